From an optimization exercise on the open Yosys and OpenROAD flow, aimed at small area and a short achievable clock period; shortcuts taken in it are not production practice.
At most, simulation tests tie the RTL to the original design; equivalence was not proved.
Order is by start time. A run may have started before the one above it ended, and the first run may already hold edits.
The series may have gaps, and a smaller design here may also do less where the tests do not look.
Function not checked in runs 2 and 3: the RTL went through the layout flow alone.

==> design.v <==
package fir_pkg;
    localparam int FIR_NUM_TAPS    = 8;
    localparam int FIR_COEFF_WIDTH = 16;    
    localparam int FIR_ADDR_WIDTH  = 3;     
    localparam int FIR_GUARD_BITS  = 3;     
    typedef logic signed [FIR_COEFF_WIDTH-1:0] fir_coeff_t;
    typedef enum logic {
        FIR_LOW_PASS  = 1'b0,
        FIR_HIGH_PASS = 1'b1
    } fir_shape_e;
    localparam logic [FIR_NUM_TAPS*FIR_COEFF_WIDTH-1:0] FIR_LOW_PASS_TABLE = {
        16'h0400, 16'h0800, 16'h0C00, 16'h1000,
        16'h1000, 16'h0C00, 16'h0800, 16'h0400
    };
    localparam logic [FIR_NUM_TAPS*FIR_COEFF_WIDTH-1:0] FIR_HIGH_PASS_TABLE = {
        16'hFC00, 16'hF800, 16'h0400, 16'h0800,
        16'h0800, 16'h0400, 16'hF800, 16'hFC00
    };
endpackage
`timescale 1ns/10ps
module fir_coeff_regs (
    input  logic                                 clk,
    input  logic                                 rst_n,
    input  logic                                 coeff_wr,           
    input  logic [fir_pkg::FIR_ADDR_WIDTH-1:0]   coeff_addr,         
    input  fir_pkg::fir_coeff_t                  coeff_wdata,
    input  logic                                 coeff_preset,       
    input  fir_pkg::fir_shape_e                  coeff_preset_sel,
    output fir_pkg::fir_coeff_t                  coeff_rdata,
    output logic [fir_pkg::FIR_NUM_TAPS*fir_pkg::FIR_COEFF_WIDTH-1:0] coeffs
);
    logic [fir_pkg::FIR_NUM_TAPS*fir_pkg::FIR_COEFF_WIDTH-1:0] bank;
    logic [fir_pkg::FIR_NUM_TAPS*fir_pkg::FIR_COEFF_WIDTH-1:0] preset_tbl;
    always_comb begin
        case (coeff_preset_sel)
            fir_pkg::FIR_LOW_PASS:  preset_tbl = fir_pkg::FIR_LOW_PASS_TABLE;
            fir_pkg::FIR_HIGH_PASS: preset_tbl = fir_pkg::FIR_HIGH_PASS_TABLE;
            default:       preset_tbl = fir_pkg::FIR_LOW_PASS_TABLE;    
        endcase
    end
    always_ff @(posedge clk or negedge rst_n) begin
        if (!rst_n) begin
            bank <= fir_pkg::FIR_LOW_PASS_TABLE;                                  
        end else if (coeff_preset) begin
            bank <= preset_tbl;                                          
        end else if (coeff_wr) begin
            bank[coeff_addr*fir_pkg::FIR_COEFF_WIDTH +: fir_pkg::FIR_COEFF_WIDTH] <= coeff_wdata;   
        end
    end
    assign coeff_rdata = bank[coeff_addr*fir_pkg::FIR_COEFF_WIDTH +: fir_pkg::FIR_COEFF_WIDTH];
    assign coeffs = bank;
endmodule
`timescale 1ns/10ps
module fir_tap_line #(
    parameter int DATA_WIDTH = 16                    
) (
    input  logic                                       clk,
    input  logic                                       rst_n,
    input  logic [DATA_WIDTH-1:0]                      data_in,       
    input  logic                                       data_valid,    
    output logic [fir_pkg::FIR_NUM_TAPS*DATA_WIDTH-1:0] taps,         
    output logic                                       window_valid   
);
    logic [fir_pkg::FIR_NUM_TAPS*DATA_WIDTH-1:0] line_q;
    always_ff @(posedge clk or negedge rst_n) begin
        if (!rst_n) begin
            line_q       <= '0;
            window_valid <= 1'b0;
        end else begin
            window_valid <= data_valid;              
            if (data_valid) begin
                line_q <= {line_q[(fir_pkg::FIR_NUM_TAPS-1)*DATA_WIDTH-1:0], data_in};   
            end
        end
    end
    assign taps = line_q;
endmodule
`timescale 1ns/10ps
module fir_mac_tree #(
    parameter int DATA_WIDTH = 16                    
) (
    input  logic                                       clk,
    input  logic                                       rst_n,
    input  logic [fir_pkg::FIR_NUM_TAPS*DATA_WIDTH-1:0] taps,          
    input  logic                                       window_valid,
    input  logic [fir_pkg::FIR_NUM_TAPS*fir_pkg::FIR_COEFF_WIDTH-1:0] coeffs,
    output logic signed [DATA_WIDTH-1:0]               data_out,      
    output logic                                       data_out_valid
);
    localparam int PROD_WIDTH = DATA_WIDTH + fir_pkg::FIR_COEFF_WIDTH;
    localparam int ACC_WIDTH  = PROD_WIDTH + fir_pkg::FIR_GUARD_BITS;    
    localparam logic signed [ACC_WIDTH-1:0] SAT_MAX =
        {{(ACC_WIDTH-DATA_WIDTH+1){1'b0}}, {(DATA_WIDTH-1){1'b1}}};
    localparam logic signed [ACC_WIDTH-1:0] SAT_MIN =
        {{(ACC_WIDTH-DATA_WIDTH+1){1'b1}}, {(DATA_WIDTH-1){1'b0}}};
    logic [fir_pkg::FIR_NUM_TAPS*PROD_WIDTH-1:0] prod_q;
    logic                               prod_valid;
    logic [2*fir_pkg::FIR_NUM_TAPS*ACC_WIDTH-1:0] node;
    logic signed [ACC_WIDTH-1:0]  sum_scaled;     
    logic signed [DATA_WIDTH-1:0] sat_val;        
    always_ff @(posedge clk or negedge rst_n) begin
        if (!rst_n) begin
            prod_q     <= '0;
            prod_valid <= 1'b0;
        end else begin
            prod_valid <= window_valid;
            if (window_valid) begin
                for (int i = 0; i < fir_pkg::FIR_NUM_TAPS; i++) begin
                    prod_q[i*PROD_WIDTH +: PROD_WIDTH] <=
                        PROD_WIDTH'($signed(taps[i*DATA_WIDTH +: DATA_WIDTH]))
                      * PROD_WIDTH'($signed(coeffs[i*fir_pkg::FIR_COEFF_WIDTH +: fir_pkg::FIR_COEFF_WIDTH]));
                end
            end
        end
    end
    always_comb begin
        node[ACC_WIDTH-1:0] = '0;                                         
        for (int n = 0; n < fir_pkg::FIR_NUM_TAPS; n++) begin
            node[(fir_pkg::FIR_NUM_TAPS+n)*ACC_WIDTH +: ACC_WIDTH] =
                ACC_WIDTH'($signed(prod_q[n*PROD_WIDTH +: PROD_WIDTH]));    
        end
        for (int n = fir_pkg::FIR_NUM_TAPS-1; n > 0; n--) begin
            node[n*ACC_WIDTH +: ACC_WIDTH] = node[2*n*ACC_WIDTH +: ACC_WIDTH]
                                           + node[(2*n+1)*ACC_WIDTH +: ACC_WIDTH];   
        end
    end
    always_comb begin
        sum_scaled = $signed(node[ACC_WIDTH +: ACC_WIDTH]) >>> fir_pkg::FIR_COEFF_WIDTH;   
        if (sum_scaled > SAT_MAX) begin
            sat_val = SAT_MAX[DATA_WIDTH-1:0];           
        end else if (sum_scaled < SAT_MIN) begin
            sat_val = SAT_MIN[DATA_WIDTH-1:0];           
        end else begin
            sat_val = sum_scaled[DATA_WIDTH-1:0];        
        end
    end
    always_ff @(posedge clk or negedge rst_n) begin
        if (!rst_n) begin
            data_out       <= '0;
            data_out_valid <= 1'b0;
        end else begin
            data_out_valid <= prod_valid;                 
            if (prod_valid) begin
                data_out <= sat_val;
            end
        end
    end
endmodule
`timescale 1ns/10ps
module fir_filter_top #(
    parameter int DATA_WIDTH = 16                    
) (
    input  logic                               clk,
    input  logic                               rst_n,
    input  logic [DATA_WIDTH-1:0]              data_in,
    input  logic                               data_valid,
    output logic signed [DATA_WIDTH-1:0]       data_out,
    output logic                               data_out_valid,
    input  logic                               coeff_wr,
    input  logic                               coeff_preset,
    input  fir_pkg::fir_shape_e                coeff_preset_sel,
    input  logic [fir_pkg::FIR_ADDR_WIDTH-1:0] coeff_addr,
    input  fir_pkg::fir_coeff_t                coeff_wdata,
    output fir_pkg::fir_coeff_t                coeff_rdata
);
    logic [fir_pkg::FIR_NUM_TAPS*fir_pkg::FIR_COEFF_WIDTH-1:0] coeffs;
    logic [fir_pkg::FIR_NUM_TAPS*DATA_WIDTH-1:0] taps;
    logic                               window_valid;
    fir_coeff_regs u_coeff_regs (
        .clk              (clk),
        .rst_n            (rst_n),
        .coeff_wr         (coeff_wr),
        .coeff_addr       (coeff_addr),
        .coeff_wdata      (coeff_wdata),
        .coeff_preset     (coeff_preset),
        .coeff_preset_sel (coeff_preset_sel),
        .coeff_rdata      (coeff_rdata),
        .coeffs           (coeffs)
    );
    fir_tap_line #(
        .DATA_WIDTH (DATA_WIDTH)
    ) u_tap_line (
        .clk          (clk),
        .rst_n        (rst_n),
        .data_in      (data_in),
        .data_valid   (data_valid),
        .taps         (taps),
        .window_valid (window_valid)
    );
    fir_mac_tree #(
        .DATA_WIDTH (DATA_WIDTH)
    ) u_mac_tree (
        .clk            (clk),
        .rst_n          (rst_n),
        .taps           (taps),
        .window_valid   (window_valid),
        .coeffs         (coeffs),
        .data_out       (data_out),
        .data_out_valid (data_out_valid)
    );
endmodule
==> run.sh <==
#!/bin/bash
# synth_recipe.tcl (not shown) runs the flow's synth.tcl, then flattens the netlist and writes it again
# the make line also repeats each setting of config.mk as NAME=value (left out here)
make -C /OpenROAD-flow-scripts/flow DESIGN_CONFIG=/design/flow/config.mk WORK_HOME=/design/flow/orfs CLKGATE_MAP_FILE= SYNTH_SCRIPT=/design/flow/synth_recipe.tcl finish
==> config.mk <==
export PLATFORM = sky130hd
export DESIGN_NAME = fir_filter_top
export DESIGN_NICKNAME = fir_filter_top
export VERILOG_FILES = /design/flow/design.v
export SDC_FILE = /design/flow/constraint.sdc
export NUM_CORES = 4
export LEC_CHECK = 0
export CAP_MARGIN = 20
export CORE_MARGIN = 2
export CORE_UTILIZATION = 40
export SLEW_MARGIN = 20
==> constraint.sdc <==
create_clock -name core_clock -period 7.5 [get_ports {clk}]
set_input_delay 1.5000 -clock core_clock [delete_from_list [all_inputs] [get_ports {clk}]]
set_output_delay 1.5000 -clock core_clock [all_outputs]
set_load 0.01 [all_outputs]
==> reports/qor.txt, run 1 <==
Slowest CP cell - dfrtp_1
Root buf cell - clkbuf_16
Setup Buffers After CTS - 0
CP dominant cell by count - fa_1
Setup Crit Path Kind - flop to flop
Worst EP required - 8.11 ns
Clock latency (worst-skew pair) - 0.74 ns
Starting density of the core - 40.2%
DR DRC count - 0
Initial antenna violation count - 23
CTS Buf Count - 75
Post-CTS sizing - 0
DIE AREA - 273000 um^2
Cells along the critical path - nand2_1 -> inv_1 -> fa_1 -> fa_1 -> inv_1 -> fa_1 -> fa_1 -> fa_1 -> fa_1 -> inv_1 -> ha_1 -> and3_1 -> nor2b_1 -> nand3_1 -> nor3_1 -> o21ai_0 -> a21oi_1 -> o211a_1 -> o21ai_0 -> a31o_2
Avg Synthesized Cell Area - 9.60 um^2
Cells after Synth - 11200
Global-route wire length before repair - 507 mm
Mapped Area - 108000 um^2
EDFF count, synth - 0
Vias in the first global route - 84100
Critical path arrival - 7.70 ns
Ys Warns - 3
# Max-Cap Violations - 0
Deepest clock path buffer count - 3
Share of layout cells above drive strength 1 - 7.07%
Final setup margin - 0.413 ns
I/O Buffers - 73
Antenna Violating Nets Remaining - 0
Clock-pin slew on the worst setup and hold paths - 0.06 ns
Seq/Total Area, Yosys - 12.4%
Dpl hpwl - 269 mm
Final setup vio count - 0
Tcrit/Tclk final - 94.5%
Startpoint Class - flop
P&R area growth vs syn - 7.52%
Min cycle time layout - 7.09 ns
Worst Skew - 0.0463 ns
Clk sink count - 531
Number of nets in the layout - 14200
FF+latch count, synth - 531
Row cnt - 190
IO Pins - 74
GR Overflow Total - 0
Asr flop ratio synth - 100%
Die Height - 523 um
Slew @ Worst Pin - 1.19 ns
Post-DR wirelength/cell - 22.1 um
Total Wirelength - 326 mm
FMAX - 141 MHz
Largest fanout on the critical path - 18
Status - complete, no violations
DR iter-0 viols - 5539
Pre-CTS setup slack - 0.404 ns
Core area - 268000 um^2
CTS hold repair buffers - 0
GPL Wtd Cong - 0.942
Aggregate global-route resource usage - 24.3%
Die W - 523 um
Slowest stage delay, CP - 0.87 ns
Post-Syn Nets - 14200
Max Slew Vio Count - 0
Via count - 78300
DR pass1 iterations - 7
Fin. Hold Viols - 0
CTS H-tree lvls - 3
CTS tree - done
CP Capture Type - flop
Vias per inst - 5.31
Synth cell types - 84
Largest net degree at the start of global routing - 161
Worst rel slew slack - 20.7%
Hold Path Class - flop to flop
Layout fillers - 25800
Top FF cell, synth - dfrtp_1
RSZ-0062 raised after global routing - true
[placed cells by master, fill, tap and decap left out, drive strengths merged, types with 259 or more instances in the layout]
cell	Yosys	routed
nor2	259	259
and2	812	812
fa	2166	2166
nand2	1352	1352
mux2	312	312
a21oi	291	291
ha	823	823
dfrtp	521	521
xnor2	302	302
inv	2362	2369
[stage by stage]
step	utilization [%]	setup TNS [ns]	hold WS [ns]	std cells	area, um^2
floorplan	-	0	0.352	11200	108000
global placement	42.2	0	0.480	14600	113000
detailed placement	42.2	0	0.481	14600	113000
CTS	43.2	0	0.495	14700	116000
global route	43.2	-0.00203	0.524	14800	116000
finish	43.2	0	0.491	14800	116000
[per-layer routing]
layer / GRT usage (%) / share of wire (%) / up-vias
met5: 0 / 0.018 / -
met4: 11.1 / 5.4 / 8
met3: 3.85 / 6.5 / 538
met2: 40.2 / 48 / 2594
met1: 31.4 / 40 / 41000
li1: - / - / 34200
[final timing paths]
path	from	to	slack, ns	depth (start not counted)
worst max-delay path	u_coeff_regs.bank[116]$_DFFE_PN0P_	u_mac_tree.prod_q[255]$_DFFE_PN0P_	0.41	20
worst min-delay path	u_mac_tree.prod_q[188]$_DFFE_PN0P_	u_mac_tree.prod_q[188]$_DFFE_PN0P_	0.49	2
worst max register to register	u_coeff_regs.bank[116]$_DFFE_PN0P_	u_mac_tree.prod_q[255]$_DFFE_PN0P_	0.41	20
worst min register to register	u_mac_tree.prod_q[188]$_DFFE_PN0P_	u_mac_tree.prod_q[188]$_DFFE_PN0P_	0.49	2
max in group asynchronous	rst_n	u_mac_tree.prod_q[184]$_DFFE_PN0P_	5.18	2
min in group asynchronous	rst_n	u_mac_tree.prod_q[22]$_DFFE_PN0P_	0.74	1
[logic make-up after synthesis]
family | share of synthesized area (%)
compound gates | 7.57
xor+xnor | 3.16
fa+ha+maj | 49.9
buf+inv | 9.90
flops | 12.4
mux | 3.98
simple gates | 13.1
[Yosys cell counts, drive strengths merged, types with 27 or more instances]
library cell / instances / area, um^2
inv: 2362 / 8870
fa: 2166 / 43400
nand2: 1352 / 5070
ha: 823 / 10300
and2: 812 / 5080
dfrtp: 521 / 13000
clkbuf: 453 / 1700
mux2: 312 / 3510
xnor2: 302 / 2650
a21oi: 291 / 1460
nor2: 259 / 972
a21o: 244 / 1830
o21ai: 177 / 890
nand2b: 148 / 926
nand3: 97 / 485
xor2: 86 / 753
a22oi: 73 / 548
nor3: 64 / 320
a31oi: 53 / 359
o21bai: 46 / 345
o21a: 41 / 308
and3: 40 / 250
nor2b: 33 / 206
a22o: 32 / 280
mux4: 32 / 721
a211oi: 30 / 225
a221o: 28 / 280
o211ai: 27 / 208
[worst max-delay path: cells and delay by family, from the launching register on]
family          cells  cell delay, ns
fa+ha+maj           7            3.32
simple gates        5            1.08
compound gates      5            1.08
flops               1            0.87
buf+inv             3            0.53
[registers in the layout (all words and copies together), names as in the netlist]
name                       count
u_mac_tree.prod_q            256
u_coeff_regs.bank            128
u_tap_line.window_valid        1
u_mac_tree.prod_valid          1
u_tap_line.line_q            128
u_mac_tree.data_out_valid      1
u_mac_tree.data_out           16
[layout make-up]
class                           count  area [um^2]  share of cell area (%)
Clock buffer                       97         2050                    1.77
Tap cell                         3552         4440                    3.84
Antenna cell                       11         27.5                  0.0238
Timing Repair Buffer              320         2630                    2.27
Inverter                         2364         8870                    7.67
Multi-Input combinational cell   7844        83700                    72.4
Sequential cell                   531        13300                    11.5
Clock inverter                     40          637                   0.551
Power of run 1 is not shown: the default activity estimate is doubtful for this run.
--- run 2: outline of the changes from run 1 ---
design.v: 201 -> 6236 lines; modules unchanged: 1
  fir_tap_line: edited, 24 -> 37 lines
  fir_mac_tree: edited, 70 -> 6092 lines, shown in part
  fir_filter_top: edited, 52 -> 52 lines
==> module fir_tap_line as of run 2 <==
module fir_tap_line #(
    parameter int DATA_WIDTH = 16                    
) (
    input  logic                                       clk,
    input  logic                                       rst_n,
    input  logic [DATA_WIDTH-1:0]                      data_in,       
    input  logic                                       data_valid,    
    output logic [fir_pkg::FIR_NUM_TAPS*3*(DATA_WIDTH/2)-1:0] taps,   
    output logic                                       window_valid   
);
    localparam int ND = DATA_WIDTH / 2;              
    localparam int TW = 3 * ND;                      
    logic [TW-1:0] enc;                              
    logic [DATA_WIDTH:0] xe;                         
    assign xe = {data_in, 1'b0};
    always_comb begin
        for (int i = 0; i < ND; i++) begin
            enc[3*i]   = xe[2*i+1] ^ xe[2*i];                                     
            enc[3*i+1] = (xe[2*i+2] & ~xe[2*i+1] & ~xe[2*i])
                       | (~xe[2*i+2] & xe[2*i+1] & xe[2*i]);                      
            enc[3*i+2] = xe[2*i+2];                                               
        end
    end
    logic [fir_pkg::FIR_NUM_TAPS*TW-1:0] line_q;
    always_ff @(posedge clk or negedge rst_n) begin
        if (!rst_n) begin
            line_q       <= '0;
            window_valid <= 1'b0;
        end else begin
            window_valid <= data_valid;              
            if (data_valid) begin
                line_q <= {line_q[(fir_pkg::FIR_NUM_TAPS-1)*TW-1:0], enc};   
            end
        end
    end
    assign taps = line_q;
endmodule
==> module fir_mac_tree as of run 2, first 63 of 6092 lines <==
module fir_mac_tree #(
    parameter int DATA_WIDTH = 16                    
) (
    input  logic                                       clk,
    input  logic                                       rst_n,
    input  logic [fir_pkg::FIR_NUM_TAPS*3*(DATA_WIDTH/2)-1:0] taps,    
    input  logic                                       window_valid,
    input  logic [fir_pkg::FIR_NUM_TAPS*fir_pkg::FIR_COEFF_WIDTH-1:0] coeffs,
    output logic signed [DATA_WIDTH-1:0]               data_out,      
    output logic                                       data_out_valid
);
    logic [23:0] d0;
    logic [15:0] c0;
    assign d0 = taps[23:0];
    assign c0 = coeffs[15:0];
    logic [23:0] d1;
    logic [15:0] c1;
    assign d1 = taps[47:24];
    assign c1 = coeffs[31:16];
    logic [23:0] d2;
    logic [15:0] c2;
    assign d2 = taps[71:48];
    assign c2 = coeffs[47:32];
    logic [23:0] d3;
    logic [15:0] c3;
    assign d3 = taps[95:72];
    assign c3 = coeffs[63:48];
    logic [23:0] d4;
    logic [15:0] c4;
    assign d4 = taps[119:96];
    assign c4 = coeffs[79:64];
    logic [23:0] d5;
    logic [15:0] c5;
    assign d5 = taps[143:120];
    assign c5 = coeffs[95:80];
    logic [23:0] d6;
    logic [15:0] c6;
    assign d6 = taps[167:144];
    assign c6 = coeffs[111:96];
    logic [23:0] d7;
    logic [15:0] c7;
    assign d7 = taps[191:168];
    assign c7 = coeffs[127:112];
    logic e0_0_one, e0_0_two, e0_0_neg;
    logic p0_0_0;
    logic q0_0;
    logic p0_0_1;
    logic p0_0_2;
    logic p0_0_3;
    logic p0_0_4;
    logic p0_0_5;
    logic p0_0_6;
    logic p0_0_7;
    logic p0_0_8;
    logic p0_0_9;
    logic p0_0_10;
    logic p0_0_11;
    logic p0_0_12;
    logic p0_0_13;
    logic p0_0_14;
    logic p0_0_15;
    logic p0_0_16;
    logic e0_1_one, e0_1_two, e0_1_neg;
==> module fir_filter_top, changes in run 2 <==
@@ -15,7 +15,7 @@
     output fir_pkg::fir_coeff_t                coeff_rdata
 );
     logic [fir_pkg::FIR_NUM_TAPS*fir_pkg::FIR_COEFF_WIDTH-1:0] coeffs;
-    logic [fir_pkg::FIR_NUM_TAPS*DATA_WIDTH-1:0] taps;
+    logic [fir_pkg::FIR_NUM_TAPS*3*(DATA_WIDTH/2)-1:0] taps;    
     logic                               window_valid;
     fir_coeff_regs u_coeff_regs (
         .clk              (clk),
--- a/config.mk
+++ b/config.mk
@@ -5,6 +5,7 @@
 export SDC_FILE = /design/flow/constraint.sdc
 export NUM_CORES = 4
 export LEC_CHECK = 0
+export ABC_AREA = 1
 export CAP_MARGIN = 20
 export CORE_MARGIN = 2
 export CORE_UTILIZATION = 40
==> reports/qor.txt, run 2 <==
Die Height - 399 um (-24%)
Worst Skew - 0.0674 ns (+0.0212 ns)
GPL Wtd Cong - 1.25 (+33%)
Aggregate global-route resource usage - 43.7% (+19 points)
Vias per inst - 6.49 (+22%)
DR iter-0 viols - 9510 (+72%)
Core area - 155000 um^2 (-42%)
EDFF count, synth - 0 (unchanged)
Mapped Area - 62400 um^2 (-42%)
Cells after Synth - 6842 (-39%)
Root buf cell - clkbuf_16
Critical path arrival - 4.59 ns (-3.11 ns)
Worst hold start - u_tap_line.window_valid$_DFF_PN0_
TNS Setup - 0 ns (unchanged)
CTS H-tree lvls - 3 (unchanged)
Worst EP required - 6.00 ns (-2.11 ns)
Final setup vio count - 0 (unchanged)
Placed Area - 64500 um^2 (-43%)
Commonest non-fill, non-tap cell in the layout - fa_1
Via count - 56400 (-28%)
Most flops, register - u_tap_line.line_q
Synth top cells by count - fa_1 (1097), inv_1 (1097), o22ai_1 (1044)
IO Pins - 74 (unchanged)
CTS tree - done
Commonest cells after routing, fill and taps aside - fa_1 (1097), inv_1 (1095), o22ai_1 (1044)
CTS Buf Count - 66 (-12%)
DIE AREA - 159000 um^2 (-42%)
Reg2reg start - u_tap_line.line_q[110]$_DFFE_PN0P_
Max reg flops - 192 (-25%)
Avg Synthesized Cell Area - 9.12 um^2 (-4.9%)
Post-synth top area cell - fa_1
Max Slew Vio Count - 0 (unchanged)
Clock latency (worst-skew pair) - 0.74 ns (about the same)
Ys Warns - 3 (unchanged)
Worst r2r dst - u_mac_tree.r2158$_DFF_P_
Synth cell types - 53 (-37%)
FF-to-FF path depth - 11 (-45%)
Hold Path Class - flop to flop
Dpl hpwl - 274 mm (+1.9%)
Setup Buffers After CTS - 0 (unchanged)
Total Wirelength - 350 mm (+7.5%)
RSZ-0062 raised after global routing - false
Antenna Violating Nets Remaining - 0 (unchanged)
Hold path depth - 0 (-2)
Number of nets in the layout - 7755 (-45%)
Row cnt - 144 (-24%)
FF+latch count, synth - 469 (-12%)
FMAX - 164 MHz (+16%)
Fin. Hold Viols - 0 (unchanged)
GR Overflow Total - 0 (unchanged)
Share of layout cells above drive strength 1 - 4.54% (-2.5 points)
R2R Setup Slk - 1.71 ns (+1.30 ns)
Final Cell Area - 66800 um^2 (-42%)
Die W - 399 um (-24%)
P&R area growth vs syn - 7.02%
Hold Path End - u_mac_tree.prod_valid$_DFF_PN0_
Worst rel slew slack - 16.7% (-4.0 points)
Vias in the first global route - 55600 (-34%)
Largest fanout on the critical path - 48 (+30)
Post-DR wirelength/cell - 40.3 um (+83%)
CTS hold repair buffers - 0 (unchanged)
Asr flop ratio synth - 72.3% (-28 points)
Hold Slack - 0.361 ns (-0.130 ns)
Largest regs - u_tap_line.line_q: 192 flops, u_coeff_regs.bank: 128 flops, u_mac_tree.data_out: 16 flops
I/O Buffers - 73 (unchanged)
Startpoint Class - input port
Seq/Total Area, Yosys - 17.8% (+5.4 points)
Min cycle time layout - 6.09 ns (-0.994 ns)
# Max-Cap Violations - 0 (unchanged)
DR DRC count - 0 (unchanged)
DR pass1 iterations - 12 (+5)
Clock-pin slew on the worst setup and hold paths - 0.05 ns (about the same)
Initial antenna violation count - 23 (unchanged)
Top FF cell, synth - dfrtp_1
Largest cells by area after synthesis - fa_1 (35%), xor2_1 (14%), dfrtp_1 (13%)
Tcrit/Tclk final - 81.2% (-13 points)
Post-Syn Nets - 8016 (-44%)
Deepest clock path buffer count - 3 (unchanged)
Starting density of the core - 40.4% (+0.20 points)
Status - complete, no violations
CP Capture Type - output pin
Post-synth top area share - 35.2% (-5.1 points)
Clk sink count - 469 (-12%)
Global-route wire length before repair - 473 mm (-6.8%)
Post-CTS sizing - 0 (unchanged)
Slew @ Worst Pin - 1.24 ns (+0.0562 ns)
Largest net degree at the start of global routing - 169 (+5.0%)
Setup Crit Path Kind - input port to output pin
run 2: cell count changes after synthesis, moves of 312 or more:
cell	previous run	this run
ha_1	823	36
mux2_2	312	0
fa_1	2166	1097
xor2_1	86	1027
inv_1	2362	1097
o22ai_1	2	1044
and2_1	810	0
nand2_1	1352	481
run 2: metal layers:
metal / part of all wire [%] / wire length, um / track usage, %
met1: 34 / 121000 / 51.8
met2: 38 / 135000 / 58.7
met3: 16 / 56000 / 21.8
met4: 11 / 38500 / 36.3
met5: 0.18 / 642 / 2.18
run 2: how the worst max path moves through the flow:
stage                                 startpoint                           endpoint  cells after the start
3_3_place_gp                       coeff_addr[0]  u_coeff_regs.bank[64]$_DFFE_PN0P_                     14
2_1_floorplan  u_tap_line.line_q[74]$_DFFE_PN0P_           u_mac_tree.r2090$_DFF_P_                     13
6_report                           coeff_addr[0]                     coeff_rdata[2]                      7
5_1_grt                            coeff_addr[0]                     coeff_rdata[2]                      7
4_1_cts                            coeff_addr[0]                     coeff_rdata[2]                      7
3_5_place_dp                       coeff_addr[0]  u_coeff_regs.bank[64]$_DFFE_PN0P_                     14
run 2: layout make-up:
cell class                      instances  area [um^2]
Antenna cell                           13         32.5
Tap cell                             2044         2560
Fill cell                           15400        87800
Multi-Input combinational cell       4619        44700
Sequential cell                       469        11100
Inverter                             1276         4790
Clock inverter                         29          437
Timing Repair Buffer                  149         1360
Clock buffer                           89         1840
run 2: cell families (layout without fill, tap and decap cells):
| group | Yosys count | after routing | share of synthesized area (%) |
|---|---|---|---|
| compound gates | 1649 | 1649 | 15.9 |
| xor+xnor | 1032 | 1032 | 14.5 |
| fa+ha+maj | 1133 | 1133 | 35.9 |
| buf+inv | 1754 | 1543 | 10.6 |
| flops | 469 | 469 | 17.8 |
| other cells | 0 | 13 | 0 |
| simple gates | 805 | 805 | 5.33 |
run 2: per-stage QoR:
| stage | instances | worst slack [ns] | utilization, % |
|---|---|---|---|
| final | 8688 | 1.41 | 43.2 |
| after floorplan | 6842 | 3.05 | - |
| after CTS | 8675 | 1.56 | 43.2 |
| after global placement | 8557 | 1.37 | 41.7 |
| after detailed placement | 8557 | 1.45 | 41.7 |
| after global routing | 8675 | 1.42 | 43.2 |
run 2: worst max-delay path, cell delays in order:
cell and delay (ns):
buf_2 0.84, buf_4 0.59, nand2_1 0.16, o21ai_0 0.12
a221oi_1 0.14, a31oi_1 0.51, clkdlybuf4s50_1 0.69
Power of run 2 is left out: the tool's default activity adds up to more than one toggle a clock period on the data nets, which glitch-free logic cannot reach.
==> run 3, diff against run 2 <==
==> flow/run.sh (new file) <==
#!/bin/bash
# Standard layout, with one netlist pass between synthesis and floorplan:
# flow/fixinv.py flips full adders (FA(~a,~b,~c) = ~FA(a,b,c)) and XOR/XNOR types so that
# fewer inverters sit between the carry-save adder cells. Registers and ports are untouched.
set -euo pipefail
R=orfs/results/${FLOW_PLATFORM}/fir_filter_top/base
bash standard.sh synth > synth.log 2>&1
cp $R/1_2_yosys.v $R/1_2_yosys.std.v
python3 flow/fixinv.py $R/1_2_yosys.std.v $R/1_2_yosys.fix.v > fixinv.log 2>&1
cp $R/1_2_yosys.fix.v $R/1_2_yosys.v
rm -f $R/1_synth.odb $R/1_synth.sdc
bash standard.sh do-1_synth > synth_odb.log 2>&1
bash standard.sh finish > finish.log 2>&1
test -f out/final.def
==> flow/fixinv.py (new file) <==
#!/usr/bin/env python3
"""Remove inverters around full-adder cells in a mapped sky130 netlist.

A full adder is self-dual: FA(~a, ~b, ~c) = (~sum, ~cout). So any full adder may be
"flipped": its inputs take the complement and its outputs then carry the complement. This
pass picks, by local search, which full adders to flip so that the fewest signals need an
inverted copy, then rewires the netlist: every pin that read a signal through inverters reads
the signal itself or one shared inverter of it. Registers and ports are untouched.

usage: fixinv.py IN.v OUT.v
"""
import re
import sys
from collections import defaultdict

src = open(sys.argv[1]).read()
mod_start = src.index('module ')
body_start = src.index(');', mod_start) + 2
end = src.rindex('endmodule')
header, body = src[:body_start], src[body_start:end]

inst_re = re.compile(r'^\s*(sky130_fd_sc_hd__\w+)\s+(\S+)\s*\((.*?)\);\s*$', re.S | re.M)
pin_re = re.compile(r'\.(\w+)\(\s*(.*?)\s*\)\s*(?:,|$)', re.S)

cells = []            # [type, name, {pin: net}, start, end]
for m in inst_re.finditer(body):
    pins = dict((p, n.strip()) for p, n in pin_re.findall(m.group(3)))
    cells.append([m.group(1), m.group(2), pins, m.start(), m.end()])

OUTPINS = {'X', 'Y', 'Q', 'Q_N', 'SUM', 'COUT', 'HI', 'LO'}
ports = set()
for m in re.finditer(r'^\s*(input|output|inout)\s+(?:\[[^\]]*\]\s*)?(\S+?)\s*;', body + header, re.M):
    ports.add(m.group(2))

def esc(net):
    return net + ' ' if net.startswith('\\') else net


def is_inv(t):
    return re.match(r'sky130_fd_sc_hd__(clk)?inv_\d+$', t) is not None

def is_fa(t):
    return re.match(r'sky130_fd_sc_hd__fa_\d+$', t) is not None


def is_x(t):
    return re.match(r'sky130_fd_sc_hd__x(n)?or2_\d+$', t) is not None

driver = {}
loads = defaultdict(list)     # net -> [(cell index, pin)]
for ci, (t, n, pins, _, _) in enumerate(cells):
    for p, net in pins.items():
        if p in OUTPINS:
            driver[net] = (ci, p)
        else:
            loads[net].append((ci, p))

def portnet(net):
    base = re.sub(r'\s*\[\d+\]$', '', net).lstrip('\\').strip()
    return base in ports or net.lstrip('\\').strip() in ports

# trace each load pin back through inverter chains: (source net, k inversions mod 2)
def trace(net):
    k = 0
    seen = 0
    while net in driver and is_inv(cells[driver[net][0]][0]) and seen < 8:
        net = cells[driver[net][0]][2]['A']
        k ^= 1
        seen += 1
    return net, k

fa_idx = [ci for ci, c in enumerate(cells) if is_fa(c[0])]
x_idx = [ci for ci, c in enumerate(cells) if is_x(c[0])]
fa_of_net = {}
for ci in fa_idx:
    for p in ('SUM', 'COUT'):
        if p in cells[ci][2]:
            fa_of_net[cells[ci][2][p]] = ci
def xout(ci):
    return cells[ci][2]['X'] if 'X' in cells[ci][2] else cells[ci][2]['Y']


for ci in x_idx:
    fa_of_net[xout(ci)] = ci

# pins to manage: every non-inverter pin whose net is an inverter output (not a port) or an FA output
managed = []          # (ci, pin, src, k)
for ci, (t, n, pins, _, _) in enumerate(cells):
    if is_inv(t):
        continue
    for p, net in pins.items():
        if p in OUTPINS:
            continue
        s, k = trace(net)
        if k == 0 and s not in fa_of_net and not is_fa(t) and not is_x(t):
            continue
        managed.append((ci, p, s, k))

# keep any inverter whose output is a port, or that feeds something we do not manage
# (an inverter feeding an unmanaged pin stays exactly as it is)
flip = defaultdict(int)

def raw_need(ci, s, k):
    fs = flip[fa_of_net[s]] if s in fa_of_net else 0
    fc = flip[ci] if is_fa(cells[ci][0]) else 0
    return fs ^ k ^ fc


def need(ci, s, k):
    # an XOR/XNOR absorbs any input inversion by swapping to the other type
    if is_x(cells[ci][0]):
        return 0
    return raw_need(ci, s, k)

cnt = defaultdict(int)      # src -> number of managed pins needing its complement
by_cell = defaultdict(list)
by_src = defaultdict(list)
for mi, (ci, p, s, k) in enumerate(managed):
    by_cell[ci].append(mi)
    by_src[s].append(mi)
    if need(ci, s, k):
        cnt[s] += 1

def cost_of(srcs):
    return sum(1 for s in srcs if cnt[s] > 0)

def toggle(fi):
    aff = set(by_cell[fi]) if is_fa(cells[fi][0]) else set()
    for p in ('SUM', 'COUT', 'X', 'Y'):
        net = cells[fi][2].get(p)
        if net:
            aff.update(by_src[net])
    srcs = {managed[mi][2] for mi in aff}
    before = cost_of(srcs)
    for mi in aff:
        ci, p, s, k = managed[mi]
        if need(ci, s, k):
            cnt[s] -= 1
    flip[fi] ^= 1
    for mi in aff:
        ci, p, s, k = managed[mi]
        if need(ci, s, k):
            cnt[s] += 1
    return cost_of(srcs) - before

start_cost = sum(1 for s in cnt if cnt[s] > 0)
for it in range(20):
    improved = 0
    for fi in fa_idx + x_idx:
        d = toggle(fi)
        if d < 0:
            improved += 1
        elif d > 0:
            toggle(fi)
        # d == 0: keep (random walk on plateaus is fine)
    if not improved:
        break
# simulated annealing from the greedy result, keeping the best assignment
flippable = fa_idx + x_idx
import math
import random
rng = random.Random(1)
cur = sum(1 for s in cnt if cnt[s] > 0)
best, best_flip = cur, dict(flip)
moves = 60 * len(fa_idx)
for m in range(moves):
    temp = 1.5 * (1 - m / moves) + 0.01
    fi = flippable[rng.randrange(len(flippable))]
    d = toggle(fi)
    if d <= 0 or rng.random() < math.exp(-d / temp):
        cur += d
        if cur < best:
            best, best_flip = cur, dict(flip)
    else:
        toggle(fi)
# restore the best assignment
for fi in flippable:
    if flip[fi] != best_flip.get(fi, 0):
        toggle(fi)
for it in range(20):
    improved = 0
    for fi in fa_idx + x_idx:
        d = toggle(fi)
        if d < 0:
            improved += 1
        elif d > 0:
            toggle(fi)
    if not improved:
        break
end_cost = sum(1 for s in cnt if cnt[s] > 0)

# rewrite connections
existing_inv = {}
for ci, c in enumerate(cells):
    if is_inv(c[0]):
        existing_inv.setdefault(c[2]['A'], c[2]['Y'])
new_cells = []
newnets = []
inv_for = {}
def inv_net(s):
    if s in inv_for:
        return inv_for[s]
    nn = f'_fixinv_{len(inv_for)}_'
    inv_for[s] = nn
    newnets.append(nn)
    new_cells.append(f'  sky130_fd_sc_hd__inv_1 _fixinv_i{len(inv_for)}_ (\n    .A({esc(s)}),\n    .Y({nn})\n  );\n')
    return nn

xpar = defaultdict(int)
for ci, p, s, k in managed:
    if is_x(cells[ci][0]):
        xpar[ci] ^= raw_need(ci, s, k)
    cells[ci][2][p] = inv_net(s) if need(ci, s, k) else s
for ci in x_idx:
    if xpar[ci] ^ flip[ci]:
        t = cells[ci][0]
        pins = cells[ci][2]
        if 'xnor2' in t:
            cells[ci][0] = t.replace('xnor2', 'xor2')
            pins['X'] = pins.pop('Y')
        else:
            cells[ci][0] = t.replace('xor2', 'xnor2')
            pins['Y'] = pins.pop('X')

# drop inverters that no longer drive anything
used = defaultdict(int)
for ci, c in enumerate(cells):
    for p, net in c[2].items():
        if p not in OUTPINS:
            used[net] += 1
keep = []
removed = 0
for ci, c in enumerate(cells):
    if is_inv(c[0]) and used[c[2]['Y']] == 0 and not portnet(c[2]['Y']):
        removed += 1
        continue
    keep.append(ci)
# iterate: removing inverters can orphan inverter chains
changed = True
while changed:
    changed = False
    used = defaultdict(int)
    for ci in keep:
        for p, net in cells[ci][2].items():
            if p not in OUTPINS:
                used[net] += 1
    nk = []
    for ci in keep:
        c = cells[ci]
        if is_inv(c[0]) and used[c[2]['Y']] == 0 and not portnet(c[2]['Y']):
            removed += 1
            changed = True
            continue
        nk.append(ci)
    keep = nk

out = [header]
out.append(''.join(f'  wire {n};\n' for n in newnets))
# keep wire declarations and assigns from the body, then the cells
decls = [l for l in body.split('\n') if re.match(r'\s*(wire|input|output|inout|assign)\b', l)]
out.append('\n'.join(decls) + '\n')
for ci in keep:
    t, n, pins, _, _ = cells[ci]
    out.append(f'  {t} {n} (\n' + ',\n'.join(f'    .{p}({esc(net)})' for p, net in pins.items()) + '\n  );\n')
out.extend(new_cells)
out.append('endmodule\n')
open(sys.argv[2], 'w').write(''.join(out))
nflip = sum(flip[f] for f in fa_idx + x_idx)
sys.stderr.write(f'fixinv: {len(fa_idx)} full adders, {nflip} flipped; inverted copies {start_cost} -> {end_cost}; '
                 f'removed {removed} inverters, added {len(new_cells)}\n')
==> standard.sh (new file) <==
#!/bin/bash
# synth_recipe.tcl (not shown) runs the flow's synth.tcl, then flattens the netlist and writes it again
# the make line also repeats each setting of config.mk as NAME=value (left out here)
make -C /OpenROAD-flow-scripts/flow DESIGN_CONFIG=/design/flow/config.mk WORK_HOME=/design/flow/orfs CLKGATE_MAP_FILE= SYNTH_SCRIPT=/design/flow/synth_recipe.tcl "${@:-finish}"
removed: run.sh
==> reports/qor.txt, run 3 <==
Status - complete, no violations
Reg2reg start - u_tap_line.line_q[90]$_DFFE_PN0P_
Tcrit/Tclk final - 76.1% (-5.2 points)
Layout fillers - 14800 (-3.8%)
Via count - 53300 (-5.4%)
GPL Wtd Cong - 1.17 (-6.5%)
Largest regs - u_tap_line.line_q: 192 flops, u_coeff_regs.bank: 128 flops, u_mac_tree.data_out: 16 flops
Worst EP required - 8.10 ns (+2.10 ns)
RSZ-0062 raised after global routing - false
Core area - 150000 um^2 (-3.2%)
Commonest cells after routing, fill and taps aside - fa_1 (1097), o22ai_1 (1044), inv_1 (682)
Number of nets in the layout - 7196 (-7.2%)
Most flops, register - u_tap_line.line_q
Row cnt - 142 (-1.4%)
Setup Crit Path Kind - flop to flop
Die Height - 392 um (-1.8%)
Worst rel slew slack - 16.2% (-0.50 points)
Fin. Hold Viols - 0 (unchanged)
Initial antenna violation count - 17 (-26%)
Startpoint Class - flop
Clock latency (worst-skew pair) - 0.75 ns (about the same)
Min cycle time layout - 5.71 ns (-0.387 ns)
Clock-pin slew on the worst setup and hold paths - 0.06 ns (about the same)
Share of layout cells above drive strength 1 - 4.94% (+0.40 points)
Vias in the first global route - 52700 (-5.2%)
Critical path arrival - 6.30 ns (+1.71 ns)
Die W - 392 um (-1.8%)
Final setup vio count - 0 (unchanged)
FMAX - 175 MHz (+6.8%)
Critical Path End - u_mac_tree.r2155$_DFF_P_
CTS hold repair buffers - 0 (unchanged)
Ys Warns - 3 (unchanged)
Critical path depth - 10 (+3)
Post-CTS sizing - 0 (unchanged)
Dpl hpwl - 283 mm (+3.3%)
Starting density of the core - 40.3% (-0.13 points)
I/O Buffers - 73 (unchanged)
CTS H-tree lvls - 3 (unchanged)
CP dominant cell by count - fa_1
Hold path depth - 0 (unchanged)
Slowest CP cell - xnor2_1
Vias per inst - 6.59 (+1.5%)
CTS Buf Count - 67 (+1.5%)
Critical Path Source - u_tap_line.line_q[90]$_DFFE_PN0P_
Crit path max-delay family - adder cells
Clk sink count - 469 (unchanged)
FF-to-FF path depth - 10 (-1)
Cells after Synth - 6252 (-8.6%)
Avg Synthesized Cell Area - 9.63 um^2 (+5.6%)
Pre-CTS setup slack - 1.97 ns (+0.523 ns)
CP Capture Type - flop
IO Pins - 74 (unchanged)
Mapped Area - 60200 um^2 (-3.5%)
TNS Setup - 0 ns (unchanged)
Total Wirelength - 350 mm (-0.13%)
Largest net degree at the start of global routing - 143 (-15%)
CTS tree - done
GR Overflow Total - 0 (unchanged)
DR pass1 iterations - 9 (-3)
DR iter-0 viols - 8496 (-11%)
Post-Syn Nets - 7426 (-7.4%)
Final setup margin - 1.79 ns (+0.387 ns)
CP Buf/Inv Count - 2 (-1)
Setup Buffers After CTS - 0 (unchanged)
Commonest non-fill, non-tap cell in the layout - fa_1
Final Cell Area - 64800 um^2 (-3.0%)
Placed Area - 62400 um^2 (-3.2%)
Max Slew Vio Count - 0 (unchanged)
Cells along the critical path - inv_1 -> o22ai_1 -> xnor2_1 -> fa_1 -> fa_1 -> fa_1 -> fa_1 -> fa_1 -> fa_1 -> inv_1
Post-DR wirelength/cell - 43.2 um (+7.2%)
Max reg flops - 192 (unchanged)
Global-route wire length before repair - 469 mm (-0.69%)
Hold Path Class - flop to flop
Largest fanout on the critical path - 16 (-67%)
Slowest stage delay, CP - 0.92 ns (+0.08 ns)
P&R area growth vs syn - 7.67%
R2R Setup Slk - 1.79 ns (+0.08 ns)
Antenna Violating Nets Remaining - 0 (unchanged)
Aggregate global-route resource usage - 45.6% (+1.9 points)
# Max-Cap Violations - 0 (unchanged)
DR DRC count - 0 (unchanged)
Slew @ Worst Pin - 1.26 ns (+0.0152 ns)
Deepest clock path buffer count - 3 (unchanged)
Root buf cell - clkbuf_16
DIE AREA - 154000 um^2 (-3.5%)
Worst Skew - 0.0753 ns (+0.00781 ns)
Worst r2r dst - u_mac_tree.r2155$_DFF_P_
## run 3: cell type report
cell class	count	area, um^2	share of cell area [%]
antenna	4	10.0	0.0154
clock buffer	91	1900	2.93
clock inverter	33	432	0.666
inverter	686	2570	3.97
multi-input combinational	4619	44700	68.9
sequential	469	11100	17.1
tap	2016	2520	3.89
timing repair buffer	179	1610	2.48
## run 3: worst register-to-register path, stage by stage (launching register included)
cell and delay, ns:
dfrtp_1 0.54, inv_1 0.70, o22ai_1 0.18, xnor2_1 0.92, fa_1 0.68, fa_1 0.46, fa_1 0.53, fa_1 0.58
fa_1 0.43, fa_1 0.50, inv_1 0.04
## run 3: worst min path at each step
stage	startpoint	endpoint
final	u_tap_line.window_valid$_DFF_PN0_	u_mac_tree.prod_valid$_DFF_PN0_
after global routing	u_tap_line.window_valid$_DFF_PN0_	u_mac_tree.prod_valid$_DFF_PN0_
after CTS	u_tap_line.window_valid$_DFF_PN0_	u_mac_tree.prod_valid$_DFF_PN0_
after detailed placement	u_tap_line.window_valid$_DFF_PN0_	u_mac_tree.prod_valid$_DFF_PN0_
after global placement	u_tap_line.window_valid$_DFF_PN0_	u_mac_tree.prod_valid$_DFF_PN0_
after floorplan	u_tap_line.window_valid$_DFF_PN0_	u_mac_tree.prod_valid$_DFF_PN0_
## run 3: stage by stage
stage	util (%)	hold slack [ns]	std cells
finish	43.3	0.357	8097
global route	43.3	0.370	8093
CTS	43.3	0.358	8091
detailed placement	41.7	0.346	7967
global placement	41.7	0.333	7967
floorplan	-	0.331	6252
## run 3: per-layer routing
layer,track usage (%),part of all wire [%],routed length [um],vias to the layer above
li1,-,-,-,20300
met1,58.5,37,131000,27700
met3,16.5,13,46700,977
met4,33.2,9.5,33100,14
met2,63.0,40,139000,4355
met5,0,0.031,109,-
Power of run 3 is left out for the same reason.
==> run 4, diff against run 3 <==
--- a/design.v
+++ b/design.v
@@ -2330,54 +2330,102 @@
     logic s1959, k1960;
     logic s1961, k1962;
     logic s1963, k1964;
-    logic s1965, k1966;
-    logic s1967, k1968;
-    logic s1969, k1970;
-    logic s1971, k1972;
-    logic s1973, k1974;
-    logic s1975, k1976;
-    logic s1977, k1978;
-    logic s1979, k1980;
-    logic s1981, k1982;
-    logic s1983, k1984;
-    logic s1985, k1986;
-    logic s1987, k1988;
-    logic s1989, k1990;
-    logic s1991, k1992;
-    logic s1993, k1994;
-    logic s1995, k1996;
-    logic s1997, k1998;
-    logic s1999, k2000;
-    logic s2001, k2002;
-    logic s2003, k2004;
-    logic s2005, k2006;
-    logic s2007, k2008;
-    logic s2009, k2010;
-    logic s2011, k2012;
-    logic s2013, k2014;
-    logic s2015, k2016;
-    logic s2017, k2018;
-    logic s2019, k2020;
-    logic s2021, k2022;
-    logic s2023, k2024;
-    logic s2025, k2026;
-    logic s2027, k2028;
-    logic s2029, k2030;
-    logic s2031, k2032;
-    logic s2033, k2034;
-    logic s2035, k2036;
-    logic s2037, k2038;
-    logic s2039, k2040;
-    logic s2041, k2042;
-    logic s2043, k2044;
-    logic s2045, k2046;
-    logic s2047, k2048;
-    logic s2049, k2050;
-    logic s2051, k2052;
-    logic s2053, k2054;
-    logic s2055, k2056;
-    logic s2057, k2058;
-    logic s2059, k2060;
+    logic r1965;
+    logic r1966;
+    logic r1967;
+    logic r1968;
+    logic r1969;
+    logic r1970;
+    logic r1971;
+    logic r1972;
+    logic r1973;
+    logic r1974;
+    logic r1975;
+    logic r1976;
+    logic r1977;
+    logic r1978;
+    logic r1979;
+    logic r1980;
+    logic r1981;
+    logic r1982;
+    logic r1983;
+    logic r1984;
+    logic r1985;
+    logic r1986;
+    logic r1987;
+    logic r1988;
+    logic r1989;
+    logic r1990;
+    logic r1991;
+    logic r1992;
+    logic r1993;
+    logic r1994;
+    logic r1995;
+    logic r1996;
+    logic r1997;
+    logic r1998;
+    logic r1999;
+    logic r2000;
+    logic r2001;
+    logic r2002;
+    logic r2003;
+    logic r2004;
+    logic r2005;
+    logic r2006;
+    logic r2007;
+    logic r2008;
+    logic r2009;
+    logic r2010;
+    logic r2011;
+    logic r2012;
+    logic r2013;
+    logic r2014;
+    logic r2015;
+    logic r2016;
+    logic r2017;
+    logic r2018;
+    logic r2019;
+    logic r2020;
+    logic r2021;
+    logic r2022;
+    logic r2023;
+    logic r2024;
+    logic r2025;
+    logic r2026;
+    logic r2027;
+    logic r2028;
+    logic r2029;
+    logic r2030;
+    logic r2031;
+    logic r2032;
+    logic r2033;
+    logic r2034;
+    logic r2035;
+    logic r2036;
+    logic r2037;
+    logic r2038;
+    logic r2039;
+    logic r2040;
+    logic r2041;
+    logic r2042;
+    logic r2043;
+    logic r2044;
+    logic r2045;
+    logic r2046;
+    logic r2047;
+    logic r2048;
+    logic r2049;
+    logic r2050;
+    logic r2051;
+    logic r2052;
+    logic r2053;
+    logic r2054;
+    logic r2055;
+    logic r2056;
+    logic r2057;
+    logic r2058;
+    logic r2059;
+    logic r2060;
     logic r2061;
     logic r2062;
     logic r2063;
@@ -2460,54 +2508,30 @@
     logic r2140;
     logic r2141;
     logic r2142;
-    logic r2143;
-    logic r2144;
-    logic r2145;
-    logic r2146;
-    logic r2147;
-    logic r2148;
-    logic r2149;
-    logic r2150;
-    logic r2151;
-    logic r2152;
-    logic r2153;
-    logic r2154;
-    logic r2155;
-    logic r2156;
-    logic r2157;
-    logic r2158;
-    logic r2159;
-    logic r2160;
-    logic r2161;
-    logic r2162;
-    logic r2163;
-    logic r2164;
-    logic r2165;
-    logic r2166;
-    logic r2167;
-    logic r2168;
-    logic r2169;
-    logic r2170;
-    logic r2171;
-    logic r2172;
-    logic r2173;
-    logic r2174;
-    logic r2175;
-    logic r2176;
-    logic r2177;
-    logic r2178;
-    logic r2179;
-    logic r2180;
-    logic r2181;
-    logic r2182;
-    logic r2183;
-    logic r2184;
-    logic r2185;
-    logic r2186;
-    logic r2187;
-    logic r2188;
-    logic r2189;
-    logic r2190;
+    logic s2143, k2144;
+    logic s2145, k2146;
+    logic s2147, k2148;
+    logic s2149, k2150;
+    logic s2151, k2152;
+    logic s2153, k2154;
+    logic s2155, k2156;
+    logic s2157, k2158;
+    logic s2159, k2160;
+    logic s2161, k2162;
+    logic s2163, k2164;
+    logic s2165, k2166;
+    logic s2167, k2168;
+    logic s2169, k2170;
+    logic s2171, k2172;
+    logic s2173, k2174;
+    logic s2175, k2176;
+    logic s2177, k2178;
+    logic s2179, k2180;
+    logic s2181, k2182;
+    logic s2183, k2184;
+    logic s2185, k2186;
+    logic s2187, k2188;
+    logic s2189, k2190;
     logic s2191, k2192;
     logic s2193, k2194;
     logic s2195, k2196;
@@ -2587,6 +2611,30 @@
     logic s2343, k2344;
     logic s2345, k2346;
     logic s2347, k2348;
+    logic s2349, k2350;
+    logic s2351, k2352;
+    logic s2353, k2354;
+    logic s2355, k2356;
+    logic s2357, k2358;
+    logic s2359, k2360;
+    logic s2361, k2362;
+    logic s2363, k2364;
+    logic s2365, k2366;
+    logic s2367, k2368;
+    logic s2369, k2370;
+    logic s2371, k2372;
+    logic s2373, k2374;
+    logic s2375, k2376;
+    logic s2377, k2378;
+    logic s2379, k2380;
+    logic s2381, k2382;
+    logic s2383, k2384;
+    logic s2385, k2386;
+    logic s2387, k2388;
+    logic s2389, k2390;
+    logic s2391, k2392;
+    logic s2393, k2394;
+    logic s2395, k2396;
     assign {e0_0_neg, e0_0_two, e0_0_one} = d0[2:0];
     assign p0_0_0 = e0_0_one & c0[0];
     assign q0_0 = e0_0_neg & ~(e0_0_one & c0[0]);
@@ -5767,419 +5815,477 @@
     assign k1962 = (k1580 & s1805) | (k1804 & (k1580 ^ s1805));
     assign s1963 = 1'b1 ^ k1250 ^ k1806;
     assign k1964 = (1'b1 & k1250) | (k1806 & (1'b1 ^ k1250));
-    assign s1965 = s1591 ^ k1810 ^ s1811;
-    assign k1966 = (s1591 & k1810) | (s1811 & (s1591 ^ k1810));
-    assign s1967 = s1813 ^ k1812 ^ s1815;
-    assign k1968 = (s1813 & k1812) | (s1815 & (s1813 ^ k1812));
-    assign s1969 = k1814 ^ s1817 ^ k1816;
-    assign k1970 = (k1814 & s1817) | (k1816 & (k1814 ^ s1817));
-    assign s1971 = k1818 ^ s1821 ^ k1820;
-    assign k1972 = (k1818 & s1821) | (k1820 & (k1818 ^ s1821));
-    assign s1973 = s1615 ^ k1822 ^ s1825;
-    assign k1974 = (s1615 & k1822) | (s1825 & (s1615 ^ k1822));
-    assign s1975 = k1826 ^ s1829 ^ k1828;
-    assign k1976 = (k1826 & s1829) | (k1828 & (k1826 ^ s1829));
-    assign s1977 = k1830 ^ s1835 ^ k1832;
-    assign k1978 = (k1830 & s1835) | (k1832 & (k1830 ^ s1835));
-    assign s1979 = k1834 ^ s1837 ^ s1839;
-    assign k1980 = (k1834 & s1837) | (s1839 & (k1834 ^ s1837));
-    assign s1981 = k1836 ^ k1838 ^ s1841;
-    assign k1982 = (k1836 & k1838) | (s1841 & (k1836 ^ k1838));
-    assign s1983 = k1840 ^ s1843 ^ s1845;
-    assign k1984 = (k1840 & s1843) | (s1845 & (k1840 ^ s1843));
-    assign s1985 = s1847 ^ k1842 ^ k1844;
-    assign k1986 = (s1847 & k1842) | (k1844 & (s1847 ^ k1842));
-    assign s1987 = s1849 ^ k1846 ^ s1851;
-    assign k1988 = (s1849 & k1846) | (s1851 & (s1849 ^ k1846));
-    assign s1989 = s1661 ^ k1848 ^ s1663;
-    assign k1990 = (s1661 & k1848) | (s1663 & (s1661 ^ k1848));
-    assign s1991 = s1855 ^ k1850 ^ k1852;
-    assign k1992 = (s1855 & k1850) | (k1852 & (s1855 ^ k1850));
-    assign s1993 = s1857 ^ k1854 ^ s1859;
-    assign k1994 = (s1857 & k1854) | (s1859 & (s1857 ^ k1854));
-    assign s1995 = k1856 ^ k1858 ^ s1861;
-    assign k1996 = (k1856 & k1858) | (s1861 & (k1856 ^ k1858));
-    assign s1997 = k1860 ^ s1863 ^ s1865;
-    assign k1998 = (k1860 & s1863) | (s1865 & (k1860 ^ s1863));
-    assign s1999 = s1685 ^ s1687 ^ s1869;
-    assign k2000 = (s1685 & s1687) | (s1869 & (s1685 ^ s1687));
-    assign s2001 = k1862 ^ k1864 ^ k1866;
-    assign k2002 = (k1862 & k1864) | (k1866 & (k1862 ^ k1864));
-    assign s2003 = s1871 ^ k1868 ^ s1873;
-    assign k2004 = (s1871 & k1868) | (s1873 & (s1871 ^ k1868));
-    assign s2005 = s1697 ^ s1699 ^ k1870;
-    assign k2006 = (s1697 & s1699) | (k1870 & (s1697 ^ s1699));
-    assign s2007 = s1877 ^ k1872 ^ k1874;
-    assign k2008 = (s1877 & k1872) | (k1874 & (s1877 ^ k1872));
-    assign s2009 = k1876 ^ s1879 ^ s1881;
-    assign k2010 = (k1876 & s1879) | (s1881 & (k1876 ^ s1879));
-    assign s2011 = s1709 ^ s1711 ^ k1878;
-    assign k2012 = (s1709 & s1711) | (k1878 & (s1709 ^ s1711));
-    assign s2013 = s1885 ^ k1880 ^ k1882;
-    assign k2014 = (s1885 & k1880) | (k1882 & (s1885 ^ k1880));
-    assign s2015 = k1884 ^ s1887 ^ s1889;
-    assign k2016 = (k1884 & s1887) | (s1889 & (k1884 ^ s1887));
-    assign s2017 = s1723 ^ k1886 ^ s1893;
-    assign k2018 = (s1723 & k1886) | (s1893 & (s1723 ^ k1886));
-    assign s2019 = k1888 ^ k1890 ^ k1892;
-    assign k2020 = (k1888 & k1890) | (k1892 & (k1888 ^ k1890));
-    assign s2021 = s1895 ^ s1897 ^ s1899;
-    assign k2022 = (s1895 & s1897) | (s1899 & (s1895 ^ s1897));
-    assign s2023 = k1894 ^ s1901 ^ k1896;
-    assign k2024 = (k1894 & s1901) | (k1896 & (k1894 ^ s1901));
-    assign s2025 = k1898 ^ k1900 ^ s1903;
-    assign k2026 = (k1898 & k1900) | (s1903 & (k1898 ^ k1900));
-    assign s2027 = k1902 ^ s1909 ^ k1904;
-    assign k2028 = (k1902 & s1909) | (k1904 & (k1902 ^ s1909));
-    assign s2029 = k1906 ^ s1911 ^ k1908;
-    assign k2030 = (k1906 & s1911) | (k1908 & (k1906 ^ s1911));
-    assign s2031 = s1751 ^ s1753 ^ k1910;
-    assign k2032 = (s1751 & s1753) | (k1910 & (s1751 ^ s1753));
-    assign s2033 = s1917 ^ k1912 ^ k1914;
-    assign k2034 = (s1917 & k1912) | (k1914 & (s1917 ^ k1912));
-    assign s2035 = s1919 ^ k1916 ^ s1921;
-    assign k2036 = (s1919 & k1916) | (s1921 & (s1919 ^ k1916));
-    assign s2037 = k1918 ^ k1920 ^ s1923;
-    assign k2038 = (k1918 & k1920) | (s1923 & (k1918 ^ k1920));
-    assign s2039 = k1922 ^ s1925 ^ s1927;
-    assign k2040 = (k1922 & s1925) | (s1927 & (k1922 ^ s1925));
-    assign s2041 = k1924 ^ k1926 ^ s1929;
-    assign k2042 = (k1924 & k1926) | (s1929 & (k1924 ^ k1926));
-    assign s2043 = k1928 ^ s1931 ^ s1933;
-    assign k2044 = (k1928 & s1931) | (s1933 & (k1928 ^ s1931));
-    assign s2045 = s1935 ^ k1930 ^ k1932;
-    assign k2046 = (s1935 & k1930) | (k1932 & (s1935 ^ k1930));
-    assign s2047 = s1937 ^ k1934 ^ s1939;
-    assign k2048 = (s1937 & k1934) | (s1939 & (s1937 ^ k1934));
-    assign s2049 = s1781 ^ s1783 ^ k1936;
-    assign k2050 = (s1781 & s1783) | (k1936 & (s1781 ^ s1783));
-    assign s2051 = s1941 ^ k1938 ^ k1940;
-    assign k2052 = (s1941 & k1938) | (k1940 & (s1941 ^ k1938));
-    assign s2053 = k1942 ^ k1944 ^ s1945;
-    assign k2054 = (k1942 & k1944) | (s1945 & (k1942 ^ k1944));
-    assign s2055 = k1946 ^ s1949 ^ k1948;
-    assign k2056 = (k1946 & s1949) | (k1948 & (k1946 ^ s1949));
-    assign s2057 = s1953 ^ k1950 ^ k1952;
-    assign k2058 = (s1953 & k1950) | (k1952 & (s1953 ^ k1950));
-    assign s2059 = k1800 ^ s1801 ^ s1957;
-    assign k2060 = (k1800 & s1801) | (s1957 & (k1800 ^ s1801));
-    assign s2191 = r2070 ^ r2071 ^ r2072;
-    assign k2192 = (r2070 & r2071) | (r2072 & (r2070 ^ r2071));
-    assign s2193 = r2073 ^ r2074 ^ r2075;
-    assign k2194 = (r2073 & r2074) | (r2075 & (r2073 ^ r2074));
-    assign s2195 = r2076 ^ r2077 ^ r2078;
-    assign k2196 = (r2076 & r2077) | (r2078 & (r2076 ^ r2077));
-    assign s2197 = r2080 ^ r2081 ^ r2082;
-    assign k2198 = (r2080 & r2081) | (r2082 & (r2080 ^ r2081));
-    assign s2199 = r2084 ^ r2085 ^ r2086;
-    assign k2200 = (r2084 & r2085) | (r2086 & (r2084 ^ r2085));
-    assign s2201 = r2087 ^ r2088 ^ r2089;
-    assign k2202 = (r2087 & r2088) | (r2089 & (r2087 ^ r2088));
-    assign s2203 = r2091 ^ r2092 ^ r2093;
-    assign k2204 = (r2091 & r2092) | (r2093 & (r2091 ^ r2092));
-    assign s2205 = r2096 ^ r2097 ^ r2098;
-    assign k2206 = (r2096 & r2097) | (r2098 & (r2096 ^ r2097));
-    assign s2207 = r2101 ^ r2102 ^ r2103;
-    assign k2208 = (r2101 & r2102) | (r2103 & (r2101 ^ r2102));
-    assign s2209 = r2104 ^ r2105 ^ r2106;
-    assign k2210 = (r2104 & r2105) | (r2106 & (r2104 ^ r2105));
-    assign s2211 = r2107 ^ r2108 ^ r2109;
-    assign k2212 = (r2107 & r2108) | (r2109 & (r2107 ^ r2108));
-    assign s2213 = r2110 ^ r2111 ^ r2112;
-    assign k2214 = (r2110 & r2111) | (r2112 & (r2110 ^ r2111));
-    assign s2215 = r2113 ^ r2114 ^ r2115;
-    assign k2216 = (r2113 & r2114) | (r2115 & (r2113 ^ r2114));
-    assign s2217 = r2116 ^ r2117 ^ r2118;
-    assign k2218 = (r2116 & r2117) | (r2118 & (r2116 ^ r2117));
-    assign s2219 = r2120 ^ r2121 ^ r2122;
-    assign k2220 = (r2120 & r2121) | (r2122 & (r2120 ^ r2121));
-    assign s2221 = r2123 ^ r2124 ^ r2125;
-    assign k2222 = (r2123 & r2124) | (r2125 & (r2123 ^ r2124));
-    assign s2223 = r2127 ^ r2128 ^ r2129;
-    assign k2224 = (r2127 & r2128) | (r2129 & (r2127 ^ r2128));
-    assign s2225 = r2130 ^ r2131 ^ r2132;
-    assign k2226 = (r2130 & r2131) | (r2132 & (r2130 ^ r2131));
-    assign s2227 = r2133 ^ r2134 ^ r2135;
-    assign k2228 = (r2133 & r2134) | (r2135 & (r2133 ^ r2134));
-    assign s2229 = r2136 ^ r2137 ^ r2138;
-    assign k2230 = (r2136 & r2137) | (r2138 & (r2136 ^ r2137));
-    assign s2231 = r2140 ^ r2141 ^ r2142;
-    assign k2232 = (r2140 & r2141) | (r2142 & (r2140 ^ r2141));
-    assign s2233 = r2143 ^ r2144 ^ r2145;
-    assign k2234 = (r2143 & r2144) | (r2145 & (r2143 ^ r2144));
-    assign s2235 = r2146 ^ r2147 ^ r2148;
-    assign k2236 = (r2146 & r2147) | (r2148 & (r2146 ^ r2147));
-    assign s2237 = r2151 ^ r2152 ^ r2153;
-    assign k2238 = (r2151 & r2152) | (r2153 & (r2151 ^ r2152));
-    assign s2239 = r2156 ^ r2157 ^ r2158;
-    assign k2240 = (r2156 & r2157) | (r2158 & (r2156 ^ r2157));
-    assign s2241 = r2160 ^ r2161 ^ r2162;
-    assign k2242 = (r2160 & r2161) | (r2162 & (r2160 ^ r2161));
-    assign s2243 = r2164 ^ r2165 ^ r2166;
-    assign k2244 = (r2164 & r2165) | (r2166 & (r2164 ^ r2165));
-    assign s2245 = r2169 ^ r2170 ^ r2171;
-    assign k2246 = (r2169 & r2170) | (r2171 & (r2169 ^ r2170));
-    assign s2247 = r2173 ^ r2174 ^ r2175;
-    assign k2248 = (r2173 & r2174) | (r2175 & (r2173 ^ r2174));
-    assign s2249 = r2176 ^ r2177 ^ r2178;
-    assign k2250 = (r2176 & r2177) | (r2178 & (r2176 ^ r2177));
-    assign s2251 = r2179 ^ r2180 ^ r2181;
-    assign k2252 = (r2179 & r2180) | (r2181 & (r2179 ^ r2180));
-    assign s2253 = r2183 ^ r2184 ^ r2185;
-    assign k2254 = (r2183 & r2184) | (r2185 & (r2183 ^ r2184));
-    assign s2255 = r2079 ^ k2194 ^ s2195;
-    assign k2256 = (r2079 & k2194) | (s2195 & (r2079 ^ k2194));
-    assign s2257 = r2083 ^ k2196 ^ s2197;
-    assign k2258 = (r2083 & k2196) | (s2197 & (r2083 ^ k2196));
-    assign s2259 = r2090 ^ k2200 ^ s2201;
-    assign k2260 = (r2090 & k2200) | (s2201 & (r2090 ^ k2200));
-    assign s2261 = r2094 ^ r2095 ^ k2202;
-    assign k2262 = (r2094 & r2095) | (k2202 & (r2094 ^ r2095));
-    assign s2263 = r2099 ^ r2100 ^ k2204;
-    assign k2264 = (r2099 & r2100) | (k2204 & (r2099 ^ r2100));
-    assign s2265 = k2206 ^ s2207 ^ s2209;
-    assign k2266 = (k2206 & s2207) | (s2209 & (k2206 ^ s2207));
-    assign s2267 = k2208 ^ k2210 ^ s2211;
-    assign k2268 = (k2208 & k2210) | (s2211 & (k2208 ^ k2210));
-    assign s2269 = r2119 ^ k2212 ^ k2214;
-    assign k2270 = (r2119 & k2212) | (k2214 & (r2119 ^ k2212));
-    assign s2271 = r2126 ^ k2216 ^ k2218;
-    assign k2272 = (r2126 & k2216) | (k2218 & (r2126 ^ k2216));
-    assign s2273 = k2220 ^ k2222 ^ s2223;
-    assign k2274 = (k2220 & k2222) | (s2223 & (k2220 ^ k2222));
-    assign s2275 = r2139 ^ k2224 ^ k2226;
-    assign k2276 = (r2139 & k2224) | (k2226 & (r2139 ^ k2224));
-    assign s2277 = k2228 ^ k2230 ^ s2231;
-    assign k2278 = (k2228 & k2230) | (s2231 & (k2228 ^ k2230));
-    assign s2279 = r2149 ^ r2150 ^ k2232;
-    assign k2280 = (r2149 & r2150) | (k2232 & (r2149 ^ r2150));
-    assign s2281 = r2154 ^ r2155 ^ k2236;
-    assign k2282 = (r2154 & r2155) | (k2236 & (r2154 ^ r2155));
-    assign s2283 = r2159 ^ k2238 ^ s2239;
-    assign k2284 = (r2159 & k2238) | (s2239 & (r2159 ^ k2238));
-    assign s2285 = r2163 ^ k2240 ^ s2241;
-    assign k2286 = (r2163 & k2240) | (s2241 & (r2163 ^ k2240));
-    assign s2287 = r2167 ^ r2168 ^ k2242;
-    assign k2288 = (r2167 & r2168) | (k2242 & (r2167 ^ r2168));
-    assign s2289 = r2172 ^ k2244 ^ s2245;
-    assign k2290 = (r2172 & k2244) | (s2245 & (r2172 ^ k2244));
-    assign s2291 = r2182 ^ k2250 ^ s2251;
-    assign k2292 = (r2182 & k2250) | (s2251 & (r2182 ^ k2250));
-    assign s2293 = r2186 ^ r2187 ^ k2254;
-    assign k2294 = (r2186 & r2187) | (k2254 & (r2186 ^ r2187));
-    assign s2295 = k2198 ^ s2199 ^ k2258;
-    assign k2296 = (k2198 & s2199) | (k2258 & (k2198 ^ s2199));
-    assign s2297 = s2203 ^ s2261 ^ k2260;
-    assign k2298 = (s2203 & s2261) | (k2260 & (s2203 ^ s2261));
-    assign s2299 = s2205 ^ k2262 ^ s2263;
-    assign k2300 = (s2205 & k2262) | (s2263 & (s2205 ^ k2262));
-    assign s2301 = s2213 ^ k2266 ^ s2267;
-    assign k2302 = (s2213 & k2266) | (s2267 & (s2213 ^ k2266));
-    assign s2303 = s2215 ^ s2217 ^ k2268;
-    assign k2304 = (s2215 & s2217) | (k2268 & (s2215 ^ s2217));
-    assign s2305 = s2219 ^ s2221 ^ k2270;
-    assign k2306 = (s2219 & s2221) | (k2270 & (s2219 ^ s2221));
-    assign s2307 = s2225 ^ k2272 ^ s2273;
-    assign k2308 = (s2225 & k2272) | (s2273 & (s2225 ^ k2272));
-    assign s2309 = s2227 ^ s2229 ^ k2274;
-    assign k2310 = (s2227 & s2229) | (k2274 & (s2227 ^ s2229));
-    assign s2311 = s2233 ^ k2276 ^ s2277;
-    assign k2312 = (s2233 & k2276) | (s2277 & (s2233 ^ k2276));
-    assign s2313 = k2234 ^ s2235 ^ s2279;
-    assign k2314 = (k2234 & s2235) | (s2279 & (k2234 ^ s2235));
-    assign s2315 = s2237 ^ k2280 ^ s2281;
-    assign k2316 = (s2237 & k2280) | (s2281 & (s2237 ^ k2280));
-    assign s2317 = s2243 ^ s2287 ^ k2286;
-    assign k2318 = (s2243 & s2287) | (k2286 & (s2243 ^ s2287));
-    assign s2319 = k2246 ^ s2247 ^ k2290;
-    assign k2320 = (k2246 & s2247) | (k2290 & (k2246 ^ s2247));
-    assign s2321 = k2252 ^ s2253 ^ k2292;
-    assign k2322 = (k2252 & s2253) | (k2292 & (k2252 ^ s2253));
-    assign s2323 = r2188 ^ r2189 ^ k2294;
-    assign k2324 = (r2188 & r2189) | (k2294 & (r2188 ^ r2189));
-    assign s2325 = k2264 ^ s2265 ^ k2300;
-    assign k2326 = (k2264 & s2265) | (k2300 & (k2264 ^ s2265));
-    assign s2327 = s2269 ^ s2303 ^ k2302;
-    assign k2328 = (s2269 & s2303) | (k2302 & (s2269 ^ s2303));
-    assign s2329 = s2271 ^ k2304 ^ s2305;
-    assign k2330 = (s2271 & k2304) | (s2305 & (s2271 ^ k2304));
-    assign s2331 = k2306 ^ s2307;
-    assign k2332 = k2306 & s2307;
-    assign s2333 = s2275 ^ s2309 ^ k2308;
-    assign k2334 = (s2275 & s2309) | (k2308 & (s2275 ^ s2309));
-    assign s2335 = k2310 ^ s2311;
-    assign k2336 = k2310 & s2311;
-    assign s2337 = k2278 ^ s2313 ^ k2312;
-    assign k2338 = (k2278 & s2313) | (k2312 & (k2278 ^ s2313));
-    assign s2339 = k2314 ^ s2315;
-    assign k2340 = k2314 & s2315;
-    assign s2341 = k2282 ^ s2283 ^ k2316;
-    assign k2342 = (k2282 & s2283) | (k2316 & (k2282 ^ s2283));
-    assign s2343 = k2284 ^ s2285;
-    assign k2344 = k2284 & s2285;
-    assign s2345 = k2288 ^ s2289 ^ k2318;
-    assign k2346 = (k2288 & s2289) | (k2318 & (k2288 ^ s2289));
-    assign s2347 = k2248 ^ s2249 ^ k2320;
-    assign k2348 = (k2248 & s2249) | (k2320 & (k2248 ^ s2249));
+    assign s2143 = r1971 ^ r1972 ^ r1973;
+    assign k2144 = (r1971 & r1972) | (r1973 & (r1971 ^ r1972));
+    assign s2145 = r1974 ^ r1975 ^ r1976;
+    assign k2146 = (r1974 & r1975) | (r1976 & (r1974 ^ r1975));
+    assign s2147 = r1977 ^ r1978 ^ r1979;
+    assign k2148 = (r1977 & r1978) | (r1979 & (r1977 ^ r1978));
+    assign s2149 = r1981 ^ r1982 ^ r1983;
+    assign k2150 = (r1981 & r1982) | (r1983 & (r1981 ^ r1982));
+    assign s2151 = r1985 ^ r1986 ^ r1987;
+    assign k2152 = (r1985 & r1986) | (r1987 & (r1985 ^ r1986));
+    assign s2153 = r1990 ^ r1991 ^ r1992;
+    assign k2154 = (r1990 & r1991) | (r1992 & (r1990 ^ r1991));
+    assign s2155 = r1995 ^ r1996 ^ r1997;
+    assign k2156 = (r1995 & r1996) | (r1997 & (r1995 ^ r1996));
+    assign s2157 = r1998 ^ r1999 ^ r2000;
+    assign k2158 = (r1998 & r1999) | (r2000 & (r1998 ^ r1999));
+    assign s2159 = r2001 ^ r2002 ^ r2003;
+    assign k2160 = (r2001 & r2002) | (r2003 & (r2001 ^ r2002));
+    assign s2161 = r2004 ^ r2005 ^ r2006;
+    assign k2162 = (r2004 & r2005) | (r2006 & (r2004 ^ r2005));
+    assign s2163 = r2007 ^ r2008 ^ r2009;
+    assign k2164 = (r2007 & r2008) | (r2009 & (r2007 ^ r2008));
+    assign s2165 = r2010 ^ r2011 ^ r2012;
+    assign k2166 = (r2010 & r2011) | (r2012 & (r2010 ^ r2011));
+    assign s2167 = r2014 ^ r2015 ^ r2016;
+    assign k2168 = (r2014 & r2015) | (r2016 & (r2014 ^ r2015));
+    assign s2169 = r2017 ^ r2018 ^ r2019;
+    assign k2170 = (r2017 & r2018) | (r2019 & (r2017 ^ r2018));
+    assign s2171 = r2020 ^ r2021 ^ r2022;
+    assign k2172 = (r2020 & r2021) | (r2022 & (r2020 ^ r2021));
+    assign s2173 = r2023 ^ r2024 ^ r2025;
+    assign k2174 = (r2023 & r2024) | (r2025 & (r2023 ^ r2024));
+    assign s2175 = r2026 ^ r2027 ^ r2028;
+    assign k2176 = (r2026 & r2027) | (r2028 & (r2026 ^ r2027));
+    assign s2177 = r2030 ^ r2031 ^ r2032;
+    assign k2178 = (r2030 & r2031) | (r2032 & (r2030 ^ r2031));
+    assign s2179 = r2033 ^ r2034 ^ r2035;
+    assign k2180 = (r2033 & r2034) | (r2035 & (r2033 ^ r2034));
+    assign s2181 = r2036 ^ r2037 ^ r2038;
+    assign k2182 = (r2036 & r2037) | (r2038 & (r2036 ^ r2037));
+    assign s2183 = r2040 ^ r2041 ^ r2042;
+    assign k2184 = (r2040 & r2041) | (r2042 & (r2040 ^ r2041));
+    assign s2185 = r2043 ^ r2044 ^ r2045;
+    assign k2186 = (r2043 & r2044) | (r2045 & (r2043 ^ r2044));
+    assign s2187 = r2046 ^ r2047 ^ r2048;
+    assign k2188 = (r2046 & r2047) | (r2048 & (r2046 ^ r2047));
+    assign s2189 = r2050 ^ r2051 ^ r2052;
+    assign k2190 = (r2050 & r2051) | (r2052 & (r2050 ^ r2051));
+    assign s2191 = r2053 ^ r2054 ^ r2055;
+    assign k2192 = (r2053 & r2054) | (r2055 & (r2053 ^ r2054));
+    assign s2193 = r2056 ^ r2057 ^ r2058;
+    assign k2194 = (r2056 & r2057) | (r2058 & (r2056 ^ r2057));
+    assign s2195 = r2060 ^ r2061 ^ r2062;
+    assign k2196 = (r2060 & r2061) | (r2062 & (r2060 ^ r2061));
+    assign s2197 = r2063 ^ r2064 ^ r2065;
+    assign k2198 = (r2063 & r2064) | (r2065 & (r2063 ^ r2064));
+    assign s2199 = r2066 ^ r2067 ^ r2068;
+    assign k2200 = (r2066 & r2067) | (r2068 & (r2066 ^ r2067));
+    assign s2201 = r2069 ^ r2070 ^ r2071;
+    assign k2202 = (r2069 & r2070) | (r2071 & (r2069 ^ r2070));
+    assign s2203 = r2072 ^ r2073 ^ r2074;
+    assign k2204 = (r2072 & r2073) | (r2074 & (r2072 ^ r2073));
+    assign s2205 = r2077 ^ r2078 ^ r2079;
+    assign k2206 = (r2077 & r2078) | (r2079 & (r2077 ^ r2078));
+    assign s2207 = r2080 ^ r2081 ^ r2082;
+    assign k2208 = (r2080 & r2081) | (r2082 & (r2080 ^ r2081));
+    assign s2209 = r2085 ^ r2086 ^ r2087;
+    assign k2210 = (r2085 & r2086) | (r2087 & (r2085 ^ r2086));
+    assign s2211 = r2088 ^ r2089 ^ r2090;
+    assign k2212 = (r2088 & r2089) | (r2090 & (r2088 ^ r2089));
+    assign s2213 = r2091 ^ r2092 ^ r2093;
+    assign k2214 = (r2091 & r2092) | (r2093 & (r2091 ^ r2092));
+    assign s2215 = r2094 ^ r2095 ^ r2096;
+    assign k2216 = (r2094 & r2095) | (r2096 & (r2094 ^ r2095));
+    assign s2217 = r2097 ^ r2098 ^ r2099;
+    assign k2218 = (r2097 & r2098) | (r2099 & (r2097 ^ r2098));
+    assign s2219 = r2100 ^ r2101 ^ r2102;
+    assign k2220 = (r2100 & r2101) | (r2102 & (r2100 ^ r2101));
+    assign s2221 = r2103 ^ r2104 ^ r2105;
+    assign k2222 = (r2103 & r2104) | (r2105 & (r2103 ^ r2104));
+    assign s2223 = r2106 ^ r2107 ^ r2108;
+    assign k2224 = (r2106 & r2107) | (r2108 & (r2106 ^ r2107));
+    assign s2225 = r2109 ^ r2110 ^ r2111;
+    assign k2226 = (r2109 & r2110) | (r2111 & (r2109 ^ r2110));
+    assign s2227 = r2112 ^ r2113 ^ r2114;
+    assign k2228 = (r2112 & r2113) | (r2114 & (r2112 ^ r2113));
+    assign s2229 = r2115 ^ r2116 ^ r2117;
+    assign k2230 = (r2115 & r2116) | (r2117 & (r2115 ^ r2116));
+    assign s2231 = r2119 ^ r2120 ^ r2121;
+    assign k2232 = (r2119 & r2120) | (r2121 & (r2119 ^ r2120));
+    assign s2233 = r2123 ^ r2124 ^ r2125;
+    assign k2234 = (r2123 & r2124) | (r2125 & (r2123 ^ r2124));
+    assign s2235 = r2127 ^ r2128 ^ r2129;
+    assign k2236 = (r2127 & r2128) | (r2129 & (r2127 ^ r2128));
+    assign s2237 = r2131 ^ r2132 ^ r2133;
+    assign k2238 = (r2131 & r2132) | (r2133 & (r2131 ^ r2132));
+    assign s2239 = r1980 ^ k2146 ^ s2147;
+    assign k2240 = (r1980 & k2146) | (s2147 & (r1980 ^ k2146));
+    assign s2241 = r1984 ^ k2148 ^ s2149;
+    assign k2242 = (r1984 & k2148) | (s2149 & (r1984 ^ k2148));
+    assign s2243 = r1988 ^ r1989 ^ k2150;
+    assign k2244 = (r1988 & r1989) | (k2150 & (r1988 ^ r1989));
+    assign s2245 = r1993 ^ r1994 ^ k2152;
+    assign k2246 = (r1993 & r1994) | (k2152 & (r1993 ^ r1994));
+    assign s2247 = k2154 ^ s2155 ^ s2157;
+    assign k2248 = (k2154 & s2155) | (s2157 & (k2154 ^ s2155));
+    assign s2249 = k2156 ^ k2158 ^ s2159;
+    assign k2250 = (k2156 & k2158) | (s2159 & (k2156 ^ k2158));
+    assign s2251 = r2013 ^ k2160 ^ k2162;
+    assign k2252 = (r2013 & k2160) | (k2162 & (r2013 ^ k2160));
+    assign s2253 = k2164 ^ k2166 ^ s2167;
+    assign k2254 = (k2164 & k2166) | (s2167 & (k2164 ^ k2166));
+    assign s2255 = r2029 ^ k2168 ^ k2170;
+    assign k2256 = (r2029 & k2168) | (k2170 & (r2029 ^ k2168));
+    assign s2257 = k2172 ^ s2173 ^ s2175;
+    assign k2258 = (k2172 & s2173) | (s2175 & (k2172 ^ s2173));
+    assign s2259 = r2039 ^ k2174 ^ k2176;
+    assign k2260 = (r2039 & k2174) | (k2176 & (r2039 ^ k2174));
+    assign s2261 = s2177 ^ s2179 ^ s2181;
+    assign k2262 = (s2177 & s2179) | (s2181 & (s2177 ^ s2179));
+    assign s2263 = r2049 ^ k2178 ^ k2180;
+    assign k2264 = (r2049 & k2178) | (k2180 & (r2049 ^ k2178));
+    assign s2265 = k2182 ^ s2183 ^ s2185;
+    assign k2266 = (k2182 & s2183) | (s2185 & (k2182 ^ s2183));
+    assign s2267 = r2059 ^ k2184 ^ k2186;
+    assign k2268 = (r2059 & k2184) | (k2186 & (r2059 ^ k2184));
+    assign s2269 = k2188 ^ s2189 ^ s2191;
+    assign k2270 = (k2188 & s2189) | (s2191 & (k2188 ^ s2189));
+    assign s2271 = k2190 ^ k2192 ^ k2194;
+    assign k2272 = (k2190 & k2192) | (k2194 & (k2190 ^ k2192));
+    assign s2273 = s2195 ^ s2197 ^ s2199;
+    assign k2274 = (s2195 & s2197) | (s2199 & (s2195 ^ s2197));
+    assign s2275 = r2075 ^ r2076 ^ k2196;
+    assign k2276 = (r2075 & r2076) | (k2196 & (r2075 ^ r2076));
+    assign s2277 = k2198 ^ k2200 ^ s2201;
+    assign k2278 = (k2198 & k2200) | (s2201 & (k2198 ^ k2200));
+    assign s2279 = r2083 ^ r2084 ^ k2202;
+    assign k2280 = (r2083 & r2084) | (k2202 & (r2083 ^ r2084));
+    assign s2281 = k2204 ^ s2205 ^ s2207;
+    assign k2282 = (k2204 & s2205) | (s2207 & (k2204 ^ s2205));
+    assign s2283 = k2206 ^ k2208 ^ s2209;
+    assign k2284 = (k2206 & k2208) | (s2209 & (k2206 ^ k2208));
+    assign s2285 = k2210 ^ k2212 ^ k2214;
+    assign k2286 = (k2210 & k2212) | (k2214 & (k2210 ^ k2212));
+    assign s2287 = k2216 ^ k2218 ^ s2219;
+    assign k2288 = (k2216 & k2218) | (s2219 & (k2216 ^ k2218));
+    assign s2289 = k2220 ^ k2222 ^ s2223;
+    assign k2290 = (k2220 & k2222) | (s2223 & (k2220 ^ k2222));
+    assign s2291 = r2118 ^ k2224 ^ k2226;
+    assign k2292 = (r2118 & k2224) | (k2226 & (r2118 ^ k2224));
+    assign s2293 = r2122 ^ k2228 ^ k2230;
+    assign k2294 = (r2122 & k2228) | (k2230 & (r2122 ^ k2228));
+    assign s2295 = r2126 ^ k2232 ^ s2233;
+    assign k2296 = (r2126 & k2232) | (s2233 & (r2126 ^ k2232));
+    assign s2297 = r2130 ^ k2234 ^ s2235;
+    assign k2298 = (r2130 & k2234) | (s2235 & (r2130 ^ k2234));
+    assign s2299 = r2134 ^ r2135 ^ k2236;
+    assign k2300 = (r2134 & r2135) | (k2236 & (r2134 ^ r2135));
+    assign s2301 = r2136 ^ r2137 ^ k2238;
+    assign k2302 = (r2136 & r2137) | (k2238 & (r2136 ^ r2137));
+    assign s2303 = s2151 ^ s2243 ^ k2242;
+    assign k2304 = (s2151 & s2243) | (k2242 & (s2151 ^ s2243));
+    assign s2305 = s2153 ^ k2244 ^ s2245;
+    assign k2306 = (s2153 & k2244) | (s2245 & (s2153 ^ k2244));
+    assign s2307 = s2161 ^ k2248 ^ s2249;
+    assign k2308 = (s2161 & k2248) | (s2249 & (s2161 ^ k2248));
+    assign s2309 = s2163 ^ s2165 ^ k2250;
+    assign k2310 = (s2163 & s2165) | (k2250 & (s2163 ^ s2165));
+    assign s2311 = s2169 ^ s2171 ^ k2252;
+    assign k2312 = (s2169 & s2171) | (k2252 & (s2169 ^ s2171));
+    assign s2313 = k2254 ^ s2255 ^ s2257;
+    assign k2314 = (k2254 & s2255) | (s2257 & (k2254 ^ s2255));
+    assign s2315 = k2256 ^ k2258 ^ s2259;
+    assign k2316 = (k2256 & k2258) | (s2259 & (k2256 ^ k2258));
+    assign s2317 = s2187 ^ k2260 ^ k2262;
+    assign k2318 = (s2187 & k2260) | (k2262 & (s2187 ^ k2260));
+    assign s2319 = s2193 ^ k2264 ^ k2266;
+    assign k2320 = (s2193 & k2264) | (k2266 & (s2193 ^ k2264));
+    assign s2321 = k2268 ^ k2270 ^ s2271;
+    assign k2322 = (k2268 & k2270) | (s2271 & (k2268 ^ k2270));
+    assign s2323 = s2203 ^ s2275 ^ k2272;
+    assign k2324 = (s2203 & s2275) | (k2272 & (s2203 ^ s2275));
+    assign s2325 = k2276 ^ s2279 ^ k2278;
+    assign k2326 = (k2276 & s2279) | (k2278 & (k2276 ^ s2279));
+    assign s2327 = s2211 ^ s2213 ^ k2280;
+    assign k2328 = (s2211 & s2213) | (k2280 & (s2211 ^ s2213));
+    assign s2329 = s2215 ^ s2217 ^ k2284;
+    assign k2330 = (s2215 & s2217) | (k2284 & (s2215 ^ s2217));
+    assign s2331 = s2221 ^ k2286 ^ s2287;
+    assign k2332 = (s2221 & k2286) | (s2287 & (s2221 ^ k2286));
+    assign s2333 = s2225 ^ k2288 ^ s2289;
+    assign k2334 = (s2225 & k2288) | (s2289 & (s2225 ^ k2288));
+    assign s2335 = s2227 ^ s2229 ^ k2290;
+    assign k2336 = (s2227 & s2229) | (k2290 & (s2227 ^ s2229));
+    assign s2337 = s2231 ^ k2292 ^ s2293;
+    assign k2338 = (s2231 & k2292) | (s2293 & (s2231 ^ k2292));
+    assign s2339 = s2237 ^ s2299 ^ k2298;
+    assign k2340 = (s2237 & s2299) | (k2298 & (s2237 ^ s2299));
+    assign s2341 = r2138 ^ r2139 ^ k2302;
+    assign k2342 = (r2138 & r2139) | (k2302 & (r2138 ^ r2139));
+    assign s2343 = k2246 ^ s2247 ^ k2306;
+    assign k2344 = (k2246 & s2247) | (k2306 & (k2246 ^ s2247));
+    assign s2345 = s2251 ^ s2309 ^ k2308;
+    assign k2346 = (s2251 & s2309) | (k2308 & (s2251 ^ s2309));
+    assign s2347 = s2253 ^ k2310 ^ s2311;
+    assign k2348 = (s2253 & k2310) | (s2311 & (s2253 ^ k2310));
+    assign s2349 = s2261 ^ k2314 ^ s2315;
+    assign k2350 = (s2261 & k2314) | (s2315 & (s2261 ^ k2314));
+    assign s2351 = s2263 ^ s2265 ^ k2316;
+    assign k2352 = (s2263 & s2265) | (k2316 & (s2263 ^ s2265));
+    assign s2353 = s2267 ^ s2269 ^ k2318;
+    assign k2354 = (s2267 & s2269) | (k2318 & (s2267 ^ s2269));
+    assign s2355 = s2273 ^ k2320 ^ s2321;
+    assign k2356 = (s2273 & k2320) | (s2321 & (s2273 ^ k2320));
+    assign s2357 = k2274 ^ s2277 ^ s2323;
+    assign k2358 = (k2274 & s2277) | (s2323 & (k2274 ^ s2277));
+    assign s2359 = s2281 ^ k2324 ^ s2325;
+    assign k2360 = (s2281 & k2324) | (s2325 & (s2281 ^ k2324));
+    assign s2361 = k2282 ^ s2283 ^ s2327;
+    assign k2362 = (k2282 & s2283) | (s2327 & (k2282 ^ s2283));
+    assign s2363 = s2285 ^ k2328 ^ s2329;
+    assign k2364 = (s2285 & k2328) | (s2329 & (s2285 ^ k2328));
+    assign s2365 = s2291 ^ s2335 ^ k2334;
+    assign k2366 = (s2291 & s2335) | (k2334 & (s2291 ^ s2335));
+    assign s2367 = k2294 ^ s2295 ^ k2338;
+    assign k2368 = (k2294 & s2295) | (k2338 & (k2294 ^ s2295));
+    assign s2369 = k2300 ^ s2301 ^ k2340;
+    assign k2370 = (k2300 & s2301) | (k2340 & (k2300 ^ s2301));
+    assign s2371 = r2140 ^ r2141 ^ k2342;
+    assign k2372 = (r2140 & r2141) | (k2342 & (r2140 ^ r2141));
+    assign s2373 = k2312 ^ s2313 ^ k2348;
+    assign k2374 = (k2312 & s2313) | (k2348 & (k2312 ^ s2313));
+    assign s2375 = s2317 ^ s2351 ^ k2350;
+    assign k2376 = (s2317 & s2351) | (k2350 & (s2317 ^ s2351));
+    assign s2377 = s2319 ^ s2353 ^ k2352;
+    assign k2378 = (s2319 & s2353) | (k2352 & (s2319 ^ s2353));
+    assign s2379 = k2354 ^ s2355;
+    assign k2380 = k2354 & s2355;
+    assign s2381 = k2322 ^ s2357 ^ k2356;
+    assign k2382 = (k2322 & s2357) | (k2356 & (k2322 ^ s2357));
+    assign s2383 = k2358 ^ s2359;
+    assign k2384 = k2358 & s2359;
+    assign s2385 = k2326 ^ s2361 ^ k2360;
+    assign k2386 = (k2326 & s2361) | (k2360 & (k2326 ^ s2361));
+    assign s2387 = k2362 ^ s2363;
+    assign k2388 = k2362 & s2363;
+    assign s2389 = k2330 ^ s2331 ^ k2364;
+    assign k2390 = (k2330 & s2331) | (k2364 & (k2330 ^ s2331));
+    assign s2391 = k2332 ^ s2333;
+    assign k2392 = k2332 & s2333;
+    assign s2393 = k2336 ^ s2337 ^ k2366;
+    assign k2394 = (k2336 & s2337) | (k2366 & (k2336 ^ s2337));
+    assign s2395 = k2296 ^ s2297 ^ k2368;
+    assign k2396 = (k2296 & s2297) | (k2368 & (k2296 ^ s2297));
     logic prod_valid;
     always_ff @(posedge clk) begin
-        r2061 <= s3;
-        r2062 <= s751;
-        r2063 <= s1581;
-        r2064 <= s1807;
-        r2065 <= k1808;
-        r2066 <= s1809;
-        r2067 <= s1965;
-        r2068 <= k1966;
-        r2069 <= s1967;
-        r2070 <= k1968;
-        r2071 <= s1969;
-        r2072 <= s1819;
-        r2073 <= k1970;
-        r2074 <= s1971;
-        r2075 <= s1823;
-        r2076 <= k1972;
-        r2077 <= s1973;
-        r2078 <= k1824;
-        r2079 <= s1827;
-        r2080 <= k1974;
-        r2081 <= s1975;
-        r2082 <= s1831;
-        r2083 <= s1833;
-        r2084 <= k1976;
-        r2085 <= s1977;
-        r2086 <= s1979;
-        r2087 <= k1978;
-        r2088 <= k1980;
-        r2089 <= s1981;
-        r2090 <= s1983;
-        r2091 <= k1982;
-        r2092 <= k1984;
-        r2093 <= s1985;
-        r2094 <= s1987;
-        r2095 <= s1853;
-        r2096 <= k1986;
-        r2097 <= k1988;
-        r2098 <= s1989;
-        r2099 <= s1991;
-        r2100 <= s1993;
-        r2101 <= k1990;
-        r2102 <= k1992;
-        r2103 <= k1994;
-        r2104 <= s1995;
-        r2105 <= s1997;
-        r2106 <= s1867;
-        r2107 <= k1996;
-        r2108 <= k1998;
-        r2109 <= s1999;
-        r2110 <= s2001;
-        r2111 <= s2003;
-        r2112 <= s1875;
-        r2113 <= k2000;
-        r2114 <= k2002;
-        r2115 <= k2004;
-        r2116 <= s2005;
-        r2117 <= s2007;
-        r2118 <= s2009;
-        r2119 <= s1883;
-        r2120 <= k2006;
-        r2121 <= k2008;
-        r2122 <= k2010;
-        r2123 <= s2011;
-        r2124 <= s2013;
-        r2125 <= s2015;
-        r2126 <= s1891;
-        r2127 <= k2012;
-        r2128 <= k2014;
-        r2129 <= k2016;
-        r2130 <= s2017;
-        r2131 <= s2019;
-        r2132 <= s2021;
-        r2133 <= k2018;
-        r2134 <= k2020;
-        r2135 <= k2022;
-        r2136 <= s2023;
-        r2137 <= s2025;
-        r2138 <= s1905;
-        r2139 <= s1907;
-        r2140 <= k2024;
-        r2141 <= k2026;
-        r2142 <= s2027;
-        r2143 <= s2029;
-        r2144 <= s1913;
-        r2145 <= s1915;
-        r2146 <= k2028;
-        r2147 <= k2030;
-        r2148 <= s2031;
-        r2149 <= s2033;
-        r2150 <= s2035;
-        r2151 <= k2032;
-        r2152 <= k2034;
-        r2153 <= k2036;
-        r2154 <= s2037;
-        r2155 <= s2039;
-        r2156 <= k2038;
-        r2157 <= k2040;
-        r2158 <= s2041;
-        r2159 <= s2043;
-        r2160 <= k2042;
-        r2161 <= k2044;
-        r2162 <= s2045;
-        r2163 <= s2047;
-        r2164 <= k2046;
-        r2165 <= k2048;
-        r2166 <= s2049;
-        r2167 <= s2051;
-        r2168 <= s1943;
-        r2169 <= k2050;
-        r2170 <= k2052;
-        r2171 <= s2053;
-        r2172 <= s1947;
-        r2173 <= k2054;
-        r2174 <= s2055;
-        r2175 <= s1951;
-        r2176 <= k2056;
-        r2177 <= s2057;
-        r2178 <= s1955;
-        r2179 <= k2058;
-        r2180 <= s2059;
-        r2181 <= k1954;
-        r2182 <= k1956;
-        r2183 <= k2060;
-        r2184 <= k1958;
-        r2185 <= s1959;
-        r2186 <= s1961;
-        r2187 <= k1960;
-        r2188 <= s1963;
-        r2189 <= k1962;
-        r2190 <= k1964;
+        r1965 <= s3;
+        r1966 <= s751;
+        r1967 <= s1581;
+        r1968 <= s1807;
+        r1969 <= k1808;
+        r1970 <= s1809;
+        r1971 <= k1810;
+        r1972 <= s1811;
+        r1973 <= s1591;
+        r1974 <= k1812;
+        r1975 <= s1813;
+        r1976 <= s1815;
+        r1977 <= k1814;
+        r1978 <= k1816;
+        r1979 <= s1817;
+        r1980 <= s1819;
+        r1981 <= k1818;
+        r1982 <= k1820;
+        r1983 <= s1821;
+        r1984 <= s1823;
+        r1985 <= k1822;
+        r1986 <= k1824;
+        r1987 <= s1825;
+        r1988 <= s1827;
+        r1989 <= s1615;
+        r1990 <= k1826;
+        r1991 <= k1828;
+        r1992 <= s1829;
+        r1993 <= s1831;
+        r1994 <= s1833;
+        r1995 <= k1830;
+        r1996 <= k1832;
+        r1997 <= k1834;
+        r1998 <= s1835;
+        r1999 <= s1837;
+        r2000 <= s1839;
+        r2001 <= k1836;
+        r2002 <= k1838;
+        r2003 <= k1840;
+        r2004 <= s1841;
+        r2005 <= s1843;
+        r2006 <= s1845;
+        r2007 <= k1842;
+        r2008 <= k1844;
+        r2009 <= k1846;
+        r2010 <= s1847;
+        r2011 <= s1849;
+        r2012 <= s1851;
+        r2013 <= s1853;
+        r2014 <= k1848;
+        r2015 <= k1850;
+        r2016 <= k1852;
+        r2017 <= k1854;
+        r2018 <= s1855;
+        r2019 <= s1857;
+        r2020 <= s1859;
+        r2021 <= s1661;
+        r2022 <= s1663;
+        r2023 <= k1856;
+        r2024 <= k1858;
+        r2025 <= k1860;
+        r2026 <= s1861;
+        r2027 <= s1863;
+        r2028 <= s1865;
+        r2029 <= s1867;
+        r2030 <= k1862;
+        r2031 <= k1864;
+        r2032 <= k1866;
+        r2033 <= k1868;
+        r2034 <= s1869;
+        r2035 <= s1871;
+        r2036 <= s1873;
+        r2037 <= s1875;
+        r2038 <= s1685;
+        r2039 <= s1687;
+        r2040 <= k1870;
+        r2041 <= k1872;
+        r2042 <= k1874;
+        r2043 <= k1876;
+        r2044 <= s1877;
+        r2045 <= s1879;
+        r2046 <= s1881;
+        r2047 <= s1883;
+        r2048 <= s1697;
+        r2049 <= s1699;
+        r2050 <= k1878;
+        r2051 <= k1880;
+        r2052 <= k1882;
+        r2053 <= k1884;
+        r2054 <= s1885;
+        r2055 <= s1887;
+        r2056 <= s1889;
+        r2057 <= s1891;
+        r2058 <= s1709;
+        r2059 <= s1711;
+        r2060 <= k1886;
+        r2061 <= k1888;
+        r2062 <= k1890;
+        r2063 <= k1892;
+        r2064 <= s1893;
+        r2065 <= s1895;
+        r2066 <= s1897;
+        r2067 <= s1899;
+        r2068 <= s1723;
+        r2069 <= k1894;
+        r2070 <= k1896;
+        r2071 <= k1898;
+        r2072 <= k1900;
+        r2073 <= s1901;
+        r2074 <= s1903;
+        r2075 <= s1905;
+        r2076 <= s1907;
+        r2077 <= k1902;
+        r2078 <= k1904;
+        r2079 <= k1906;
+        r2080 <= k1908;
+        r2081 <= s1909;
+        r2082 <= s1911;
+        r2083 <= s1913;
+        r2084 <= s1915;
+        r2085 <= k1910;
+        r2086 <= k1912;
+        r2087 <= k1914;
+        r2088 <= k1916;
+        r2089 <= s1917;
+        r2090 <= s1919;
+        r2091 <= s1921;
+        r2092 <= s1751;
+        r2093 <= s1753;
+        r2094 <= k1918;
+        r2095 <= k1920;
+        r2096 <= k1922;
+        r2097 <= s1923;
+        r2098 <= s1925;
+        r2099 <= s1927;
+        r2100 <= k1924;
+        r2101 <= k1926;
+        r2102 <= k1928;
+        r2103 <= s1929;
+        r2104 <= s1931;
+        r2105 <= s1933;
+        r2106 <= k1930;
+        r2107 <= k1932;
+        r2108 <= k1934;
+        r2109 <= s1935;
+        r2110 <= s1937;
+        r2111 <= s1939;
+        r2112 <= k1936;
+        r2113 <= k1938;
+        r2114 <= k1940;
+        r2115 <= s1941;
+        r2116 <= s1943;
+        r2117 <= s1781;
+        r2118 <= s1783;
+        r2119 <= k1942;
+        r2120 <= k1944;
+        r2121 <= s1945;
+        r2122 <= s1947;
+        r2123 <= k1946;
+        r2124 <= k1948;
+        r2125 <= s1949;
+        r2126 <= s1951;
+        r2127 <= k1950;
+        r2128 <= k1952;
+        r2129 <= s1953;
+        r2130 <= s1955;
+        r2131 <= k1954;
+        r2132 <= k1956;
+        r2133 <= s1957;
+        r2134 <= k1800;
+        r2135 <= s1801;
+        r2136 <= k1958;
+        r2137 <= s1959;
+        r2138 <= k1960;
+        r2139 <= s1961;
+        r2140 <= k1962;
+        r2141 <= s1963;
+        r2142 <= k1964;
     end
     always_ff @(posedge clk or negedge rst_n) begin
         if (!rst_n) prod_valid <= 1'b0;
         else        prod_valid <= window_valid;
     end
-    logic [34:0] row_a, row_b, sum;
-    assign row_a = {1'b1, r2190, s2323, s2293, s2321, k2348, s2347, k2346, s2345, k2344, k2342, k2340, k2338, k2336, k2334, k2332, k2330, k2328, s2327, k2326, s2325, k2298, s2297, s2259, s2295, k2256, s2255, k2192, s2191, r2068, r2067, r2065, r2064, r2063, r2061};
-    assign row_b = {1'b0, k2324, 1'b0, k2322, 1'b0, s2291, 1'b0, s2319, 1'b0, s2317, s2343, s2341, s2339, s2337, s2335, s2333, s2331, s2329, 1'b0, s2301, 1'b0, s2299, 1'b0, k2296, 1'b0, s2257, 1'b0, s2193, 1'b0, r2069, 1'b0, r2066, 1'b0, 1'b0, r2062};
-    assign sum = row_a + row_b;
-    logic signed [DATA_WIDTH-1:0] sat_val;
-    always_comb begin
-        if (sum[34:31] == 4'b0000 || sum[34:31] == 4'b1111)
-            sat_val = sum[31:16];
-        else if (sum[34])
-            sat_val = 16'h8000;
-        else
-            sat_val = 16'h7FFF;
-    end
+    logic [34:0] row_a, row_b;
+    assign row_a = {1'b1, r2142, s2371, s2341, s2369, k2396, s2395, k2394, s2393, k2392, k2390, k2388, k2386, k2384, k2382, k2380, k2378, k2376, s2375, k2374, s2373, k2346, s2345, s2307, s2343, k2304, s2303, k2240, s2239, k2144, s2143, r1969, r1968, r1967, r1965};
+    assign row_b = {1'b0, k2372, 1'b0, k2370, 1'b0, s2339, 1'b0, s2367, 1'b0, s2365, s2391, s2389, s2387, s2385, s2383, s2381, s2379, s2377, 1'b0, s2349, 1'b0, s2347, 1'b0, k2344, 1'b0, s2305, 1'b0, s2241, 1'b0, s2145, 1'b0, r1970, 1'b0, 1'b0, r1966};
+    logic [16:0] lo_sum;
+    assign lo_sum = {1'b0, row_a[15:0]} + {1'b0, row_b[15:0]};
+    logic [18:0] hi_a_q, hi_b_q;
+    logic        lo_c_q;
     always_ff @(posedge clk or negedge rst_n) begin
         if (!rst_n) begin
-            data_out       <= '0;
+            hi_a_q         <= '0;
+            hi_b_q         <= '0;
+            lo_c_q         <= 1'b0;
             data_out_valid <= 1'b0;
         end else begin
             data_out_valid <= prod_valid;
-            if (prod_valid) data_out <= sat_val;
+            if (prod_valid) begin
+                hi_a_q <= row_a[34:16];
+                hi_b_q <= row_b[34:16];
+                lo_c_q <= lo_sum[16];
+            end
         end
     end
+    logic [18:0] sum_hi;
+    assign sum_hi = hi_a_q + hi_b_q + {18'd0, lo_c_q};
+    always_comb begin
+        if (sum_hi[18:15] == 4'b0000 || sum_hi[18:15] == 4'b1111)
+            data_out = sum_hi[15:0];
+        else if (sum_hi[18])
+            data_out = 16'h8000;
+        else
+            data_out = 16'h7FFF;
+    end
 endmodule
 `timescale 1ns/10ps
 module fir_filter_top #(
==> run.sh (new file) <==
#!/bin/bash
# synth_recipe.tcl (not shown) runs the flow's synth.tcl, then flattens the netlist and writes it again
# the make line also repeats each setting of config.mk as NAME=value (left out here)
make -C /OpenROAD-flow-scripts/flow DESIGN_CONFIG=/design/flow/config.mk WORK_HOME=/design/flow/orfs CLKGATE_MAP_FILE= SYNTH_SCRIPT=/design/flow/synth_recipe.tcl finish
--- a/config.mk
+++ b/config.mk
@@ -9,4 +9,5 @@
 export CAP_MARGIN = 20
 export CORE_MARGIN = 2
 export CORE_UTILIZATION = 40
+export SETUP_SLACK_MARGIN = 3.0
 export SLEW_MARGIN = 20
removed: flow/run.sh
removed: flow/fixinv.py
removed: standard.sh
==> reports/qor.txt, run 4 <==
Die Height - 403 um (+2.8%)
Slowest CP cell - fa_2
FMAX - 216 MHz (+24%)
CTS Buf Count - 74 (+10%)
Share of layout cells above drive strength 1 - 11.5% (+6.5 points)
Post-Syn Nets - 8077 (+8.8%)
Clk sink count - 534 (+14%)
FF-to-FF path depth - 9 (-1)
Commonest non-fill, non-tap cell in the layout - fa_1
GR Overflow Total - 0 (unchanged)
R2R Setup Slk - 2.88 ns (+1.09 ns)
Seq/Total Area, Yosys - 19.6%
Max reg flops - 192 (unchanged)
Ys Warns - 3 (unchanged)
Vias in the first global route - 55200 (+4.7%)
Hold Path Class - flop to flop
Top FF cell, synth - dfrtp_1
Total Wirelength - 333 mm (-4.9%)
Post-synth top area share - 34.5%
CP dominant cell by count - fa_1
Setup Crit Path Kind - flop to flop
CP Buf/Inv Count - 2 (unchanged)
I/O Buffers - 73 (unchanged)
Starting density of the core - 40.2% (about the same)
Cells after Synth - 6901 (+10%)
Post-synth top area cell - fa_1
CTS hold repair buffers - 0 (unchanged)
Vias per inst - 6.23 (-5.4%)
Post-DR wirelength/cell - 37.1 um (-14%)
Die W - 403 um (+2.8%)
Clock-pin slew on the worst setup and hold paths - 0.06 ns (about the same)
Cells along the critical path - clkinvlp_2 -> o22ai_1 -> xor2_1 -> fa_2 -> fa_1 -> fa_1 -> inv_1 -> fa_1 -> fa_1
Core area - 158000 um^2 (+5.7%)
CP Capture Type - flop
DR pass1 iterations - 9 (unchanged)
Largest regs - u_tap_line.line_q: 192 flops, u_coeff_regs.bank: 128 flops, u_mac_tree.hi_a_q: 19 flops
Row cnt - 146 (+2.8%)
Most frequent cell after synthesis - inv_1
Root buf cell - clkbuf_16
Worst Skew - 0.0721 ns (-0.00312 ns)
Largest cells by area after synthesis - fa_1 (35%), xor2_1 (14%), dfrtp_1 (14%)
Avg Synthesized Cell Area - 9.22 um^2 (-4.2%)
Max Slew Vio Count - 0 (unchanged)
Clock latency (worst-skew pair) - 0.78 ns (+0.03 ns)
Critical path depth - 9 (-1)
Number of nets in the layout - 8006 (+11%)
# Max-Cap Violations - 0 (unchanged)
EDFF count, synth - 0
Final setup vio count - 0 (unchanged)
CTS H-tree lvls - 3 (unchanged)
Initial antenna violation count - 31 (+14)
Commonest cells after routing, fill and taps aside - fa_1 (1052), inv_1 (1049), o22ai_1 (1036)
Synth top cells by count - inv_1 (1107), fa_1 (1098), o22ai_1 (1040)
DR iter-0 viols - 8372 (-1.5%)
Deepest clock path buffer count - 3 (unchanged)
Slew @ Worst Pin - 1.22 ns (-0.0334 ns)
P&R area growth vs syn - 11.7%
Antenna Violating Nets Remaining - 0 (unchanged)
Crit path max-delay family - adder cells
Worst rel slew slack - 18.2% (+1.9 points)
Most flops, register - u_tap_line.line_q
Dpl hpwl - 258 mm (-8.9%)
Worst EP required - 8.10 ns (about the same)
Critical path arrival - 5.22 ns (-1.08 ns)
Tcrit/Tclk final - 61.6% (-14 points)
DIE AREA - 162000 um^2 (+5.7%)
Startpoint Class - flop
RSZ-0062 raised after global routing - true
Fin. Hold Viols - 0 (unchanged)
Asr flop ratio synth - 66.7%
GPL Wtd Cong - 1.11 (-4.6%)
DR DRC count - 0 (unchanged)
Hold path depth - 0 (unchanged)
Largest fanout on the critical path - 6 (-10)
Via count - 55900 (+4.9%)
Status - complete, no violations
TNS Setup - 0 ns (unchanged)
IO Pins - 74 (unchanged)
Min cycle time layout - 4.62 ns (-1.09 ns)
Mapped Area - 63700 um^2 (+5.7%)
Largest net degree at the start of global routing - 180 (+26%)
Global-route wire length before repair - 454 mm (-3.4%)
Aggregate global-route resource usage - 40.6% (-5.0 points)
CTS tree - done
FF+latch count, synth - 534
Layout fillers - 15500 (+5.0%)
Slowest stage delay, CP - 0.79 ns (-0.13 ns)
Synth cell types - 51
==> run 4: layer usage <==
layer / routed length [um] / GRT usage [%] / vias to the layer above / part of all wire [%]
met2: 134000 / 57.0 / 4575 / 40
met1: 115000 / 47.8 / 28100 / 34
met3: 52900 / 21.1 / 1293 / 16
met5: 415 / 0 / - / 0.12
li1: - / - / 22000 / -
met4: 30300 / 28.2 / 36 / 9.1
==> run 4: kinds of logic (layout without fill, tap and decap cells) <==
group | count (synthesis) | in the layout | share of synthesized area, %
other cells | 0 | 15 | 0
fa+ha+maj | 1135 | 1135 | 35.3
simple gates | 796 | 798 | 5.02
buf+inv | 1781 | 1769 | 10.6
compound gates | 1618 | 1618 | 15.2
xor+xnor | 1037 | 1037 | 14.3
flops | 534 | 534 | 19.6
==> run 4: repair_timing <==
action | CTS | global route
hold endpoints to repair | 0 | 0
cloned | 5 | 1
resized for setup | 321 | 204
setup buffers | 73 | 85
setup endpoints to repair | 231 | 109
pin swaps | 24 | 26
==> run 4: layout make-up <==
class / instances / area (um^2) / share of cell area, %
multi-input cells: 4588 / 45000 / 63.3
well taps: 2072 / 2590 / 3.65
clock buffers: 102 / 2130 / 3.00
inverters: 1304 / 5310 / 7.47
diodes: 15 / 37.5 / 0.0528
flip-flops and latches: 534 / 12500 / 17.6
clock inverters: 35 / 538 / 0.756
repair inverters: 2 / 12.5 / 0.0176
repair buffers: 326 / 2960 / 4.16
==> run 4: worst paths after layout <==
kind                                                   start                                  end
max                         u_tap_line.line_q[9]$_DFFE_PN0P_             u_mac_tree.r2029$_DFF_P_
min                        u_tap_line.window_valid$_DFF_PN0_      u_mac_tree.prod_valid$_DFF_PN0_
max reg2reg                 u_tap_line.line_q[9]$_DFFE_PN0P_             u_mac_tree.r2029$_DFF_P_
min reg2reg                u_tap_line.window_valid$_DFF_PN0_      u_mac_tree.prod_valid$_DFF_PN0_
max in group asynchronous                              rst_n   u_coeff_regs.bank[127]$_DFFE_PN0P_
min in group asynchronous                              rst_n  u_mac_tree.data_out_valid$_DFF_PN0_
==> run 4: per-stage QoR <==
step | utilization [%] | worst slack, ns | hold WS [ns] | cell area, um^2 | std cells
finish | 45.0 | 2.88 | 0.348 | 71100 | 8978
CTS | 44.0 | 2.94 | 0.350 | 69700 | 8877
floorplan | - | 3.37 | 0.331 | 63700 | 6901
detailed placement | 41.6 | 1.84 | 0.336 | 65900 | 8662
global placement | 41.6 | 1.82 | 0.332 | 65800 | 8659
global route | 44.9 | 2.82 | 0.355 | 71100 | 8963
Power of run 4 is not shown: the default activity estimate is doubtful for this run.
==> run 5, diff against run 4 <==
==> flow/run.sh (new file) <==
#!/bin/bash
# Standard layout, with one netlist pass between synthesis and floorplan:
# flow/fixinv.py flips full adders (FA(~a,~b,~c) = ~FA(a,b,c)) and XOR/XNOR types so that
# fewer inverters sit between the carry-save adder cells. Registers and ports are untouched.
set -euo pipefail
R=orfs/results/${FLOW_PLATFORM}/fir_filter_top/base
bash standard.sh synth > synth.log 2>&1
cp $R/1_2_yosys.v $R/1_2_yosys.std.v
python3 flow/fixinv.py $R/1_2_yosys.std.v $R/1_2_yosys.fix.v > fixinv.log 2>&1
cp $R/1_2_yosys.fix.v $R/1_2_yosys.v
rm -f $R/1_synth.odb $R/1_synth.sdc
bash standard.sh do-1_synth > synth_odb.log 2>&1
bash standard.sh finish > finish.log 2>&1
test -f out/final.def
==> flow/fixinv.py: back to that of run 3 <==
==> standard.sh (new file) <==
#!/bin/bash
# synth_recipe.tcl (not shown) runs the flow's synth.tcl, then flattens the netlist and writes it again
# the make line also repeats each setting of config.mk as NAME=value (left out here)
make -C /OpenROAD-flow-scripts/flow DESIGN_CONFIG=/design/flow/config.mk WORK_HOME=/design/flow/orfs CLKGATE_MAP_FILE= SYNTH_SCRIPT=/design/flow/synth_recipe.tcl "${@:-finish}"
removed: run.sh
==> reports/qor.txt, run 5 <==
Status - complete, no violations
Ys Warns - 3 (unchanged)
Dpl hpwl - 256 mm (-0.85%)
Setup Crit Path Kind - flop to flop
Worst EP required - 8.09 ns (about the same)
Die W - 395 um (-1.9%)
TNS Setup - 0 ns (unchanged)
Root buf cell - clkbuf_16
Commonest cells after routing, fill and taps aside - fa_1 (1069), o22ai_1 (1039), xor2_1 (619)
Slowest CP cell - dfrtp_1
WL met3 - 55.5 mm (+4.8%)
Post-Syn Nets - 7433 (-8.0%)
Core area - 152000 um^2 (-4.0%)
Final setup vio count - 0 (unchanged)
DIE AREA - 156000 um^2 (-3.8%)
Critical Path Source - u_tap_line.line_q[179]$_DFFE_PN0P_
CTS tree - done
Cells along the critical path - inv_1 -> xor2_1 -> fa_1 -> fa_1 -> fa_1 -> fa_1 -> fa_1 -> inv_1
Post-DR wirelength/cell - 39.2 um (+5.8%)
Aggregate global-route resource usage - 41.8% (+1.2 points)
Max layer used - met5
Die Height - 395 um (-1.9%)
Largest fanout on the critical path - 10 (+4)
Largest net degree at the start of global routing - 160 (-11%)
Initial antenna violation count - 25 (-19%)
Vias per inst - 6.50 (+4.4%)
RSZ-0062 raised after global routing - true
Max Slew Vio Count - 0 (unchanged)
Tcrit/Tclk final - 61.3% (-0.30 points)
DR pass1 iterations - 8 (-1)
Startpoint Class - flop
Slowest stage delay, CP - 0.82 ns (+0.03 ns)
Final Cell Area - 69900 um^2 (-1.7%)
Largest regs - u_tap_line.line_q: 192 flops, u_coeff_regs.bank: 128 flops, u_mac_tree.hi_a_q: 19 flops
Max reg flops - 192 (unchanged)
Deepest clock path buffer count - 3 (unchanged)
CTS H-tree lvls - 3 (unchanged)
Antenna Violating Nets Remaining - 0 (unchanged)
CP Capture Type - flop
CTS Buf Count - 70 (-5.4%)
IO Pins - 74 (unchanged)
CP dominant cell by count - fa_1
Crit path max-delay family - adder cells
CP Buf/Inv Count - 2 (unchanged)
WL met1 - 114 mm (-0.18%)
Hold Path Class - flop to flop
Worst rel slew slack - 22.5% (+4.3 points)
Min cycle time layout - 4.60 ns (-0.0224 ns)
Vias in the first global route - 53700 (-2.7%)
FMAX - 218 MHz (+0.49%)
Layout fillers - 14400 (-7.2%)
Critical path arrival - 5.19 ns (-0.03 ns)
Starting density of the core - 40.3% (+0.076 points)
Cells after Synth - 6257 (-9.3%)
Row cnt - 143 (-2.1%)
Clock latency (worst-skew pair) - 0.75 ns (-0.03 ns)
Global-route wire length before repair - 449 mm (-0.98%)
Avg Synthesized Cell Area - 9.79 um^2 (+6.1%)
Worst hold start - u_tap_line.window_valid$_DFF_PN0_
Total Wirelength - 330 mm (-0.94%)
P&R area growth vs syn - 14.1%
Placed Area - 63600 um^2 (-3.5%)
Clk sink count - 534 (unchanged)
Met2 Routed Length - 129 mm (-4.2%)
DR DRC count - 0 (unchanged)
GR Overflow Total - 0 (unchanged)
Number of nets in the layout - 7488 (-6.5%)
GPL Wtd Cong - 1.12 (about the same)
Share of layout cells above drive strength 1 - 13.1% (+1.6 points)
I/O Buffers - 73 (unchanged)
DR iter-0 viols - 8233 (-1.7%)
# Max-Cap Violations - 0 (unchanged)
Commonest non-fill, non-tap cell in the layout - fa_1
Reg2reg start - u_tap_line.line_q[179]$_DFFE_PN0P_
Hold Slack - 0.359 ns (+0.0107 ns)
Most flops, register - u_tap_line.line_q
Fin. Hold Viols - 0 (unchanged)
Via count - 54700 (-2.2%)
Worst Skew - 0.0564 ns (-0.0157 ns)
Mapped Area - 61200 um^2 (-3.8%)
Slew @ Worst Pin - 1.16 ns (-0.0610 ns)
Clock-pin slew on the worst setup and hold paths - 0.06 ns (about the same)
CTS hold repair buffers - 0 (unchanged)
-- run 5: stage by stage --
stage,worst slack (ns),std cells,util (%)
final,2.90,8407,46.0
after global routing,2.93,8402,46.0
after floorplan,3.29,6257,-
after CTS,2.95,8260,44.6
after global placement,2.01,7998,41.8
after detailed placement,2.03,7998,41.8
-- run 5: area by class of cell --
type | instances | area (um^2) | area share (%)
Timing Repair Buffer | 457 | 4270 | 6.12
Antenna cell | 7 | 17.5 | 0.0251
Clock buffer | 102 | 2110 | 3.02
Tap cell | 2030 | 2540 | 3.63
Timing Repair inverter | 1 | 5.00 | 0.00716
Multi-Input combinational cell | 4588 | 45100 | 64.5
Clock inverter | 28 | 443 | 0.634
Inverter | 660 | 2910 | 4.16
Sequential cell | 534 | 12500 | 17.9
-- run 5: what timing repair did --
action | 4_1_cts | 5_1_grt
setup buffers | 130 | 135
setup endpoints to repair | 142 | 104
gates cloned | 2 | 2
pin swaps | 24 | 23
gates resized for setup | 246 | 171
-- run 5: final timing paths --
path / endpoint / slack (ns) / cells after the start
hold reg to reg: u_mac_tree.prod_valid$_DFF_PN0_ / 0.36 / 0
min in group asynchronous: u_mac_tree.lo_c_q$_DFFE_PN0P_ / 0.78 / 1
setup / recovery: u_mac_tree.r2012$_DFF_P_ / 2.90 / 8
setup reg to reg: u_mac_tree.r2012$_DFF_P_ / 2.90 / 8
hold / removal: u_mac_tree.prod_valid$_DFF_PN0_ / 0.36 / 0
max in group asynchronous: u_coeff_regs.bank[31]$_DFFE_PN0P_ / 4.99 / 2
-- run 5: metal layers --
metal / global-route usage (%) / up-vias
met5: 3.23 / -
met4: 28.2 / 38
met3: 23.2 / 1374
met2: 56.8 / 4768
met1: 49.8 / 27600
li1: - / 20900
Power of run 5 is not shown: the default activity estimate is doubtful for this run.
==> run 6, diff against run 5 <==
--- a/design.v
+++ b/design.v
@@ -27,9 +27,9 @@
     input  logic                                 coeff_preset,       
     input  fir_pkg::fir_shape_e                  coeff_preset_sel,
     output fir_pkg::fir_coeff_t                  coeff_rdata,
-    output logic [fir_pkg::FIR_NUM_TAPS*fir_pkg::FIR_COEFF_WIDTH-1:0] coeffs
+    output logic [fir_pkg::FIR_NUM_TAPS*fir_pkg::FIR_COEFF_WIDTH-1:0] coeffs_n    
 );
-    logic [fir_pkg::FIR_NUM_TAPS*fir_pkg::FIR_COEFF_WIDTH-1:0] bank;
+    logic [fir_pkg::FIR_NUM_TAPS*fir_pkg::FIR_COEFF_WIDTH-1:0] bank_n;
     logic [fir_pkg::FIR_NUM_TAPS*fir_pkg::FIR_COEFF_WIDTH-1:0] preset_tbl;
     always_comb begin
         case (coeff_preset_sel)
@@ -40,15 +40,15 @@
     end
     always_ff @(posedge clk or negedge rst_n) begin
         if (!rst_n) begin
-            bank <= fir_pkg::FIR_LOW_PASS_TABLE;                                  
+            bank_n <= ~fir_pkg::FIR_LOW_PASS_TABLE;                               
         end else if (coeff_preset) begin
-            bank <= preset_tbl;                                          
+            bank_n <= ~preset_tbl;                                       
         end else if (coeff_wr) begin
-            bank[coeff_addr*fir_pkg::FIR_COEFF_WIDTH +: fir_pkg::FIR_COEFF_WIDTH] <= coeff_wdata;   
+            bank_n[coeff_addr*fir_pkg::FIR_COEFF_WIDTH +: fir_pkg::FIR_COEFF_WIDTH] <= ~coeff_wdata;   
         end
     end
-    assign coeff_rdata = bank[coeff_addr*fir_pkg::FIR_COEFF_WIDTH +: fir_pkg::FIR_COEFF_WIDTH];
-    assign coeffs = bank;
+    assign coeff_rdata = ~bank_n[coeff_addr*fir_pkg::FIR_COEFF_WIDTH +: fir_pkg::FIR_COEFF_WIDTH];
+    assign coeffs_n = bank_n;
 endmodule
 `timescale 1ns/10ps
 module fir_tap_line #(
@@ -68,16 +68,16 @@
     assign xe = {data_in, 1'b0};
     always_comb begin
         for (int i = 0; i < ND; i++) begin
-            enc[3*i]   = xe[2*i+1] ^ xe[2*i];                                     
-            enc[3*i+1] = (xe[2*i+2] & ~xe[2*i+1] & ~xe[2*i])
-                       | (~xe[2*i+2] & xe[2*i+1] & xe[2*i]);                      
+            enc[3*i]   = ~(xe[2*i+1] ^ xe[2*i]);                                  
+            enc[3*i+1] = ~((xe[2*i+2] & ~xe[2*i+1] & ~xe[2*i])
+                         | (~xe[2*i+2] & xe[2*i+1] & xe[2*i]));                   
             enc[3*i+2] = xe[2*i+2];                                               
         end
     end
     logic [fir_pkg::FIR_NUM_TAPS*TW-1:0] line_q;
     always_ff @(posedge clk or negedge rst_n) begin
         if (!rst_n) begin
-            line_q       <= '0;
+            line_q       <= {(fir_pkg::FIR_NUM_TAPS*ND){3'b011}};
             window_valid <= 1'b0;
         end else begin
             window_valid <= data_valid;              
@@ -96,42 +96,42 @@
     input  logic                                       rst_n,
     input  logic [fir_pkg::FIR_NUM_TAPS*3*(DATA_WIDTH/2)-1:0] taps,    
     input  logic                                       window_valid,
-    input  logic [fir_pkg::FIR_NUM_TAPS*fir_pkg::FIR_COEFF_WIDTH-1:0] coeffs,
+    input  logic [fir_pkg::FIR_NUM_TAPS*fir_pkg::FIR_COEFF_WIDTH-1:0] coeffs_n,
     output logic signed [DATA_WIDTH-1:0]               data_out,      
     output logic                                       data_out_valid
 );
     logic [23:0] d0;
     logic [15:0] c0;
     assign d0 = taps[23:0];
-    assign c0 = coeffs[15:0];
+    assign c0 = ~coeffs_n[15:0];
     logic [23:0] d1;
     logic [15:0] c1;
     assign d1 = taps[47:24];
-    assign c1 = coeffs[31:16];
+    assign c1 = ~coeffs_n[31:16];
     logic [23:0] d2;
     logic [15:0] c2;
     assign d2 = taps[71:48];
-    assign c2 = coeffs[47:32];
+    assign c2 = ~coeffs_n[47:32];
     logic [23:0] d3;
     logic [15:0] c3;
     assign d3 = taps[95:72];
-    assign c3 = coeffs[63:48];
+    assign c3 = ~coeffs_n[63:48];
     logic [23:0] d4;
     logic [15:0] c4;
     assign d4 = taps[119:96];
-    assign c4 = coeffs[79:64];
+    assign c4 = ~coeffs_n[79:64];
     logic [23:0] d5;
     logic [15:0] c5;
     assign d5 = taps[143:120];
-    assign c5 = coeffs[95:80];
+    assign c5 = ~coeffs_n[95:80];
     logic [23:0] d6;
     logic [15:0] c6;
     assign d6 = taps[167:144];
-    assign c6 = coeffs[111:96];
+    assign c6 = ~coeffs_n[111:96];
     logic [23:0] d7;
     logic [15:0] c7;
     assign d7 = taps[191:168];
-    assign c7 = coeffs[127:112];
+    assign c7 = ~coeffs_n[127:112];
     logic e0_0_one, e0_0_two, e0_0_neg;
     logic p0_0_0;
     logic q0_0;
@@ -2635,7 +2635,7 @@
     logic s2391, k2392;
     logic s2393, k2394;
     logic s2395, k2396;
-    assign {e0_0_neg, e0_0_two, e0_0_one} = d0[2:0];
+    assign {e0_0_neg, e0_0_two, e0_0_one} = {d0[2], ~d0[1], ~d0[0]};
     assign p0_0_0 = e0_0_one & c0[0];
     assign q0_0 = e0_0_neg & ~(e0_0_one & c0[0]);
     assign p0_0_1 = e0_0_neg ^ ((e0_0_one & c0[1]) | (e0_0_two & c0[0]));
@@ -2654,7 +2654,7 @@
     assign p0_0_14 = e0_0_neg ^ ((e0_0_one & c0[14]) | (e0_0_two & c0[13]));
     assign p0_0_15 = e0_0_neg ^ ((e0_0_one & c0[15]) | (e0_0_two & c0[14]));
     assign p0_0_16 = ~(e0_0_neg ^ ((e0_0_one & c0[15]) | (e0_0_two & c0[15])));
-    assign {e0_1_neg, e0_1_two, e0_1_one} = d0[5:3];
+    assign {e0_1_neg, e0_1_two, e0_1_one} = {d0[5], ~d0[4], ~d0[3]};
     assign p0_1_0 = e0_1_one & c0[0];
     assign q0_1 = e0_1_neg & ~(e0_1_one & c0[0]);
     assign p0_1_1 = e0_1_neg ^ ((e0_1_one & c0[1]) | (e0_1_two & c0[0]));
@@ -2673,7 +2673,7 @@
     assign p0_1_14 = e0_1_neg ^ ((e0_1_one & c0[14]) | (e0_1_two & c0[13]));
     assign p0_1_15 = e0_1_neg ^ ((e0_1_one & c0[15]) | (e0_1_two & c0[14]));
     assign p0_1_16 = ~(e0_1_neg ^ ((e0_1_one & c0[15]) | (e0_1_two & c0[15])));
-    assign {e0_2_neg, e0_2_two, e0_2_one} = d0[8:6];
+    assign {e0_2_neg, e0_2_two, e0_2_one} = {d0[8], ~d0[7], ~d0[6]};
     assign p0_2_0 = e0_2_one & c0[0];
     assign q0_2 = e0_2_neg & ~(e0_2_one & c0[0]);
     assign p0_2_1 = e0_2_neg ^ ((e0_2_one & c0[1]) | (e0_2_two & c0[0]));
@@ -2692,7 +2692,7 @@
     assign p0_2_14 = e0_2_neg ^ ((e0_2_one & c0[14]) | (e0_2_two & c0[13]));
     assign p0_2_15 = e0_2_neg ^ ((e0_2_one & c0[15]) | (e0_2_two & c0[14]));
     assign p0_2_16 = ~(e0_2_neg ^ ((e0_2_one & c0[15]) | (e0_2_two & c0[15])));
-    assign {e0_3_neg, e0_3_two, e0_3_one} = d0[11:9];
+    assign {e0_3_neg, e0_3_two, e0_3_one} = {d0[11], ~d0[10], ~d0[9]};
     assign p0_3_0 = e0_3_one & c0[0];
     assign q0_3 = e0_3_neg & ~(e0_3_one & c0[0]);
     assign p0_3_1 = e0_3_neg ^ ((e0_3_one & c0[1]) | (e0_3_two & c0[0]));
@@ -2711,7 +2711,7 @@
     assign p0_3_14 = e0_3_neg ^ ((e0_3_one & c0[14]) | (e0_3_two & c0[13]));
     assign p0_3_15 = e0_3_neg ^ ((e0_3_one & c0[15]) | (e0_3_two & c0[14]));
     assign p0_3_16 = ~(e0_3_neg ^ ((e0_3_one & c0[15]) | (e0_3_two & c0[15])));
-    assign {e0_4_neg, e0_4_two, e0_4_one} = d0[14:12];
+    assign {e0_4_neg, e0_4_two, e0_4_one} = {d0[14], ~d0[13], ~d0[12]};
     assign p0_4_0 = e0_4_one & c0[0];
     assign q0_4 = e0_4_neg & ~(e0_4_one & c0[0]);
     assign p0_4_1 = e0_4_neg ^ ((e0_4_one & c0[1]) | (e0_4_two & c0[0]));
@@ -2730,7 +2730,7 @@
     assign p0_4_14 = e0_4_neg ^ ((e0_4_one & c0[14]) | (e0_4_two & c0[13]));
     assign p0_4_15 = e0_4_neg ^ ((e0_4_one & c0[15]) | (e0_4_two & c0[14]));
     assign p0_4_16 = ~(e0_4_neg ^ ((e0_4_one & c0[15]) | (e0_4_two & c0[15])));
-    assign {e0_5_neg, e0_5_two, e0_5_one} = d0[17:15];
+    assign {e0_5_neg, e0_5_two, e0_5_one} = {d0[17], ~d0[16], ~d0[15]};
     assign p0_5_0 = e0_5_one & c0[0];
     assign q0_5 = e0_5_neg & ~(e0_5_one & c0[0]);
     assign p0_5_1 = e0_5_neg ^ ((e0_5_one & c0[1]) | (e0_5_two & c0[0]));
@@ -2749,7 +2749,7 @@
     assign p0_5_14 = e0_5_neg ^ ((e0_5_one & c0[14]) | (e0_5_two & c0[13]));
     assign p0_5_15 = e0_5_neg ^ ((e0_5_one & c0[15]) | (e0_5_two & c0[14]));
     assign p0_5_16 = ~(e0_5_neg ^ ((e0_5_one & c0[15]) | (e0_5_two & c0[15])));
-    assign {e0_6_neg, e0_6_two, e0_6_one} = d0[20:18];
+    assign {e0_6_neg, e0_6_two, e0_6_one} = {d0[20], ~d0[19], ~d0[18]};
     assign p0_6_0 = e0_6_one & c0[0];
     assign q0_6 = e0_6_neg & ~(e0_6_one & c0[0]);
     assign p0_6_1 = e0_6_neg ^ ((e0_6_one & c0[1]) | (e0_6_two & c0[0]));
@@ -2768,7 +2768,7 @@
     assign p0_6_14 = e0_6_neg ^ ((e0_6_one & c0[14]) | (e0_6_two & c0[13]));
     assign p0_6_15 = e0_6_neg ^ ((e0_6_one & c0[15]) | (e0_6_two & c0[14]));
     assign p0_6_16 = ~(e0_6_neg ^ ((e0_6_one & c0[15]) | (e0_6_two & c0[15])));
-    assign {e0_7_neg, e0_7_two, e0_7_one} = d0[23:21];
+    assign {e0_7_neg, e0_7_two, e0_7_one} = {d0[23], ~d0[22], ~d0[21]};
     assign p0_7_0 = e0_7_one & c0[0];
     assign q0_7 = e0_7_neg & ~(e0_7_one & c0[0]);
     assign p0_7_1 = e0_7_neg ^ ((e0_7_one & c0[1]) | (e0_7_two & c0[0]));
@@ -2787,7 +2787,7 @@
     assign p0_7_14 = e0_7_neg ^ ((e0_7_one & c0[14]) | (e0_7_two & c0[13]));
     assign p0_7_15 = e0_7_neg ^ ((e0_7_one & c0[15]) | (e0_7_two & c0[14]));
     assign p0_7_16 = ~(e0_7_neg ^ ((e0_7_one & c0[15]) | (e0_7_two & c0[15])));
-    assign {e1_0_neg, e1_0_two, e1_0_one} = d1[2:0];
+    assign {e1_0_neg, e1_0_two, e1_0_one} = {d1[2], ~d1[1], ~d1[0]};
     assign p1_0_0 = e1_0_one & c1[0];
     assign q1_0 = e1_0_neg & ~(e1_0_one & c1[0]);
     assign p1_0_1 = e1_0_neg ^ ((e1_0_one & c1[1]) | (e1_0_two & c1[0]));
@@ -2806,7 +2806,7 @@
     assign p1_0_14 = e1_0_neg ^ ((e1_0_one & c1[14]) | (e1_0_two & c1[13]));
     assign p1_0_15 = e1_0_neg ^ ((e1_0_one & c1[15]) | (e1_0_two & c1[14]));
     assign p1_0_16 = ~(e1_0_neg ^ ((e1_0_one & c1[15]) | (e1_0_two & c1[15])));
-    assign {e1_1_neg, e1_1_two, e1_1_one} = d1[5:3];
+    assign {e1_1_neg, e1_1_two, e1_1_one} = {d1[5], ~d1[4], ~d1[3]};
     assign p1_1_0 = e1_1_one & c1[0];
     assign q1_1 = e1_1_neg & ~(e1_1_one & c1[0]);
     assign p1_1_1 = e1_1_neg ^ ((e1_1_one & c1[1]) | (e1_1_two & c1[0]));
@@ -2825,7 +2825,7 @@
     assign p1_1_14 = e1_1_neg ^ ((e1_1_one & c1[14]) | (e1_1_two & c1[13]));
     assign p1_1_15 = e1_1_neg ^ ((e1_1_one & c1[15]) | (e1_1_two & c1[14]));
     assign p1_1_16 = ~(e1_1_neg ^ ((e1_1_one & c1[15]) | (e1_1_two & c1[15])));
-    assign {e1_2_neg, e1_2_two, e1_2_one} = d1[8:6];
+    assign {e1_2_neg, e1_2_two, e1_2_one} = {d1[8], ~d1[7], ~d1[6]};
     assign p1_2_0 = e1_2_one & c1[0];
     assign q1_2 = e1_2_neg & ~(e1_2_one & c1[0]);
     assign p1_2_1 = e1_2_neg ^ ((e1_2_one & c1[1]) | (e1_2_two & c1[0]));
@@ -2844,7 +2844,7 @@
     assign p1_2_14 = e1_2_neg ^ ((e1_2_one & c1[14]) | (e1_2_two & c1[13]));
     assign p1_2_15 = e1_2_neg ^ ((e1_2_one & c1[15]) | (e1_2_two & c1[14]));
     assign p1_2_16 = ~(e1_2_neg ^ ((e1_2_one & c1[15]) | (e1_2_two & c1[15])));
-    assign {e1_3_neg, e1_3_two, e1_3_one} = d1[11:9];
+    assign {e1_3_neg, e1_3_two, e1_3_one} = {d1[11], ~d1[10], ~d1[9]};
     assign p1_3_0 = e1_3_one & c1[0];
     assign q1_3 = e1_3_neg & ~(e1_3_one & c1[0]);
     assign p1_3_1 = e1_3_neg ^ ((e1_3_one & c1[1]) | (e1_3_two & c1[0]));
@@ -2863,7 +2863,7 @@
     assign p1_3_14 = e1_3_neg ^ ((e1_3_one & c1[14]) | (e1_3_two & c1[13]));
     assign p1_3_15 = e1_3_neg ^ ((e1_3_one & c1[15]) | (e1_3_two & c1[14]));
     assign p1_3_16 = ~(e1_3_neg ^ ((e1_3_one & c1[15]) | (e1_3_two & c1[15])));
-    assign {e1_4_neg, e1_4_two, e1_4_one} = d1[14:12];
+    assign {e1_4_neg, e1_4_two, e1_4_one} = {d1[14], ~d1[13], ~d1[12]};
     assign p1_4_0 = e1_4_one & c1[0];
     assign q1_4 = e1_4_neg & ~(e1_4_one & c1[0]);
     assign p1_4_1 = e1_4_neg ^ ((e1_4_one & c1[1]) | (e1_4_two & c1[0]));
@@ -2882,7 +2882,7 @@
     assign p1_4_14 = e1_4_neg ^ ((e1_4_one & c1[14]) | (e1_4_two & c1[13]));
     assign p1_4_15 = e1_4_neg ^ ((e1_4_one & c1[15]) | (e1_4_two & c1[14]));
     assign p1_4_16 = ~(e1_4_neg ^ ((e1_4_one & c1[15]) | (e1_4_two & c1[15])));
-    assign {e1_5_neg, e1_5_two, e1_5_one} = d1[17:15];
+    assign {e1_5_neg, e1_5_two, e1_5_one} = {d1[17], ~d1[16], ~d1[15]};
     assign p1_5_0 = e1_5_one & c1[0];
     assign q1_5 = e1_5_neg & ~(e1_5_one & c1[0]);
     assign p1_5_1 = e1_5_neg ^ ((e1_5_one & c1[1]) | (e1_5_two & c1[0]));
@@ -2901,7 +2901,7 @@
     assign p1_5_14 = e1_5_neg ^ ((e1_5_one & c1[14]) | (e1_5_two & c1[13]));
     assign p1_5_15 = e1_5_neg ^ ((e1_5_one & c1[15]) | (e1_5_two & c1[14]));
     assign p1_5_16 = ~(e1_5_neg ^ ((e1_5_one & c1[15]) | (e1_5_two & c1[15])));
-    assign {e1_6_neg, e1_6_two, e1_6_one} = d1[20:18];
+    assign {e1_6_neg, e1_6_two, e1_6_one} = {d1[20], ~d1[19], ~d1[18]};
     assign p1_6_0 = e1_6_one & c1[0];
     assign q1_6 = e1_6_neg & ~(e1_6_one & c1[0]);
     assign p1_6_1 = e1_6_neg ^ ((e1_6_one & c1[1]) | (e1_6_two & c1[0]));
@@ -2920,7 +2920,7 @@
     assign p1_6_14 = e1_6_neg ^ ((e1_6_one & c1[14]) | (e1_6_two & c1[13]));
     assign p1_6_15 = e1_6_neg ^ ((e1_6_one & c1[15]) | (e1_6_two & c1[14]));
     assign p1_6_16 = ~(e1_6_neg ^ ((e1_6_one & c1[15]) | (e1_6_two & c1[15])));
-    assign {e1_7_neg, e1_7_two, e1_7_one} = d1[23:21];
+    assign {e1_7_neg, e1_7_two, e1_7_one} = {d1[23], ~d1[22], ~d1[21]};
     assign p1_7_0 = e1_7_one & c1[0];
     assign q1_7 = e1_7_neg & ~(e1_7_one & c1[0]);
     assign p1_7_1 = e1_7_neg ^ ((e1_7_one & c1[1]) | (e1_7_two & c1[0]));
@@ -2939,7 +2939,7 @@
     assign p1_7_14 = e1_7_neg ^ ((e1_7_one & c1[14]) | (e1_7_two & c1[13]));
     assign p1_7_15 = e1_7_neg ^ ((e1_7_one & c1[15]) | (e1_7_two & c1[14]));
     assign p1_7_16 = ~(e1_7_neg ^ ((e1_7_one & c1[15]) | (e1_7_two & c1[15])));
-    assign {e2_0_neg, e2_0_two, e2_0_one} = d2[2:0];
+    assign {e2_0_neg, e2_0_two, e2_0_one} = {d2[2], ~d2[1], ~d2[0]};
     assign p2_0_0 = e2_0_one & c2[0];
     assign q2_0 = e2_0_neg & ~(e2_0_one & c2[0]);
     assign p2_0_1 = e2_0_neg ^ ((e2_0_one & c2[1]) | (e2_0_two & c2[0]));
@@ -2958,7 +2958,7 @@
     assign p2_0_14 = e2_0_neg ^ ((e2_0_one & c2[14]) | (e2_0_two & c2[13]));
     assign p2_0_15 = e2_0_neg ^ ((e2_0_one & c2[15]) | (e2_0_two & c2[14]));
     assign p2_0_16 = ~(e2_0_neg ^ ((e2_0_one & c2[15]) | (e2_0_two & c2[15])));
-    assign {e2_1_neg, e2_1_two, e2_1_one} = d2[5:3];
+    assign {e2_1_neg, e2_1_two, e2_1_one} = {d2[5], ~d2[4], ~d2[3]};
     assign p2_1_0 = e2_1_one & c2[0];
     assign q2_1 = e2_1_neg & ~(e2_1_one & c2[0]);
     assign p2_1_1 = e2_1_neg ^ ((e2_1_one & c2[1]) | (e2_1_two & c2[0]));
@@ -2977,7 +2977,7 @@
     assign p2_1_14 = e2_1_neg ^ ((e2_1_one & c2[14]) | (e2_1_two & c2[13]));
     assign p2_1_15 = e2_1_neg ^ ((e2_1_one & c2[15]) | (e2_1_two & c2[14]));
     assign p2_1_16 = ~(e2_1_neg ^ ((e2_1_one & c2[15]) | (e2_1_two & c2[15])));
-    assign {e2_2_neg, e2_2_two, e2_2_one} = d2[8:6];
+    assign {e2_2_neg, e2_2_two, e2_2_one} = {d2[8], ~d2[7], ~d2[6]};
     assign p2_2_0 = e2_2_one & c2[0];
     assign q2_2 = e2_2_neg & ~(e2_2_one & c2[0]);
     assign p2_2_1 = e2_2_neg ^ ((e2_2_one & c2[1]) | (e2_2_two & c2[0]));
@@ -2996,7 +2996,7 @@
     assign p2_2_14 = e2_2_neg ^ ((e2_2_one & c2[14]) | (e2_2_two & c2[13]));
     assign p2_2_15 = e2_2_neg ^ ((e2_2_one & c2[15]) | (e2_2_two & c2[14]));
     assign p2_2_16 = ~(e2_2_neg ^ ((e2_2_one & c2[15]) | (e2_2_two & c2[15])));
-    assign {e2_3_neg, e2_3_two, e2_3_one} = d2[11:9];
+    assign {e2_3_neg, e2_3_two, e2_3_one} = {d2[11], ~d2[10], ~d2[9]};
     assign p2_3_0 = e2_3_one & c2[0];
     assign q2_3 = e2_3_neg & ~(e2_3_one & c2[0]);
     assign p2_3_1 = e2_3_neg ^ ((e2_3_one & c2[1]) | (e2_3_two & c2[0]));
@@ -3015,7 +3015,7 @@
     assign p2_3_14 = e2_3_neg ^ ((e2_3_one & c2[14]) | (e2_3_two & c2[13]));
     assign p2_3_15 = e2_3_neg ^ ((e2_3_one & c2[15]) | (e2_3_two & c2[14]));
     assign p2_3_16 = ~(e2_3_neg ^ ((e2_3_one & c2[15]) | (e2_3_two & c2[15])));
-    assign {e2_4_neg, e2_4_two, e2_4_one} = d2[14:12];
+    assign {e2_4_neg, e2_4_two, e2_4_one} = {d2[14], ~d2[13], ~d2[12]};
     assign p2_4_0 = e2_4_one & c2[0];
     assign q2_4 = e2_4_neg & ~(e2_4_one & c2[0]);
     assign p2_4_1 = e2_4_neg ^ ((e2_4_one & c2[1]) | (e2_4_two & c2[0]));
@@ -3034,7 +3034,7 @@
     assign p2_4_14 = e2_4_neg ^ ((e2_4_one & c2[14]) | (e2_4_two & c2[13]));
     assign p2_4_15 = e2_4_neg ^ ((e2_4_one & c2[15]) | (e2_4_two & c2[14]));
     assign p2_4_16 = ~(e2_4_neg ^ ((e2_4_one & c2[15]) | (e2_4_two & c2[15])));
-    assign {e2_5_neg, e2_5_two, e2_5_one} = d2[17:15];
+    assign {e2_5_neg, e2_5_two, e2_5_one} = {d2[17], ~d2[16], ~d2[15]};
     assign p2_5_0 = e2_5_one & c2[0];
     assign q2_5 = e2_5_neg & ~(e2_5_one & c2[0]);
     assign p2_5_1 = e2_5_neg ^ ((e2_5_one & c2[1]) | (e2_5_two & c2[0]));
@@ -3053,7 +3053,7 @@
     assign p2_5_14 = e2_5_neg ^ ((e2_5_one & c2[14]) | (e2_5_two & c2[13]));
     assign p2_5_15 = e2_5_neg ^ ((e2_5_one & c2[15]) | (e2_5_two & c2[14]));
     assign p2_5_16 = ~(e2_5_neg ^ ((e2_5_one & c2[15]) | (e2_5_two & c2[15])));
-    assign {e2_6_neg, e2_6_two, e2_6_one} = d2[20:18];
+    assign {e2_6_neg, e2_6_two, e2_6_one} = {d2[20], ~d2[19], ~d2[18]};
     assign p2_6_0 = e2_6_one & c2[0];
     assign q2_6 = e2_6_neg & ~(e2_6_one & c2[0]);
     assign p2_6_1 = e2_6_neg ^ ((e2_6_one & c2[1]) | (e2_6_two & c2[0]));
@@ -3072,7 +3072,7 @@
     assign p2_6_14 = e2_6_neg ^ ((e2_6_one & c2[14]) | (e2_6_two & c2[13]));
     assign p2_6_15 = e2_6_neg ^ ((e2_6_one & c2[15]) | (e2_6_two & c2[14]));
     assign p2_6_16 = ~(e2_6_neg ^ ((e2_6_one & c2[15]) | (e2_6_two & c2[15])));
-    assign {e2_7_neg, e2_7_two, e2_7_one} = d2[23:21];
+    assign {e2_7_neg, e2_7_two, e2_7_one} = {d2[23], ~d2[22], ~d2[21]};
     assign p2_7_0 = e2_7_one & c2[0];
     assign q2_7 = e2_7_neg & ~(e2_7_one & c2[0]);
     assign p2_7_1 = e2_7_neg ^ ((e2_7_one & c2[1]) | (e2_7_two & c2[0]));
@@ -3091,7 +3091,7 @@
     assign p2_7_14 = e2_7_neg ^ ((e2_7_one & c2[14]) | (e2_7_two & c2[13]));
     assign p2_7_15 = e2_7_neg ^ ((e2_7_one & c2[15]) | (e2_7_two & c2[14]));
     assign p2_7_16 = ~(e2_7_neg ^ ((e2_7_one & c2[15]) | (e2_7_two & c2[15])));
-    assign {e3_0_neg, e3_0_two, e3_0_one} = d3[2:0];
+    assign {e3_0_neg, e3_0_two, e3_0_one} = {d3[2], ~d3[1], ~d3[0]};
     assign p3_0_0 = e3_0_one & c3[0];
     assign q3_0 = e3_0_neg & ~(e3_0_one & c3[0]);
     assign p3_0_1 = e3_0_neg ^ ((e3_0_one & c3[1]) | (e3_0_two & c3[0]));
@@ -3110,7 +3110,7 @@
     assign p3_0_14 = e3_0_neg ^ ((e3_0_one & c3[14]) | (e3_0_two & c3[13]));
     assign p3_0_15 = e3_0_neg ^ ((e3_0_one & c3[15]) | (e3_0_two & c3[14]));
     assign p3_0_16 = ~(e3_0_neg ^ ((e3_0_one & c3[15]) | (e3_0_two & c3[15])));
-    assign {e3_1_neg, e3_1_two, e3_1_one} = d3[5:3];
+    assign {e3_1_neg, e3_1_two, e3_1_one} = {d3[5], ~d3[4], ~d3[3]};
     assign p3_1_0 = e3_1_one & c3[0];
     assign q3_1 = e3_1_neg & ~(e3_1_one & c3[0]);
     assign p3_1_1 = e3_1_neg ^ ((e3_1_one & c3[1]) | (e3_1_two & c3[0]));
@@ -3129,7 +3129,7 @@
     assign p3_1_14 = e3_1_neg ^ ((e3_1_one & c3[14]) | (e3_1_two & c3[13]));
     assign p3_1_15 = e3_1_neg ^ ((e3_1_one & c3[15]) | (e3_1_two & c3[14]));
     assign p3_1_16 = ~(e3_1_neg ^ ((e3_1_one & c3[15]) | (e3_1_two & c3[15])));
-    assign {e3_2_neg, e3_2_two, e3_2_one} = d3[8:6];
+    assign {e3_2_neg, e3_2_two, e3_2_one} = {d3[8], ~d3[7], ~d3[6]};
     assign p3_2_0 = e3_2_one & c3[0];
     assign q3_2 = e3_2_neg & ~(e3_2_one & c3[0]);
     assign p3_2_1 = e3_2_neg ^ ((e3_2_one & c3[1]) | (e3_2_two & c3[0]));
@@ -3148,7 +3148,7 @@
     assign p3_2_14 = e3_2_neg ^ ((e3_2_one & c3[14]) | (e3_2_two & c3[13]));
     assign p3_2_15 = e3_2_neg ^ ((e3_2_one & c3[15]) | (e3_2_two & c3[14]));
     assign p3_2_16 = ~(e3_2_neg ^ ((e3_2_one & c3[15]) | (e3_2_two & c3[15])));
-    assign {e3_3_neg, e3_3_two, e3_3_one} = d3[11:9];
+    assign {e3_3_neg, e3_3_two, e3_3_one} = {d3[11], ~d3[10], ~d3[9]};
     assign p3_3_0 = e3_3_one & c3[0];
     assign q3_3 = e3_3_neg & ~(e3_3_one & c3[0]);
     assign p3_3_1 = e3_3_neg ^ ((e3_3_one & c3[1]) | (e3_3_two & c3[0]));
@@ -3167,7 +3167,7 @@
     assign p3_3_14 = e3_3_neg ^ ((e3_3_one & c3[14]) | (e3_3_two & c3[13]));
     assign p3_3_15 = e3_3_neg ^ ((e3_3_one & c3[15]) | (e3_3_two & c3[14]));
     assign p3_3_16 = ~(e3_3_neg ^ ((e3_3_one & c3[15]) | (e3_3_two & c3[15])));
-    assign {e3_4_neg, e3_4_two, e3_4_one} = d3[14:12];
+    assign {e3_4_neg, e3_4_two, e3_4_one} = {d3[14], ~d3[13], ~d3[12]};
     assign p3_4_0 = e3_4_one & c3[0];
     assign q3_4 = e3_4_neg & ~(e3_4_one & c3[0]);
     assign p3_4_1 = e3_4_neg ^ ((e3_4_one & c3[1]) | (e3_4_two & c3[0]));
@@ -3186,7 +3186,7 @@
     assign p3_4_14 = e3_4_neg ^ ((e3_4_one & c3[14]) | (e3_4_two & c3[13]));
     assign p3_4_15 = e3_4_neg ^ ((e3_4_one & c3[15]) | (e3_4_two & c3[14]));
     assign p3_4_16 = ~(e3_4_neg ^ ((e3_4_one & c3[15]) | (e3_4_two & c3[15])));
-    assign {e3_5_neg, e3_5_two, e3_5_one} = d3[17:15];
+    assign {e3_5_neg, e3_5_two, e3_5_one} = {d3[17], ~d3[16], ~d3[15]};
     assign p3_5_0 = e3_5_one & c3[0];
     assign q3_5 = e3_5_neg & ~(e3_5_one & c3[0]);
     assign p3_5_1 = e3_5_neg ^ ((e3_5_one & c3[1]) | (e3_5_two & c3[0]));
@@ -3205,7 +3205,7 @@
     assign p3_5_14 = e3_5_neg ^ ((e3_5_one & c3[14]) | (e3_5_two & c3[13]));
     assign p3_5_15 = e3_5_neg ^ ((e3_5_one & c3[15]) | (e3_5_two & c3[14]));
     assign p3_5_16 = ~(e3_5_neg ^ ((e3_5_one & c3[15]) | (e3_5_two & c3[15])));
-    assign {e3_6_neg, e3_6_two, e3_6_one} = d3[20:18];
+    assign {e3_6_neg, e3_6_two, e3_6_one} = {d3[20], ~d3[19], ~d3[18]};
     assign p3_6_0 = e3_6_one & c3[0];
     assign q3_6 = e3_6_neg & ~(e3_6_one & c3[0]);
     assign p3_6_1 = e3_6_neg ^ ((e3_6_one & c3[1]) | (e3_6_two & c3[0]));
@@ -3224,7 +3224,7 @@
     assign p3_6_14 = e3_6_neg ^ ((e3_6_one & c3[14]) | (e3_6_two & c3[13]));
     assign p3_6_15 = e3_6_neg ^ ((e3_6_one & c3[15]) | (e3_6_two & c3[14]));
     assign p3_6_16 = ~(e3_6_neg ^ ((e3_6_one & c3[15]) | (e3_6_two & c3[15])));
-    assign {e3_7_neg, e3_7_two, e3_7_one} = d3[23:21];
+    assign {e3_7_neg, e3_7_two, e3_7_one} = {d3[23], ~d3[22], ~d3[21]};
     assign p3_7_0 = e3_7_one & c3[0];
     assign q3_7 = e3_7_neg & ~(e3_7_one & c3[0]);
     assign p3_7_1 = e3_7_neg ^ ((e3_7_one & c3[1]) | (e3_7_two & c3[0]));
@@ -3243,7 +3243,7 @@
     assign p3_7_14 = e3_7_neg ^ ((e3_7_one & c3[14]) | (e3_7_two & c3[13]));
     assign p3_7_15 = e3_7_neg ^ ((e3_7_one & c3[15]) | (e3_7_two & c3[14]));
     assign p3_7_16 = ~(e3_7_neg ^ ((e3_7_one & c3[15]) | (e3_7_two & c3[15])));
-    assign {e4_0_neg, e4_0_two, e4_0_one} = d4[2:0];
+    assign {e4_0_neg, e4_0_two, e4_0_one} = {d4[2], ~d4[1], ~d4[0]};
     assign p4_0_0 = e4_0_one & c4[0];
     assign q4_0 = e4_0_neg & ~(e4_0_one & c4[0]);
     assign p4_0_1 = e4_0_neg ^ ((e4_0_one & c4[1]) | (e4_0_two & c4[0]));
@@ -3262,7 +3262,7 @@
     assign p4_0_14 = e4_0_neg ^ ((e4_0_one & c4[14]) | (e4_0_two & c4[13]));
     assign p4_0_15 = e4_0_neg ^ ((e4_0_one & c4[15]) | (e4_0_two & c4[14]));
     assign p4_0_16 = ~(e4_0_neg ^ ((e4_0_one & c4[15]) | (e4_0_two & c4[15])));
-    assign {e4_1_neg, e4_1_two, e4_1_one} = d4[5:3];
+    assign {e4_1_neg, e4_1_two, e4_1_one} = {d4[5], ~d4[4], ~d4[3]};
     assign p4_1_0 = e4_1_one & c4[0];
     assign q4_1 = e4_1_neg & ~(e4_1_one & c4[0]);
     assign p4_1_1 = e4_1_neg ^ ((e4_1_one & c4[1]) | (e4_1_two & c4[0]));
@@ -3281,7 +3281,7 @@
     assign p4_1_14 = e4_1_neg ^ ((e4_1_one & c4[14]) | (e4_1_two & c4[13]));
     assign p4_1_15 = e4_1_neg ^ ((e4_1_one & c4[15]) | (e4_1_two & c4[14]));
     assign p4_1_16 = ~(e4_1_neg ^ ((e4_1_one & c4[15]) | (e4_1_two & c4[15])));
-    assign {e4_2_neg, e4_2_two, e4_2_one} = d4[8:6];
+    assign {e4_2_neg, e4_2_two, e4_2_one} = {d4[8], ~d4[7], ~d4[6]};
     assign p4_2_0 = e4_2_one & c4[0];
     assign q4_2 = e4_2_neg & ~(e4_2_one & c4[0]);
     assign p4_2_1 = e4_2_neg ^ ((e4_2_one & c4[1]) | (e4_2_two & c4[0]));
@@ -3300,7 +3300,7 @@
     assign p4_2_14 = e4_2_neg ^ ((e4_2_one & c4[14]) | (e4_2_two & c4[13]));
     assign p4_2_15 = e4_2_neg ^ ((e4_2_one & c4[15]) | (e4_2_two & c4[14]));
     assign p4_2_16 = ~(e4_2_neg ^ ((e4_2_one & c4[15]) | (e4_2_two & c4[15])));
-    assign {e4_3_neg, e4_3_two, e4_3_one} = d4[11:9];
+    assign {e4_3_neg, e4_3_two, e4_3_one} = {d4[11], ~d4[10], ~d4[9]};
     assign p4_3_0 = e4_3_one & c4[0];
     assign q4_3 = e4_3_neg & ~(e4_3_one & c4[0]);
     assign p4_3_1 = e4_3_neg ^ ((e4_3_one & c4[1]) | (e4_3_two & c4[0]));
@@ -3319,7 +3319,7 @@
     assign p4_3_14 = e4_3_neg ^ ((e4_3_one & c4[14]) | (e4_3_two & c4[13]));
     assign p4_3_15 = e4_3_neg ^ ((e4_3_one & c4[15]) | (e4_3_two & c4[14]));
     assign p4_3_16 = ~(e4_3_neg ^ ((e4_3_one & c4[15]) | (e4_3_two & c4[15])));
-    assign {e4_4_neg, e4_4_two, e4_4_one} = d4[14:12];
+    assign {e4_4_neg, e4_4_two, e4_4_one} = {d4[14], ~d4[13], ~d4[12]};
     assign p4_4_0 = e4_4_one & c4[0];
     assign q4_4 = e4_4_neg & ~(e4_4_one & c4[0]);
     assign p4_4_1 = e4_4_neg ^ ((e4_4_one & c4[1]) | (e4_4_two & c4[0]));
@@ -3338,7 +3338,7 @@
     assign p4_4_14 = e4_4_neg ^ ((e4_4_one & c4[14]) | (e4_4_two & c4[13]));
     assign p4_4_15 = e4_4_neg ^ ((e4_4_one & c4[15]) | (e4_4_two & c4[14]));
     assign p4_4_16 = ~(e4_4_neg ^ ((e4_4_one & c4[15]) | (e4_4_two & c4[15])));
-    assign {e4_5_neg, e4_5_two, e4_5_one} = d4[17:15];
+    assign {e4_5_neg, e4_5_two, e4_5_one} = {d4[17], ~d4[16], ~d4[15]};
     assign p4_5_0 = e4_5_one & c4[0];
     assign q4_5 = e4_5_neg & ~(e4_5_one & c4[0]);
     assign p4_5_1 = e4_5_neg ^ ((e4_5_one & c4[1]) | (e4_5_two & c4[0]));
@@ -3357,7 +3357,7 @@
     assign p4_5_14 = e4_5_neg ^ ((e4_5_one & c4[14]) | (e4_5_two & c4[13]));
     assign p4_5_15 = e4_5_neg ^ ((e4_5_one & c4[15]) | (e4_5_two & c4[14]));
     assign p4_5_16 = ~(e4_5_neg ^ ((e4_5_one & c4[15]) | (e4_5_two & c4[15])));
-    assign {e4_6_neg, e4_6_two, e4_6_one} = d4[20:18];
+    assign {e4_6_neg, e4_6_two, e4_6_one} = {d4[20], ~d4[19], ~d4[18]};
     assign p4_6_0 = e4_6_one & c4[0];
     assign q4_6 = e4_6_neg & ~(e4_6_one & c4[0]);
     assign p4_6_1 = e4_6_neg ^ ((e4_6_one & c4[1]) | (e4_6_two & c4[0]));
@@ -3376,7 +3376,7 @@
     assign p4_6_14 = e4_6_neg ^ ((e4_6_one & c4[14]) | (e4_6_two & c4[13]));
     assign p4_6_15 = e4_6_neg ^ ((e4_6_one & c4[15]) | (e4_6_two & c4[14]));
     assign p4_6_16 = ~(e4_6_neg ^ ((e4_6_one & c4[15]) | (e4_6_two & c4[15])));
-    assign {e4_7_neg, e4_7_two, e4_7_one} = d4[23:21];
+    assign {e4_7_neg, e4_7_two, e4_7_one} = {d4[23], ~d4[22], ~d4[21]};
     assign p4_7_0 = e4_7_one & c4[0];
     assign q4_7 = e4_7_neg & ~(e4_7_one & c4[0]);
     assign p4_7_1 = e4_7_neg ^ ((e4_7_one & c4[1]) | (e4_7_two & c4[0]));
@@ -3395,7 +3395,7 @@
     assign p4_7_14 = e4_7_neg ^ ((e4_7_one & c4[14]) | (e4_7_two & c4[13]));
     assign p4_7_15 = e4_7_neg ^ ((e4_7_one & c4[15]) | (e4_7_two & c4[14]));
     assign p4_7_16 = ~(e4_7_neg ^ ((e4_7_one & c4[15]) | (e4_7_two & c4[15])));
-    assign {e5_0_neg, e5_0_two, e5_0_one} = d5[2:0];
+    assign {e5_0_neg, e5_0_two, e5_0_one} = {d5[2], ~d5[1], ~d5[0]};
     assign p5_0_0 = e5_0_one & c5[0];
     assign q5_0 = e5_0_neg & ~(e5_0_one & c5[0]);
     assign p5_0_1 = e5_0_neg ^ ((e5_0_one & c5[1]) | (e5_0_two & c5[0]));
@@ -3414,7 +3414,7 @@
     assign p5_0_14 = e5_0_neg ^ ((e5_0_one & c5[14]) | (e5_0_two & c5[13]));
     assign p5_0_15 = e5_0_neg ^ ((e5_0_one & c5[15]) | (e5_0_two & c5[14]));
     assign p5_0_16 = ~(e5_0_neg ^ ((e5_0_one & c5[15]) | (e5_0_two & c5[15])));
-    assign {e5_1_neg, e5_1_two, e5_1_one} = d5[5:3];
+    assign {e5_1_neg, e5_1_two, e5_1_one} = {d5[5], ~d5[4], ~d5[3]};
     assign p5_1_0 = e5_1_one & c5[0];
     assign q5_1 = e5_1_neg & ~(e5_1_one & c5[0]);
     assign p5_1_1 = e5_1_neg ^ ((e5_1_one & c5[1]) | (e5_1_two & c5[0]));
@@ -3433,7 +3433,7 @@
     assign p5_1_14 = e5_1_neg ^ ((e5_1_one & c5[14]) | (e5_1_two & c5[13]));
     assign p5_1_15 = e5_1_neg ^ ((e5_1_one & c5[15]) | (e5_1_two & c5[14]));
     assign p5_1_16 = ~(e5_1_neg ^ ((e5_1_one & c5[15]) | (e5_1_two & c5[15])));
-    assign {e5_2_neg, e5_2_two, e5_2_one} = d5[8:6];
+    assign {e5_2_neg, e5_2_two, e5_2_one} = {d5[8], ~d5[7], ~d5[6]};
     assign p5_2_0 = e5_2_one & c5[0];
     assign q5_2 = e5_2_neg & ~(e5_2_one & c5[0]);
     assign p5_2_1 = e5_2_neg ^ ((e5_2_one & c5[1]) | (e5_2_two & c5[0]));
@@ -3452,7 +3452,7 @@
     assign p5_2_14 = e5_2_neg ^ ((e5_2_one & c5[14]) | (e5_2_two & c5[13]));
     assign p5_2_15 = e5_2_neg ^ ((e5_2_one & c5[15]) | (e5_2_two & c5[14]));
     assign p5_2_16 = ~(e5_2_neg ^ ((e5_2_one & c5[15]) | (e5_2_two & c5[15])));
-    assign {e5_3_neg, e5_3_two, e5_3_one} = d5[11:9];
+    assign {e5_3_neg, e5_3_two, e5_3_one} = {d5[11], ~d5[10], ~d5[9]};
     assign p5_3_0 = e5_3_one & c5[0];
     assign q5_3 = e5_3_neg & ~(e5_3_one & c5[0]);
     assign p5_3_1 = e5_3_neg ^ ((e5_3_one & c5[1]) | (e5_3_two & c5[0]));
@@ -3471,7 +3471,7 @@
     assign p5_3_14 = e5_3_neg ^ ((e5_3_one & c5[14]) | (e5_3_two & c5[13]));
     assign p5_3_15 = e5_3_neg ^ ((e5_3_one & c5[15]) | (e5_3_two & c5[14]));
     assign p5_3_16 = ~(e5_3_neg ^ ((e5_3_one & c5[15]) | (e5_3_two & c5[15])));
-    assign {e5_4_neg, e5_4_two, e5_4_one} = d5[14:12];
+    assign {e5_4_neg, e5_4_two, e5_4_one} = {d5[14], ~d5[13], ~d5[12]};
     assign p5_4_0 = e5_4_one & c5[0];
     assign q5_4 = e5_4_neg & ~(e5_4_one & c5[0]);
     assign p5_4_1 = e5_4_neg ^ ((e5_4_one & c5[1]) | (e5_4_two & c5[0]));
@@ -3490,7 +3490,7 @@
     assign p5_4_14 = e5_4_neg ^ ((e5_4_one & c5[14]) | (e5_4_two & c5[13]));
     assign p5_4_15 = e5_4_neg ^ ((e5_4_one & c5[15]) | (e5_4_two & c5[14]));
     assign p5_4_16 = ~(e5_4_neg ^ ((e5_4_one & c5[15]) | (e5_4_two & c5[15])));
-    assign {e5_5_neg, e5_5_two, e5_5_one} = d5[17:15];
+    assign {e5_5_neg, e5_5_two, e5_5_one} = {d5[17], ~d5[16], ~d5[15]};
     assign p5_5_0 = e5_5_one & c5[0];
     assign q5_5 = e5_5_neg & ~(e5_5_one & c5[0]);
     assign p5_5_1 = e5_5_neg ^ ((e5_5_one & c5[1]) | (e5_5_two & c5[0]));
@@ -3509,7 +3509,7 @@
     assign p5_5_14 = e5_5_neg ^ ((e5_5_one & c5[14]) | (e5_5_two & c5[13]));
     assign p5_5_15 = e5_5_neg ^ ((e5_5_one & c5[15]) | (e5_5_two & c5[14]));
     assign p5_5_16 = ~(e5_5_neg ^ ((e5_5_one & c5[15]) | (e5_5_two & c5[15])));
-    assign {e5_6_neg, e5_6_two, e5_6_one} = d5[20:18];
+    assign {e5_6_neg, e5_6_two, e5_6_one} = {d5[20], ~d5[19], ~d5[18]};
     assign p5_6_0 = e5_6_one & c5[0];
     assign q5_6 = e5_6_neg & ~(e5_6_one & c5[0]);
     assign p5_6_1 = e5_6_neg ^ ((e5_6_one & c5[1]) | (e5_6_two & c5[0]));
@@ -3528,7 +3528,7 @@
     assign p5_6_14 = e5_6_neg ^ ((e5_6_one & c5[14]) | (e5_6_two & c5[13]));
     assign p5_6_15 = e5_6_neg ^ ((e5_6_one & c5[15]) | (e5_6_two & c5[14]));
     assign p5_6_16 = ~(e5_6_neg ^ ((e5_6_one & c5[15]) | (e5_6_two & c5[15])));
-    assign {e5_7_neg, e5_7_two, e5_7_one} = d5[23:21];
+    assign {e5_7_neg, e5_7_two, e5_7_one} = {d5[23], ~d5[22], ~d5[21]};
     assign p5_7_0 = e5_7_one & c5[0];
     assign q5_7 = e5_7_neg & ~(e5_7_one & c5[0]);
     assign p5_7_1 = e5_7_neg ^ ((e5_7_one & c5[1]) | (e5_7_two & c5[0]));
@@ -3547,7 +3547,7 @@
     assign p5_7_14 = e5_7_neg ^ ((e5_7_one & c5[14]) | (e5_7_two & c5[13]));
     assign p5_7_15 = e5_7_neg ^ ((e5_7_one & c5[15]) | (e5_7_two & c5[14]));
     assign p5_7_16 = ~(e5_7_neg ^ ((e5_7_one & c5[15]) | (e5_7_two & c5[15])));
-    assign {e6_0_neg, e6_0_two, e6_0_one} = d6[2:0];
+    assign {e6_0_neg, e6_0_two, e6_0_one} = {d6[2], ~d6[1], ~d6[0]};
     assign p6_0_0 = e6_0_one & c6[0];
     assign q6_0 = e6_0_neg & ~(e6_0_one & c6[0]);
     assign p6_0_1 = e6_0_neg ^ ((e6_0_one & c6[1]) | (e6_0_two & c6[0]));
@@ -3566,7 +3566,7 @@
     assign p6_0_14 = e6_0_neg ^ ((e6_0_one & c6[14]) | (e6_0_two & c6[13]));
     assign p6_0_15 = e6_0_neg ^ ((e6_0_one & c6[15]) | (e6_0_two & c6[14]));
     assign p6_0_16 = ~(e6_0_neg ^ ((e6_0_one & c6[15]) | (e6_0_two & c6[15])));
-    assign {e6_1_neg, e6_1_two, e6_1_one} = d6[5:3];
+    assign {e6_1_neg, e6_1_two, e6_1_one} = {d6[5], ~d6[4], ~d6[3]};
     assign p6_1_0 = e6_1_one & c6[0];
     assign q6_1 = e6_1_neg & ~(e6_1_one & c6[0]);
     assign p6_1_1 = e6_1_neg ^ ((e6_1_one & c6[1]) | (e6_1_two & c6[0]));
@@ -3585,7 +3585,7 @@
     assign p6_1_14 = e6_1_neg ^ ((e6_1_one & c6[14]) | (e6_1_two & c6[13]));
     assign p6_1_15 = e6_1_neg ^ ((e6_1_one & c6[15]) | (e6_1_two & c6[14]));
     assign p6_1_16 = ~(e6_1_neg ^ ((e6_1_one & c6[15]) | (e6_1_two & c6[15])));
-    assign {e6_2_neg, e6_2_two, e6_2_one} = d6[8:6];
+    assign {e6_2_neg, e6_2_two, e6_2_one} = {d6[8], ~d6[7], ~d6[6]};
     assign p6_2_0 = e6_2_one & c6[0];
     assign q6_2 = e6_2_neg & ~(e6_2_one & c6[0]);
     assign p6_2_1 = e6_2_neg ^ ((e6_2_one & c6[1]) | (e6_2_two & c6[0]));
@@ -3604,7 +3604,7 @@
     assign p6_2_14 = e6_2_neg ^ ((e6_2_one & c6[14]) | (e6_2_two & c6[13]));
     assign p6_2_15 = e6_2_neg ^ ((e6_2_one & c6[15]) | (e6_2_two & c6[14]));
     assign p6_2_16 = ~(e6_2_neg ^ ((e6_2_one & c6[15]) | (e6_2_two & c6[15])));
-    assign {e6_3_neg, e6_3_two, e6_3_one} = d6[11:9];
+    assign {e6_3_neg, e6_3_two, e6_3_one} = {d6[11], ~d6[10], ~d6[9]};
     assign p6_3_0 = e6_3_one & c6[0];
     assign q6_3 = e6_3_neg & ~(e6_3_one & c6[0]);
     assign p6_3_1 = e6_3_neg ^ ((e6_3_one & c6[1]) | (e6_3_two & c6[0]));
@@ -3623,7 +3623,7 @@
     assign p6_3_14 = e6_3_neg ^ ((e6_3_one & c6[14]) | (e6_3_two & c6[13]));
     assign p6_3_15 = e6_3_neg ^ ((e6_3_one & c6[15]) | (e6_3_two & c6[14]));
     assign p6_3_16 = ~(e6_3_neg ^ ((e6_3_one & c6[15]) | (e6_3_two & c6[15])));
-    assign {e6_4_neg, e6_4_two, e6_4_one} = d6[14:12];
+    assign {e6_4_neg, e6_4_two, e6_4_one} = {d6[14], ~d6[13], ~d6[12]};
     assign p6_4_0 = e6_4_one & c6[0];
     assign q6_4 = e6_4_neg & ~(e6_4_one & c6[0]);
     assign p6_4_1 = e6_4_neg ^ ((e6_4_one & c6[1]) | (e6_4_two & c6[0]));
@@ -3642,7 +3642,7 @@
     assign p6_4_14 = e6_4_neg ^ ((e6_4_one & c6[14]) | (e6_4_two & c6[13]));
     assign p6_4_15 = e6_4_neg ^ ((e6_4_one & c6[15]) | (e6_4_two & c6[14]));
     assign p6_4_16 = ~(e6_4_neg ^ ((e6_4_one & c6[15]) | (e6_4_two & c6[15])));
-    assign {e6_5_neg, e6_5_two, e6_5_one} = d6[17:15];
+    assign {e6_5_neg, e6_5_two, e6_5_one} = {d6[17], ~d6[16], ~d6[15]};
     assign p6_5_0 = e6_5_one & c6[0];
     assign q6_5 = e6_5_neg & ~(e6_5_one & c6[0]);
     assign p6_5_1 = e6_5_neg ^ ((e6_5_one & c6[1]) | (e6_5_two & c6[0]));
@@ -3661,7 +3661,7 @@
     assign p6_5_14 = e6_5_neg ^ ((e6_5_one & c6[14]) | (e6_5_two & c6[13]));
     assign p6_5_15 = e6_5_neg ^ ((e6_5_one & c6[15]) | (e6_5_two & c6[14]));
     assign p6_5_16 = ~(e6_5_neg ^ ((e6_5_one & c6[15]) | (e6_5_two & c6[15])));
-    assign {e6_6_neg, e6_6_two, e6_6_one} = d6[20:18];
+    assign {e6_6_neg, e6_6_two, e6_6_one} = {d6[20], ~d6[19], ~d6[18]};
     assign p6_6_0 = e6_6_one & c6[0];
     assign q6_6 = e6_6_neg & ~(e6_6_one & c6[0]);
     assign p6_6_1 = e6_6_neg ^ ((e6_6_one & c6[1]) | (e6_6_two & c6[0]));
@@ -3680,7 +3680,7 @@
     assign p6_6_14 = e6_6_neg ^ ((e6_6_one & c6[14]) | (e6_6_two & c6[13]));
     assign p6_6_15 = e6_6_neg ^ ((e6_6_one & c6[15]) | (e6_6_two & c6[14]));
     assign p6_6_16 = ~(e6_6_neg ^ ((e6_6_one & c6[15]) | (e6_6_two & c6[15])));
-    assign {e6_7_neg, e6_7_two, e6_7_one} = d6[23:21];
+    assign {e6_7_neg, e6_7_two, e6_7_one} = {d6[23], ~d6[22], ~d6[21]};
     assign p6_7_0 = e6_7_one & c6[0];
     assign q6_7 = e6_7_neg & ~(e6_7_one & c6[0]);
     assign p6_7_1 = e6_7_neg ^ ((e6_7_one & c6[1]) | (e6_7_two & c6[0]));
@@ -3699,7 +3699,7 @@
     assign p6_7_14 = e6_7_neg ^ ((e6_7_one & c6[14]) | (e6_7_two & c6[13]));
     assign p6_7_15 = e6_7_neg ^ ((e6_7_one & c6[15]) | (e6_7_two & c6[14]));
     assign p6_7_16 = ~(e6_7_neg ^ ((e6_7_one & c6[15]) | (e6_7_two & c6[15])));
-    assign {e7_0_neg, e7_0_two, e7_0_one} = d7[2:0];
+    assign {e7_0_neg, e7_0_two, e7_0_one} = {d7[2], ~d7[1], ~d7[0]};
     assign p7_0_0 = e7_0_one & c7[0];
     assign q7_0 = e7_0_neg & ~(e7_0_one & c7[0]);
     assign p7_0_1 = e7_0_neg ^ ((e7_0_one & c7[1]) | (e7_0_two & c7[0]));
@@ -3718,7 +3718,7 @@
     assign p7_0_14 = e7_0_neg ^ ((e7_0_one & c7[14]) | (e7_0_two & c7[13]));
     assign p7_0_15 = e7_0_neg ^ ((e7_0_one & c7[15]) | (e7_0_two & c7[14]));
     assign p7_0_16 = ~(e7_0_neg ^ ((e7_0_one & c7[15]) | (e7_0_two & c7[15])));
-    assign {e7_1_neg, e7_1_two, e7_1_one} = d7[5:3];
+    assign {e7_1_neg, e7_1_two, e7_1_one} = {d7[5], ~d7[4], ~d7[3]};
     assign p7_1_0 = e7_1_one & c7[0];
     assign q7_1 = e7_1_neg & ~(e7_1_one & c7[0]);
     assign p7_1_1 = e7_1_neg ^ ((e7_1_one & c7[1]) | (e7_1_two & c7[0]));
@@ -3737,7 +3737,7 @@
     assign p7_1_14 = e7_1_neg ^ ((e7_1_one & c7[14]) | (e7_1_two & c7[13]));
     assign p7_1_15 = e7_1_neg ^ ((e7_1_one & c7[15]) | (e7_1_two & c7[14]));
     assign p7_1_16 = ~(e7_1_neg ^ ((e7_1_one & c7[15]) | (e7_1_two & c7[15])));
-    assign {e7_2_neg, e7_2_two, e7_2_one} = d7[8:6];
+    assign {e7_2_neg, e7_2_two, e7_2_one} = {d7[8], ~d7[7], ~d7[6]};
     assign p7_2_0 = e7_2_one & c7[0];
     assign q7_2 = e7_2_neg & ~(e7_2_one & c7[0]);
     assign p7_2_1 = e7_2_neg ^ ((e7_2_one & c7[1]) | (e7_2_two & c7[0]));
@@ -3756,7 +3756,7 @@
     assign p7_2_14 = e7_2_neg ^ ((e7_2_one & c7[14]) | (e7_2_two & c7[13]));
     assign p7_2_15 = e7_2_neg ^ ((e7_2_one & c7[15]) | (e7_2_two & c7[14]));
     assign p7_2_16 = ~(e7_2_neg ^ ((e7_2_one & c7[15]) | (e7_2_two & c7[15])));
-    assign {e7_3_neg, e7_3_two, e7_3_one} = d7[11:9];
+    assign {e7_3_neg, e7_3_two, e7_3_one} = {d7[11], ~d7[10], ~d7[9]};
     assign p7_3_0 = e7_3_one & c7[0];
     assign q7_3 = e7_3_neg & ~(e7_3_one & c7[0]);
     assign p7_3_1 = e7_3_neg ^ ((e7_3_one & c7[1]) | (e7_3_two & c7[0]));
@@ -3775,7 +3775,7 @@
     assign p7_3_14 = e7_3_neg ^ ((e7_3_one & c7[14]) | (e7_3_two & c7[13]));
     assign p7_3_15 = e7_3_neg ^ ((e7_3_one & c7[15]) | (e7_3_two & c7[14]));
     assign p7_3_16 = ~(e7_3_neg ^ ((e7_3_one & c7[15]) | (e7_3_two & c7[15])));
-    assign {e7_4_neg, e7_4_two, e7_4_one} = d7[14:12];
+    assign {e7_4_neg, e7_4_two, e7_4_one} = {d7[14], ~d7[13], ~d7[12]};
     assign p7_4_0 = e7_4_one & c7[0];
     assign q7_4 = e7_4_neg & ~(e7_4_one & c7[0]);
     assign p7_4_1 = e7_4_neg ^ ((e7_4_one & c7[1]) | (e7_4_two & c7[0]));
@@ -3794,7 +3794,7 @@
     assign p7_4_14 = e7_4_neg ^ ((e7_4_one & c7[14]) | (e7_4_two & c7[13]));
     assign p7_4_15 = e7_4_neg ^ ((e7_4_one & c7[15]) | (e7_4_two & c7[14]));
     assign p7_4_16 = ~(e7_4_neg ^ ((e7_4_one & c7[15]) | (e7_4_two & c7[15])));
-    assign {e7_5_neg, e7_5_two, e7_5_one} = d7[17:15];
+    assign {e7_5_neg, e7_5_two, e7_5_one} = {d7[17], ~d7[16], ~d7[15]};
     assign p7_5_0 = e7_5_one & c7[0];
     assign q7_5 = e7_5_neg & ~(e7_5_one & c7[0]);
     assign p7_5_1 = e7_5_neg ^ ((e7_5_one & c7[1]) | (e7_5_two & c7[0]));
@@ -3813,7 +3813,7 @@
     assign p7_5_14 = e7_5_neg ^ ((e7_5_one & c7[14]) | (e7_5_two & c7[13]));
     assign p7_5_15 = e7_5_neg ^ ((e7_5_one & c7[15]) | (e7_5_two & c7[14]));
     assign p7_5_16 = ~(e7_5_neg ^ ((e7_5_one & c7[15]) | (e7_5_two & c7[15])));
-    assign {e7_6_neg, e7_6_two, e7_6_one} = d7[20:18];
+    assign {e7_6_neg, e7_6_two, e7_6_one} = {d7[20], ~d7[19], ~d7[18]};
     assign p7_6_0 = e7_6_one & c7[0];
     assign q7_6 = e7_6_neg & ~(e7_6_one & c7[0]);
     assign p7_6_1 = e7_6_neg ^ ((e7_6_one & c7[1]) | (e7_6_two & c7[0]));
@@ -3832,7 +3832,7 @@
     assign p7_6_14 = e7_6_neg ^ ((e7_6_one & c7[14]) | (e7_6_two & c7[13]));
     assign p7_6_15 = e7_6_neg ^ ((e7_6_one & c7[15]) | (e7_6_two & c7[14]));
     assign p7_6_16 = ~(e7_6_neg ^ ((e7_6_one & c7[15]) | (e7_6_two & c7[15])));
-    assign {e7_7_neg, e7_7_two, e7_7_one} = d7[23:21];
+    assign {e7_7_neg, e7_7_two, e7_7_one} = {d7[23], ~d7[22], ~d7[21]};
     assign p7_7_0 = e7_7_one & c7[0];
     assign q7_7 = e7_7_neg & ~(e7_7_one & c7[0]);
     assign p7_7_1 = e7_7_neg ^ ((e7_7_one & c7[1]) | (e7_7_two & c7[0]));
@@ -6304,7 +6304,7 @@
     input  fir_pkg::fir_coeff_t                coeff_wdata,
     output fir_pkg::fir_coeff_t                coeff_rdata
 );
-    logic [fir_pkg::FIR_NUM_TAPS*fir_pkg::FIR_COEFF_WIDTH-1:0] coeffs;
+    logic [fir_pkg::FIR_NUM_TAPS*fir_pkg::FIR_COEFF_WIDTH-1:0] coeffs_n;    
     logic [fir_pkg::FIR_NUM_TAPS*3*(DATA_WIDTH/2)-1:0] taps;    
     logic                               window_valid;
     fir_coeff_regs u_coeff_regs (
@@ -6316,7 +6316,7 @@
         .coeff_preset     (coeff_preset),
         .coeff_preset_sel (coeff_preset_sel),
         .coeff_rdata      (coeff_rdata),
-        .coeffs           (coeffs)
+        .coeffs_n         (coeffs_n)
     );
     fir_tap_line #(
         .DATA_WIDTH (DATA_WIDTH)
@@ -6335,7 +6335,7 @@
         .rst_n          (rst_n),
         .taps           (taps),
         .window_valid   (window_valid),
-        .coeffs         (coeffs),
+        .coeffs_n       (coeffs_n),
         .data_out       (data_out),
         .data_out_valid (data_out_valid)
     );
--- a/flow/fixinv.py
+++ b/flow/fixinv.py
@@ -60,12 +60,20 @@
     return base in ports or net.lstrip('\\').strip() in ports
 
 # trace each load pin back through inverter chains: (source net, k inversions mod 2)
+def is_buf(t):
+    return re.match(r'sky130_fd_sc_hd__(clk)?buf_\d+$', t) is not None
+
+
 def trace(net):
     k = 0
     seen = 0
-    while net in driver and is_inv(cells[driver[net][0]][0]) and seen < 8:
+    while net in driver and seen < 12:
+        t = cells[driver[net][0]][0]
+        if is_inv(t):
+            k ^= 1
+        elif not is_buf(t):
+            break
         net = cells[driver[net][0]][2]['A']
-        k ^= 1
         seen += 1
     return net, k
 
@@ -86,13 +94,13 @@
 # pins to manage: every non-inverter pin whose net is an inverter output (not a port) or an FA output
 managed = []          # (ci, pin, src, k)
 for ci, (t, n, pins, _, _) in enumerate(cells):
-    if is_inv(t):
+    if is_inv(t) or is_buf(t):
         continue
     for p, net in pins.items():
         if p in OUTPINS:
             continue
         s, k = trace(net)
-        if k == 0 and s not in fa_of_net and not is_fa(t) and not is_x(t):
+        if k == 0 and s == net and s not in fa_of_net and not is_fa(t) and not is_x(t):
             continue
         managed.append((ci, p, s, k))
 
@@ -231,7 +239,8 @@
 keep = []
 removed = 0
 for ci, c in enumerate(cells):
-    if is_inv(c[0]) and used[c[2]['Y']] == 0 and not portnet(c[2]['Y']):
+    if (is_inv(c[0]) and used[c[2]['Y']] == 0 and not portnet(c[2]['Y'])) or \
+       (is_buf(c[0]) and used[c[2]['X']] == 0 and not portnet(c[2]['X'])):
         removed += 1
         continue
     keep.append(ci)
@@ -247,7 +256,8 @@
     nk = []
     for ci in keep:
         c = cells[ci]
-        if is_inv(c[0]) and used[c[2]['Y']] == 0 and not portnet(c[2]['Y']):
+        if (is_inv(c[0]) and used[c[2]['Y']] == 0 and not portnet(c[2]['Y'])) or \
+           (is_buf(c[0]) and used[c[2]['X']] == 0 and not portnet(c[2]['X'])):
             removed += 1
             changed = True
             continue
==> reports/qor.txt, run 6 <==
Starting density of the core - 40.4% (+0.075 points)
Largest fanout on the critical path - 18 (+8)
Finished Layout Cells - 7826 (-6.9%)
Crit path max-delay family - adder cells
CTS tree - done
Post-Syn Nets - 6758 (-9.1%)
Worst Skew - 0.0498 ns (-0.00659 ns)
Global-route wire length before repair - 389 mm (-13%)
Vias per inst - 6.62 (+1.8%)
GPL Wtd Cong - 1.06 (-5.3%)
TNS Setup - 0 ns (unchanged)
CTS H-tree lvls - 3 (unchanged)
Worst EP required - 8.08 ns (about the same)
Dpl hpwl - 201 mm (-21%)
FMAX - 219 MHz (+0.89%)
Cells along the critical path - o22ai_1 -> xnor2_1 -> fa_1 -> fa_1 -> fa_1 -> fa_1 -> fa_1 -> inv_1
Hold Path End - u_mac_tree.prod_valid$_DFF_PN0_
FF-to-FF path depth - 8 (unchanged)
Reg2reg start - u_coeff_regs.bank_n[5]$_DFFE_PN1P_
Via count - 51800 (-5.3%)
Worst r2r dst - u_mac_tree.r2076$_DFF_P_
Total Wirelength - 273 mm (-17%)
Most flops, register - u_tap_line.line_q
Critical path arrival - 5.14 ns (-0.05 ns)
Die Height - 388 um (-1.9%)
Antenna Violating Nets Remaining - 0 (unchanged)
I/O Buffers - 73 (unchanged)
Largest net degree at the start of global routing - 137 (-14%)
Clk sink count - 534 (unchanged)
CP dominant cell by count - fa_1
Commonest cells after routing, fill and taps aside - fa_1 (1097), o22ai_1 (963), xor2_1 (541)
Mapped Area - 58900 um^2 (-3.8%)
GR Overflow Total - 0 (unchanged)
Share of layout cells above drive strength 1 - 9.74% (-3.4 points)
Commonest non-fill, non-tap cell in the layout - fa_1
Max Slew Vio Count - 0 (unchanged)
Final setup margin - 2.94 ns (+0.0404 ns)
Cells after Synth - 5579 (-11%)
Root buf cell - clkbuf_16
Number of nets in the layout - 7027 (-6.2%)
CTS hold repair buffers - 0 (unchanged)
Status - complete, no violations
Slew @ Worst Pin - 1.21 ns (+0.0441 ns)
Aggregate global-route resource usage - 36.0% (-5.8 points)
Vias in the first global route - 52700 (-1.9%)
Hold Path Class - flop to flop
Deepest clock path buffer count - 3 (unchanged)
Fin. Hold Viols - 0 (unchanged)
# Max-Cap Violations - 0 (unchanged)
DIE AREA - 150000 um^2 (-3.7%)
Cells after DPL - 7660 (-4.2%)
RSZ-0062 raised after global routing - true
Initial antenna violation count - 12 (-52%)
CTS Buf Count - 67 (-4.3%)
Pre-CTS setup slack - 1.46 ns (-0.562 ns)
CP Capture Type - flop
Startpoint Class - flop
Largest regs - u_tap_line.line_q: 192 flops, u_coeff_regs.bank_n: 128 flops, u_mac_tree.hi_a_q: 19 flops
Core area - 146000 um^2 (-3.9%)
Avg Synthesized Cell Area - 10.6 um^2 (+7.9%)
P&R area growth vs syn - 11.5%
DR DRC count - 0 (unchanged)
DR iter-0 viols - 7499 (-8.9%)
Die W - 388 um (-1.9%)
Slowest CP cell - dfstp_2
Ys Warns - 3 (unchanged)
Min cycle time layout - 4.56 ns (-0.0404 ns)
Clock latency (worst-skew pair) - 0.72 ns (-0.03 ns)
DR pass1 iterations - 8 (unchanged)
CP Buf/Inv Count - 1 (-1)
Tcrit/Tclk final - 60.8% (-0.54 points)
Post-DR wirelength/cell - 34.9 um (-11%)
Setup Crit Path Kind - flop to flop
Final setup vio count - 0 (unchanged)
Hold path depth - 0 (unchanged)
Worst hold start - u_tap_line.window_valid$_DFF_PN0_
R2R Setup Slk - 2.94 ns (+0.04 ns)
Max reg flops - 192 (unchanged)
IO Pins - 74 (unchanged)
Slowest stage delay, CP - 0.99 ns (+0.17 ns)
Clock-pin slew on the worst setup and hold paths - 0.06 ns (about the same)
Worst rel slew slack - 19.6% (-2.9 points)
Row cnt - 140 (-2.1%)
-- run 6: through the flow --
step / utilization (%) / hold slack [ns] / area (um^2)
5_1_grt: 45.0 / 0.376 / 65700
2_1_floorplan: - / 0.331 / 58900
3_3_place_gp: 43.0 / 0.332 / 62800
6_report: 45.0 / 0.355 / 65700
3_5_place_dp: 43.0 / 0.345 / 62800
4_1_cts: 45.0 / 0.359 / 65600
-- run 6: layout make-up --
cell class,instances,area [um^2]
fill,13800,80200
multi-input combinational,4547,44600
sequential,534,12800
tap,1917,2400
inverter,499,1890
clock buffer,84,1820
timing repair buffer,195,1700
clock inverter,40,468
timing repair inverter,4,30.0
antenna,6,15.0
-- run 6: worst max path at each step --
stage | slack (ns) | cells after the start | end | start
floorplan | 3.03 | 7 | u_coeff_regs.bank_n[77]$_DFFE_PN1P_ | coeff_addr[0]
global placement | 1.48 | 7 | coeff_rdata[15] | coeff_addr[0]
detailed placement | 1.46 | 7 | coeff_rdata[15] | coeff_addr[0]
CTS | 3.00 | 15 | data_out[3] | u_mac_tree.hi_b_q[3]$_DFFE_PN0P_
global route | 2.95 | 15 | data_out[0] | u_mac_tree.hi_a_q[0]$_DFFE_PN0P_
finish | 2.94 | 8 | u_mac_tree.r2076$_DFF_P_ | u_coeff_regs.bank_n[5]$_DFFE_PN1P_
-- run 6: per-layer routing --
layer	part of all wire [%]	wire (um)	GRT usage, %
met5	0.11	291	0.829
met4	5.6	15200	16.5
met3	18	47800	19.9
met2	41	111000	50.7
met1	36	98700	44.6
-- run 6: repair_timing --
item,CTS,global route
pin swaps,10,8
setup buffers,26,4
gates cloned,6,0
gates resized for setup,116,48
endpoints found under the setup margin,162,27
Power of run 6 is not shown: the default activity estimate is doubtful for this run.
==> run 7, diff against run 6 <==
--- a/flow/fixinv.py
+++ b/flow/fixinv.py
@@ -264,6 +264,70 @@
         nk.append(ci)
     keep = nk
 
+# Pin order: A, B and CIN of a full adder are interchangeable; CIN is the fastest input.
+# Estimate arrival times with a rough per-cell delay and put each full adder's latest input
+# on CIN.
+def fa_pin_order():
+    keepset = set(keep)
+    drv = {}
+    for ci in keep:
+        for p, net in cells[ci][2].items():
+            if p in OUTPINS:
+                drv[net] = ci
+    for nn in new_cells_info:
+        drv[nn[1]] = ('inv', nn[0])
+    arr = {}
+    def cell_delay(t, p_in, p_out):
+        if is_fa(t):
+            d = 0.49 if p_in == 'CIN' else 0.53
+            return d if p_out == 'SUM' else d - 0.06
+        if 'ha_' in t:
+            return 0.35
+        if is_inv(t):
+            return 0.08
+        if is_buf(t):
+            return 0.15
+        return 0.2
+    seq = re.compile(r'sky130_fd_sc_hd__(df|edf|sdf|dl)')
+    import sys as _s
+    _s.setrecursionlimit(100000)
+    def at(net):
+        if net in arr:
+            return arr[net]
+        arr[net] = 0.0
+        d = drv.get(net)
+        if d is None:
+            return 0.0
+        if isinstance(d, tuple):
+            v = at(d[1]) + 0.08
+        else:
+            t, nm, pins, _, _ = cells[d]
+            if seq.match(t):
+                v = 0.45
+            else:
+                outp = [p for p, n in pins.items() if n == net and p in OUTPINS][0]
+                v = max((at(n) + cell_delay(t, p, outp) for p, n in pins.items() if p not in OUTPINS), default=0.0)
+        arr[net] = v
+        return v
+    swaps = 0
+    for ci in keep:
+        t, nm, pins, _, _ = cells[ci]
+        if not is_fa(t):
+            continue
+        ins = [pins['A'], pins['B'], pins['CIN']]
+        ts = [at(n) for n in ins]
+        order = sorted(range(3), key=lambda i: ts[i])
+        na, nb, nc = ins[order[0]], ins[order[1]], ins[order[2]]
+        if nc != pins['CIN']:
+            swaps += 1
+        pins['A'], pins['B'], pins['CIN'] = na, nb, nc
+    return swaps
+
+
+new_cells_info = [(s, n) for s, n in inv_for.items()]
+nswap = fa_pin_order()
+sys.stderr.write(f'fixinv: moved the latest input of {nswap} full adders to CIN\n')
+
 out = [header]
 out.append(''.join(f'  wire {n};\n' for n in newnets))
 # keep wire declarations and assigns from the body, then the cells
==> reports/qor.txt, run 7 <==
Status - complete, no violations
Hold Slack - 0.347 ns (-0.00810 ns)
GR Util met1 - 45.5% (+0.83 points)
Worst hold start - u_tap_line.window_valid$_DFF_PN0_
Commonest non-fill, non-tap cell in the layout - fa_1
Clk sink count - 534 (unchanged)
Deepest clock path buffer count - 3 (unchanged)
Max Slew Vio Count - 0 (unchanged)
Cells along the critical path - o22ai_1 -> xor2_1 -> fa_1 -> fa_1 -> fa_1 -> fa_1 -> fa_1
Met2 Use GR - 50.3% (-0.32 points)
CTS Buf Count - 70 (+4.5%)
Setup Crit Path Kind - flop to flop
Largest net degree at the start of global routing - 172 (+26%)
Die Height - 388 um (unchanged)
Final setup margin - 3.01 ns (+0.0649 ns)
CP dominant cell by count - fa_1
Via count - 51200 (-1.1%)
FMAX - 223 MHz (+1.4%)
Global-route wire length before repair - 388 mm (-0.29%)
GR Overflow Total - 0 (unchanged)
I/O Buffers - 73 (unchanged)
Worst Skew - 0.0453 ns (-0.00447 ns)
Fin. Hold Viols - 0 (unchanged)
Avg Synthesized Cell Area - 10.6 um^2 (unchanged)
Root buf cell - clkbuf_16
Total Wirelength - 272 mm (-0.20%)
Core area - 146000 um^2 (unchanged)
Vias in the first global route - 52100 (-1.0%)
DIE AREA - 150000 um^2 (unchanged)
Finished Layout Cells - 7837 (+0.14%)
GPL Wtd Cong - 1.05 (-0.96%)
Pre-CTS setup slack - 1.67 ns (+0.201 ns)
Worst EP required - 8.09 ns (about the same)
Antenna Violating Nets Remaining - 0 (unchanged)
Clock-pin slew on the worst setup and hold paths - 0.05 ns (about the same)
Crit path max-delay family - adder cells
Mapped Area - 58900 um^2 (unchanged)
Min cycle time layout - 4.49 ns (-0.0649 ns)
TNS Setup - 0 ns (unchanged)
Slew @ Worst Pin - 1.20 ns (-0.00395 ns)
Starting density of the core - 40.4% (unchanged)
Initial antenna violation count - 13 (+1)
Die W - 388 um (unchanged)
Hold Path Class - flop to flop
DR DRC count - 0 (unchanged)
Final setup vio count - 0 (unchanged)
Cells after DPL - 7651 (-0.12%)
DR iter-0 viols - 7673 (+2.3%)
Critical path depth - 7 (-1)
CTS H-tree lvls - 3 (unchanged)
DR pass1 iterations - 6 (-2)
CP Capture Type - flop
Slowest stage delay, CP - 1.01 ns (+0.02 ns)
R2R Setup Slk - 3.01 ns (+0.06 ns)
Most flops, register - u_tap_line.line_q
RSZ-0062 raised after global routing - true
Clock latency (worst-skew pair) - 0.74 ns (+0.02 ns)
Aggregate global-route resource usage - 36.0% (about the same)
Hold path depth - 0 (unchanged)
IO Pins - 74 (unchanged)
Ys Warns - 3 (unchanged)
Tcrit/Tclk final - 59.9% (-0.87 points)
Reg2reg start - u_coeff_regs.bank_n[27]$_DFFE_PN0P_
Critical path arrival - 5.08 ns (-0.06 ns)
Max reg flops - 192 (unchanged)
Hold Path End - u_mac_tree.prod_valid$_DFF_PN0_
Post-DR wirelength/cell - 34.8 um (-0.34%)
Worst r2r dst - u_mac_tree.r2029$_DFF_P_
Vias per inst - 6.54 (-1.2%)
Cells after Synth - 5579 (unchanged)
Share of layout cells above drive strength 1 - 10.3% (+0.56 points)
Worst rel slew slack - 19.8% (+0.26 points)
Startpoint Class - flop
Row cnt - 140 (unchanged)
FF-to-FF path depth - 7 (-1)
Number of nets in the layout - 7037 (+0.14%)
CP Buf/Inv Count - 0 (-1)
GR peak layer - met2
Commonest cells after routing, fill and taps aside - fa_1 (1097), o22ai_1 (963), xor2_1 (540)
Dpl hpwl - 200 mm (-0.40%)
Grt met3 use - 18.6% (-1.4 points)
P&R area growth vs syn - 12.2%
CTS tree - done
# Max-Cap Violations - 0 (unchanged)
Post-Syn Nets - 6758 (unchanged)
Largest regs - u_tap_line.line_q: 192 flops, u_coeff_regs.bank_n: 128 flops, u_mac_tree.hi_a_q: 19 flops
Slowest CP cell - dfrtp_1
Largest fanout on the critical path - 19 (+1)
==> run 7: cell count changes in the layout (fill, tap and decap cells not counted), sizes merged <==
| cell | delta |
|---|---|
| nand2 | +1 |
| diode | -1 |
| clkbuf | +14 |
| inv | -8 |
| clkinvlp | -3 |
| clkinv | +3 |
| buf | +2 |
| dlygate4sd2 | -2 |
| bufinv | +3 |
| dlymetal6s2s | +2 |
==> run 7: what timing repair did <==
| action | CTS | global route |
|---|---|---|
| gates cloned | 8 | 1 |
| resized for setup | 109 | 78 |
| endpoints found under the setup margin | 160 | 32 |
| pin swaps | 12 | 23 |
| setup buffers | 26 | 17 |
| hold buffers | 0 | 0 |
==> run 7: cell type report <==
class / count / area, um^2
tap: 1917 / 2400
sequential: 534 / 12800
clock inverter: 34 / 567
inverter: 499 / 1890
timing repair buffer: 200 / 1740
antenna: 5 / 12.5
fill: 13900 / 79800
timing repair inverter: 5 / 37.5
multi-input combinational: 4548 / 44700
clock buffer: 95 / 1990
==> run 7: worst reg2reg max path: stages (launching register included) <==
cell     delay, ns
dfrtp_1       1.01
o22ai_1       0.19
xor2_1        0.21
fa_1          0.61
fa_1          0.53
fa_1          0.82
fa_1          0.52
fa_1          0.48
==> run 7: stage by stage <==
stage                     instance area (um^2)  util, %
final                                    66100     45.3
after global routing                     66100     45.3
after CTS                                65800     45.1
after detailed placement                 62700     43.0
after global placement                   62700     43.0
after floorplan                          58900        -
==> run 7: how the worst max path moves through the flow <==
stage                                              startpoint  slack, ns                             endpoint
after floorplan                                 coeff_addr[0]       3.03  u_coeff_regs.bank_n[77]$_DFFE_PN1P_
after global placement                          coeff_addr[2]       1.64                      coeff_rdata[10]
after detailed placement                        coeff_addr[2]       1.67                      coeff_rdata[10]
after CTS                                       coeff_addr[0]       2.86                       coeff_rdata[9]
after global routing         u_mac_tree.hi_a_q[0]$_DFFE_PN0P_       2.95                          data_out[8]
final                     u_coeff_regs.bank_n[27]$_DFFE_PN0P_       3.01             u_mac_tree.r2029$_DFF_P_
==> run 7: per-layer routing <==
| metal | vias to the layer above | part of all wire, % |
|---|---|---|
| met3 | 1119 | 18 |
| li1 | 19900 | - |
| met4 | 14 | 6.0 |
| met5 | - | 0.039 |
| met2 | 4453 | 40 |
| met1 | 25700 | 36 |
Power of run 7 is not shown: the default activity estimate is doubtful for this run.
==> run 8, diff against run 7 <==
--- a/design.v
+++ b/design.v
@@ -6276,8 +6276,10 @@
             end
         end
     end
+    logic [19:0] sum_hi2;
     logic [18:0] sum_hi;
-    assign sum_hi = hi_a_q + hi_b_q + {18'd0, lo_c_q};
+    assign sum_hi2 = {hi_a_q, lo_c_q} + {hi_b_q, lo_c_q};
+    assign sum_hi  = sum_hi2[19:1];
     always_comb begin
         if (sum_hi[18:15] == 4'b0000 || sum_hi[18:15] == 4'b1111)
             data_out = sum_hi[15:0];
--- a/config.mk
+++ b/config.mk
@@ -9,5 +9,5 @@
 export CAP_MARGIN = 20
 export CORE_MARGIN = 2
 export CORE_UTILIZATION = 40
-export SETUP_SLACK_MARGIN = 3.0
+export SETUP_SLACK_MARGIN = 3.2
 export SLEW_MARGIN = 20
==> reports/qor.txt, run 8 <==
Core area - 146000 um^2 (unchanged)
DR pass1 iterations - 7 (+1)
Number of nets in the layout - 6998 (-0.55%)
Cells after Synth - 5541 (-0.68%)
Largest regs - u_tap_line.line_q: 192 flops, u_coeff_regs.bank_n: 128 flops, u_mac_tree.hi_a_q: 19 flops
TNS Setup - 0 ns (unchanged)
IO Pins - 74 (unchanged)
P&R area growth vs syn - 13.2%
Root buf cell - clkbuf_16
DR DRC count - 0 (unchanged)
Cells after DPL - 7615 (-0.47%)
Via count - 52200 (+2.0%)
Starting density of the core - 40.4% (about the same)
Avg Synthesized Cell Area - 10.6 um^2 (+0.67%)
Worst rel slew slack - 18.8% (-1.0 points)
Status - complete, no violations
Max reg flops - 192 (unchanged)
CTS H-tree lvls - 3 (unchanged)
Critical Path Source - u_mac_tree.hi_b_q[7]$_DFFE_PN0P_
CTS tree - done
Critical path arrival - 2.88 ns (-2.20 ns)
Share of layout cells above drive strength 1 - 11.5% (+1.2 points)
Worst hold start - u_tap_line.window_valid$_DFF_PN0_
DR iter-0 viols - 7823 (+2.0%)
Aggregate global-route resource usage - 36.5% (+0.46 points)
FMAX - 229 MHz (+2.7%)
Initial antenna violation count - 5 (-8)
Total Wirelength - 277 mm (+1.6%)
Deepest clock path buffer count - 3 (unchanged)
Hold Path Class - flop to flop
Row cnt - 140 (unchanged)
Largest net degree at the start of global routing - 192 (+12%)
Final setup vio count - 0 (unchanged)
Reg2reg start - u_coeff_regs.bank_n[117]$_DFFE_PN1P_
CP Capture Type - output pin
Post-layout util - 45.7% (+0.41 points)
Worst Skew - 0.0597 ns (+0.0143 ns)
DIE AREA - 150000 um^2 (about the same)
Clock latency (worst-skew pair) - 0.73 ns (about the same)
Post-Syn Nets - 6716 (-0.62%)
I/O Buffers - 73 (unchanged)
Fin. Hold Viols - 0 (unchanged)
Largest fanout on the critical path - 6 (-13)
Finished Layout Cells - 7797 (-0.51%)
Post-DR wirelength/cell - 35.5 um (+2.1%)
Clock-pin slew on the worst setup and hold paths - 0.06 ns (about the same)
Tcrit/Tclk final - 58.3% (-1.5 points)
Max Slew Vio Count - 0 (unchanged)
Setup Crit Path Kind - flop to output pin
Startpoint Class - flop
Worst EP required - 6.00 ns (-2.09 ns)
Ys Warns - 3 (unchanged)
Vias per inst - 6.70 (+2.5%)
CP dominant cell by count - nand2_8
Most flops, register - u_tap_line.line_q
GR Overflow Total - 0 (unchanged)
Slew @ Worst Pin - 1.22 ns (+0.0154 ns)
CTS hold repair buffers - 0 (unchanged)
Die Height - 388 um (about the same)
Cells along the critical path - ha_4 -> nand2_4 -> inv_1 -> a21oi_2 -> nand3_2 -> nand2_1 -> nand3b_1 -> nand2_2 -> nand2_4 -> nand2_8 -> nand2_8 -> nand2_8 -> buf_6 -> nand2_2 -> buf_6
GPL Wtd Cong - 1.06 (+0.97%)
CTS Buf Count - 67 (-4.3%)
# Max-Cap Violations - 0 (unchanged)
Global-route wire length before repair - 393 mm (+1.3%)
Dpl hpwl - 201 mm (+0.54%)
Slowest stage delay, CP - 0.41 ns (-0.60 ns)
Antenna Violating Nets Remaining - 0 (unchanged)
Slowest CP cell - dfrtp_1
RSZ-0062 raised after global routing - true
Min cycle time layout - 4.38 ns (-0.116 ns)
Die W - 388 um (about the same)
Vias in the first global route - 53200 (+2.2%)
Commonest cells after routing, fill and taps aside - fa_1 (1095), o22ai_1 (967), xnor2_1 (529)
Commonest non-fill, non-tap cell in the layout - fa_1
Mapped Area - 58900 um^2 (about the same)
Clk sink count - 534 (unchanged)
run 8: critical path, delay by kind of cell, from the launching register on:
family	cells	cell delay, ns
and+or+nand+nor	10	1.03
DFF	1	0.41
buffers and inverters	3	0.29
adders and majority gates	1	0.27
AOI/OAI and AO/OA	1	0.15
run 8: through the flow:
step                area (um^2)  hold slack, ns  setup slack, ns
global placement          62700           0.332             2.19
floorplan                 58900           0.331             3.23
finish                    66700           0.351             3.12
CTS                       66000           0.353             3.09
global route              66700           0.354             3.01
detailed placement        62700           0.341             2.16
run 8: repair_timing:
item                       4_1_cts  5_1_grt
gates resized for setup        224      170
setup endpoints to repair      159      145
gates cloned                     7        1
pin swaps                       31       31
setup buffers                   39        8
run 8: area by class of cell:
| cell class | instances | area, um^2 |
|---|---|---|
| Fill cell | 13600 | 79200 |
| Multi-Input combinational cell | 4525 | 45000 |
| Sequential cell | 534 | 13100 |
| Tap cell | 1917 | 2400 |
| Timing Repair Buffer | 207 | 1920 |
| Clock buffer | 91 | 1900 |
| Inverter | 486 | 1850 |
| Clock inverter | 33 | 472 |
| Timing Repair inverter | 2 | 15.0 |
| Antenna cell | 2 | 5.00 |
run 8: worst paths after layout:
path	end	slack, ns	depth (start not counted)
worst max-delay path	data_out[8]	3.12	15
worst min-delay path	u_mac_tree.prod_valid$_DFF_PN0_	0.35	0
worst max register to register	u_mac_tree.r2000$_DFF_P_	3.14	7
worst min register to register	u_mac_tree.prod_valid$_DFF_PN0_	0.35	0
max in group asynchronous	u_coeff_regs.bank_n[27]$_DFFE_PN0P_	5.21	2
min in group asynchronous	u_mac_tree.data_out_valid$_DFF_PN0_	0.80	1
run 8: layer usage:
layer	global-route usage, %	vias to the layer above	wire, um
met1	44.1	26200	96600
met2	52.0	4840	113000
met3	19.7	1361	48600
met5	0.925	-	359
li1	-	19900	-
met4	18.8	10	18500
Power of run 8 is not shown: the default activity estimate is doubtful for this run.
==> run 9, diff against run 8 <==
--- a/design.v
+++ b/design.v
@@ -6259,27 +6259,40 @@
     assign row_b = {1'b0, k2372, 1'b0, k2370, 1'b0, s2339, 1'b0, s2367, 1'b0, s2365, s2391, s2389, s2387, s2385, s2383, s2381, s2379, s2377, 1'b0, s2349, 1'b0, s2347, 1'b0, k2344, 1'b0, s2305, 1'b0, s2241, 1'b0, s2145, 1'b0, r1970, 1'b0, 1'b0, r1966};
     logic [16:0] lo_sum;
     assign lo_sum = {1'b0, row_a[15:0]} + {1'b0, row_b[15:0]};
-    logic [18:0] hi_a_q, hi_b_q;
+    logic [18:0] hi_p_q, hi_g_q;
     logic        lo_c_q;
     always_ff @(posedge clk or negedge rst_n) begin
         if (!rst_n) begin
-            hi_a_q         <= '0;
-            hi_b_q         <= '0;
+            hi_p_q         <= '0;
+            hi_g_q         <= '0;
             lo_c_q         <= 1'b0;
             data_out_valid <= 1'b0;
         end else begin
             data_out_valid <= prod_valid;
             if (prod_valid) begin
-                hi_a_q <= row_a[34:16];
-                hi_b_q <= row_b[34:16];
+                hi_p_q <= row_a[34:16] ^ row_b[34:16];
+                hi_g_q <= row_a[34:16] & row_b[34:16];
                 lo_c_q <= lo_sum[16];
             end
         end
     end
-    logic [19:0] sum_hi2;
+    logic [19:0] pg_g [0:5];
+    logic [19:0] pg_p [0:5];
+    assign pg_g[0] = {hi_g_q, lo_c_q};
+    assign pg_p[0] = {hi_p_q, 1'b0};
+    for (genvar l = 0; l < 5; l++) begin : g_ks
+        for (genvar i = 0; i < 20; i++) begin : g_bit
+            if (i >= (1 << l)) begin : g_merge
+                assign pg_g[l+1][i] = pg_g[l][i] | (pg_p[l][i] & pg_g[l][i - (1 << l)]);
+                assign pg_p[l+1][i] = pg_p[l][i] & pg_p[l][i - (1 << l)];
+            end else begin : g_pass
+                assign pg_g[l+1][i] = pg_g[l][i];
+                assign pg_p[l+1][i] = pg_p[l][i];
+            end
+        end
+    end
     logic [18:0] sum_hi;
-    assign sum_hi2 = {hi_a_q, lo_c_q} + {hi_b_q, lo_c_q};
-    assign sum_hi  = sum_hi2[19:1];
+    assign sum_hi = hi_p_q ^ pg_g[5][18:0];
     always_comb begin
         if (sum_hi[18:15] == 4'b0000 || sum_hi[18:15] == 4'b1111)
             data_out = sum_hi[15:0];
==> reports/qor.txt, run 9 <==
Critical path arrival - 4.95 ns (+2.07 ns)
Die Height - 388 um (about the same)
Via count - 51300 (-1.9%)
Commonest cells after routing, fill and taps aside - fa_1 (1096), o22ai_1 (965), xnor2_1 (577)
GR Util met1 - 45.2% (+1.1 points)
Row cnt - 140 (unchanged)
GPL Wtd Cong - 1.03 (-2.7%)
Commonest non-fill, non-tap cell in the layout - fa_1
Initial antenna violation count - 11 (+6)
FF-to-FF path depth - 8 (+1)
CP Capture Type - flop
Die W - 388 um (about the same)
Cells after Synth - 5541 (unchanged)
Clock latency (worst-skew pair) - 0.75 ns (+0.02 ns)
Vias per inst - 6.58 (-1.8%)
Final Cell Area - 66200 um^2 (-0.79%)
Mapped Area - 59000 um^2 (about the same)
Finished Layout Cells - 7790 (-0.090%)
Antenna Violating Nets Remaining - 0 (unchanged)
Dpl hpwl - 205 mm (+1.7%)
RSZ-0062 raised after global routing - true
Grt met3 use - 17.6% (-2.1 points)
Aggregate global-route resource usage - 36.3% (-0.17 points)
R2R Setup Slk - 3.15 ns (about the same)
CTS tree - done
CTS H-tree lvls - 3 (unchanged)
Root buf cell - clkbuf_16
Min cycle time layout - 4.35 ns (-0.0295 ns)
GR Overflow Total - 0 (unchanged)
DIE AREA - 151000 um^2 (about the same)
DR DRC count - 0 (unchanged)
Largest net degree at the start of global routing - 147 (-23%)
Vias in the first global route - 52200 (-2.0%)
Worst Skew - 0.0759 ns (+0.0162 ns)
Avg Synthesized Cell Area - 10.6 um^2 (about the same)
Cells along the critical path - o22ai_1 -> xnor2_1 -> fa_1 -> fa_1 -> fa_1 -> fa_1 -> fa_1 -> inv_1
P&R area growth vs syn - 12.2%
Slew @ Worst Pin - 1.23 ns (+0.00897 ns)
Most flops, register - u_tap_line.line_q
CP dominant cell by count - fa_1
Tcrit/Tclk final - 57.9% (-0.39 points)
Setup Crit Path Kind - flop to flop
Post-Syn Nets - 6719 (+0.045%)
Hold Path Class - flop to flop
DR iter-0 viols - 7460 (-4.6%)
Placed Area - 62800 um^2 (about the same)
Largest regs - u_tap_line.line_q: 192 flops, u_coeff_regs.bank_n: 128 flops, u_mac_tree.hi_p_q: 19 flops
Worst rel slew slack - 18.2% (-0.60 points)
Critical Path Source - u_tap_line.line_q[13]$_DFFE_PN1P_
Met2 Use GR - 52.7% (+0.71 points)
Reg2reg start - u_tap_line.line_q[13]$_DFFE_PN1P_
CTS Buf Count - 68 (+1.5%)
GR peak layer - met2
Starting density of the core - 40.4% (about the same)
Ys Warns - 5 (+2)
Core area - 146000 um^2 (+0.12%)
Slowest CP cell - dfstp_2
Startpoint Class - flop
Number of nets in the layout - 6993 (-0.071%)
IO Pins - 74 (unchanged)
I/O Buffers - 73 (unchanged)
# Max-Cap Violations - 0 (unchanged)
Critical Path End - u_mac_tree.r2105$_DFF_P_
Max reg flops - 192 (unchanged)
Worst r2r dst - u_mac_tree.r2105$_DFF_P_
Fin. Hold Viols - 0 (unchanged)
Share of layout cells above drive strength 1 - 10.4% (-1.1 points)
Cells after DPL - 7615 (unchanged)
Final setup vio count - 0 (unchanged)
Max Slew Vio Count - 0 (unchanged)
CP Buf/Inv Count - 1 (-2)
Critical path depth - 8 (-7)
Total Wirelength - 275 mm (-0.47%)
TNS Setup - 0 ns (unchanged)
Slowest stage delay, CP - 0.94 ns (+0.53 ns)
DR pass1 iterations - 8 (+1)
Global-route wire length before repair - 390 mm (-0.76%)
Post-DR wirelength/cell - 35.4 um (-0.38%)
Deepest clock path buffer count - 3 (unchanged)
Clock-pin slew on the worst setup and hold paths - 0.06 ns (about the same)
FMAX - 230 MHz (+0.68%)
Crit path max-delay family - adder cells
Largest fanout on the critical path - 18 (+12)
Status - complete, no violations
Clk sink count - 534 (unchanged)
Worst EP required - 8.11 ns (+2.11 ns)
run 9: area by class of cell:
| class | instances | area (um^2) |
|---|---|---|
| Multi-Input combinational cell | 4505 | 44500 |
| Tap cell | 1917 | 2400 |
| Fill cell | 14000 | 79900 |
| Timing Repair Buffer | 200 | 1790 |
| Clock inverter | 37 | 463 |
| Sequential cell | 534 | 13200 |
| Antenna cell | 2 | 5.00 |
| Inverter | 504 | 1920 |
| Timing Repair inverter | 2 | 15.0 |
| Clock buffer | 89 | 1910 |
run 9: metal layers:
metal	share of wire (%)	wire length, um	vias to the layer above
met2	42	115000	4332
met4	5.7	15600	12
met1	36	100000	25900
met5	0.060	164	-
met3	16	44400	1178
li1	-	-	19900
run 9: worst min path at each step:
stage,startpoint,endpoint,cells after the start
after global placement,u_tap_line.window_valid$_DFF_PN0_,u_mac_tree.prod_valid$_DFF_PN0_,0
after detailed placement,u_tap_line.window_valid$_DFF_PN0_,u_mac_tree.prod_valid$_DFF_PN0_,0
after global routing,u_tap_line.window_valid$_DFF_PN0_,u_mac_tree.prod_valid$_DFF_PN0_,0
final,u_tap_line.window_valid$_DFF_PN0_,u_mac_tree.prod_valid$_DFF_PN0_,0
after floorplan,u_tap_line.window_valid$_DFF_PN0_,u_mac_tree.prod_valid$_DFF_PN0_,0
after CTS,u_tap_line.window_valid$_DFF_PN0_,u_mac_tree.prod_valid$_DFF_PN0_,0
run 9: repair_timing:
action / 4_1_cts / 5_1_grt
pin swaps: 15 / 13
cloned: 6 / 1
setup buffers: 22 / 18
hold buffers: 0 / 0
endpoints found under the setup margin: 206 / 173
hold endpoints to repair: 0 / 0
resized for setup: 134 / 146
run 9: worst reg2reg max path: stages, from the launching register on:
cell and delay, ns:
dfstp_2 0.94, o22ai_1 0.19, xnor2_1 0.27, fa_1 0.46, fa_1 0.83, fa_1 0.49, fa_1 0.47, fa_1 0.51
inv_1 0.04
run 9: stage by stage:
step | setup WS (ns) | utilization (%) | hold WS [ns]
2_1_floorplan | 3.27 | - | 0.331
3_3_place_gp | 1.68 | 43.0 | 0.333
3_5_place_dp | 1.71 | 43.0 | 0.336
4_1_cts | 3.11 | 45.0 | 0.349
5_1_grt | 3.14 | 45.3 | 0.367
6_report | 3.15 | 45.3 | 0.348
Power of run 9 is left out: the tool's default activity adds up to more than one toggle a clock period on the data nets, which glitch-free logic cannot reach.
==> run 10, diff against run 9 <==
--- a/config.mk
+++ b/config.mk
@@ -9,5 +9,7 @@
 export CAP_MARGIN = 20
 export CORE_MARGIN = 2
 export CORE_UTILIZATION = 40
+export CTS_CLUSTER_DIAMETER = 100
+export CTS_CLUSTER_SIZE = 16
 export SETUP_SLACK_MARGIN = 3.2
 export SLEW_MARGIN = 20
==> reports/qor.txt, run 10 <==
Status - complete, no violations
Share of layout cells above drive strength 1 - 9.45% (-0.99 points)
Post-DR wirelength/cell - 35.7 um (+0.91%)
Clock-pin slew on the worst setup and hold paths - 0.08 ns (+0.02 ns)
Min cycle time layout - 4.34 ns (-0.00397 ns)
Starting density of the core - 40.4% (unchanged)
Ys Warns - 5 (unchanged)
Finished Layout Cells - 7741 (-0.63%)
DIE AREA - 151000 um^2 (unchanged)
Slowest stage delay, CP - 0.88 ns (-0.06 ns)
Largest net degree at the start of global routing - 147 (unchanged)
Mapped Area - 59000 um^2 (unchanged)
Startpoint Class - input port
Worst Skew - 0.0374 ns (-0.0385 ns)
Number of nets in the layout - 6965 (-0.40%)
DR DRC count - 0 (unchanged)
Max reg flops - 192 (unchanged)
CTS H-tree lvls - 2 (-1)
I/O Buffers - 73 (unchanged)
Fin. Hold Viols - 0 (unchanged)
Cells along the critical path - buf_16 -> clkinvlp_4 -> buf_4 -> buf_8 -> ha_1 -> ha_1 -> inv_1 -> nor2_4 -> inv_1 -> nor2_2 -> a221o_1
Dpl hpwl - 205 mm (unchanged)
Largest regs - u_tap_line.line_q: 192 flops, u_coeff_regs.bank_n: 128 flops, u_mac_tree.hi_p_q: 19 flops
Core area - 146000 um^2 (unchanged)
Row cnt - 140 (unchanged)
Hold Path Class - flop to flop
Clk sink count - 534 (unchanged)
TNS Setup - 0 ns (unchanged)
Global-route wire length before repair - 389 mm (-0.13%)
Aggregate global-route resource usage - 36.2% (-0.13 points)
Initial antenna violation count - 11 (unchanged)
Post-Syn Nets - 6719 (unchanged)
Multi-input gate area - 44500 um^2 (unchanged)
IO Pins - 74 (unchanged)
Reg area - 13200 um^2 (about the same)
CTS Buf Count - 45 (-34%)
GPL Wtd Cong - 1.03 (unchanged)
Total Wirelength - 276 mm (+0.28%)
Clock latency (worst-skew pair) - 0.69 ns (-0.06 ns)
Via count - 51200 (-0.21%)
Avg Synthesized Cell Area - 10.6 um^2 (unchanged)
Worst rel slew slack - 17.9% (-0.28 points)
Slowest CP cell - nor2_2
Setup Crit Path Kind - input port to flop
Commonest non-fill, non-tap cell in the layout - fa_1
Worst EP required - 8.11 ns (about the same)
GR Overflow Total - 0 (unchanged)
CTS tree - done
Final setup vio count - 0 (unchanged)
Max Slew Vio Count - 0 (unchanged)
Root buf cell - clkbuf_16
Vias in the first global route - 52100 (-0.088%)
Slew @ Worst Pin - 1.23 ns (+0.00422 ns)
Die Height - 388 um (unchanged)
Die W - 388 um (unchanged)
Vias per inst - 6.61 (+0.42%)
DR pass1 iterations - 9 (+1)
Critical path arrival - 4.95 ns (about the same)
RSZ-0062 raised after global routing - true
Cells after Synth - 5541 (unchanged)
DR iter-0 viols - 7497 (+0.50%)
Most flops, register - u_tap_line.line_q
Largest fanout on the critical path - 26 (+8)
# Max-Cap Violations - 0 (unchanged)
Layout fillers - 14100 (+0.57%)
Tcrit/Tclk final - 57.9% (about the same)
Deepest clock path buffer count - 3 (unchanged)
P&R area growth vs syn - 10.5%
Cells after DPL - 7615 (unchanged)
FMAX - 230 MHz (about the same)
CP Capture Type - flop
Commonest cells after routing, fill and taps aside - fa_1 (1097), o22ai_1 (965), xnor2_1 (577)
Antenna Violating Nets Remaining - 0 (unchanged)
run 10: area by class of cell:
cell class	count	area share, %
antenna	4	0.0154
clock buffer	67	1.89
clock inverter	13	0.265
inverter	504	2.93
multi-input combinational	4506	68.3
sequential	534	20.2
tap	1917	3.68
timing repair buffer	193	2.71
timing repair inverter	3	0.0307
run 10: critical path: cells and delay by family:
family | cells | cell delay, ns
buffers and inverters | 6 | 1.23
AOI/OAI and AO/OA | 1 | 0.31
adders and majority gates | 2 | 0.67
and+or+nand+nor | 2 | 1.22
run 10: layer usage:
metal / up-vias / wire length [um] / track usage (%)
li1: 19800 / - / -
met1: 25800 / 99600 / 45.1
met2: 4344 / 115000 / 52.3
met3: 1182 / 45300 / 17.6
met4: 16 / 16000 / 16.9
met5: - / 208 / 0.510
run 10: metrics by stage:
step                      utilization [%]  hold WS (ns)  instance area, um^2  setup slack [ns]
after floorplan                         -         0.331                59000              3.27
after global placement               43.0         0.333                62800              1.68
after detailed placement             43.0         0.336                62800              1.71
after CTS                            44.2         0.354                64600              3.11
after global routing                 44.6         0.373                65200              3.17
final                                44.6         0.353                65200              3.16
run 10: final timing paths:
path | from | endpoint | slack (ns) | cells after the start
worst max-delay path | coeff_addr[0] | u_coeff_regs.bank_n[54]$_DFFE_PN1P_ | 3.16 | 11
worst min-delay path | u_tap_line.window_valid$_DFF_PN0_ | u_mac_tree.prod_valid$_DFF_PN0_ | 0.35 | 0
worst min register to register | u_tap_line.window_valid$_DFF_PN0_ | u_mac_tree.prod_valid$_DFF_PN0_ | 0.35 | 0
max in group asynchronous | rst_n | u_tap_line.line_q[8]$_DFFE_PN0P_ | 5.12 | 2
min in group asynchronous | rst_n | u_mac_tree.data_out_valid$_DFF_PN0_ | 0.81 | 1
worst max register to register | u_tap_line.line_q[49]$_DFFE_PN1P_ | u_mac_tree.r2029$_DFF_P_ | 3.18 | 7
run 10: timing repair:
item / in CTS / in global routing
setup buffers: 18 / 15
resized for setup: 96 / 167
cloned: 6 / 3
setup endpoints to repair: 201 / 102
hold buffers: 0 / 0
hold endpoints to repair: 0 / 0
pin swaps: 10 / 15
Power of run 10 is left out for the same reason.
==> run 11, diff against run 10 <==
--- a/config.mk
+++ b/config.mk
@@ -9,7 +9,7 @@
 export CAP_MARGIN = 20
 export CORE_MARGIN = 2
 export CORE_UTILIZATION = 40
-export CTS_CLUSTER_DIAMETER = 100
-export CTS_CLUSTER_SIZE = 16
+export CTS_CLUSTER_DIAMETER = 120
+export CTS_CLUSTER_SIZE = 20
 export SETUP_SLACK_MARGIN = 3.2
 export SLEW_MARGIN = 20
==> reports/qor.txt, run 11 <==
Status - complete, no violations
Antenna Violating Nets Remaining - 0 (unchanged)
Total Wirelength - 276 mm (about the same)
Vias per inst - 6.64 (+0.50%)
Ys Warns - 5 (unchanged)
Final setup vio count - 0 (unchanged)
Critical path arrival - 4.90 ns (-0.05 ns)
CP Capture Type - flop
CTS Buf Count - 36 (-20%)
Clock-pin slew on the worst setup and hold paths - 0.09 ns (about the same)
Worst EP required - 8.06 ns (-0.05 ns)
Die W - 388 um (unchanged)
DR DRC count - 0 (unchanged)
Via count - 51300 (+0.25%)
Root buf cell - clkbuf_16
Avg Synthesized Cell Area - 10.6 um^2 (unchanged)
Largest regs - u_tap_line.line_q: 192 flops, u_coeff_regs.bank_n: 128 flops, u_mac_tree.hi_p_q: 19 flops
Largest net degree at the start of global routing - 147 (unchanged)
CTS tree - done
Startpoint Class - flop
Setup Crit Path Kind - flop to flop
Starting density of the core - 40.4% (unchanged)
Post-Syn Nets - 6719 (unchanged)
Slew @ Worst Pin - 1.23 ns (-0.00301 ns)
Commonest cells after routing, fill and taps aside - fa_1 (1096), o22ai_1 (965), xnor2_1 (577)
GPL Wtd Cong - 1.03 (unchanged)
Largest fanout on the critical path - 10 (-62%)
Cells after Synth - 5541 (unchanged)
Hold Path Class - flop to flop
Cells after DPL - 7615 (unchanged)
P&R area growth vs syn - 9.95%
RSZ-0062 raised after global routing - true
Die Height - 388 um (unchanged)
Mapped Area - 59000 um^2 (unchanged)
IO Pins - 74 (unchanged)
GR Overflow Total - 0 (unchanged)
Aggregate global-route resource usage - 36.1% (-0.037 points)
Clk sink count - 534 (unchanged)
Max reg flops - 192 (unchanged)
FMAX - 230 MHz (about the same)
DR iter-0 viols - 7719 (+3.0%)
Finished Layout Cells - 7722 (-0.25%)
Share of layout cells above drive strength 1 - 8.93% (-0.52 points)
Clock latency (worst-skew pair) - 0.66 ns (-0.03 ns)
Global-route wire length before repair - 389 mm (-0.17%)
Number of nets in the layout - 6950 (-0.22%)
Fin. Hold Viols - 0 (unchanged)
Dpl hpwl - 205 mm (unchanged)
TNS Setup - 0 ns (unchanged)
Most flops, register - u_tap_line.line_q
Max Slew Vio Count - 0 (unchanged)
Initial antenna violation count - 12 (+1)
Commonest non-fill, non-tap cell in the layout - fa_1
Core area - 146000 um^2 (unchanged)
Row cnt - 140 (unchanged)
Vias in the first global route - 52000 (-0.29%)
Min cycle time layout - 4.34 ns (+0.000430 ns)
I/O Buffers - 73 (unchanged)
Layout fillers - 14100 (+0.22%)
Post-DR wirelength/cell - 35.7 um (+0.17%)
CTS H-tree lvls - 2 (unchanged)
Tcrit/Tclk final - 57.9% (about the same)
Deepest clock path buffer count - 3 (unchanged)
DR pass1 iterations - 8 (-1)
# Max-Cap Violations - 0 (unchanged)
DIE AREA - 151000 um^2 (unchanged)
Worst rel slew slack - 18.1% (+0.20 points)
Worst Skew - 0.0401 ns (+0.00272 ns)
-- run 11: final cells by class --
type                       instances  area, um^2  share of cell area [%]
multi-input combinational       4506       44500                    68.6
sequential                       534       13200                    20.4
tap                             1917        2400                    3.70
inverter                         504        1910                    2.95
timing repair buffer             187        1700                    2.62
clock buffer                      52         961                    1.48
clock inverter                    13         174                   0.268
timing repair inverter             3        20.0                  0.0309
antenna                            6        15.0                  0.0231
-- run 11: worst paths after layout --
| kind | startpoint | end | slack, ns | cells past startpoint |
|---|---|---|---|---|
| worst max register to register | u_coeff_regs.bank_n[125]$_DFFE_PN1P_ | u_mac_tree.r2066$_DFF_P_ | 3.16 | 10 |
| min in group asynchronous | rst_n | u_mac_tree.data_out_valid$_DFF_PN0_ | 0.81 | 1 |
| max in group asynchronous | rst_n | u_tap_line.line_q[11]$_DFFE_PN0P_ | 5.18 | 2 |
| worst min register to register | u_tap_line.window_valid$_DFF_PN0_ | u_mac_tree.prod_valid$_DFF_PN0_ | 0.36 | 0 |
| worst max-delay path | u_coeff_regs.bank_n[125]$_DFFE_PN1P_ | u_mac_tree.r2066$_DFF_P_ | 3.16 | 10 |
| worst min-delay path | u_tap_line.window_valid$_DFF_PN0_ | u_mac_tree.prod_valid$_DFF_PN0_ | 0.36 | 0 |
-- run 11: critical path, stage by stage (launching register included) --
cell     delay (ns)
dfstp_2        0.93
buf_4          0.33
o22ai_1        0.10
xor2_1         0.22
fa_1           0.56
inv_1          0.05
fa_1           0.42
fa_1           0.48
fa_1           0.52
fa_1           0.56
inv_1          0.03
-- run 11: per-layer routing --
metal | wire length [um] | global-route usage, %
met1 | 99800 | 45.3
met2 | 115000 | 52.3
met3 | 45100 | 17.2
met4 | 16300 | 17.0
met5 | 187 | 0.510
-- run 11: repair_timing --
item,in CTS,in global routing
hold buffers,0,0
setup endpoints to repair,202,114
setup buffers,20,7
pin swaps,9,12
gates resized for setup,99,156
gates cloned,6,3
-- run 11: through the flow --
step	instance area (um^2)	hold slack (ns)	setup slack, ns	util [%]
2_1_floorplan	59000	0.331	3.27	-
3_3_place_gp	62800	0.333	1.68	43.0
3_5_place_dp	62800	0.336	1.71	43.0
4_1_cts	64400	0.356	3.11	44.1
5_1_grt	64800	0.375	3.05	44.4
6_report	64900	0.355	3.16	44.4
Power of run 11 is left out for the same reason.

## port drivers added, routing unchanged
The flow's constraints put no driver on any port. The routed layouts listed below were extracted and timed again, unchanged, in two steps.
Step 1 assumes that a clkbuf_16 drives the clock port and a buf_2 every other input.
Step 2 times the ports against the registers' clock, not the clock port: input delays grow and output delays shrink by t, the midpoint of the rising clock arrivals with the driver on.
Slacks: no drivers / after step 1 / after step 2; pairs: no drivers / after step 1.
run | t, ns | setup slack, ns | slew at the worst register clock pin (ns)
run 1 | 0.809 | 0.413 / 0.413 / 0.413 | 0.08 / 0.08
run 2 | 0.793 | 1.407 / 1.378 / 1.078 | 0.08 / 0.08
run 3 | 0.802 | 1.794 / 1.794 / 1.760 | 0.07 / 0.07
run 4 | 0.812 | 2.881 / 2.881 / 2.614 | 0.07 / 0.07
run 5 | 0.794 | 2.903 / 2.775 / 2.528 | 0.07 / 0.07
run 6 | 0.783 | 2.944 / 2.944 / 2.561 | 0.08 / 0.08
run 7 | 0.806 | 3.009 / 2.954 / 2.600 | 0.07 / 0.07
run 8 | 0.781 | 3.125 / 3.045 / 2.647 | 0.08 / 0.08
run 9 | 0.804 | 3.154 / 3.115 / 2.459 | 0.07 / 0.07
run 10 | 0.756 | 3.158 / 3.102 / 2.357 | 0.09 / 0.09
run 11 | 0.732 | 3.158 / 3.079 / 2.427 | 0.10 / 0.10
After both steps setup and hold are still met in every run listed. The setup slack of run 10, which loses most, moves by -0.056 ns with the drivers and by -0.801 ns with both steps.
